Context: an optimization exercise on an open-source flow, tuned for small area and a short achievable clock period. The choices shown serve that exercise and are no tape-out recipe. Where RTL was checked, it was by simulation tests only, not by an equivalence proof against the original. Runs are listed by start time; runs that overlapped did not see each other's results, and the first one shown may already differ from the original design. The series may have gaps, and a smaller design here may also do less where the tests do not look. Function not checked in runs 1 to 6, 9, 10, 12 and 13: the RTL went through the layout flow alone. No activity file was given, so power comes from the tool's default toggle rates.

[flow/design.v]
package rv_isa_pkg;
	typedef enum logic [7-1:0] {
		OPC_LUI    = 7'b0110111,
		OPC_AUIPC  = 7'b0010111,
		OPC_JAL    = 7'b1101111,
		OPC_JALR   = 7'b1100111,
		OPC_BRANCH = 7'b1100011,
		OPC_LOAD   = 7'b0000011,
		OPC_STORE  = 7'b0100011,
		OPC_OP_IMM = 7'b0010011,
		OPC_OP     = 7'b0110011
	} opcode_e;
	localparam logic [3-1:0] F3_JALR    = 3'b000;
	localparam logic [3-1:0] F3_BEQ     = 3'b000;
	localparam logic [3-1:0] F3_BNE     = 3'b001;
	localparam logic [3-1:0] F3_BLT     = 3'b100;
	localparam logic [3-1:0] F3_BGE     = 3'b101;
	localparam logic [3-1:0] F3_BLTU    = 3'b110;
	localparam logic [3-1:0] F3_BGEU    = 3'b111;
	localparam logic [3-1:0] F3_LB      = 3'b000;
	localparam logic [3-1:0] F3_LH      = 3'b001;
	localparam logic [3-1:0] F3_LW      = 3'b010;
	localparam logic [3-1:0] F3_LBU     = 3'b100;
	localparam logic [3-1:0] F3_LHU     = 3'b101;
	localparam logic [3-1:0] F3_SB      = 3'b000;
	localparam logic [3-1:0] F3_SH      = 3'b001;
	localparam logic [3-1:0] F3_SW      = 3'b010;
	localparam logic [3-1:0] F3_ADD_SUB = 3'b000;
	localparam logic [3-1:0] F3_SLL     = 3'b001;
	localparam logic [3-1:0] F3_SLT     = 3'b010;
	localparam logic [3-1:0] F3_SLTU    = 3'b011;
	localparam logic [3-1:0] F3_XOR     = 3'b100;
	localparam logic [3-1:0] F3_SRL_SRA = 3'b101;
	localparam logic [3-1:0] F3_OR      = 3'b110;
	localparam logic [3-1:0] F3_AND     = 3'b111;
	localparam logic [7-1:0] F7_ADD     = 7'b0000000;
	localparam logic [7-1:0] F7_SUB     = 7'b0100000;
	localparam logic [7-1:0] F7_SRL     = 7'b0000000;
	localparam logic [7-1:0] F7_SRA     = 7'b0100000;
	localparam logic [5-1:0] REG_ZERO = '0;  
	typedef struct packed {
		logic [7-1:0]   funct7;
		logic [5-1:0] rs2;
		logic [5-1:0] rs1;
		logic [3-1:0]   funct3;
		logic [5-1:0] rd;
		logic [7-1:0]  opcode;
	} r_fmt_t;
	typedef struct packed {
		logic [11:0]        imm_11_0;
		logic [5-1:0] rs1;
		logic [3-1:0]   funct3;
		logic [5-1:0] rd;
		logic [7-1:0]  opcode;
	} i_fmt_t;
	typedef struct packed {
		logic [6:0]         imm_11_5;
		logic [5-1:0] rs2;
		logic [5-1:0] rs1;
		logic [3-1:0]   funct3;
		logic [4:0]         imm_4_0;
		logic [7-1:0]  opcode;
	} s_fmt_t;
	typedef struct packed {
		logic               imm_12;
		logic [5:0]         imm_10_5;
		logic [5-1:0] rs2;
		logic [5-1:0] rs1;
		logic [3-1:0]   funct3;
		logic [3:0]         imm_4_1;
		logic               imm_11;
		logic [7-1:0]  opcode;
	} b_fmt_t;
	typedef struct packed {
		logic [19:0]        imm_31_12;
		logic [5-1:0] rd;
		logic [7-1:0]  opcode;
	} u_fmt_t;
	typedef struct packed {
		logic               imm_20;
		logic [9:0]         imm_10_1;
		logic               imm_11;
		logic [7:0]         imm_19_12;
		logic [5-1:0] rd;
		logic [7-1:0]  opcode;
	} j_fmt_t;
	typedef union packed {
		r_fmt_t r;
		i_fmt_t i;
		s_fmt_t s;
		b_fmt_t b;
		u_fmt_t u;
		j_fmt_t j;
	} inst_u;
	typedef enum logic [2:0] {
		IMM_NONE  = 3'd0,
		IMM_I     = 3'd1,
		IMM_SHAMT = 3'd2,
		IMM_S     = 3'd3,
		IMM_B     = 3'd4,
		IMM_U     = 3'd5,
		IMM_J     = 3'd6
	} imm_sel_e;
endpackage
package rv_pipe_pkg;
	typedef enum logic [2:0] {
		ALU_NOP = 3'd0,
		ALU_LOG = 3'd1,  
		ALU_ARI = 3'd2,  
		ALU_SHI = 3'd3,
		ALU_JAB = 3'd4,  
		ALU_LAS = 3'd5   
	} alusel_e;
	typedef struct packed {
		logic               re1;
		logic               re2;
		logic [5-1:0] addr1;
		logic [5-1:0] addr2;
	} rf_read_t;
	typedef struct packed {
		logic               we;
		logic [5-1:0] addr;
		logic [32-1:0]   data;
	} fwd_t;
	typedef struct packed {
		logic               valid;
		logic               illegal;
		alusel_e            alusel;
		logic [7-1:0]  opcode;
		logic [3-1:0]   funct3;
		logic [7-1:0]   funct7;
		logic [32-1:0]   reg1;
		logic [32-1:0]   reg2;
		logic [5-1:0] wd;
		logic               wreg;
		logic [32-1:0]   link_addr;
		logic [32-1:0]   inst;
	} id_ex_t;
	typedef struct packed {
		logic             taken;
		logic [32-1:0] target;
	} branch_t;
endpackage
`timescale 1ns/10ps
import rv_isa_pkg::*;
import rv_pipe_pkg::*;
module inst_decoder (
	input  rv_isa_pkg::inst_u    inst_i,
	output rv_pipe_pkg::rf_read_t rf_read_o,
	output rv_pipe_pkg::alusel_e  alusel_o,
	output logic     wreg_o,
	output rv_isa_pkg::imm_sel_e imm_sel_o,
	output logic     is_jal_o,
	output logic     is_jalr_o,
	output logic     is_branch_o,
	output logic     legal_o
);
	logic re1;
	logic re2;
	logic imm_ok;  
	logic op_ok;   
	function automatic rv_pipe_pkg::alusel_e alu_class(input logic [3-1:0] f3);
		case (f3)
			F3_ADD_SUB, F3_SLT, F3_SLTU: alu_class = ALU_ARI;
			F3_XOR, F3_OR, F3_AND:       alu_class = ALU_LOG;
			default:                     alu_class = ALU_SHI;
		endcase
	endfunction
	always_comb begin
		case (inst_i.r.funct3)
			F3_SLL:     imm_ok = inst_i.r.funct7 == F7_SRL;
			F3_SRL_SRA: imm_ok = inst_i.r.funct7 == F7_SRL || inst_i.r.funct7 == F7_SRA;
			default:    imm_ok = 1'b1;  
		endcase
		case (inst_i.r.funct3)
			F3_ADD_SUB: op_ok = inst_i.r.funct7 == F7_ADD || inst_i.r.funct7 == F7_SUB;
			F3_SRL_SRA: op_ok = inst_i.r.funct7 == F7_SRL || inst_i.r.funct7 == F7_SRA;
			default:    op_ok = inst_i.r.funct7 == F7_ADD;
		endcase
	end
	always_comb begin
		re1         = 1'b0;
		re2         = 1'b0;
		alusel_o    = ALU_NOP;
		wreg_o      = 1'b0;
		imm_sel_o   = IMM_NONE;
		is_jal_o    = 1'b0;
		is_jalr_o   = 1'b0;
		is_branch_o = 1'b0;
		legal_o     = 1'b0;
		case (inst_i.r.opcode)
			OPC_LUI, OPC_AUIPC: begin
				alusel_o  = ALU_LOG;
				wreg_o    = 1'b1;
				imm_sel_o = IMM_U;
				legal_o   = 1'b1;
			end
			OPC_JAL: begin
				alusel_o  = ALU_JAB;
				wreg_o    = 1'b1;
				imm_sel_o = IMM_J;
				is_jal_o  = 1'b1;
				legal_o   = 1'b1;
			end
			OPC_JALR: if (inst_i.i.funct3 == F3_JALR) begin
				re1       = 1'b1;
				alusel_o  = ALU_JAB;
				wreg_o    = 1'b1;
				imm_sel_o = IMM_I;
				is_jalr_o = 1'b1;
				legal_o   = 1'b1;
			end
			OPC_BRANCH: case (inst_i.b.funct3)
				F3_BEQ, F3_BNE, F3_BLT, F3_BGE, F3_BLTU, F3_BGEU: begin
					re1         = 1'b1;
					re2         = 1'b1;
					alusel_o    = ALU_JAB;
					imm_sel_o   = IMM_B;
					is_branch_o = 1'b1;
					legal_o     = 1'b1;
				end
				default: ;  
			endcase
			OPC_LOAD: case (inst_i.i.funct3)
				F3_LB, F3_LH, F3_LW, F3_LBU, F3_LHU: begin
					re1       = 1'b1;
					alusel_o  = ALU_LAS;
					wreg_o    = 1'b1;
					imm_sel_o = IMM_I;
					legal_o   = 1'b1;
				end
				default: ;
			endcase
			OPC_STORE: case (inst_i.s.funct3)
				F3_SB, F3_SH, F3_SW: begin
					re1       = 1'b1;
					re2       = 1'b1;
					alusel_o  = ALU_LAS;
					imm_sel_o = IMM_S;
					legal_o   = 1'b1;
				end
				default: ;
			endcase
			OPC_OP_IMM: if (imm_ok) begin
				re1       = 1'b1;
				alusel_o  = alu_class(inst_i.i.funct3);
				wreg_o    = 1'b1;
				imm_sel_o = alu_class(inst_i.i.funct3) == ALU_SHI ? IMM_SHAMT : IMM_I;
				legal_o   = 1'b1;
			end
			OPC_OP: if (op_ok) begin
				re1      = 1'b1;
				re2      = 1'b1;
				alusel_o = alu_class(inst_i.r.funct3);
				wreg_o   = 1'b1;
				legal_o  = 1'b1;
			end
			default: ;
		endcase
	end
	assign rf_read_o.re1   = re1;
	assign rf_read_o.re2   = re2;
	assign rf_read_o.addr1 = re1 ? inst_i.r.rs1 : REG_ZERO;
	assign rf_read_o.addr2 = re2 ? inst_i.r.rs2 : REG_ZERO;
endmodule
`timescale 1ns/10ps
import rv_isa_pkg::*;
module imm_gen (
	input  rv_isa_pkg::inst_u            inst_i,
	input  logic [32-1:0] pc_i,
	input  rv_isa_pkg::imm_sel_e         imm_sel_i,
	output logic [32-1:0] imm_o
);
	logic [32-1:0] u_imm;
	assign u_imm = {inst_i.u.imm_31_12, 12'b0};
	always_comb begin
		case (imm_sel_i)
			IMM_I: imm_o = {{(32-12){inst_i.i.imm_11_0[11]}}, inst_i.i.imm_11_0};
			IMM_SHAMT: imm_o = {{(32-5){1'b0}}, inst_i.r.rs2};  
			IMM_S: imm_o = {{(32-12){inst_i.s.imm_11_5[6]}},
					inst_i.s.imm_11_5, inst_i.s.imm_4_0};
			IMM_B: imm_o = {{(32-12){inst_i.b.imm_12}}, inst_i.b.imm_11,
					inst_i.b.imm_10_5, inst_i.b.imm_4_1, 1'b0};
			IMM_U: begin
				if (inst_i.u.opcode == OPC_AUIPC)
					imm_o = u_imm + pc_i;
				else
					imm_o = u_imm;
			end
			IMM_J: imm_o = {{(32-20){inst_i.j.imm_20}}, inst_i.j.imm_19_12,
					inst_i.j.imm_11, inst_i.j.imm_10_1, 1'b0};
			default: imm_o = '0;
		endcase
	end
endmodule
`timescale 1ns/10ps
import rv_isa_pkg::*;
import rv_pipe_pkg::*;
module operand_forward (
	input  logic               rd_en_i,
	input  logic [5-1:0] addr_i,
	input  logic [32-1:0]   rf_data_i,
	input  rv_pipe_pkg::fwd_t               ex_fwd_i,
	input  rv_pipe_pkg::fwd_t               mem_fwd_i,
	input  logic [32-1:0]   imm_i,
	output logic [32-1:0]   operand_o
);
	logic ex_hit;
	logic mem_hit;
	assign ex_hit  = ex_fwd_i.we && addr_i != REG_ZERO && ex_fwd_i.addr == addr_i;
	assign mem_hit = mem_fwd_i.we && addr_i != REG_ZERO && mem_fwd_i.addr == addr_i;
	always_comb begin
		if (!rd_en_i)
			operand_o = imm_i;
		else if (ex_hit)
			operand_o = ex_fwd_i.data;  
		else if (mem_hit)
			operand_o = mem_fwd_i.data;
		else
			operand_o = rf_data_i;
	end
endmodule
`timescale 1ns/10ps
import rv_isa_pkg::*;
import rv_pipe_pkg::*;
module branch_unit (
	input  rv_isa_pkg::inst_u            inst_i,
	input  logic [32-1:0] pc_i,
	input  logic [32-1:0] op1_i,
	input  logic [32-1:0] op2_i,
	input  logic [32-1:0] imm_i,
	input  logic             is_jal_i,
	input  logic             is_jalr_i,
	input  logic             is_branch_i,
	input  logic             fire_i,
	output rv_pipe_pkg::branch_t          branch_o,
	output logic [32-1:0] link_addr_o
);
	logic             eq;
	logic             lt_s;
	logic             lt_u;
	logic             cond;
	logic [32-1:0] jalr_sum;
	assign eq   = op1_i == op2_i;
	assign lt_s = $signed(op1_i) < $signed(op2_i);
	assign lt_u = op1_i < op2_i;
	always_comb begin
		case (inst_i.b.funct3)
			F3_BEQ:  cond = eq;
			F3_BNE:  cond = !eq;
			F3_BLT:  cond = lt_s;
			F3_BGE:  cond = !lt_s;
			F3_BLTU: cond = lt_u;
			F3_BGEU: cond = !lt_u;
			default: cond = 1'b0;
		endcase
	end
	assign jalr_sum = op1_i + imm_i;  
	assign branch_o.taken  = fire_i && (is_jal_i || is_jalr_i || (is_branch_i && cond));
	assign branch_o.target = is_jalr_i ? {jalr_sum[32-1:1], 1'b0} : pc_i + imm_i;
	assign link_addr_o = (is_jal_i || is_jalr_i) ? pc_i + 'd4 : '0;
endmodule
`timescale 1ns/10ps
import rv_isa_pkg::*;
import rv_pipe_pkg::*;
module id_stage (
	input  logic             clk,
	input  logic             rst_i,
	input  logic             inst_valid_i,
	input  logic [32-1:0] pc_i,
	input  rv_isa_pkg::inst_u            inst_i,
	input  logic [32-1:0] rf_data1_i,
	input  logic [32-1:0] rf_data2_i,
	input  rv_pipe_pkg::fwd_t             ex_fwd_i,
	input  rv_pipe_pkg::fwd_t             mem_fwd_i,
	input  logic             stall_i,
	output rv_pipe_pkg::rf_read_t         rf_read_o,
	output rv_pipe_pkg::branch_t          branch_o,
	output rv_pipe_pkg::id_ex_t           id_ex_o
);
	rv_pipe_pkg::alusel_e          alusel;
	rv_isa_pkg::imm_sel_e         imm_sel;
	logic             wreg;
	logic             is_jal;
	logic             is_jalr;
	logic             is_branch;
	logic             legal;
	logic             fire;
	logic             keep_f7;
	logic [32-1:0] imm;
	logic [32-1:0] op1;
	logic [32-1:0] op2;
	logic [32-1:0] link_addr;
	rv_pipe_pkg::id_ex_t           id_ex_next;
	assign fire = inst_valid_i && !stall_i;
	inst_decoder u_dec (
		.inst_i      (inst_i),
		.rf_read_o   (rf_read_o),
		.alusel_o    (alusel),
		.wreg_o      (wreg),
		.imm_sel_o   (imm_sel),
		.is_jal_o    (is_jal),
		.is_jalr_o   (is_jalr),
		.is_branch_o (is_branch),
		.legal_o     (legal)
	);
	imm_gen u_imm (
		.inst_i    (inst_i),
		.pc_i      (pc_i),
		.imm_sel_i (imm_sel),
		.imm_o     (imm)
	);
	operand_forward u_fwd1 (
		.rd_en_i   (rf_read_o.re1),
		.addr_i    (rf_read_o.addr1),
		.rf_data_i (rf_data1_i),
		.ex_fwd_i  (ex_fwd_i),
		.mem_fwd_i (mem_fwd_i),
		.imm_i     (imm),
		.operand_o (op1)
	);
	operand_forward u_fwd2 (
		.rd_en_i   (rf_read_o.re2),
		.addr_i    (rf_read_o.addr2),
		.rf_data_i (rf_data2_i),
		.ex_fwd_i  (ex_fwd_i),
		.mem_fwd_i (mem_fwd_i),
		.imm_i     (imm),
		.operand_o (op2)
	);
	branch_unit u_br (
		.inst_i      (inst_i),
		.pc_i        (pc_i),
		.op1_i       (op1),
		.op2_i       (op2),
		.imm_i       (imm),
		.is_jal_i    (is_jal),
		.is_jalr_i   (is_jalr),
		.is_branch_i (is_branch),
		.fire_i      (fire),
		.branch_o    (branch_o),
		.link_addr_o (link_addr)
	);
	assign keep_f7 = alusel == ALU_SHI ||
		(legal && inst_i.r.opcode == OPC_OP && inst_i.r.funct3 == F3_ADD_SUB);
	always_comb begin
		id_ex_next.valid     = inst_valid_i;
		id_ex_next.illegal   = inst_valid_i && !legal;
		id_ex_next.alusel    = alusel;
		id_ex_next.opcode    = inst_i.r.opcode;
		id_ex_next.funct3    = (imm_sel == IMM_U || imm_sel == IMM_J) ? '0 : inst_i.r.funct3;
		id_ex_next.funct7    = keep_f7 ? inst_i.r.funct7 : '0;
		id_ex_next.reg1      = op1;
		id_ex_next.reg2      = op2;
		id_ex_next.wd        = inst_i.r.rd;
		id_ex_next.wreg      = wreg && legal;  
		id_ex_next.link_addr = link_addr;
		id_ex_next.inst      = inst_i;
	end
	always_ff @(posedge clk) begin
		if (rst_i)
			id_ex_o <= '0;
		else if (!stall_i)
			id_ex_o <= id_ex_next;  
	end
endmodule
`timescale 1ns/10ps
import rv_isa_pkg::*;
import rv_pipe_pkg::*;
module id_stage_top (
	input  logic         clk,
	input  logic         rst_i,
	input  logic         inst_valid_i,
	input  logic [31:0]  pc_i,
	input  logic [31:0]  inst_i,
	input  logic [31:0]  rf_data1_i,
	input  logic [31:0]  rf_data2_i,
	input  logic [37:0]  ex_fwd_i,
	input  logic [37:0]  mem_fwd_i,
	input  logic         stall_i,
	output logic [11:0]  rf_read_o,
	output logic [32:0]  branch_o,
	output logic [155:0] id_ex_o
);
	rv_pipe_pkg::rf_read_t rf_read;
	rv_pipe_pkg::branch_t  branch;
	rv_pipe_pkg::id_ex_t   id_ex;
	id_stage u_id (
		.clk          (clk),
		.rst_i        (rst_i),
		.inst_valid_i (inst_valid_i),
		.pc_i         (pc_i),
		.inst_i       (rv_isa_pkg::inst_u'(inst_i)),
		.rf_data1_i   (rf_data1_i),
		.rf_data2_i   (rf_data2_i),
		.ex_fwd_i     (rv_pipe_pkg::fwd_t'(ex_fwd_i)),
		.mem_fwd_i    (rv_pipe_pkg::fwd_t'(mem_fwd_i)),
		.stall_i      (stall_i),
		.rf_read_o    (rf_read),
		.branch_o     (branch),
		.id_ex_o      (id_ex)
	);
	assign rf_read_o = rf_read;
	assign branch_o  = branch;
	assign id_ex_o   = id_ex;
endmodule
[flow/run.sh]
#!/bin/bash
# synth_recipe.tcl (not shown) runs the flow's synth.tcl, then flattens the netlist and writes it again
# the make line also repeats each setting of config.mk as NAME=value (left out here)
make -C /OpenROAD-flow-scripts/flow DESIGN_CONFIG=/design/flow/config.mk WORK_HOME=/design/flow/orfs CLKGATE_MAP_FILE= SYNTH_SCRIPT=/design/flow/synth_recipe.tcl finish
[flow/config.mk]
export PLATFORM = sky130hd
export DESIGN_NAME = id_stage_top
export DESIGN_NICKNAME = id_stage_top
export VERILOG_FILES = /design/flow/design.v
export SDC_FILE = /design/flow/constraint.sdc
export NUM_CORES = 4
export LEC_CHECK = 0
export CAP_MARGIN = 20
export CORE_MARGIN = 2
export CORE_UTILIZATION = 40
export SLEW_MARGIN = 20
[flow/constraint.sdc]
create_clock -name core_clock -period 12.0 [get_ports {clk}]
set_input_delay 2.4000 -clock core_clock [delete_from_list [all_inputs] [get_ports {clk}]]
set_output_delay 2.4000 -clock core_clock [all_outputs]
set_load 0.01 [all_outputs]
==> flow_metrics.py, run 1 <==
metrics = {
    "finish": {
        "fin_util_pct": 54.5,
        "fill_cells": 3556,
        "largestRegisters": "u_id.id_ex_o (144)",
        "drive_gt1_share_pct": 7.11,
        "largest-register": "u_id.id_ex_o",
        "multiInputGateArea_um2": 11100,
        "largest_reg_flops": 144,
        "final_area_um2": 19900,
        "finalNetCount": 2691,
        "regArea_um2": 2880,
        "synthToLayoutAreaGrowth_pct": 35.0,
    },
    "worst_setup_path": {
        "r2r_start": "u_id.id_ex_o[119]$_SDFFE_PP0N_",
        "arrival_ps": 9220,
        "max_stage_delay_ps": 640,
        "cpMostUsedCell": "a21oi_1",
        "reg2reg_to": "u_id.id_ex_o[119]$_SDFFE_PP0N_",
        "slowest_stage": "clkdlybuf4s50_1",
        "start_kind": "primary input",
        "endpoint_kind": "output port",
        "critPathMaxFanout": 21,
        "critPathKind": "in -> out",
        "r2r_cells": 2,
        "r2r_slack_ps": 11220,
        "required_ps": 9600,
    },
    "detailed_routing": {
        "wire_per_inst_um": 22.8,
        "routed_via_density": 5.89,
        "detail_route.first_pass.iterations": 6,
        "num_vias": 16800,
        "drc_errors": 0,
        "drtIter0Drc": 1435,
        "drtAntennaViolNets": 0,
        "wl_um": 65200,
    },
    "floorplanning": {
        "row_count": 70,
        "core_area_um2": 36400,
        "ioPinCount": 409,
        "die_x_um": 196,
        "die-area_um2": 38300,
        "die_h_um": 196,
        "initial_utilization_pct": 40.4,
    },
    "hold_path": {
        "timing.hold.worst.start": "u_id.id_ex_o[126]$_SDFFE_PP0N_",
        "whs_path_depth": 2,
        "min_path_type": "reg -> reg",
        "min_to": "u_id.id_ex_o[126]$_SDFFE_PP0N_",
    },
    "synth": {
        "ys_seq_area_share_pct": 19.6,
        "synth_comb_area_leader": "compound AO/OA/AOI/OAI gates",
        "synth-simple-area-share_pct": 24.8,
        "synth_top_area_share_pct": 19.6,
        "synthArstFlopShare_pct": 0,
        "yosysWarnings": 5,
        "ys_seq_elements": 144,
        "synth_flop_cell": "dfxtp_1",
        "syn_inst": 2018,
        "yosysMostFrequentCell": "nor2_1",
        "synth_compound_area_share_pct": 28.2,
        "ys_top_cells_by_area": "dfxtp_1 (20%), ha_1 (8.8%), nor2_1 (6.6%), nand2_1 (5.9%), mux2i_1 (5.1%)",
        "synth_edf_count": 0,
        "synth_cell_types": 103,
        "yosys.area.top_type": "dfxtp_1",
        "netlist_area_um2": 14700,
        "avgSynthCellArea_um2": 7.29,
        "synth_fa_ha_area_share_pct": 9.16,
        "synth_xor_area_share_pct": 6.90,
        "synthTopCellsByCount": "nor2_1 (259), nand2_1 (230), dfxtp_1 (144), a21oi_1 (135), o21ai_0 (126)",
        "synth_mux_area_share_pct": 6.25,
    },
    "placement": {
        "io_buffer_count": 408,
        "gp_congestion": 0.962,
        "place_area_um2": 19300,
        "dp_hpwl_um": 52300,
    },
    "cts": {
        "clk_latency_ps": 460,
        "hold_buffers": 0,
        "clockRootBuffer": "clkbuf_16",
        "cts_buffer_depth": 2,
        "cts.clk_slew.worst_paths_ps": 60,
        "clock_sinks": 144,
        "cts_htree_levels": 4,
        "post_cts.repair.setup_buffers": 0,
        "cts_made_buffers": 17,
        "cts_tree": "done",
    },
    "timing": {
        "min_period_ps": 11620,
        "max_slew_margin_pct": 33.2,
        "tns_ps": 0,
        "fmax_mhz": 86.1,
        "hold_violations": 0,
        "rsz0062_at_grt": "no",
        "worst_pin_slew_ps": 1000,
        "timing.hold.ws_ps": 463,
        "slew_violations": 0,
        "fin_worst_skew_ps": 0,
        "finalSetupViolations": 0,
        "post-route-period-util_pct": 96.8,
    },
    "global_routing": {
        "grt_pass1_vias": 16400,
        "grt_max_degree": 87,
        "track_usage_pct": 33.2,
        "globalRouteOverflowTotal": 0,
        "grt_pass1_wl_um": 97200,
        "antenna_found_initial": 3,
    },
    "power": {
        "leakage_nw": 8.57,
        "switching_power_w": 0.000526,
        "p_seq_share_pct": 32.6,
        "vdd_ir_drop_max_v": 0.000108,
        "pwr-share-comb_pct": 31.7,
        "power.internal_w": 0.00101,
        "swShare_pct": 34.2,
        "clockPowerShare_pct": 35.6,
        "power_per_cell_area_nw_per_um2": 77.5,
    },
    "run": {
        "cap_violations": 0,
    },
    "status": {
        "status": "finished clean",
    },
}
==> routing by layer <==
metal	GRT usage [%]	part of all wire, %	vias up
met5	0	0	-
met4	17.3	5.2	0
met3	7.34	7.5	162
met2	54.8	46	723
met1	40.5	41	7915
li1	-	-	8037
==> per-stage QoR <==
stage,cells,power [W],setup slack (ps)
after floorplan,2018,0.000756,1810
after global placement,2827,0.000991,500
after detailed placement,2827,0.000992,461
after CTS,2859,0.00154,414
after global routing,2860,0.00161,24.9
final,2861,0.00154,383
==> repair_timing <==
action | CTS | global route
setup endpoints to repair | 0 | 2
hold endpoints to repair | 0 | 0
resized for setup | 0 | 3
==> cell usage in the layout (no fill, tap or decap), drive strengths merged, types with 8 or more instances in the layout <==
cell,count
a22oi,37
nand4,20
a21oi,137
a21o,52
o21a,19
a31oi,27
xor2,43
clkdlybuf4s50,405
nand2,231
a31o,8
mux2i,75
and3,29
mux2,15
xnor2,73
nor2,261
nor3,49
or3,10
a211oi,47
nand2b,32
nand3,64
a21boi,8
clkbuf,17
o211ai,16
o21ai,141
inv,54
or2,12
dfxtp,144
nor2b,14
and2,20
a22o,8
a211o,9
buf,62
o21bai,15
o211a,13
ha,103
==> layout make-up <==
cell class	instances	share of cell area (%)
inverters	48	0.926
diodes	2	0.0252
clock buffers	17	2.14
well taps	468	2.95
repair buffers	468	22.8
flip-flops and latches	144	14.5
multi-input cells	1699	55.9
clock inverters	15	0.749
==> power by group through the flow <==
stage	clock network, W	logic, W	registers (W)
after floorplan	0	0.000237	0.000519
after global placement	0	0.000478	0.000513
after detailed placement	0	0.000479	0.000513
after CTS	0.000558	0.000482	0.000502
after global routing	0.000577	0.000525	0.000504
final	0.000549	0.000488	0.000502
==> cells by family (layout without fill, tap and decap cells) <==
kind of cell	count (synthesis)	count (layout)
xor+xnor	116	116
compound gates	610	610
fa+ha+maj	107	107
simple gates	776	776
other cells	0	2
mux	90	90
flops	144	144
buf+inv	175	548
==> worst max-delay path, delay by kind of cell <==
kind | cells | cell delay, ps
adder cells (fa/ha/maj) | 1 | 320
AND/OR/NAND/NOR | 10 | 1430
multiplexers | 2 | 500
buffers and inverters | 5 | 1960
XOR/XNOR | 1 | 200
AO/OA/AOI/OAI | 12 | 2390
==> worst max-delay path by stage <==
| stage | slack (ps) | cells after the start | end | from |
|---|---|---|---|---|
| global route | 20 | 32 | branch_o[32] | inst_i[2] |
| CTS | 410 | 29 | branch_o[32] | inst_i[13] |
| global placement | 500 | 29 | branch_o[32] | inst_i[13] |
| finish | 380 | 31 | branch_o[32] | inst_i[2] |
| floorplan | 1810 | 33 | branch_o[32] | inst_i[12] |
| detailed placement | 460 | 29 | branch_o[32] | inst_i[13] |
==> run 2, diff against run 1 <==
==> flow/design.v (replaced) <==
package rv_isa_pkg;
	typedef enum logic [7-1:0] {
		OPC_LUI    = 7'b0110111,
		OPC_AUIPC  = 7'b0010111,
		OPC_JAL    = 7'b1101111,
		OPC_JALR   = 7'b1100111,
		OPC_BRANCH = 7'b1100011,
		OPC_LOAD   = 7'b0000011,
		OPC_STORE  = 7'b0100011,
		OPC_OP_IMM = 7'b0010011,
		OPC_OP     = 7'b0110011
	} opcode_e;
	localparam logic [3-1:0] F3_JALR    = 3'b000;
	localparam logic [3-1:0] F3_BEQ     = 3'b000;
	localparam logic [3-1:0] F3_BNE     = 3'b001;
	localparam logic [3-1:0] F3_BLT     = 3'b100;
	localparam logic [3-1:0] F3_BGE     = 3'b101;
	localparam logic [3-1:0] F3_BLTU    = 3'b110;
	localparam logic [3-1:0] F3_BGEU    = 3'b111;
	localparam logic [3-1:0] F3_LB      = 3'b000;
	localparam logic [3-1:0] F3_LH      = 3'b001;
	localparam logic [3-1:0] F3_LW      = 3'b010;
	localparam logic [3-1:0] F3_LBU     = 3'b100;
	localparam logic [3-1:0] F3_LHU     = 3'b101;
	localparam logic [3-1:0] F3_SB      = 3'b000;
	localparam logic [3-1:0] F3_SH      = 3'b001;
	localparam logic [3-1:0] F3_SW      = 3'b010;
	localparam logic [3-1:0] F3_ADD_SUB = 3'b000;
	localparam logic [3-1:0] F3_SLL     = 3'b001;
	localparam logic [3-1:0] F3_SLT     = 3'b010;
	localparam logic [3-1:0] F3_SLTU    = 3'b011;
	localparam logic [3-1:0] F3_XOR     = 3'b100;
	localparam logic [3-1:0] F3_SRL_SRA = 3'b101;
	localparam logic [3-1:0] F3_OR      = 3'b110;
	localparam logic [3-1:0] F3_AND     = 3'b111;
	localparam logic [7-1:0] F7_ADD     = 7'b0000000;
	localparam logic [7-1:0] F7_SUB     = 7'b0100000;
	localparam logic [7-1:0] F7_SRL     = 7'b0000000;
	localparam logic [7-1:0] F7_SRA     = 7'b0100000;
	localparam logic [5-1:0] REG_ZERO = '0;  
	typedef struct packed {
		logic [7-1:0]   funct7;
		logic [5-1:0] rs2;
		logic [5-1:0] rs1;
		logic [3-1:0]   funct3;
		logic [5-1:0] rd;
		logic [7-1:0]  opcode;
	} r_fmt_t;
	typedef struct packed {
		logic [11:0]        imm_11_0;
		logic [5-1:0] rs1;
		logic [3-1:0]   funct3;
		logic [5-1:0] rd;
		logic [7-1:0]  opcode;
	} i_fmt_t;
	typedef struct packed {
		logic [6:0]         imm_11_5;
		logic [5-1:0] rs2;
		logic [5-1:0] rs1;
		logic [3-1:0]   funct3;
		logic [4:0]         imm_4_0;
		logic [7-1:0]  opcode;
	} s_fmt_t;
	typedef struct packed {
		logic               imm_12;
		logic [5:0]         imm_10_5;
		logic [5-1:0] rs2;
		logic [5-1:0] rs1;
		logic [3-1:0]   funct3;
		logic [3:0]         imm_4_1;
		logic               imm_11;
		logic [7-1:0]  opcode;
	} b_fmt_t;
	typedef struct packed {
		logic [19:0]        imm_31_12;
		logic [5-1:0] rd;
		logic [7-1:0]  opcode;
	} u_fmt_t;
	typedef struct packed {
		logic               imm_20;
		logic [9:0]         imm_10_1;
		logic               imm_11;
		logic [7:0]         imm_19_12;
		logic [5-1:0] rd;
		logic [7-1:0]  opcode;
	} j_fmt_t;
	typedef union packed {
		r_fmt_t r;
		i_fmt_t i;
		s_fmt_t s;
		b_fmt_t b;
		u_fmt_t u;
		j_fmt_t j;
	} inst_u;
	typedef enum logic [2:0] {
		IMM_NONE  = 3'd0,
		IMM_I     = 3'd1,
		IMM_SHAMT = 3'd2,
		IMM_S     = 3'd3,
		IMM_B     = 3'd4,
		IMM_U     = 3'd5,
		IMM_J     = 3'd6
	} imm_sel_e;
endpackage
package rv_pipe_pkg;
	typedef enum logic [2:0] {
		ALU_NOP = 3'd0,
		ALU_LOG = 3'd1,  
		ALU_ARI = 3'd2,  
		ALU_SHI = 3'd3,
		ALU_JAB = 3'd4,  
		ALU_LAS = 3'd5   
	} alusel_e;
	typedef struct packed {
		logic               re1;
		logic               re2;
		logic [5-1:0] addr1;
		logic [5-1:0] addr2;
	} rf_read_t;
	typedef struct packed {
		logic               we;
		logic [5-1:0] addr;
		logic [32-1:0]   data;
	} fwd_t;
	typedef struct packed {
		logic               valid;
		logic               illegal;
		alusel_e            alusel;
		logic [7-1:0]  opcode;
		logic [3-1:0]   funct3;
		logic [7-1:0]   funct7;
		logic [32-1:0]   reg1;
		logic [32-1:0]   reg2;
		logic [5-1:0] wd;
		logic               wreg;
		logic [32-1:0]   link_addr;
		logic [32-1:0]   inst;
	} id_ex_t;
	typedef struct packed {
		logic             taken;
		logic [32-1:0] target;
	} branch_t;
endpackage
`timescale 1ns/10ps
module inst_decoder (
	input  logic [31:0] inst_i,
	output logic        lui_o,
	output logic        auipc_o,
	output logic        jal_o,
	output logic        jalr_o,    
	output logic        br_o,      
	output logic        ld_o,      
	output logic        st_o,      
	output logic        opi_o,     
	output logic        op_o,      
	output logic        legal_o,
	output logic        re1_o,
	output logic        re2_o,
	output logic [2:0]  alusel_o
);
	logic [6:0] opc;
	logic [2:0] f3;
	logic [6:0] f7;
	logic       f7_zero;
	logic       f7_alt;   
	logic       shift;
	assign opc     = inst_i[6:0];
	assign f3      = inst_i[14:12];
	assign f7      = inst_i[31:25];
	assign f7_zero = f7 == 7'b0000000;
	assign f7_alt  = f7[6] == 1'b0 && f7[4:0] == 5'b00000;
	assign shift   = f3[1:0] == 2'b01;
	assign lui_o   = opc == 7'b0110111;
	assign auipc_o = opc == 7'b0010111;
	assign jal_o   = opc == 7'b1101111;
	assign jalr_o  = opc == 7'b1100111 && f3 == 3'b000;
	assign br_o    = opc == 7'b1100011 && (f3[2] || !f3[1]);
	assign ld_o    = opc == 7'b0000011 && !(f3[1] && f3[0]) && !(f3[2] && f3[1]);
	assign st_o    = opc == 7'b0100011 && !f3[2] && !(f3[1] && f3[0]);
	assign opi_o   = opc == 7'b0010011 &&
		(f3 == 3'b001 ? f7_zero : f3 == 3'b101 ? f7_alt : 1'b1);
	assign op_o    = opc == 7'b0110011 &&
		((f3 == 3'b000 || f3 == 3'b101) ? f7_alt : f7_zero);
	assign legal_o = lui_o | auipc_o | jal_o | jalr_o | br_o | ld_o | st_o | opi_o | op_o;
	assign re1_o   = jalr_o | br_o | ld_o | st_o | opi_o | op_o;
	assign re2_o   = br_o | st_o | op_o;
	always_comb begin
		if (lui_o || auipc_o)
			alusel_o = 3'd1;
		else if (jal_o || jalr_o || br_o)
			alusel_o = 3'd4;
		else if (ld_o || st_o)
			alusel_o = 3'd5;
		else if (opi_o || op_o)
			alusel_o = shift ? 3'd3 : (f3[2] && f3 != 3'b101) ? 3'd1 : 3'd2;
		else
			alusel_o = 3'd0;
	end
endmodule
`timescale 1ns/10ps
module id_stage_top (
	input  logic         clk,
	input  logic         rst_i,
	input  logic         inst_valid_i,
	input  logic [31:0]  pc_i,
	input  logic [31:0]  inst_i,
	input  logic [31:0]  rf_data1_i,
	input  logic [31:0]  rf_data2_i,
	input  logic [37:0]  ex_fwd_i,
	input  logic [37:0]  mem_fwd_i,
	input  logic         stall_i,
	output logic [11:0]  rf_read_o,
	output logic [32:0]  branch_o,
	output logic [155:0] id_ex_o
);
	logic       lui, auipc, jal, jalr, br, ld, st, opi, op, legal, re1, re2;
	logic [2:0] alusel_unused;
	inst_decoder u_dec (
		.inst_i  (inst_i),
		.lui_o   (lui),
		.auipc_o (auipc),
		.jal_o   (jal),
		.jalr_o  (jalr),
		.br_o    (br),
		.ld_o    (ld),
		.st_o    (st),
		.opi_o   (opi),
		.op_o    (op),
		.legal_o (legal),
		.re1_o   (re1),
		.re2_o   (re2),
		.alusel_o(alusel_unused)
	);
	logic [4:0] rs1, rs2;
	assign rs1 = inst_i[19:15];
	assign rs2 = inst_i[24:20];
	assign rf_read_o = {re1, re2, re1 ? rs1 : 5'd0, re2 ? rs2 : 5'd0};
	logic [31:0] imm_i, imm_s, imm_b, imm_u, imm_j, imm_sh;
	assign imm_i  = {{20{inst_i[31]}}, inst_i[31:20]};
	assign imm_s  = {{20{inst_i[31]}}, inst_i[31:25], inst_i[11:7]};
	assign imm_b  = {{20{inst_i[31]}}, inst_i[7], inst_i[30:25], inst_i[11:8], 1'b0};
	assign imm_u  = {inst_i[31:12], 12'b0};
	assign imm_j  = {{12{inst_i[31]}}, inst_i[19:12], inst_i[20], inst_i[30:21], 1'b0};
	assign imm_sh = {27'b0, inst_i[24:20]};
	logic        ex_we, mem_we;
	logic [4:0]  ex_a, mem_a;
	logic [31:0] ex_d, mem_d;
	assign {ex_we, ex_a, ex_d}    = ex_fwd_i;
	assign {mem_we, mem_a, mem_d} = mem_fwd_i;
	logic ex_hit1, mem_hit1, ex_hit2, mem_hit2;
	assign ex_hit1  = ex_we  && rs1 != 5'd0 && ex_a  == rs1;
	assign mem_hit1 = mem_we && rs1 != 5'd0 && mem_a == rs1;
	assign ex_hit2  = ex_we  && rs2 != 5'd0 && ex_a  == rs2;
	assign mem_hit2 = mem_we && rs2 != 5'd0 && mem_a == rs2;
	logic [31:0] f1, f2;
	assign f1 = ex_hit1 ? ex_d : mem_hit1 ? mem_d : rf_data1_i;
	assign f2 = ex_hit2 ? ex_d : mem_hit2 ? mem_d : rf_data2_i;
	logic eq, lt_u, lt_s, cond;
	assign eq   = f1 == f2;
	assign lt_u = f1 < f2;
	assign lt_s = (f1[31] != f2[31]) ? f1[31] : lt_u;
	always_comb begin
		case (inst_i[14:12])
			3'b000:  cond = eq;
			3'b001:  cond = !eq;
			3'b100:  cond = lt_s;
			3'b101:  cond = !lt_s;
			3'b110:  cond = lt_u;
			3'b111:  cond = !lt_u;
			default: cond = 1'b0;
		endcase
	end
	logic        a_rs1;
	logic [31:0] add_a, add_b, sum;
	assign a_rs1 = inst_i[6] && !inst_i[3] && inst_i[2];
	assign add_a = a_rs1 ? f1 : pc_i;
	assign add_b = !inst_i[6] ? imm_u : inst_i[3] ? imm_j : inst_i[2] ? imm_i : imm_b;
	assign sum   = add_a + add_b;
	assign branch_o = {inst_valid_i && !stall_i && (jal || jalr || (br && cond)),
		sum[31:1], sum[0] && !a_rs1};
	logic [31:0] pc4;
	logic [31:0] imm1, imm2, r1_d, r2_d;
	assign pc4  = {pc_i[31:2] + 30'd1, pc_i[1:0]};
	assign imm1 = lui ? imm_u : auipc ? sum : jal ? imm_j : 32'd0;
	assign imm2 = lui ? imm_u : auipc ? sum : (jal || jalr) ? pc4 :
		(opi && inst_i[13:12] == 2'b01) ? imm_sh : (ld || opi) ? imm_i : 32'd0;
	assign r1_d = re1 ? f1 : imm1;
	assign r2_d = re2 ? f2 : imm2;
	logic        v_q;
	logic [31:0] inst_q, r1_q, r2_q;
	always_ff @(posedge clk) begin
		if (rst_i) begin
			v_q    <= 1'b0;
			inst_q <= '0;
			r1_q   <= '0;
			r2_q   <= '0;
		end else if (!stall_i) begin
			v_q    <= inst_valid_i;
			inst_q <= inst_i;
			r1_q   <= r1_d;
			r2_q   <= r2_d;
		end
	end
	logic       q_lui, q_auipc, q_jal, q_jalr, q_br, q_ld, q_st, q_opi, q_op, q_legal;
	logic       q_re1, q_re2;
	logic [2:0] q_alusel;
	inst_decoder u_qdec (
		.inst_i  (inst_q),
		.lui_o   (q_lui),
		.auipc_o (q_auipc),
		.jal_o   (q_jal),
		.jalr_o  (q_jalr),
		.br_o    (q_br),
		.ld_o    (q_ld),
		.st_o    (q_st),
		.opi_o   (q_opi),
		.op_o    (q_op),
		.legal_o (q_legal),
		.re1_o   (q_re1),
		.re2_o   (q_re2),
		.alusel_o(q_alusel)
	);
	logic        q_jump, q_keep_f7;
	logic [2:0]  q_f3;
	logic [6:0]  q_f7;
	logic [31:0] q_reg2, q_link;
	assign q_jump    = q_jal || q_jalr;
	assign q_keep_f7 = q_alusel == 3'd3 || (q_op && inst_q[14:12] == 3'b000);
	assign q_f3      = (q_lui || q_auipc || q_jal) ? 3'd0 : inst_q[14:12];
	assign q_f7      = q_keep_f7 ? inst_q[31:25] : 7'd0;
	assign q_reg2    = !q_jump ? r2_q : q_jal ? r1_q : {{20{inst_q[31]}}, inst_q[31:20]};
	assign q_link    = q_jump ? r2_q : 32'd0;
	assign id_ex_o = {v_q, v_q && !q_legal, q_alusel, inst_q[6:0], q_f3, q_f7,
		r1_q, q_reg2, inst_q[11:7], q_legal && !q_br && !q_st, q_link, inst_q};
endmodule
==> flow_metrics.py, run 2 <==
metrics = {
    "hold_path": {
        "timing.hold.worst.start": "r2_q[3]$_SDFFE_PP0N_",
        "min_to": "r2_q[3]$_SDFFE_PP0N_",
        "min_path_type": "reg -> reg",
        "whs_path_depth": 2,
    },
    "detailed_routing": {
        "detail_route.first_pass.iterations": 7,
        "drtAntennaViolNets": 0,
        "drc_errors": 0,
        "drtIter0Drc": 1432,
        "wire_per_inst_um": 26.2,
        "num_vias": 14200,
        "routed_via_density": 6.20,
        "wl_um": 60300,
    },
    "synth": {
        "synth_cell_types": 94,
        "ys_seq_area_share_pct": 16.8,
        "syn_inst": 1599,
        "avgSynthCellArea_um2": 7.24,
        "synthArstFlopShare_pct": 0,
        "yosys.area.top_type": "dfxtp_1",
        "synth_edf_count": 0,
        "synthTopCellsByCount": "nand2_1 (169), nor2_1 (148), a21oi_1 (125), o21ai_0 (117), mux2i_1 (110)",
        "yosysWarnings": 2,
        "ys_top_cells_by_area": "dfxtp_1 (17%), mux2i_1 (9.5%), ha_1 (6.9%), nand2_1 (5.5%), a21oi_1 (5.4%)",
        "netlist_area_um2": 11600,
        "synth_flop_cell": "dfxtp_1",
        "yosysMostFrequentCell": "nand2_1",
        "synth_top_area_share_pct": 16.8,
        "ys_seq_elements": 97,
    },
    "cts": {
        "cts_resized": 0,
        "cts_tree": "done",
        "cts_made_buffers": 9,
        "hold_buffers": 0,
        "post_cts.repair.setup_buffers": 0,
        "clk_latency_ps": 360,
        "cts_buffer_depth": 2,
        "cts_htree_levels": 3,
        "cts.clk_slew.worst_paths_ps": 80,
        "clock_sinks": 97,
        "clockRootBuffer": "clkbuf_16",
    },
    "worst_setup_path": {
        "r2r_slack_ps": 10930,
        "slowest_stage": "clkdlybuf4s50_1",
        "cpMostUsedCell": "clkdlybuf4s50_1",
        "arrival_ps": 8570,
        "start_kind": "primary input",
        "endpoint_kind": "output port",
        "worst-path-buf-inv": 3,
        "max_stage_delay_ps": 810,
        "reg2reg_to": "r1_q[19]$_SDFFE_PP0N_",
        "r2r_start": "r1_q[19]$_SDFFE_PP0N_",
        "r2r_cells": 2,
        "critPathMaxFanout": 18,
        "cp_top_family": "buffers and inverters",
        "critPathKind": "in -> out",
        "path_cells": "clkdlybuf4s50_1 > xnor2_1 > nand4_1 > nor2_4 > buf_4 > mux2i_1 > nor2_1 > a21oi_1 > o21ai_0 > ha_1 > fa_1 > a21o_1 > a221o_1 > nand2_1 > a31oi_1 > a31o_1 > nor3_1 > clkdlybuf4s50_1",
        "required_ps": 9600,
    },
    "finish": {
        "synthToLayoutAreaGrowth_pct": 38.0,
        "final_area_um2": 16000,
        "finalNetCount": 2180,
        "finalNonFillerCells": 2297,
        "mostFrequentLayoutCell": "clkdlybuf4s50_1",
        "layout_common_cells": "clkdlybuf4s50_1 (400), nand2_1 (169), nor2_1 (148), a21oi_1 (125), o21ai_0 (117)",
        "drive_gt1_share_pct": 6.01,
        "regArea_um2": 1940,
        "multiInputGateArea_um2": 8820,
        "fill_cells": 2711,
        "largestRegisters": "inst_q (32), r1_q (32), r2_q (32)",
    },
    "timing": {
        "slew_violations": 0,
        "worst_pin_slew_ps": 1100,
        "tns_ps": 0,
        "rsz0062_at_grt": "no",
        "fin_worst_skew_ps": 0,
        "min_period_ps": 10970,
        "post-route-period-util_pct": 91.4,
        "max_slew_margin_pct": 26.8,
        "finalSetupViolations": 0,
        "fmax_mhz": 91.2,
        "hold_violations": 0,
    },
    "global_routing": {
        "track_usage_pct": 38.5,
        "grt_pass1_vias": 13800,
        "antenna_found_initial": 1,
        "grt_pass1_wl_um": 88500,
        "globalRouteOverflowTotal": 0,
        "grt_max_degree": 69,
    },
    "floorplanning": {
        "row_count": 62,
        "die-area_um2": 30300,
        "ioPinCount": 409,
        "die_x_um": 174,
        "core_area_um2": 28600,
        "initial_utilization_pct": 40.5,
        "die_h_um": 174,
    },
    "power": {
        "switching_power_w": 0.000533,
        "power_per_cell_area_nw_per_um2": 81.4,
        "p_seq_share_pct": 27.5,
        "clockPowerShare_pct": 23.7,
        "leakage_nw": 5.98,
        "pwr-share-comb_pct": 48.9,
        "power_w": 0.00130,
        "vdd_ir_drop_max_v": 0.0000683,
        "power.internal_w": 0.000768,
        "swShare_pct": 40.9,
    },
    "placement": {
        "io_buffer_count": 402,
        "place_inst": 2280,
        "dp_hpwl_um": 47900,
        "gp_congestion": 1.02,
        "place_area_um2": 15700,
    },
    "run": {
        "cap_violations": 0,
    },
    "status": {
        "status": "finished clean",
    },
}
==> run 2: area by class of cell <==
type / count / share of cell area [%]
antenna: 1 / 0.0157
multi-input combinational: 1317 / 55.2
tap: 384 / 3.01
clock buffer: 9 / 1.41
timing repair buffer: 433 / 26.6
inverter: 49 / 1.15
sequential: 97 / 12.2
clock inverter: 7 / 0.509
==> run 2: metrics by stage <==
step	setup slack (ps)	hold slack (ps)	utilization [%]
2_1_floorplan	3350	454	-
3_3_place_gp	1370	478	54.8
3_5_place_dp	1270	481	54.8
4_1_cts	1220	496	55.8
5_1_grt	752	515	55.8
6_report	1030	495	55.8
==> run 2: how the worst max path moves through the flow <==
stage	from	to	cells after the start
floorplan	inst_i[16]	branch_o[28]	17
global placement	inst_i[19]	branch_o[28]	18
detailed placement	inst_i[19]	branch_o[28]	18
CTS	inst_i[19]	branch_o[28]	18
global route	inst_i[19]	branch_o[28]	18
finish	inst_i[19]	branch_o[28]	18
==> run 2: power groups by stage <==
| stage | Sequential [W] | Combinational [W] | Clock, W |
|---|---|---|---|
| finish | 0.000358 | 0.000636 | 0.000308 |
| global route | 0.000360 | 0.000672 | 0.000322 |
| detailed placement | 0.000365 | 0.000620 | 0 |
| CTS | 0.000358 | 0.000625 | 0.000310 |
| floorplan | 0.000363 | 0.000307 | 0 |
| global placement | 0.000365 | 0.000620 | 0 |
==> run 2: cells by family after synthesis <==
| family | after synthesis | share of synthesized area [%] |
|---|---|---|
| buffers and inverters | 190 | 7.63 |
| and+or+nand+nor | 528 | 22.3 |
| other | 1 | 0.0324 |
| xor gates and xnor gates | 76 | 5.81 |
| DFF | 97 | 16.8 |
| muxes | 146 | 13.0 |
| AOI/OAI and AO/OA | 496 | 27.4 |
| adders and majority gates | 65 | 7.09 |
==> run 2: metal layers <==
metal  vias up  track usage [%]  share of wire [%]
met1      6774             46.7                 39
met5         -                0                  0
li1       6440                -                  -
met2       824             63.7                 46
met4         0             24.5                7.4
met3       193             5.73                7.9
==> run 2: worst reg2reg max path, cell delays in order, from the launching register on <==
cell       delay [ps]
dfxtp_1           510
inv_1              70
a2111oi_1         380
==> run 3, diff against run 2 <==
==> flow/flow/run.sh (new file) <==
#!/bin/bash
# Standard ORFS layout; the only change is the cell that buffer_ports puts
# on every input and output port (a plain buffer instead of the default
# delay-buffer choice). Every tool's output goes to orfs/logs and flow.log.
set -euo pipefail
export BUFFER_PORTS_ARGS="-buffer_cell sky130_fd_sc_hd__buf_1"
bash standard.sh finish > flow.log 2>&1
==> flow/standard.sh (new file) <==
#!/bin/bash
# synth_recipe.tcl (not shown) runs the flow's synth.tcl, then flattens the netlist and writes it again
# the make line also repeats each setting of config.mk as NAME=value (left out here)
make -C /OpenROAD-flow-scripts/flow DESIGN_CONFIG=/design/flow/config.mk WORK_HOME=/design/flow/orfs CLKGATE_MAP_FILE= SYNTH_SCRIPT=/design/flow/synth_recipe.tcl "${@:-finish}"
removed: flow/run.sh
==> flow_metrics.py, run 3 <==
metrics = {
    "detailed_routing": {
        "num_vias": 14100,
        "drtAntennaViolNets": 0,
        "drc_errors": 0,
        "highest_layer": "met4",
        "routed_via_density": 6.15,
        "wl_met1_um": 22800,
        "met2_length_um": 26500,
        "detail_route.first_pass.iterations": 9,
        "met3_length_um": 4340,
        "wire_per_inst_um": 25.1,
        "drtIter0Drc": 1355,
        "wl_um": 57500,
    },
    "power": {
        "leakage_nw": 4.92,
        "pwr-share-comb_pct": 44.6,
        "swShare_pct": 44.1,
        "vdd_ir_drop_max_v": 0.0000724,
        "switching_power_w": 0.000517,
        "p_seq_share_pct": 30.6,
        "power.internal_w": 0.000655,
        "power_per_cell_area_nw_per_um2": 87.2,
        "clockPowerShare_pct": 24.8,
    },
    "timing": {
        "hold_violations": 0,
        "fmax_mhz": 102,
        "max_slew_margin_pct": 30.0,
        "fin_worst_skew_ps": 0,
        "post-route-period-util_pct": 81.7,
        "worst_pin_slew_ps": 1040,
        "slew_violations": 0,
        "finalSetupViolations": 0,
        "tns_ps": 0,
        "min_period_ps": 9800,
        "rsz0062_at_grt": "no",
    },
    "synth": {
        "ys_top_cells_by_area": "dfxtp_1 (17%), mux2i_1 (9.5%), ha_1 (6.9%), nand2_1 (5.5%), a21oi_1 (5.4%)",
        "syn_inst": 1599,
        "ys_seq_area_share_pct": 16.8,
        "synth-simple-area-share_pct": 22.3,
        "yosysMostFrequentCell": "nand2_1",
        "synth_comb_area_leader": "compound AO/OA/AOI/OAI gates",
        "netlist_area_um2": 11600,
        "synthArstFlopShare_pct": 0,
        "synth_fa_ha_area_share_pct": 7.09,
        "synth_mux_area_share_pct": 13.0,
        "ys_seq_elements": 97,
        "synthTopCellsByCount": "nand2_1 (169), nor2_1 (148), a21oi_1 (125), o21ai_0 (117), mux2i_1 (110)",
        "synth_compound_area_share_pct": 27.4,
        "yosysWarnings": 2,
        "synth_xor_area_share_pct": 5.81,
        "yosys.area.top_type": "dfxtp_1",
        "synth_top_area_share_pct": 16.8,
        "avgSynthCellArea_um2": 7.24,
        "synth_cell_types": 94,
        "synth_flop_cell": "dfxtp_1",
        "synth_edf_count": 0,
    },
    "worst_setup_path": {
        "cp_num_cells": 15,
        "start_kind": "primary input",
        "required_ps": 9600,
        "slowest_stage": "nor3_1",
        "max_stage_delay_ps": 630,
        "r2r_cells": 3,
        "endpoint_kind": "output port",
        "r2r_slack_ps": 10970,
        "r2r_start": "r2_q[24]$_SDFFE_PP0N_",
        "arrival_ps": 7400,
        "critPathKind": "in -> out",
        "critPathMaxFanout": 62,
        "reg2reg_to": "r2_q[24]$_SDFFE_PP0N_",
        "cp-endpoint": "branch_o[28]",
        "startpoint": "inst_i[15]",
        "worst-path-buf-inv": 3,
        "cp_top_family": "compound AO/OA/AOI/OAI gates",
        "path_cells": "buf_1 > xnor2_1 > nand4_1 > nor3_4 > buf_4 > o21ai_1 > mux2_2 > ha_1 > a21o_1 > a21o_1 > a221o_1 > a31oi_1 > mux2_2 > nor3_1 > buf_1",
    },
    "floorplanning": {
        "row_count": 62,
        "die_x_um": 174,
        "die_h_um": 174,
        "initial_utilization_pct": 40.5,
        "die-area_um2": 30300,
        "core_area_um2": 28600,
        "ioPinCount": 409,
    },
    "global_routing": {
        "globalRouteOverflowTotal": 0,
        "grt_max_degree": 69,
        "grt_pass1_vias": 13300,
        "grt_pass1_wl_um": 84200,
        "antenna_found_initial": 0,
        "track_usage_pct": 36.7,
    },
    "cts": {
        "post_cts.repair.setup_buffers": 0,
        "cts_tree": "done",
        "cts_buffer_depth": 2,
        "clock_sinks": 97,
        "cts_resized": 0,
        "cts_made_buffers": 9,
        "cts.clk_slew.worst_paths_ps": 70,
        "cts_htree_levels": 3,
        "clk_latency_ps": 360,
        "clockRootBuffer": "clkbuf_16",
        "hold_buffers": 0,
    },
    "placement": {
        "place_inst": 2279,
        "io_buffer_count": 402,
        "gp_congestion": 1.08,
        "dp_hpwl_um": 45900,
    },
    "finish": {
        "fin_util_pct": 47.0,
        "largestRegisters": "inst_q (32), r1_q (32), r2_q (32)",
        "synthToLayoutAreaGrowth_pct": 16.2,
        "layout_common_cells": "buf_1 (400), nand2_1 (169), nor2_1 (148), a21oi_1 (124), o21ai_0 (117)",
        "n_antenna_cell": 0,
        "mostFrequentLayoutCell": "buf_1",
        "fill_cells": 3032,
        "finalNonFillerCells": 2294,
        "drive_gt1_share_pct": 5.97,
        "finalNetCount": 2179,
    },
    "hold_path": {
        "min_path_type": "reg -> reg",
        "whs_path_depth": 2,
    },
    "status": {
        "status": "finished clean",
    },
    "run": {
        "cap_violations": 0,
    },
}
run 3: cell counts after synthesis:
Identical to the previous run, type by type.
run 3: per-stage QoR:
step,setup WS (ps),hold WS (ps),power [W],area [um2]
finish,2200,501,0.00117,13500
global route,2030,524,0.00122,13500
detailed placement,2330,487,0.000874,13200
global placement,2300,479,0.000876,13200
floorplan,3350,454,0.000670,11600
CTS,2310,506,0.00116,13500
run 3: area by class of cell:
cell class                      count  area [um2]  share of cell area [%]
Multi-Input combinational cell   1317        8830                    65.6
Sequential cell                    97        1940                    14.4
Timing Repair Buffer              432        1740                    12.9
Tap cell                          384         480                    3.57
Clock buffer                        9         225                    1.67
Inverter                           49         184                    1.37
Clock inverter                      6        51.3                   0.381
run 3: worst reg2reg max path, stage by stage (launching register included):
cell	delay (ps)
dfxtp_1	340
inv_1	80
a221o_1	340
a31oi_1	180
run 3: power groups by stage:
stage          combinational, W  clock (W)  sequential, W
3_3_place_gp           0.000510          0       0.000365
2_1_floorplan          0.000307          0       0.000363
4_1_cts                0.000511   0.000295       0.000358
5_1_grt                0.000558   0.000303       0.000361
3_5_place_dp           0.000508          0       0.000366
6_report               0.000523   0.000291       0.000358
run 3: metal layers:
layer  vias up  track usage [%]
li1       6436                -
met1      6735             44.9
met2       772             61.2
met3       162             5.45
met4         0             21.2
met5         -                0
run 3: cells by family after synthesis:
kind of cell	Yosys count
xor+xnor	76
simple gates	528
compound gates	496
mux	146
other cells	1
buf+inv	190
fa+ha+maj	65
flops	97
run 3: worst min path at each step:
stage,start,endpoint,slack [ps]
3_5_place_dp,inst_q[19]$_SDFFE_PP0N_,inst_q[19]$_SDFFE_PP0N_,490
3_3_place_gp,inst_q[19]$_SDFFE_PP0N_,inst_q[19]$_SDFFE_PP0N_,480
6_report,r2_q[15]$_SDFFE_PP0N_,r2_q[15]$_SDFFE_PP0N_,500
4_1_cts,r2_q[6]$_SDFFE_PP0N_,r2_q[6]$_SDFFE_PP0N_,510
5_1_grt,r2_q[10]$_SDFFE_PP0N_,r2_q[10]$_SDFFE_PP0N_,520
2_1_floorplan,v_q$_SDFFE_PP0N_,v_q$_SDFFE_PP0N_,450
==> run 4, diff against run 3 <==
--- a/flow/design.v
+++ b/flow/design.v
@@ -198,6 +198,93 @@
 	end
 endmodule
 `timescale 1ns/10ps
+module pfx_add32 #(parameter int KIND = 0) (
+	input  logic [31:0] a_i,
+	input  logic [31:0] b_i,
+	output logic [31:0] s_o
+);
+	logic [31:0] g [6];
+	logic [31:0] p [6];
+	logic [31:0] c;    
+	always_comb begin
+		g[0] = a_i & b_i;
+		p[0] = a_i ^ b_i;
+		for (int l = 1; l < 6; l++) begin
+			g[l] = g[l-1];
+			p[l] = p[l-1];
+		end
+		if (KIND == 1) begin
+			for (int l = 1; l < 6; l++) begin
+				for (int i = 0; i < 32; i++) begin
+					if ((i >> (l-1)) % 2 == 1) begin
+						int j;
+						j = ((i >> (l-1)) << (l-1)) - 1;
+						g[l][i] = g[l-1][i] | (p[l-1][i] & g[l-1][j]);
+						p[l][i] = p[l-1][i] & p[l-1][j];
+					end else begin
+						g[l][i] = g[l-1][i];
+						p[l][i] = p[l-1][i];
+					end
+				end
+			end
+		end else begin
+			for (int l = 1; l < 6; l++) begin
+				for (int i = 0; i < 32; i++) begin
+					if ((i + 1) % (1 << l) == 0) begin
+						g[l][i] = g[l-1][i] | (p[l-1][i] & g[l-1][i - (1 << (l-1))]);
+						p[l][i] = p[l-1][i] & p[l-1][i - (1 << (l-1))];
+					end else begin
+						g[l][i] = g[l-1][i];
+						p[l][i] = p[l-1][i];
+					end
+				end
+			end
+		end
+	end
+	logic [31:0] gf;   
+	always_comb begin
+		if (KIND == 1) begin
+			gf = g[5];
+		end else begin
+			logic [31:0] gg;
+			gg = g[5];
+			for (int l = 4; l >= 1; l--) begin
+				for (int i = 0; i < 32; i++) begin
+					if ((i + 1) % (1 << l) == (1 << (l-1)) && i >= (1 << l)) begin
+						gg[i] = g[l-1][i] | (p[l-1][i] & gg[i - (1 << (l-1))]);
+					end
+				end
+			end
+			gf = gg;
+		end
+	end
+	assign c   = {gf[30:0], 1'b0};
+	assign s_o = p[0] ^ c;
+endmodule
+module cmp32 (
+	input  logic [31:0] a_i,
+	input  logic [31:0] b_i,
+	output logic        lt_o,
+	output logic        eq_o
+);
+	logic [31:0] l [6];
+	logic [31:0] e [6];
+	always_comb begin
+		l[0] = ~a_i & b_i;
+		e[0] = ~(a_i ^ b_i);
+		for (int k = 1; k < 6; k++) begin
+			l[k] = '0;
+			e[k] = '0;
+			for (int i = 0; i < (32 >> k); i++) begin
+				l[k][i] = l[k-1][2*i+1] | (e[k-1][2*i+1] & l[k-1][2*i]);
+				e[k][i] = e[k-1][2*i+1] & e[k-1][2*i];
+			end
+		end
+	end
+	assign lt_o = l[5][0];
+	assign eq_o = e[5][0];
+endmodule
+`timescale 1ns/10ps
 module id_stage_top (
 	input  logic         clk,
 	input  logic         rst_i,
@@ -256,8 +343,7 @@
 	assign f1 = ex_hit1 ? ex_d : mem_hit1 ? mem_d : rf_data1_i;
 	assign f2 = ex_hit2 ? ex_d : mem_hit2 ? mem_d : rf_data2_i;
 	logic eq, lt_u, lt_s, cond;
-	assign eq   = f1 == f2;
-	assign lt_u = f1 < f2;
+	cmp32 u_cmp (.a_i(f1), .b_i(f2), .lt_o(lt_u), .eq_o(eq));
 	assign lt_s = (f1[31] != f2[31]) ? f1[31] : lt_u;
 	always_comb begin
 		case (inst_i[14:12])
@@ -275,31 +361,53 @@
 	assign a_rs1 = inst_i[6] && !inst_i[3] && inst_i[2];
 	assign add_a = a_rs1 ? f1 : pc_i;
 	assign add_b = !inst_i[6] ? imm_u : inst_i[3] ? imm_j : inst_i[2] ? imm_i : imm_b;
-	assign sum   = add_a + add_b;
+	pfx_add32 #(.KIND(1)) u_add (.a_i(add_a), .b_i(add_b), .s_o(sum));
 	assign branch_o = {inst_valid_i && !stall_i && (jal || jalr || (br && cond)),
 		sum[31:1], sum[0] && !a_rs1};
 	logic [31:0] pc4;
-	logic [31:0] imm1, imm2, r1_d, r2_d;
-	assign pc4  = {pc_i[31:2] + 30'd1, pc_i[1:0]};
-	assign imm1 = lui ? imm_u : auipc ? sum : jal ? imm_j : 32'd0;
-	assign imm2 = lui ? imm_u : auipc ? sum : (jal || jalr) ? pc4 :
-		(opi && inst_i[13:12] == 2'b01) ? imm_sh : (ld || opi) ? imm_i : 32'd0;
-	assign r1_d = re1 ? f1 : imm1;
-	assign r2_d = re2 ? f2 : imm2;
+	logic [31:0] inc_c;   
+	always_comb begin
+		inc_c = '0;
+		inc_c[2] = 1'b1;
+		for (int i = 3; i < 32; i++)
+			inc_c[i] = inc_c[i-1] & pc_i[i-1];
+	end
+	assign pc4 = pc_i ^ inc_c;
+	logic hold, load;
+	assign hold = stall_i && !rst_i;
+	assign load = !stall_i && !rst_i;
+	logic s1_ex, s1_mem, s1_rf, s1_u, s1_sum, s1_j;
+	logic s2_ex, s2_mem, s2_rf, s2_u, s2_sum, s2_pc4, s2_sh, s2_i;
+	logic shift_i;
+	assign shift_i = inst_i[13:12] == 2'b01;
+	assign s1_ex  = load && re1 && ex_hit1;
+	assign s1_mem = load && re1 && !ex_hit1 && mem_hit1;
+	assign s1_rf  = load && re1 && !ex_hit1 && !mem_hit1;
+	assign s1_u   = load && lui;
+	assign s1_sum = load && auipc;
+	assign s1_j   = load && jal;
+	assign s2_ex  = load && re2 && ex_hit2;
+	assign s2_mem = load && re2 && !ex_hit2 && mem_hit2;
+	assign s2_rf  = load && re2 && !ex_hit2 && !mem_hit2;
+	assign s2_u   = load && lui;
+	assign s2_sum = load && auipc;
+	assign s2_pc4 = load && (jal || jalr);
+	assign s2_sh  = load && opi && shift_i;
+	assign s2_i   = load && (ld || (opi && !shift_i));
 	logic        v_q;
 	logic [31:0] inst_q, r1_q, r2_q;
+	logic [31:0] r1_d, r2_d;
+	assign r1_d = ({32{hold}} & r1_q) | ({32{s1_ex}} & ex_d) | ({32{s1_mem}} & mem_d) |
+		({32{s1_rf}} & rf_data1_i) | ({32{s1_u}} & imm_u) | ({32{s1_sum}} & sum) |
+		({32{s1_j}} & imm_j);
+	assign r2_d = ({32{hold}} & r2_q) | ({32{s2_ex}} & ex_d) | ({32{s2_mem}} & mem_d) |
+		({32{s2_rf}} & rf_data2_i) | ({32{s2_u}} & imm_u) | ({32{s2_sum}} & sum) |
+		({32{s2_pc4}} & pc4) | ({32{s2_sh}} & imm_sh) | ({32{s2_i}} & imm_i);
 	always_ff @(posedge clk) begin
-		if (rst_i) begin
-			v_q    <= 1'b0;
-			inst_q <= '0;
-			r1_q   <= '0;
-			r2_q   <= '0;
-		end else if (!stall_i) begin
-			v_q    <= inst_valid_i;
-			inst_q <= inst_i;
-			r1_q   <= r1_d;
-			r2_q   <= r2_d;
-		end
+		v_q    <= (hold && v_q) || (load && inst_valid_i);
+		inst_q <= ({32{hold}} & inst_q) | ({32{load}} & inst_i);
+		r1_q   <= r1_d;
+		r2_q   <= r2_d;
 	end
 	logic       q_lui, q_auipc, q_jal, q_jalr, q_br, q_ld, q_st, q_opi, q_op, q_legal;
 	logic       q_re1, q_re2;
--- a/flow/config.mk
+++ b/flow/config.mk
@@ -8,4 +8,5 @@
 export CAP_MARGIN = 20
 export CORE_MARGIN = 2
 export CORE_UTILIZATION = 40
+export SETUP_SLACK_MARGIN = 3.5
 export SLEW_MARGIN = 20
==> flow_metrics.py, run 4 <==
metrics = {
    "status": {
        "status": "finished clean",
    },
    "timing": {
        "fin_worst_skew_ps": 0,
        "post-route-period-util_pct": 72.3,
        "slew_violations": 0,
        "fmax_mhz": 115,
        "tns_ps": 0,
        "finalSetupViolations": 0,
        "worst_slack_ps": 3330,
        "hold_violations": 0,
        "min_period_ps": 8670,
        "worst_pin_slew_ps": 1010,
        "rsz0062_at_grt": "yes",
        "max_slew_margin_pct": 32.6,
    },
    "synth": {
        "synth_cell_types": 81,
        "synth_flop_cell": "dfxtp_1",
        "ys_seq_area_share_pct": 18.5,
        "netlist_area_um2": 10500,
        "ys_seq_elements": 97,
        "syn_inst": 1429,
        "yosys.area.top_type": "dfxtp_1",
        "yosysWarnings": 8,
        "ys_top_cells_by_area": "dfxtp_1 (18%), mux2i_1 (11%), ha_1 (11%), a21oi_1 (6.8%), nand2_1 (6.4%)",
        "synthArstFlopShare_pct": 0,
        "synthTopCellsByCount": "nand2_1 (178), a21oi_1 (143), o21ai_0 (126), nor2_1 (125), mux2i_1 (113)",
        "synth_edf_count": 0,
        "avgSynthCellArea_um2": 7.36,
        "synth_top_area_share_pct": 18.5,
        "yosysMostFrequentCell": "nand2_1",
    },
    "floorplanning": {
        "row_count": 59,
        "die_h_um": 166,
        "ioPinCount": 409,
        "initial_utilization_pct": 40.6,
        "die_x_um": 166,
        "die-area_um2": 27600,
        "core_area_um2": 25900,
    },
    "power": {
        "swShare_pct": 40.3,
        "clockPowerShare_pct": 28.2,
        "power_per_cell_area_nw_per_um2": 83.7,
        "power.internal_w": 0.000701,
        "pwr-share-comb_pct": 42.8,
        "power_w": 0.00117,
        "vdd_ir_drop_max_v": 0.0000550,
        "switching_power_w": 0.000473,
        "p_seq_share_pct": 29.0,
        "leakage_nw": 5.82,
    },
    "worst_setup_path": {
        "cp_top_family": "simple AND/OR/NAND/NOR gates",
        "start_kind": "primary input",
        "max_stage_delay_ps": 540,
        "path_cells": "buf_12 > or4_4 > nor2_4 > nor3_4 > buf_4 > clkbuf_16 > mux2i_2 > nor2_1 > a21oi_2 > o21ai_1 > ha_1 > nand4_1 > a2111oi_4 > buf_4 > nand3_4 > buf_4 > buf_6 > nand3b_1 > a21oi_2 > xnor2_2 > buf_2",
        "r2r_cells": 3,
        "slowest_stage": "or4_4",
        "critPathMaxFanout": 8,
        "cpMostUsedCell": "buf_4",
        "cp-endpoint": "branch_o[21]",
        "endpoint_kind": "output port",
        "r2r_start": "r2_q[21]$_DFF_P_",
        "arrival_ps": 6270,
        "critPathKind": "in -> out",
        "required_ps": 9600,
        "worst-path-buf-inv": 7,
        "reg2reg_to": "r2_q[21]$_DFF_P_",
        "cp_num_cells": 21,
        "startpoint": "inst_i[17]",
        "r2r_slack_ps": 10730,
    },
    "global_routing": {
        "track_usage_pct": 37.0,
        "globalRouteOverflowTotal": 0,
        "grt_pass1_vias": 12800,
        "antenna_found_initial": 2,
        "grt_max_degree": 65,
        "grt_pass1_wl_um": 78200,
    },
    "finish": {
        "largestRegisters": "inst_q (32), r1_q (32), r2_q (32)",
        "fill_cells": 2623,
        "layout_common_cells": "buf_1 (367), nand2_1 (172), nor2_1 (119), a21oi_1 (113), o21ai_0 (105)",
        "synthToLayoutAreaGrowth_pct": 33.3,
        "drive_gt1_share_pct": 16.5,
        "finalNetCount": 2137,
        "finalNonFillerCells": 2177,
        "mostFrequentLayoutCell": "buf_1",
        "final_area_um2": 14000,
    },
    "cts": {
        "clockRootBuffer": "clkbuf_16",
        "hold_buffers": 0,
        "cts_made_buffers": 9,
        "clock_sinks": 97,
        "cts.clk_slew.worst_paths_ps": 90,
        "cts_tree": "done",
        "cts_htree_levels": 3,
        "clk_latency_ps": 370,
        "cts_buffer_depth": 2,
    },
    "placement": {
        "place_area_um2": 12100,
        "gp_congestion": 0.993,
        "dp_hpwl_um": 39800,
        "place_inst": 2072,
        "place_ws_ps": 1940,
        "io_buffer_count": 402,
    },
    "detailed_routing": {
        "num_vias": 13500,
        "detail_route.first_pass.iterations": 9,
        "drtIter0Drc": 1368,
        "wire_per_inst_um": 25.1,
        "wl_um": 54600,
        "routed_via_density": 6.20,
        "drtAntennaViolNets": 0,
        "drc_errors": 0,
    },
    "hold_path": {
        "timing.hold.worst.start": "v_q$_DFF_P_",
        "min_path_type": "reg -> reg",
    },
    "run": {
        "cap_violations": 0,
    },
}
## run 4: kinds of logic after synthesis
group	share of synthesized area, %
and+or+nand+nor	21.0
AOI/OAI and AO/OA	26.3
buffers and inverters	6.95
muxes	11.4
DFF	18.5
adders and majority gates	11.7
xor gates and xnor gates	4.15
other	0.0357
## run 4: worst min path at each step
stage                    endpoint  slack (ps)  cells past startpoint
2_1_floorplan         v_q$_DFF_P_         450                      2
3_3_place_gp   inst_q[17]$_DFF_P_         480                      2
3_5_place_dp   inst_q[17]$_DFF_P_         490                      2
4_1_cts               v_q$_DFF_P_         510                      2
5_1_grt        inst_q[19]$_DFF_P_         530                      2
6_report              v_q$_DFF_P_         500                      2
## run 4: cell type report
class / instances / area, um2 / area share (%)
Timing Repair Buffer: 513 / 2620 / 18.7
Sequential cell: 97 / 1940 / 13.9
Multi-Input combinational cell: 1178 / 8580 / 61.2
Clock inverter: 7 / 83.8 / 0.598
Clock buffer: 9 / 225 / 1.61
Inverter: 35 / 135 / 0.964
Tap cell: 335 / 419 / 2.99
Antenna cell: 3 / 7.51 / 0.0536
## run 4: power groups by stage
stage	Sequential (W)	Clock, W	Combinational [W]
floorplan	0.000347	0	0.000237
global placement	0.000347	0	0.000389
detailed placement	0.000348	0	0.000391
CTS	0.000340	0.000329	0.000446
global route	0.000342	0.000340	0.000534
finish	0.000340	0.000331	0.000502
## run 4: tightest hold or removal path, stage by stage, from the launching register on
cell and delay (ps):
dfxtp_1 340, nand2_1 70, a21oi_1 60
## run 4: repair_timing
item | CTS | global route
pin swaps | 39 | 43
setup buffers | 41 | 39
gates resized for setup | 131 | 102
endpoints found under the hold margin | 0 | 0
setup endpoints to repair | 31 | 32
cloned | 2 | 4
## run 4: routing by layer
layer / vias up / global-route usage (%) / wire length [um]
met5: - / 0 / 0
met1: 6398 / 45.0 / 20400
met2: 885 / 61.3 / 25100
met4: 0 / 24.2 / 4210
met3: 221 / 4.91 / 4970
li1: 5992 / - / -
## run 4: stage by stage
step / hold slack (ps) / util (%)
4_1_cts: 507 / 51.1
3_5_place_dp: 491 / 46.8
2_1_floorplan: 454 / -
5_1_grt: 529 / 54.1
3_3_place_gp: 480 / 46.8
6_report: 503 / 54.1
==> run 5, diff against run 4 <==
--- a/flow/config.mk
+++ b/flow/config.mk
@@ -8,5 +8,4 @@
 export CAP_MARGIN = 20
 export CORE_MARGIN = 2
 export CORE_UTILIZATION = 40
-export SETUP_SLACK_MARGIN = 3.5
 export SLEW_MARGIN = 20
==> flow_metrics.py, run 5 <==
metrics = {
    "status": {
        "status": "finished clean",
    },
    "detailed_routing": {
        "routed_via_density": 6.09,
        "drtAntennaViolNets": 0,
        "wire_per_inst_um": 24.5,
        "detail_route.first_pass.iterations": 7,
        "drtIter0Drc": 1219,
        "wl_um": 51300,
        "drc_errors": 0,
        "num_vias": 12700,
    },
    "timing": {
        "min_period_ps": 10220,
        "max_slew_margin_pct": 30.1,
        "rsz0062_at_grt": "no",
        "post-route-period-util_pct": 85.2,
        "fmax_mhz": 97.9,
        "tns_ps": 0,
        "worst_pin_slew_ps": 1050,
        "worst_slack_ps": 1780,
        "finalSetupViolations": 0,
        "fin_worst_skew_ps": 0,
        "slew_violations": 0,
        "hold_violations": 0,
    },
    "synth": {
        "ys_seq_area_share_pct": 18.5,
        "synth_flop_cell": "dfxtp_1",
        "netlist_area_um2": 10500,
        "synth_cell_types": 81,
        "ys_top_cells_by_area": "dfxtp_1 (18%), mux2i_1 (11%), ha_1 (11%), a21oi_1 (6.8%), nand2_1 (6.4%)",
        "synth_top_area_share_pct": 18.5,
        "yosysMostFrequentCell": "nand2_1",
        "avgSynthCellArea_um2": 7.36,
        "ys_seq_elements": 97,
        "synthTopCellsByCount": "nand2_1 (178), a21oi_1 (143), o21ai_0 (126), nor2_1 (125), mux2i_1 (113)",
        "syn_inst": 1429,
        "yosys.area.top_type": "dfxtp_1",
        "synthArstFlopShare_pct": 0,
        "synth_edf_count": 0,
        "yosysWarnings": 8,
    },
    "worst_setup_path": {
        "arrival_ps": 7820,
        "max_stage_delay_ps": 790,
        "r2r_slack_ps": 10720,
        "critPathMaxFanout": 34,
        "cpMostUsedCell": "a21oi_1",
        "r2r_start": "r2_q[21]$_DFF_P_",
        "endpoint_kind": "output port",
        "cp_top_family": "compound AO/OA/AOI/OAI gates",
        "start_kind": "primary input",
        "slowest_stage": "a2111oi_0",
        "worst-path-buf-inv": 3,
        "r2r_cells": 3,
        "critPathKind": "in -> out",
        "path_cells": "buf_1 > xnor2_1 > nand4_1 > nor3_4 > buf_4 > mux2i_1 > nor2_1 > a21oi_1 > o21ai_0 > ha_1 > nand4_1 > a2111oi_0 > nand2_1 > a21oi_1 > a21o_1 > a21oi_1 > xnor2_1 > buf_1",
        "reg2reg_to": "r2_q[21]$_DFF_P_",
        "required_ps": 9600,
    },
    "hold_path": {
        "timing.hold.worst.start": "v_q$_DFF_P_",
        "whs_path_depth": 2,
        "min_path_type": "reg -> reg",
        "min_to": "v_q$_DFF_P_",
    },
    "floorplanning": {
        "die_h_um": 166,
        "core_area_um2": 25900,
        "ioPinCount": 409,
        "row_count": 59,
        "initial_utilization_pct": 40.6,
        "die_x_um": 166,
        "die-area_um2": 27600,
    },
    "finish": {
        "mostFrequentLayoutCell": "buf_1",
        "synthToLayoutAreaGrowth_pct": 18.3,
        "drive_gt1_share_pct": 4.39,
        "fin_util_pct": 48.0,
        "finalNetCount": 2051,
        "layout_common_cells": "buf_1 (400), nand2_1 (177), a21oi_1 (143), o21ai_0 (126), nor2_1 (122)",
        "largestRegisters": "inst_q (32), r1_q (32), r2_q (32)",
        "fill_cells": 2761,
    },
    "cts": {
        "cts_made_buffers": 9,
        "cts_buffer_depth": 2,
        "clock_sinks": 97,
        "cts.clk_slew.worst_paths_ps": 80,
        "clk_latency_ps": 370,
        "clockRootBuffer": "clkbuf_16",
        "cts_resized": 0,
        "hold_buffers": 0,
        "cts_tree": "done",
        "post_cts.repair.setup_buffers": 0,
        "cts_htree_levels": 3,
    },
    "placement": {
        "dp_hpwl_um": 39800,
        "place_ws_ps": 1940,
        "io_buffer_count": 402,
        "gp_congestion": 0.993,
    },
    "global_routing": {
        "global_route.usage.met1_pct": 44.1,
        "antenna_found_initial": 2,
        "grt_util_met2_pct": 59.8,
        "globalRouteOverflowTotal": 0,
        "grt_pass1_vias": 12300,
        "track_usage_pct": 35.7,
        "grt_max_degree": 65,
        "busiest_layer": "met2",
        "use_met3_pct": 3.96,
        "grt_pass1_wl_um": 75600,
    },
    "power": {
        "power_per_cell_area_nw_per_um2": 85.7,
        "power_w": 0.00107,
        "leakage_nw": 5.13,
        "vdd_ir_drop_max_v": 0.0000546,
    },
    "run": {
        "cap_violations": 0,
    },
}
-- run 5: cell counts after synthesis --
No cell type changed its count.
-- run 5: through the flow --
step	hold WS, ps	cell area [um2]	instances
detailed placement	491	12100	2072
CTS	507	12400	2088
floorplan	454	10500	1434
finish	502	12400	2090
global placement	480	12100	2072
global route	529	12400	2090
-- run 5: per-layer routing --
layer  vias up  share of wire (%)
met2       753                 47
met3       162                7.6
met4         0                6.3
li1       5808                  -
met5         -                  0
met1      6001                 39
-- run 5: cell families after synthesis --
kind of cell / share of synthesized area [%]
mux: 11.4
buf+inv: 6.95
other cells: 0.0357
simple gates: 21.0
fa+ha+maj: 11.7
compound gates: 26.3
flops: 18.5
xor+xnor: 4.15
-- run 5: final cells by class --
type,instances,area [um2],share of cell area [%]
multi-input combinational,1177,7930,63.7
sequential,97,1940,15.6
timing repair buffer,428,1710,13.7
tap,335,419,3.37
clock buffer,9,225,1.81
inverter,35,131,1.06
clock inverter,7,83.8,0.674
antenna,2,5.00,0.0402
-- run 5: worst max path at each step --
stage / start / slack, ps / depth (start not counted) / end
2_1_floorplan: inst_i[19] / 3570 / 18 / branch_o[15]
3_3_place_gp: inst_i[19] / 1990 / 18 / branch_o[19]
3_5_place_dp: inst_i[19] / 1940 / 18 / branch_o[19]
4_1_cts: inst_i[19] / 1920 / 18 / branch_o[19]
5_1_grt: inst_i[19] / 1560 / 18 / branch_o[19]
6_report: inst_i[19] / 1780 / 18 / branch_o[19]
-- run 5: tightest hold or removal path, cell delays in order, from the launching register on --
cell     delay (ps)
dfxtp_1         330
nand2_1          70
a21oi_1          60
-- run 5: report_power, final --
group,internal [W],switching (W),total (W)
Sequential,0.000330,0.0000104,0.000340
Clock,0.000167,0.000161,0.000327
Combinational,0.000138,0.000261,0.000399
==> run 6, diff against run 5 <==
--- a/flow/design.v
+++ b/flow/design.v
@@ -334,14 +334,24 @@
 	logic [31:0] ex_d, mem_d;
 	assign {ex_we, ex_a, ex_d}    = ex_fwd_i;
 	assign {mem_we, mem_a, mem_d} = mem_fwd_i;
+	logic ex_ok, mem_ok;
+	assign ex_ok  = ex_we  && ex_a  != 5'd0;
+	assign mem_ok = mem_we && mem_a != 5'd0;
 	logic ex_hit1, mem_hit1, ex_hit2, mem_hit2;
-	assign ex_hit1  = ex_we  && rs1 != 5'd0 && ex_a  == rs1;
-	assign mem_hit1 = mem_we && rs1 != 5'd0 && mem_a == rs1;
-	assign ex_hit2  = ex_we  && rs2 != 5'd0 && ex_a  == rs2;
-	assign mem_hit2 = mem_we && rs2 != 5'd0 && mem_a == rs2;
+	assign ex_hit1  = ex_ok  && ex_a  == rs1;
+	assign mem_hit1 = mem_ok && mem_a == rs1;
+	assign ex_hit2  = ex_ok  && ex_a  == rs2;
+	assign mem_hit2 = mem_ok && mem_a == rs2;
+	logic f1_ex, f1_mem, f1_rf, f2_ex, f2_mem, f2_rf;
+	assign f1_ex  = ex_hit1;
+	assign f1_mem = !ex_hit1 && mem_hit1;
+	assign f1_rf  = !ex_hit1 && !mem_hit1;
+	assign f2_ex  = ex_hit2;
+	assign f2_mem = !ex_hit2 && mem_hit2;
+	assign f2_rf  = !ex_hit2 && !mem_hit2;
 	logic [31:0] f1, f2;
-	assign f1 = ex_hit1 ? ex_d : mem_hit1 ? mem_d : rf_data1_i;
-	assign f2 = ex_hit2 ? ex_d : mem_hit2 ? mem_d : rf_data2_i;
+	assign f1 = ({32{f1_ex}} & ex_d) | ({32{f1_mem}} & mem_d) | ({32{f1_rf}} & rf_data1_i);
+	assign f2 = ({32{f2_ex}} & ex_d) | ({32{f2_mem}} & mem_d) | ({32{f2_rf}} & rf_data2_i);
 	logic eq, lt_u, lt_s, cond;
 	cmp32 u_cmp (.a_i(f1), .b_i(f2), .lt_o(lt_u), .eq_o(eq));
 	assign lt_s = (f1[31] != f2[31]) ? f1[31] : lt_u;
@@ -359,27 +369,33 @@
 	logic        a_rs1;
 	logic [31:0] add_a, add_b, sum;
 	assign a_rs1 = inst_i[6] && !inst_i[3] && inst_i[2];
-	assign add_a = a_rs1 ? f1 : pc_i;
+	assign add_a = ({32{a_rs1 && f1_ex}} & ex_d) | ({32{a_rs1 && f1_mem}} & mem_d) |
+		({32{a_rs1 && f1_rf}} & rf_data1_i) | ({32{!a_rs1}} & pc_i);
 	assign add_b = !inst_i[6] ? imm_u : inst_i[3] ? imm_j : inst_i[2] ? imm_i : imm_b;
 	pfx_add32 #(.KIND(1)) u_add (.a_i(add_a), .b_i(add_b), .s_o(sum));
 	assign branch_o = {inst_valid_i && !stall_i && (jal || jalr || (br && cond)),
 		sum[31:1], sum[0] && !a_rs1};
 	logic [31:0] pc4;
 	logic [31:0] inc_c;   
+	logic [29:0] all1 [6];   
 	always_comb begin
-		inc_c = '0;
-		inc_c[2] = 1'b1;
-		for (int i = 3; i < 32; i++)
-			inc_c[i] = inc_c[i-1] & pc_i[i-1];
+		all1[0] = pc_i[31:2];
+		for (int l = 1; l < 6; l++) begin
+			for (int i = 0; i < 30; i++) begin
+				if ((i >> (l-1)) % 2 == 1)
+					all1[l][i] = all1[l-1][i] & all1[l-1][((i >> (l-1)) << (l-1)) - 1];
+				else
+					all1[l][i] = all1[l-1][i];
+			end
+		end
+		inc_c = {all1[5][28:0], 1'b1, 2'b00};
 	end
 	assign pc4 = pc_i ^ inc_c;
 	logic hold, load;
 	assign hold = stall_i && !rst_i;
 	assign load = !stall_i && !rst_i;
 	logic s1_ex, s1_mem, s1_rf, s1_u, s1_sum, s1_j;
-	logic s2_ex, s2_mem, s2_rf, s2_u, s2_sum, s2_pc4, s2_sh, s2_i;
-	logic shift_i;
-	assign shift_i = inst_i[13:12] == 2'b01;
+	logic s2_ex, s2_mem, s2_rf, s2_pc4;
 	assign s1_ex  = load && re1 && ex_hit1;
 	assign s1_mem = load && re1 && !ex_hit1 && mem_hit1;
 	assign s1_rf  = load && re1 && !ex_hit1 && !mem_hit1;
@@ -389,11 +405,7 @@
 	assign s2_ex  = load && re2 && ex_hit2;
 	assign s2_mem = load && re2 && !ex_hit2 && mem_hit2;
 	assign s2_rf  = load && re2 && !ex_hit2 && !mem_hit2;
-	assign s2_u   = load && lui;
-	assign s2_sum = load && auipc;
-	assign s2_pc4 = load && (jal || jalr);
-	assign s2_sh  = load && opi && shift_i;
-	assign s2_i   = load && (ld || (opi && !shift_i));
+	assign s2_pc4 = load && !re2;
 	logic        v_q;
 	logic [31:0] inst_q, r1_q, r2_q;
 	logic [31:0] r1_d, r2_d;
@@ -401,8 +413,7 @@
 		({32{s1_rf}} & rf_data1_i) | ({32{s1_u}} & imm_u) | ({32{s1_sum}} & sum) |
 		({32{s1_j}} & imm_j);
 	assign r2_d = ({32{hold}} & r2_q) | ({32{s2_ex}} & ex_d) | ({32{s2_mem}} & mem_d) |
-		({32{s2_rf}} & rf_data2_i) | ({32{s2_u}} & imm_u) | ({32{s2_sum}} & sum) |
-		({32{s2_pc4}} & pc4) | ({32{s2_sh}} & imm_sh) | ({32{s2_i}} & imm_i);
+		({32{s2_rf}} & rf_data2_i) | ({32{s2_pc4}} & pc4);
 	always_ff @(posedge clk) begin
 		v_q    <= (hold && v_q) || (load && inst_valid_i);
 		inst_q <= ({32{hold}} & inst_q) | ({32{load}} & inst_i);
@@ -436,7 +447,13 @@
 	assign q_keep_f7 = q_alusel == 3'd3 || (q_op && inst_q[14:12] == 3'b000);
 	assign q_f3      = (q_lui || q_auipc || q_jal) ? 3'd0 : inst_q[14:12];
 	assign q_f7      = q_keep_f7 ? inst_q[31:25] : 7'd0;
-	assign q_reg2    = !q_jump ? r2_q : q_jal ? r1_q : {{20{inst_q[31]}}, inst_q[31:20]};
+	logic        q_sel_r1, q_sel_imm, q_shift;
+	logic [31:0] q_imm;
+	assign q_shift   = inst_q[13:12] == 2'b01;
+	assign q_sel_r1  = q_lui || q_auipc || q_jal;
+	assign q_sel_imm = q_jalr || q_ld || q_opi;
+	assign q_imm     = (q_opi && q_shift) ? {27'd0, inst_q[24:20]} : {{20{inst_q[31]}}, inst_q[31:20]};
+	assign q_reg2    = ({32{q_re2}} & r2_q) | ({32{q_sel_r1}} & r1_q) | ({32{q_sel_imm}} & q_imm);
 	assign q_link    = q_jump ? r2_q : 32'd0;
 	assign id_ex_o = {v_q, v_q && !q_legal, q_alusel, inst_q[6:0], q_f3, q_f7,
 		r1_q, q_reg2, inst_q[11:7], q_legal && !q_br && !q_st, q_link, inst_q};
--- a/flow/config.mk
+++ b/flow/config.mk
@@ -7,5 +7,7 @@
 export LEC_CHECK = 0
 export CAP_MARGIN = 20
 export CORE_MARGIN = 2
-export CORE_UTILIZATION = 40
+export CORE_UTILIZATION = 50
+export PLACE_DENSITY = 0.65
+export SETUP_SLACK_MARGIN = 4.0
 export SLEW_MARGIN = 20
==> flow_metrics.py, run 6 <==
metrics = {
    "synth": {
        "avgSynthCellArea_um2": 7.26,
        "ys_top_cells_by_area": "dfxtp_1 (19%), mux2i_1 (10%), ha_1 (8.3%), nand2_1 (6.1%), o21ai_1 (5.1%)",
        "synthArstFlopShare_pct": 0,
        "syn_inst": 1397,
        "yosysMostFrequentCell": "nand2_1",
        "synth_edf_count": 0,
        "synth_top_area_share_pct": 19.1,
        "synth_flop_cell": "dfxtp_1",
        "netlist_area_um2": 10100,
        "yosysWarnings": 9,
        "yosys.area.top_type": "dfxtp_1",
        "synth_cell_types": 65,
        "synthTopCellsByCount": "nand2_1 (164), nor2_1 (130), o21ai_1 (103), mux2i_1 (102)",
        "ys_seq_elements": 97,
        "ys_seq_area_share_pct": 19.1,
    },
    "finish": {
        "drive_gt1_share_pct": 18.0,
        "synthToLayoutAreaGrowth_pct": 37.6,
        "mostFrequentLayoutCell": "buf_1",
        "finalNetCount": 2088,
        "largestRegisters": "inst_q (32), r1_q (32), r2_q (32)",
        "n_antenna_cell": 0,
        "layout_common_cells": "buf_1 (356), nand2_1 (161), nor2_1 (114), dfxtp_1 (97), mux2i_1 (93)",
    },
    "cts": {
        "hold_buffers": 0,
        "cts_htree_levels": 3,
        "clockRootBuffer": "clkbuf_16",
        "cts_made_buffers": 9,
        "cts_buffer_depth": 2,
        "cts.clk_slew.worst_paths_ps": 70,
        "clock_sinks": 97,
        "cts_tree": "done",
        "clk_latency_ps": 360,
    },
    "worst_setup_path": {
        "slowest_stage": "or4_4",
        "cpMostUsedCell": "a21oi_2",
        "path_cells": "buf_8 > or4_4 > o21ai_4 > nor4_4 > buf_12 > clkbuf_16 > mux2i_1 > nor2_2 > a21oi_2 > o21ai_1 > ha_4 > a21oi_1 > o21ai_0 > a21oi_2 > nand2_4 > a31o_1 > a21oi_2 > o21ai_2 > xnor2_2 > buf_2",
        "r2r_cells": 2,
        "required_ps": 9600,
        "startpoint": "mem_fwd_i[34]",
        "cp_num_cells": 20,
        "critPathMaxFanout": 8,
        "endpoint_kind": "output port",
        "worst-path-buf-inv": 4,
        "arrival_ps": 6590,
        "r2r_start": "r1_q[15]$_DFF_P_",
        "reg2reg_to": "r1_q[15]$_DFF_P_",
        "critPathKind": "in -> out",
        "start_kind": "primary input",
        "cp-endpoint": "branch_o[22]",
        "r2r_slack_ps": 10770,
        "cp_top_family": "compound AO/OA/AOI/OAI gates",
        "max_stage_delay_ps": 550,
    },
    "timing": {
        "rsz0062_at_grt": "yes",
        "slew_violations": 0,
        "hold_violations": 0,
        "worst_slack_ps": 3010,
        "tns_ps": 0,
        "worst_pin_slew_ps": 1120,
        "finalSetupViolations": 0,
        "fin_worst_skew_ps": 0,
        "max_slew_margin_pct": 25.5,
        "fmax_mhz": 111,
        "min_period_ps": 8990,
        "post-route-period-util_pct": 74.9,
    },
    "power": {
        "power_per_cell_area_nw_per_um2": 84.7,
        "switching_power_w": 0.000475,
        "swShare_pct": 40.1,
        "vdd_ir_drop_max_v": 0.0000704,
        "power_w": 0.00118,
        "leakage_nw": 5.82,
        "pwr-share-comb_pct": 46.6,
        "clockPowerShare_pct": 23.5,
        "power.internal_w": 0.000709,
        "p_seq_share_pct": 29.9,
    },
    "global_routing": {
        "track_usage_pct": 41.0,
        "antenna_found_initial": 1,
        "grt_max_degree": 71,
        "grt_pass1_vias": 11400,
        "grt_pass1_wl_um": 68200,
        "globalRouteOverflowTotal": 0,
    },
    "floorplanning": {
        "die_h_um": 146,
        "ioPinCount": 409,
        "row_count": 52,
        "initial_utilization_pct": 50.5,
        "die_x_um": 146,
        "die-area_um2": 21500,
        "core_area_um2": 20100,
    },
    "detailed_routing": {
        "drtIter0Drc": 1578,
        "num_vias": 12900,
        "detail_route.first_pass.iterations": 8,
        "drc_errors": 0,
        "wire_per_inst_um": 22.7,
        "wl_um": 47300,
        "routed_via_density": 6.19,
        "drtAntennaViolNets": 0,
    },
    "hold_path": {
        "min_path_type": "reg -> reg",
        "whs_path_depth": 2,
    },
    "placement": {
        "io_buffer_count": 402,
        "dp_hpwl_um": 34300,
        "place_ws_ps": 2220,
        "gp_congestion": 0.994,
    },
    "status": {
        "status": "finished clean",
    },
    "run": {
        "cap_violations": 0,
    },
}
run 6: changes by cell type in the layout (fill, tap and decap cells not counted), sizes merged, moves of 10 or more:
cell / before / now
xor2: 18 / 28
a21oi: 144 / 97
mux2i: 113 / 102
nor3: 11 / 21
xnor2: 31 / 43
nor2b: 45 / 13
o21ai: 128 / 148
buf: 426 / 502
nand3b: 4 / 18
and2: 10 / 53
ha: 90 / 67
nand2: 178 / 164
run 6: what timing repair did:
| action | in CTS | in global routing |
|---|---|---|
| setup buffers | 46 | 43 |
| pin swaps | 38 | 68 |
| gates cloned | 3 | 1 |
| endpoints found under the setup margin | 31 | 31 |
| resized for setup | 119 | 123 |
run 6: metal layers:
metal | up-vias | GRT usage, % | part of all wire (%)
li1 | 5832 | - | -
met1 | 6010 | 57.5 | 41
met2 | 902 | 63.3 | 44
met3 | 150 | 7.09 | 11
met4 | 2 | 14.9 | 4.7
met5 | - | 0 | 0.021
run 6: power by group through the flow:
| stage | Clock, W | Combinational, W | Sequential [W] |
|---|---|---|---|
| 3_5_place_dp | 0 | 0.000407 | 0.000361 |
| 6_report | 0.000278 | 0.000552 | 0.000354 |
| 5_1_grt | 0.000292 | 0.000583 | 0.000355 |
| 4_1_cts | 0.000276 | 0.000459 | 0.000353 |
| 2_1_floorplan | 0 | 0.000263 | 0.000356 |
| 3_3_place_gp | 0 | 0.000406 | 0.000360 |
run 6: final cells by class:
cell class | count | area, um2
sequential | 97 | 1940
clock buffer | 10 | 229
fill | 1794 | 6140
timing repair buffer | 513 | 2680
inverter | 39 | 146
clock inverter | 5 | 32.5
tap | 270 | 338
multi-input combinational | 1148 | 8600
run 6: worst min path at each step:
stage / from / endpoint / slack, ps
final: r2_q[25]$_DFF_P_ / r2_q[25]$_DFF_P_ / 480
after global routing: r2_q[24]$_DFF_P_ / r2_q[24]$_DFF_P_ / 490
after CTS: r2_q[25]$_DFF_P_ / r2_q[25]$_DFF_P_ / 470
after detailed placement: r2_q[25]$_DFF_P_ / r2_q[25]$_DFF_P_ / 460
after global placement: r2_q[25]$_DFF_P_ / r2_q[25]$_DFF_P_ / 450
after floorplan: r2_q[29]$_DFF_P_ / r2_q[29]$_DFF_P_ / 430
run 6: through the flow:
step,instances,hold WS [ps],instance area [um2],utilization [%]
2_1_floorplan,1402,435,10600,-
3_3_place_gp,1974,454,11900,59.3
3_5_place_dp,1974,464,11900,59.3
4_1_cts,2038,473,13100,64.9
5_1_grt,2082,490,14000,69.5
6_report,2082,477,14000,69.5
run 6: kinds of logic after synthesis:
kind of cell               Yosys count  synth area share [%]
DFF                                 97                  19.1
other                                1                0.0370
muxes                              104                  10.3
adders and majority gates           72                  9.25
buffers and inverters              158                  6.76
xor gates and xnor gates            71                  6.13
and+or+nand+nor                    495                  23.4
AOI/OAI and AO/OA                  399                  25.0
run 6: worst min-delay path: cells and delay by family (launching register included):
| family | cells | cell delay [ps] |
|---|---|---|
| flops | 1 | 330 |
| simple gates | 1 | 60 |
| compound gates | 1 | 50 |
==> run 7, diff against run 6 <==
--- a/flow/design.v
+++ b/flow/design.v
@@ -259,7 +259,11 @@
 		end
 	end
 	assign c   = {gf[30:0], 1'b0};
-	assign s_o = p[0] ^ c;
+	if (KIND == 2) begin : g_plain
+		assign s_o = a_i + b_i;
+	end else begin : g_pfx
+		assign s_o = p[0] ^ c;
+	end
 endmodule
 module cmp32 (
 	input  logic [31:0] a_i,
@@ -394,31 +398,24 @@
 	logic hold, load;
 	assign hold = stall_i && !rst_i;
 	assign load = !stall_i && !rst_i;
-	logic s1_ex, s1_mem, s1_rf, s1_u, s1_sum, s1_j;
-	logic s2_ex, s2_mem, s2_rf, s2_pc4;
-	assign s1_ex  = load && re1 && ex_hit1;
-	assign s1_mem = load && re1 && !ex_hit1 && mem_hit1;
-	assign s1_rf  = load && re1 && !ex_hit1 && !mem_hit1;
+	logic s1_f, s1_u, s1_sum, s1_j;
+	assign s1_f   = load && re1;
 	assign s1_u   = load && lui;
 	assign s1_sum = load && auipc;
 	assign s1_j   = load && jal;
-	assign s2_ex  = load && re2 && ex_hit2;
-	assign s2_mem = load && re2 && !ex_hit2 && mem_hit2;
-	assign s2_rf  = load && re2 && !ex_hit2 && !mem_hit2;
-	assign s2_pc4 = load && !re2;
 	logic        v_q;
 	logic [31:0] inst_q, r1_q, r2_q;
-	logic [31:0] r1_d, r2_d;
-	assign r1_d = ({32{hold}} & r1_q) | ({32{s1_ex}} & ex_d) | ({32{s1_mem}} & mem_d) |
-		({32{s1_rf}} & rf_data1_i) | ({32{s1_u}} & imm_u) | ({32{s1_sum}} & sum) |
-		({32{s1_j}} & imm_j);
-	assign r2_d = ({32{hold}} & r2_q) | ({32{s2_ex}} & ex_d) | ({32{s2_mem}} & mem_d) |
-		({32{s2_rf}} & rf_data2_i) | ({32{s2_pc4}} & pc4);
+	logic [31:0] r1_d;
+	assign r1_d = ({32{hold}} & r1_q) | ({32{s1_f}} & f1) | ({32{s1_u}} & imm_u) |
+		({32{s1_sum}} & sum) | ({32{s1_j}} & imm_j);
 	always_ff @(posedge clk) begin
 		v_q    <= (hold && v_q) || (load && inst_valid_i);
 		inst_q <= ({32{hold}} & inst_q) | ({32{load}} & inst_i);
 		r1_q   <= r1_d;
-		r2_q   <= r2_d;
+	end
+	always_ff @(posedge clk) begin
+		if (!stall_i)
+			r2_q <= re2 ? f2 : pc4;
 	end
 	logic       q_lui, q_auipc, q_jal, q_jalr, q_br, q_ld, q_st, q_opi, q_op, q_legal;
 	logic       q_re1, q_re2;
--- a/flow/config.mk
+++ b/flow/config.mk
@@ -7,7 +7,7 @@
 export LEC_CHECK = 0
 export CAP_MARGIN = 20
 export CORE_MARGIN = 2
-export CORE_UTILIZATION = 50
-export PLACE_DENSITY = 0.65
-export SETUP_SLACK_MARGIN = 4.0
+export CORE_UTILIZATION = 40
+export CTS_BUF_LIST = sky130_fd_sc_hd__clkbuf_4 sky130_fd_sc_hd__clkbuf_8
+export SETUP_SLACK_MARGIN = 3.0
 export SLEW_MARGIN = 20
==> flow_metrics.py, run 7 <==
metrics = {
    "timing": {
        "rsz0062_at_grt": "yes",
        "max_slew_margin_pct": 20.3,
        "min_period_ps": 8950,
        "worst_pin_slew_ps": 1200,
        "post-route-period-util_pct": 74.6,
        "fin_worst_skew_ps": 0,
        "fmax_mhz": 112,
        "timing.hold.ws_ps": 506,
        "finalSetupViolations": 0,
        "hold_violations": 0,
        "tns_ps": 0,
        "slew_violations": 0,
    },
    "worst_setup_path": {
        "critPathMaxFanout": 6,
        "endpoint_kind": "output port",
        "arrival_ps": 6550,
        "startpoint": "mem_fwd_i[35]",
        "required_ps": 9600,
        "start_kind": "primary input",
        "r2r_start": "r1_q[19]$_DFF_P_",
        "critPathKind": "in -> out",
    },
    "synth": {
        "syn_inst": 1277,
        "synth_compound_area_share_pct": 23.5,
        "synthArstFlopShare_pct": 0,
        "synth_flop_cell": "dfxtp_1",
        "avgSynthCellArea_um2": 7.81,
        "synth_fa_ha_area_share_pct": 9.42,
        "synthTopCellsByCount": "nand2_1 (159), o21ai_0 (110), mux2i_1 (103), nor2_1 (96), clkbuf_1 (69)",
        "yosys.area.top_type": "dfxtp_1",
        "netlist_area_um2": 9970,
        "ys_top_cells_by_area": "dfxtp_1 (13%), mux2i_1 (10%), edfxtp_1 (9.6%), ha_1 (8.4%), nand2_1 (6.0%)",
        "synth_mux_area_share_pct": 11.1,
        "synth_top_area_share_pct": 13.1,
        "yosysWarnings": 9,
        "synth_comb_area_leader": "compound AO/OA/AOI/OAI gates",
        "synth_xor_area_share_pct": 6.41,
        "ys_seq_area_share_pct": 22.7,
        "synth_cell_types": 68,
        "synth_edf_count": 32,
        "yosysMostFrequentCell": "nand2_1",
        "ys_seq_elements": 97,
        "synth-simple-area-share_pct": 20.0,
    },
    "power": {
        "vdd_ir_drop_max_v": 0.0000701,
        "p_seq_share_pct": 36.5,
        "swShare_pct": 41.3,
        "clockPowerShare_pct": 22.5,
        "pwr-share-comb_pct": 41.0,
        "leakage_nw": 5.09,
        "power_w": 0.00103,
        "power.internal_w": 0.000602,
        "power_per_cell_area_nw_per_um2": 82.5,
        "switching_power_w": 0.000424,
    },
    "detailed_routing": {
        "met3_length_um": 4850,
        "wire_per_inst_um": 22.7,
        "highest_layer": "met5",
        "routed_via_density": 5.83,
        "wl_met1_um": 18900,
        "drc_errors": 0,
        "drtAntennaViolNets": 0,
        "drtIter0Drc": 1161,
        "detail_route.first_pass.iterations": 7,
        "num_vias": 11500,
        "met2_length_um": 20000,
        "wl_um": 44800,
    },
    "cts": {
        "clock_sinks": 97,
        "clockRootBuffer": "clkbuf_8",
        "cts.clk_slew.worst_paths_ps": 110,
        "cts_buffer_depth": 2,
        "cts_made_buffers": 9,
        "cts_tree": "done",
        "hold_buffers": 0,
        "clk_latency_ps": 390,
        "cts_htree_levels": 3,
    },
    "floorplanning": {
        "initial_utilization_pct": 40.9,
        "die_x_um": 162,
        "die-area_um2": 26200,
        "core_area_um2": 24400,
        "row_count": 57,
        "ioPinCount": 409,
        "die_h_um": 162,
    },
    "finish": {
        "final_area_um2": 12400,
        "regArea_um2": 2260,
        "finalNetCount": 1926,
        "n_antenna_cell": 0,
        "synthToLayoutAreaGrowth_pct": 24.7,
        "largestRegisters": "inst_q (32), r1_q (32), r2_q (32)",
        "drive_gt1_share_pct": 11.2,
        "layout_common_cells": "buf_1 (388), nand2_1 (158), mux2i_1 (99), o21ai_0 (95), nor2_1 (92)",
        "fill_cells": 2487,
        "mostFrequentLayoutCell": "buf_1",
        "multiInputGateArea_um2": 7400,
    },
    "global_routing": {
        "grt_pass1_vias": 10200,
        "grt_max_degree": 66,
        "track_usage_pct": 31.5,
        "globalRouteOverflowTotal": 0,
        "antenna_found_initial": 0,
        "grt_pass1_wl_um": 62500,
    },
    "run": {
        "cap_violations": 0,
    },
    "hold_path": {
        "timing.hold.worst.start": "inst_q[17]$_DFF_P_",
        "min_path_type": "reg -> reg",
    },
    "placement": {
        "place_area_um2": 11600,
        "gp_congestion": 0.957,
        "io_buffer_count": 402,
        "dp_hpwl_um": 34500,
    },
    "status": {
        "status": "finished clean",
    },
}
==> run 7: final timing paths <==
path	cells past startpoint	slack [ps]	to
worst max-delay path	21	3050	branch_o[28]
worst min-delay path	2	510	inst_q[17]$_DFF_P_
worst max register to register	2	10700	r1_q[19]$_DFF_P_
worst min register to register	2	510	inst_q[17]$_DFF_P_
==> run 7: through the flow <==
| step | setup WS, ps | std cells | util (%) |
|---|---|---|---|
| after floorplan | 3330 | 1282 | - |
| after global placement | 2340 | 1924 | 47.6 |
| after detailed placement | 2230 | 1924 | 47.6 |
| after CTS | 2940 | 1953 | 49.4 |
| after global routing | 2840 | 1975 | 51.0 |
| final | 3050 | 1975 | 51.0 |
==> run 7: power groups by stage <==
stage / sequential, W / combinational [W] / clock (W)
floorplan: 0.000376 / 0.000231 / 0
global placement: 0.000381 / 0.000374 / 0
detailed placement: 0.000382 / 0.000376 / 0
CTS: 0.000374 / 0.000391 / 0.000231
global route: 0.000376 / 0.000454 / 0.000245
finish: 0.000374 / 0.000420 / 0.000231
==> run 7: cells by family after synthesis <==
family | count (synthesis)
simple gates | 414
compound gates | 361
buf+inv | 149
mux | 110
flops | 97
xor+xnor | 73
fa+ha+maj | 72
other cells | 1
==> run 7: layer usage <==
metal / up-vias / GRT usage, %
li1: 5347 / -
met1: 5370 / 43.6
met2: 725 / 49.4
met3: 66 / 7.15
met4: 2 / 8.25
met5: - / 0.947
==> run 7: cell type report <==
type | instances | area share, %
multi-input cells | 1038 | 59.5
flip-flops and latches | 97 | 18.2
repair buffers | 461 | 16.3
well taps | 324 | 3.26
clock buffers | 12 | 1.23
inverters | 39 | 1.18
clock inverters | 4 | 0.282
==> run 7: what timing repair did <==
item / 4_1_cts / 5_1_grt
hold endpoints to repair: 0 / 0
gates cloned: 0 / 2
gates resized for setup: 41 / 61
setup buffers: 13 / 20
pin swaps: 8 / 22
setup endpoints to repair: 22 / 19
==> run 7: worst max-delay path, stage by stage <==
cell,delay (ps)
buf_8,100
or4_4,560
o211ai_4,210
nor2_4,60
buf_12,140
buf_4,170
buf_6,140
mux2i_1,110
nor2_1,150
a21oi_2,70
o21ai_0,240
ha_1,310
o211ai_1,260
nor2_2,110
a31o_4,270
o2111ai_4,250
a21boi_2,120
a311o_1,440
a21oi_2,160
xnor2_1,120
buf_2,140
==> run 8, diff against run 7 <==
--- a/flow/config.mk
+++ b/flow/config.mk
@@ -5,6 +5,7 @@
 export SDC_FILE = /design/flow/constraint.sdc
 export NUM_CORES = 4
 export LEC_CHECK = 0
+export ABC_AREA = 1
 export CAP_MARGIN = 20
 export CORE_MARGIN = 2
 export CORE_UTILIZATION = 40
==> flow_metrics.py, run 8 <==
metrics = {
    "worst_setup_path": {
        "r2r_slack_ps": 11030,
        "reg2reg_to": "r1_q[30]$_DFF_P_",
        "arrival_ps": 6280,
        "r2r_cells": 3,
        "endpoint_kind": "output port",
        "r2r_start": "r1_q[30]$_DFF_P_",
        "required_ps": 9600,
        "startpoint": "inst_i[19]",
        "start_kind": "primary input",
        "critPathMaxFanout": 20,
        "critPathKind": "in -> out",
    },
    "cts": {
        "cts_htree_levels": 3,
        "cts_tree": "done",
        "clock_sinks": 97,
        "clockRootBuffer": "clkbuf_8",
        "clk_latency_ps": 400,
        "cts.clk_slew.worst_paths_ps": 120,
        "cts_made_buffers": 9,
        "cts_buffer_depth": 2,
    },
    "timing": {
        "fmax_mhz": 115,
        "rsz0062_at_grt": "yes",
        "slew_violations": 0,
        "timing.hold.ws_ps": 468,
        "post-route-period-util_pct": 72.3,
        "hold_violations": 0,
        "fin_worst_skew_ps": 0,
        "max_slew_margin_pct": 30.9,
        "min_period_ps": 8680,
        "worst_pin_slew_ps": 1030,
        "finalSetupViolations": 0,
        "tns_ps": 0,
    },
    "global_routing": {
        "track_usage_pct": 33.1,
        "grt_pass1_vias": 12100,
        "globalRouteOverflowTotal": 0,
        "grt_max_degree": 47,
        "grt_pass1_wl_um": 70900,
        "antenna_found_initial": 0,
    },
    "power": {
        "vdd_ir_drop_max_v": 0.0000533,
        "power_per_cell_area_nw_per_um2": 82.0,
        "leakage_nw": 6.00,
    },
    "detailed_routing": {
        "drc_errors": 0,
        "routed_via_density": 5.45,
        "wl_um": 48100,
        "detail_route.first_pass.iterations": 5,
        "wire_per_inst_um": 20.0,
        "drtIter0Drc": 951,
        "num_vias": 13100,
        "drtAntennaViolNets": 0,
    },
    "finish": {
        "layout_common_cells": "nand2_1 (575), buf_1 (397), inv_1 (217), nand3_1 (138), nor2_1 (111)",
        "drive_gt1_share_pct": 5.91,
        "n_antenna_cell": 0,
        "largestRegisters": "inst_q (32), r1_q (32), r2_q (32)",
        "synthToLayoutAreaGrowth_pct": 17.1,
        "finalNetCount": 2339,
        "fin_util_pct": 47.7,
        "fill_cells": 2880,
        "mostFrequentLayoutCell": "nand2_1",
    },
    "floorplanning": {
        "row_count": 59,
        "initial_utilization_pct": 40.8,
        "die_h_um": 167,
        "die_x_um": 167,
        "ioPinCount": 409,
        "core_area_um2": 26100,
        "die-area_um2": 27900,
    },
    "synth": {
        "synthTopCellsByCount": "nand2_1 (578), inv_1 (217), nand3_1 (139), nor2_1 (113), o21ai_0 (70)",
        "yosys.area.top_type": "nand2_1",
        "yosysWarnings": 9,
        "synthArstFlopShare_pct": 0,
        "ys_seq_elements": 97,
        "ys_seq_area_share_pct": 21.3,
        "ys_top_cells_by_area": "nand2_1 (20%), dfxtp_1 (12%), edfxtp_1 (9.0%), ha_1 (7.9%), inv_1 (7.7%)",
        "syn_inst": 1714,
        "synth_flop_cell": "dfxtp_1",
        "avgSynthCellArea_um2": 6.20,
        "synth_edf_count": 32,
        "synth_cell_types": 61,
        "yosysMostFrequentCell": "nand2_1",
        "netlist_area_um2": 10600,
        "synth_top_area_share_pct": 20.4,
    },
    "hold_path": {
        "min_path_type": "reg -> reg",
        "min_to": "inst_q[15]$_DFF_P_",
        "timing.hold.worst.start": "inst_q[15]$_DFF_P_",
        "whs_path_depth": 2,
    },
    "placement": {
        "gp_congestion": 1.02,
        "io_buffer_count": 402,
        "dp_hpwl_um": 39100,
    },
    "run": {
        "cap_violations": 0,
    },
    "status": {
        "status": "finished clean",
    },
}
-- run 8: cell count changes after synthesis, sizes merged, moves of 28 or more --
cell	before	now
mux2i	103	0
inv	39	233
nor2	96	124
clkbuf	69	27
and2	55	7
o21ai	154	82
nand3	17	143
nand2	160	589
-- run 8: logic make-up (layout without fill, tap and decap cells) --
| family | after synthesis | count (layout) | synth area share, % |
|---|---|---|---|
| AND/OR/NAND/NOR | 920 | 920 | 36.9 |
| buffers and inverters | 317 | 662 | 13.0 |
| AO/OA/AOI/OAI | 268 | 268 | 16.7 |
| flip-flops | 97 | 97 | 21.3 |
| adder cells (fa/ha/maj) | 72 | 72 | 8.83 |
| XOR/XNOR | 39 | 39 | 3.22 |
| other | 1 | 6 | 0.0353 |
-- run 8: worst max-delay path, stage by stage --
cell and delay, ps:
buf_1 290, xor2_1 120, nor2_1 200, nand3_4 180
buf_4 230, inv_2 290, nand2_1 170, nand3_1 260
inv_1 80, ha_1 390, nand2_1 120, nor2_1 160
nand4_1 160, nor2_1 300, nand2_1 150, nand2_1 100
nand2_1 50, a21oi_1 110, nand3_1 170, nand2_1 130
a21oi_1 70, buf_1 130
-- run 8: how the worst max path moves through the flow --
stage | slack [ps] | cells past startpoint | to
after CTS | 3010 | 23 | branch_o[32]
after global routing | 2990 | 24 | branch_o[32]
after detailed placement | 2590 | 24 | branch_o[32]
after floorplan | 3980 | 24 | branch_o[17]
final | 3320 | 22 | branch_o[32]
after global placement | 2580 | 24 | branch_o[32]
-- run 8: power by group --
group | leakage, nW | switching, W | total, W | internal [W]
clock network | 0.107 | 0.000148 | 0.000251 | 0.000103
logic | 5.05 | 0.000268 | 0.000395 | 0.000127
registers | 0.843 | 0.0000162 | 0.000374 | 0.000358
-- run 8: what timing repair did --
| action | 4_1_cts | 5_1_grt |
|---|---|---|
| gates resized for setup | 5 | 13 |
| endpoints found under the setup margin | 18 | 13 |
| pin swaps | 1 | 0 |
| hold buffers | 0 | 0 |
| setup buffers | 2 | 0 |
| hold endpoints to repair | 0 | 0 |
-- run 8: per-layer routing --
layer,GRT usage (%),vias up,share of wire [%]
met3,4.02,94,7.0
met5,0,-,0
met2,57.9,627,49
met4,11.2,0,3.6
met1,42.1,6113,41
li1,-,6247,-
-- run 8: cell type report --
type	instances	area (um2)	area share, %
multi-input cells	1305	7060	56.7
flip-flops and latches	97	2260	18.2
repair buffers	412	1590	12.8
inverters	234	888	7.14
well taps	335	419	3.37
clock buffers	9	124	0.996
clock inverters	7	98.8	0.795
-- run 8: metrics by stage --
| stage | worst slack [ps] | instance area, um2 | cells | power (W) |
|---|---|---|---|---|
| 5_1_grt | 2990 | 12400 | 2399 | 0.00108 |
| 3_3_place_gp | 2580 | 12100 | 2381 | 0.000764 |
| 6_report | 3320 | 12400 | 2399 | 0.00102 |
| 4_1_cts | 3010 | 12400 | 2399 | 0.00101 |
| 3_5_place_dp | 2590 | 12100 | 2381 | 0.000765 |
| 2_1_floorplan | 3980 | 10600 | 1719 | 0.000616 |
==> run 9, diff against run 8 <==
--- a/flow/design.v
+++ b/flow/design.v
@@ -268,6 +268,7 @@
 module cmp32 (
 	input  logic [31:0] a_i,
 	input  logic [31:0] b_i,
+	input  logic        signed_i,
 	output logic        lt_o,
 	output logic        eq_o
 );
@@ -275,6 +276,7 @@
 	logic [31:0] e [6];
 	always_comb begin
 		l[0] = ~a_i & b_i;
+		l[0][31] = signed_i ? (a_i[31] & ~b_i[31]) : (~a_i[31] & b_i[31]);
 		e[0] = ~(a_i ^ b_i);
 		for (int k = 1; k < 6; k++) begin
 			l[k] = '0;
@@ -356,25 +358,13 @@
 	logic [31:0] f1, f2;
 	assign f1 = ({32{f1_ex}} & ex_d) | ({32{f1_mem}} & mem_d) | ({32{f1_rf}} & rf_data1_i);
 	assign f2 = ({32{f2_ex}} & ex_d) | ({32{f2_mem}} & mem_d) | ({32{f2_rf}} & rf_data2_i);
-	logic eq, lt_u, lt_s, cond;
-	cmp32 u_cmp (.a_i(f1), .b_i(f2), .lt_o(lt_u), .eq_o(eq));
-	assign lt_s = (f1[31] != f2[31]) ? f1[31] : lt_u;
-	always_comb begin
-		case (inst_i[14:12])
-			3'b000:  cond = eq;
-			3'b001:  cond = !eq;
-			3'b100:  cond = lt_s;
-			3'b101:  cond = !lt_s;
-			3'b110:  cond = lt_u;
-			3'b111:  cond = !lt_u;
-			default: cond = 1'b0;
-		endcase
-	end
+	logic eq, lt, cond;
+	cmp32 u_cmp (.a_i(f1), .b_i(f2), .signed_i(!inst_i[13]), .lt_o(lt), .eq_o(eq));
+	assign cond = (inst_i[14] ? lt : eq) ^ inst_i[12];
 	logic        a_rs1;
 	logic [31:0] add_a, add_b, sum;
 	assign a_rs1 = inst_i[6] && !inst_i[3] && inst_i[2];
-	assign add_a = ({32{a_rs1 && f1_ex}} & ex_d) | ({32{a_rs1 && f1_mem}} & mem_d) |
-		({32{a_rs1 && f1_rf}} & rf_data1_i) | ({32{!a_rs1}} & pc_i);
+	assign add_a = a_rs1 ? f1 : pc_i;
 	assign add_b = !inst_i[6] ? imm_u : inst_i[3] ? imm_j : inst_i[2] ? imm_i : imm_b;
 	pfx_add32 #(.KIND(1)) u_add (.a_i(add_a), .b_i(add_b), .s_o(sum));
 	assign branch_o = {inst_valid_i && !stall_i && (jal || jalr || (br && cond)),
--- a/flow/config.mk
+++ b/flow/config.mk
@@ -9,6 +9,5 @@
 export CAP_MARGIN = 20
 export CORE_MARGIN = 2
 export CORE_UTILIZATION = 40
-export CTS_BUF_LIST = sky130_fd_sc_hd__clkbuf_4 sky130_fd_sc_hd__clkbuf_8
-export SETUP_SLACK_MARGIN = 3.0
+export SETUP_SLACK_MARGIN = 3.5
 export SLEW_MARGIN = 20
==> flow_metrics.py, run 9 <==
metrics = {
    "timing": {
        "max_slew_margin_pct": 27.0,
        "min_period_ps": 8360,
        "tns_ps": 0,
        "post-route-period-util_pct": 69.7,
        "rsz0062_at_grt": "no",
        "worst_pin_slew_ps": 1090,
        "slew_violations": 0,
        "timing.hold.ws_ps": 468,
        "hold_violations": 0,
        "finalSetupViolations": 0,
        "worst_slack_ps": 3640,
        "fmax_mhz": 120,
        "fin_worst_skew_ps": 0,
    },
    "detailed_routing": {
        "wl_um": 48700,
        "drtIter0Drc": 966,
        "drtAntennaViolNets": 0,
        "wire_per_inst_um": 20.5,
        "routed_via_density": 5.43,
        "detail_route.first_pass.iterations": 5,
        "num_vias": 12900,
        "drc_errors": 0,
    },
    "synth": {
        "synthTopCellsByCount": "nand2_1 (565), inv_1 (170), nand3_1 (115), nor2_1 (108), o21ai_0 (78)",
        "avgSynthCellArea_um2": 6.46,
        "syn_inst": 1639,
        "yosys.area.top_type": "nand2_1",
        "ys_top_cells_by_area": "nand2_1 (20%), dfxtp_1 (12%), edfxtp_1 (9.1%), ha_1 (8.0%), inv_1 (6.0%)",
        "yosysWarnings": 9,
        "ys_seq_elements": 97,
        "synth_top_area_share_pct": 20.0,
        "synthArstFlopShare_pct": 0,
        "synth_cell_types": 63,
        "synth_flop_cell": "dfxtp_1",
        "synth_edf_count": 32,
        "netlist_area_um2": 10600,
        "yosysMostFrequentCell": "nand2_1",
        "ys_seq_area_share_pct": 21.4,
    },
    "worst_setup_path": {
        "cp-endpoint": "branch_o[17]",
        "start_kind": "primary input",
        "reg2reg_to": "r1_q[19]$_DFF_P_",
        "arrival_ps": 5960,
        "r2r_cells": 2,
        "startpoint": "ex_fwd_i[33]",
        "r2r_start": "r1_q[19]$_DFF_P_",
        "required_ps": 9600,
        "endpoint_kind": "output port",
        "r2r_slack_ps": 10950,
        "critPathMaxFanout": 23,
        "critPathKind": "in -> out",
    },
    "finish": {
        "largestRegisters": "inst_q (32), r1_q (32), r2_q (32)",
        "drive_gt1_share_pct": 11.7,
        "finalNetCount": 2320,
        "fill_cells": 2763,
        "finalNonFillerCells": 2380,
        "regArea_um2": 2260,
        "fin_util_pct": 51.4,
        "layout_common_cells": "nand2_1 (558), buf_1 (384), inv_1 (165), nand3_1 (111), nor2_1 (103)",
        "multiInputGateArea_um2": 7490,
        "synthToLayoutAreaGrowth_pct": 26.2,
        "mostFrequentLayoutCell": "nand2_1",
    },
    "cts": {
        "cts.clk_slew.worst_paths_ps": 80,
        "cts_made_buffers": 9,
        "cts_buffer_depth": 2,
        "hold_buffers": 0,
        "cts_htree_levels": 3,
        "clock_sinks": 97,
        "cts_tree": "done",
        "clk_latency_ps": 360,
        "clockRootBuffer": "clkbuf_16",
    },
    "power": {
        "power_per_cell_area_nw_per_um2": 84.1,
        "pwr-share-comb_pct": 38.8,
        "switching_power_w": 0.000462,
        "p_seq_share_pct": 33.1,
        "swShare_pct": 41.1,
        "power.internal_w": 0.000661,
        "leakage_nw": 6.22,
        "clockPowerShare_pct": 28.1,
        "vdd_ir_drop_max_v": 0.0000623,
    },
    "floorplanning": {
        "die_h_um": 167,
        "row_count": 59,
        "die-area_um2": 27800,
        "core_area_um2": 26000,
        "ioPinCount": 409,
        "die_x_um": 167,
        "initial_utilization_pct": 40.7,
    },
    "placement": {
        "place_ws_ps": 2210,
        "dp_hpwl_um": 39000,
        "gp_congestion": 1.00,
        "io_buffer_count": 402,
        "place_inst": 2312,
    },
    "global_routing": {
        "grt_pass1_wl_um": 71300,
        "track_usage_pct": 33.6,
        "grt_max_degree": 44,
        "globalRouteOverflowTotal": 0,
        "antenna_found_initial": 1,
        "grt_pass1_vias": 12200,
    },
    "hold_path": {
        "min_path_type": "reg -> reg",
    },
    "run": {
        "cap_violations": 0,
    },
    "status": {
        "status": "finished clean",
    },
}
run 9: logic make-up (layout without fill, tap and decap cells):
kind of cell	after synthesis	count (layout)	synth area share (%)
AOI/OAI and AO/OA	276	276	18.3
xor gates and xnor gates	41	41	3.39
adders and majority gates	73	73	8.98
buffers and inverters	268	668	11.4
DFF	97	97	21.4
other	1	7	0.0354
and+or+nand+nor	883	883	36.5
run 9: what timing repair did:
item / 4_1_cts / 5_1_grt
setup buffers: 16 / 30
pin swaps: 6 / 32
endpoints found under the setup margin: 31 / 23
gates cloned: 2 / 3
resized for setup: 38 / 78
run 9: worst min-delay path by stage:
stage	slack (ps)	cells past startpoint	endpoint	from
2_1_floorplan	460	2	v_q$_DFF_P_	v_q$_DFF_P_
3_3_place_gp	450	2	inst_q[17]$_DFF_P_	inst_q[17]$_DFF_P_
3_5_place_dp	450	2	inst_q[17]$_DFF_P_	inst_q[17]$_DFF_P_
4_1_cts	470	2	inst_q[7]$_DFF_P_	inst_q[7]$_DFF_P_
5_1_grt	490	2	inst_q[17]$_DFF_P_	inst_q[17]$_DFF_P_
6_report	470	2	inst_q[7]$_DFF_P_	inst_q[7]$_DFF_P_
run 9: final cells by class:
cell class                 count  share of cell area (%)
inverter                     185                    5.55
clock inverter                 7                   0.628
multi-input combinational   1279                    56.1
timing repair buffer         464                    15.8
timing repair inverter         3                   0.159
antenna                        1                  0.0187
tap                          335                    3.14
clock buffer                   9                    1.69
sequential                    97                    16.9
run 9: power groups by stage:
stage               logic (W)  clock network, W  registers (W)
finish               0.000436          0.000316       0.000372
global route         0.000475          0.000326       0.000374
CTS                  0.000398          0.000317       0.000371
detailed placement   0.000384                 0       0.000378
global placement     0.000383                 0       0.000378
floorplan            0.000234                 0       0.000377
run 9: layer usage:
metal	track usage, %	up-vias	part of all wire (%)
met5	0	-	0
met4	14.6	0	4.6
met3	4.11	110	6.9
met2	59.4	630	49
met1	40.9	5997	40
li1	-	6188	-
run 9: critical path, cell delays in order:
cell	delay, ps
buf_1	180
nand2_1	80
nand2_1	70
nand2_1	60
nor2_2	130
nand3b_1	120
buf_6	160
buf_12	130
nand2_4	200
inv_16	130
a221oi_4	360
o21ai_2	80
ha_1	340
a21o_1	210
a21oi_4	160
o21bai_4	120
nand2_2	90
nand2_4	100
fa_2	420
xor2_2	230
buf_2	170
run 9: metrics by stage:
stage                     power [W]  cell area, um2
final                       0.00112           13400
after global placement     0.000761           12100
after global routing        0.00117           13400
after CTS                   0.00109           12700
after detailed placement   0.000762           12100
after floorplan            0.000611           10600
==> run 10, diff against run 9 <==
==> flow/flow/run.sh (replaced) <==
#!/bin/bash
# Standard ORFS layout with two changes: the cell that buffer_ports puts on
# every input and output port (a plain buffer instead of the default
# delay-buffer choice), and no adder-cell mapping in synthesis (ADDER_MAP_FILE
# empty), so abc maps the adders and comparator from plain gates. Registers
# come out of synthesis exactly as in the standard flow.
# Every tool's output goes to orfs/logs and flow.log.
set -euo pipefail
export BUFFER_PORTS_ARGS="-buffer_cell sky130_fd_sc_hd__buf_1"
bash standard.sh ADDER_MAP_FILE= finish > flow.log 2>&1
--- a/flow/config.mk
+++ b/flow/config.mk
@@ -9,5 +9,5 @@
 export CAP_MARGIN = 20
 export CORE_MARGIN = 2
 export CORE_UTILIZATION = 40
-export SETUP_SLACK_MARGIN = 3.5
+export SETUP_SLACK_MARGIN = 4.0
 export SLEW_MARGIN = 20
==> flow_metrics.py, run 10 <==
metrics = {
    "worst_setup_path": {
        "start_kind": "primary input",
        "cpMostUsedCell": "nand2_1",
        "worst-path-buf-inv": 7,
        "cp_top_family": "simple AND/OR/NAND/NOR gates",
        "slowest_stage": "buf_16",
        "max_stage_delay_ps": 230,
        "required_ps": 9600,
        "arrival_ps": 5520,
        "critPathMaxFanout": 24,
        "endpoint_kind": "output port",
        "critPathKind": "in -> out",
    },
    "finish": {
        "finalNonFillerCells": 2835,
        "largestRegisters": "inst_q (32), r1_q (32), r2_q (32)",
        "synthToLayoutAreaGrowth_pct": 25.2,
        "mostFrequentLayoutCell": "nand2_1",
        "layout_common_cells": "nand2_1 (633), buf_1 (384), inv_1 (293), nor2_1 (227), nand3_1 (181)",
        "fin_util_pct": 51.3,
        "fill_cells": 3181,
        "finalNetCount": 2659,
        "drive_gt1_share_pct": 11.1,
    },
    "synth": {
        "ys_seq_area_share_pct": 19.7,
        "synth_flop_cell": "dfxtp_1",
        "synth-simple-area-share_pct": 46.8,
        "synth_fa_ha_area_share_pct": 0,
        "synth_mux_area_share_pct": 0,
        "synth_edf_count": 32,
        "synthArstFlopShare_pct": 0,
        "netlist_area_um2": 11500,
        "ys_seq_elements": 97,
        "yosysWarnings": 9,
        "synth_xor_area_share_pct": 2.50,
        "yosys.area.top_type": "nand2_1",
        "avgSynthCellArea_um2": 5.56,
        "synth_cell_types": 59,
        "synth_comb_area_leader": "simple AND/OR/NAND/NOR gates",
        "syn_inst": 2063,
        "ys_top_cells_by_area": "nand2_1 (21%), dfxtp_1 (11%), inv_1 (9.8%), edfxtp_1 (8.4%), nand3_1 (8.3%)",
        "yosysMostFrequentCell": "nand2_1",
        "synthTopCellsByCount": "nand2_1 (646), inv_1 (299), nor2_1 (250), nand3_1 (190), o21ai_0 (91)",
        "synth_compound_area_share_pct": 15.7,
        "synth_top_area_share_pct": 21.1,
    },
    "run": {
        "cap_violations": 0,
    },
    "timing": {
        "slew_violations": 0,
        "fmax_mhz": 126,
        "rsz0062_at_grt": "yes",
        "post-route-period-util_pct": 66.0,
        "fin_worst_skew_ps": 0,
        "worst_pin_slew_ps": 1040,
        "hold_violations": 0,
        "min_period_ps": 7920,
        "finalSetupViolations": 0,
        "tns_ps": 0,
        "max_slew_margin_pct": 30.1,
    },
    "power": {
        "pwr-share-comb_pct": 40.8,
        "p_seq_share_pct": 32.1,
        "leakage_nw": 7.09,
        "power_per_cell_area_nw_per_um2": 79.8,
        "clockPowerShare_pct": 27.1,
        "vdd_ir_drop_max_v": 0.0000728,
        "switching_power_w": 0.000495,
        "power.internal_w": 0.000652,
        "swShare_pct": 43.1,
    },
    "global_routing": {
        "grt_max_degree": 64,
        "grt_pass1_wl_um": 82300,
        "grt_pass1_vias": 13400,
        "globalRouteOverflowTotal": 0,
        "track_usage_pct": 35.7,
        "antenna_found_initial": 1,
    },
    "floorplanning": {
        "die-area_um2": 30000,
        "initial_utilization_pct": 40.9,
        "die_h_um": 173,
        "ioPinCount": 409,
        "core_area_um2": 28000,
        "row_count": 61,
        "die_x_um": 173,
    },
    "detailed_routing": {
        "wire_per_inst_um": 20.3,
        "wl_um": 57500,
        "drtIter0Drc": 1609,
        "drc_errors": 0,
        "detail_route.first_pass.iterations": 6,
        "num_vias": 15400,
        "routed_via_density": 5.42,
        "drtAntennaViolNets": 0,
    },
    "cts": {
        "clk_latency_ps": 380,
        "cts_made_buffers": 9,
        "cts_buffer_depth": 2,
        "cts_htree_levels": 3,
        "clock_sinks": 97,
        "clockRootBuffer": "clkbuf_16",
        "cts.clk_slew.worst_paths_ps": 90,
        "cts_tree": "done",
    },
    "placement": {
        "io_buffer_count": 402,
        "place_inst": 2770,
        "dp_hpwl_um": 45200,
        "gp_congestion": 1.05,
    },
    "status": {
        "status": "finished clean",
    },
    "hold_path": {
        "min_path_type": "reg -> reg",
    },
}
## run 10: cell types whose count changed after synthesis, sizes merged, moves of 14 or more
cell,previous run,this run
nor2,118,280
inv,183,321
nand2,572,662
nand3,121,206
ha,68,0
a21oi,85,49
o21ai,87,108
o22ai,11,25
## run 10: routing by layer
layer  wire length (um)  global-route usage [%]
met1              25100                    50.3
met2              24500                    53.5
met3               5670                    7.11
met4               2100                    13.0
met5                110                    2.24
## run 10: worst paths after layout
check                startpoint                  to  slack, ps  cells past startpoint
min reg2reg   inst_q[7]$_DFF_P_   inst_q[7]$_DFF_P_        470                      2
max reg2reg  inst_q[14]$_DFF_P_  inst_q[14]$_DFF_P_      10950                      2
max                ex_fwd_i[32]        branch_o[32]       4080                     25
min           inst_q[7]$_DFF_P_   inst_q[7]$_DFF_P_        470                      2
## run 10: cell families after synthesis
logic type,Yosys count
DFF,97
and+or+nand+nor,1237
xor gates and xnor gates,31
AOI/OAI and AO/OA,284
buffers and inverters,413
other,1
## run 10: layout make-up
type	count	area, um2	area share [%]
multi-input combinational	1559	7920	55.1
tap	378	473	3.29
clock buffer	9	225	1.57
clock inverter	7	67.6	0.470
inverter	322	1240	8.66
sequential	97	2260	15.8
timing repair inverter	3	17.5	0.122
timing repair buffer	459	2160	15.0
antenna	1	2.50	0.0174
## run 10: power groups by stage
stage / Combinational, W / Clock (W) / Sequential, W
after floorplan: 0.000265 / 0 / 0.000374
after global placement: 0.000415 / 0 / 0.000374
after detailed placement: 0.000416 / 0 / 0.000375
after CTS: 0.000423 / 0.000311 / 0.000367
after global routing: 0.000512 / 0.000320 / 0.000369
final: 0.000468 / 0.000311 / 0.000368
## run 10: worst reg2reg max path: stages, from the launching register on
cell and delay (ps):
dfxtp_1 550, inv_1 240, o22ai_1 160
## run 10: what timing repair did
action | 4_1_cts | 5_1_grt
setup buffers | 11 | 29
gates cloned | 3 | 5
hold buffers | 0 | 0
resized for setup | 38 | 111
pin swaps | 2 | 13
endpoints found under the setup margin | 43 | 30
## run 10: metrics by stage
| stage | hold slack [ps] | area, um2 | power (W) | setup WS, ps |
|---|---|---|---|---|
| 3_3_place_gp | 446 | 13100 | 0.000789 | 2720 |
| 4_1_cts | 468 | 13600 | 0.00110 | 3990 |
| 3_5_place_dp | 448 | 13100 | 0.000791 | 2810 |
| 2_1_floorplan | 462 | 11500 | 0.000640 | 5060 |
| 5_1_grt | 490 | 14400 | 0.00120 | 3870 |
| 6_report | 467 | 14400 | 0.00115 | 4080 |
==> run 11, diff against run 10 <==
--- a/flow/design.v
+++ b/flow/design.v
@@ -268,7 +268,6 @@
 module cmp32 (
 	input  logic [31:0] a_i,
 	input  logic [31:0] b_i,
-	input  logic        signed_i,
 	output logic        lt_o,
 	output logic        eq_o
 );
@@ -276,7 +275,6 @@
 	logic [31:0] e [6];
 	always_comb begin
 		l[0] = ~a_i & b_i;
-		l[0][31] = signed_i ? (a_i[31] & ~b_i[31]) : (~a_i[31] & b_i[31]);
 		e[0] = ~(a_i ^ b_i);
 		for (int k = 1; k < 6; k++) begin
 			l[k] = '0;
@@ -358,13 +356,25 @@
 	logic [31:0] f1, f2;
 	assign f1 = ({32{f1_ex}} & ex_d) | ({32{f1_mem}} & mem_d) | ({32{f1_rf}} & rf_data1_i);
 	assign f2 = ({32{f2_ex}} & ex_d) | ({32{f2_mem}} & mem_d) | ({32{f2_rf}} & rf_data2_i);
-	logic eq, lt, cond;
-	cmp32 u_cmp (.a_i(f1), .b_i(f2), .signed_i(!inst_i[13]), .lt_o(lt), .eq_o(eq));
-	assign cond = (inst_i[14] ? lt : eq) ^ inst_i[12];
+	logic eq, lt_u, lt_s, cond;
+	cmp32 u_cmp (.a_i(f1), .b_i(f2), .lt_o(lt_u), .eq_o(eq));
+	assign lt_s = (f1[31] != f2[31]) ? f1[31] : lt_u;
+	always_comb begin
+		case (inst_i[14:12])
+			3'b000:  cond = eq;
+			3'b001:  cond = !eq;
+			3'b100:  cond = lt_s;
+			3'b101:  cond = !lt_s;
+			3'b110:  cond = lt_u;
+			3'b111:  cond = !lt_u;
+			default: cond = 1'b0;
+		endcase
+	end
 	logic        a_rs1;
 	logic [31:0] add_a, add_b, sum;
 	assign a_rs1 = inst_i[6] && !inst_i[3] && inst_i[2];
-	assign add_a = a_rs1 ? f1 : pc_i;
+	assign add_a = ({32{a_rs1 && f1_ex}} & ex_d) | ({32{a_rs1 && f1_mem}} & mem_d) |
+		({32{a_rs1 && f1_rf}} & rf_data1_i) | ({32{!a_rs1}} & pc_i);
 	assign add_b = !inst_i[6] ? imm_u : inst_i[3] ? imm_j : inst_i[2] ? imm_i : imm_b;
 	pfx_add32 #(.KIND(1)) u_add (.a_i(add_a), .b_i(add_b), .s_o(sum));
 	assign branch_o = {inst_valid_i && !stall_i && (jal || jalr || (br && cond)),
==> flow/flow/run.sh (replaced) <==
#!/bin/bash
# Standard ORFS layout; the only change is the cell that buffer_ports puts
# on every input and output port (a plain buffer instead of the default
# delay-buffer choice). Every tool's output goes to orfs/logs and flow.log.
set -euo pipefail
export BUFFER_PORTS_ARGS="-buffer_cell sky130_fd_sc_hd__buf_1"
bash standard.sh finish > flow.log 2>&1
--- a/flow/config.mk
+++ b/flow/config.mk
@@ -9,5 +9,5 @@
 export CAP_MARGIN = 20
 export CORE_MARGIN = 2
 export CORE_UTILIZATION = 40
-export SETUP_SLACK_MARGIN = 4.0
+export SETUP_SLACK_MARGIN = 3.0
 export SLEW_MARGIN = 20
==> flow_metrics.py, run 11 <==
metrics = {
    "worst_setup_path": {
        "required_ps": 9600,
        "startpoint": "inst_i[19]",
        "path_cells": "buf_1 > xor2_1 > nor2_1 > nand3_4 > buf_4 > inv_2 > nand2_1 > nand2_1 > a21oi_2 > o21ai_1 > ha_1 > fa_1 > nand2_1 > nand2_1 > o21ai_0 > o21bai_2 > nand2_1 > nand2_2 > nand3_1 > nand2_4 > fa_1 > xor2_2 > clkbuf_2",
        "start_kind": "primary input",
        "arrival_ps": 6330,
        "r2r_start": "r1_q[24]$_DFF_P_",
        "worst-path-buf-inv": 4,
        "cpMostUsedCell": "nand2_1",
        "critPathMaxFanout": 20,
        "cp_top_family": "adder cells",
        "critPathKind": "in -> out",
        "max_stage_delay_ps": 440,
        "slowest_stage": "fa_1",
        "endpoint_kind": "output port",
    },
    "power": {
        "vdd_ir_drop_max_v": 0.0000632,
        "power_per_cell_area_nw_per_um2": 86.6,
        "leakage_nw": 6.05,
        "power_w": 0.00109,
    },
    "placement": {
        "place_area_um2": 12100,
        "io_buffer_count": 402,
        "dp_hpwl_um": 39100,
        "gp_congestion": 1.02,
        "place_ws_ps": 2590,
    },
    "synth": {
        "syn_inst": 1714,
        "ys_seq_area_share_pct": 21.3,
        "ys_top_cells_by_area": "nand2_1 (20%), dfxtp_1 (12%), edfxtp_1 (9.0%), ha_1 (7.9%), inv_1 (7.7%)",
        "avgSynthCellArea_um2": 6.20,
        "yosys.area.top_type": "nand2_1",
        "ys_seq_elements": 97,
        "yosysWarnings": 9,
        "synth_top_area_share_pct": 20.4,
        "synth_flop_cell": "dfxtp_1",
        "synth_edf_count": 32,
        "synthTopCellsByCount": "nand2_1 (578), inv_1 (217), nand3_1 (139), nor2_1 (113), o21ai_0 (70)",
        "synthArstFlopShare_pct": 0,
        "synth_cell_types": 61,
        "yosysMostFrequentCell": "nand2_1",
        "netlist_area_um2": 10600,
    },
    "floorplanning": {
        "core_area_um2": 26100,
        "die_h_um": 167,
        "initial_utilization_pct": 40.8,
        "die-area_um2": 27900,
        "ioPinCount": 409,
        "die_x_um": 167,
        "row_count": 59,
    },
    "timing": {
        "max_slew_margin_pct": 27.0,
        "worst_pin_slew_ps": 1090,
        "fin_worst_skew_ps": 0,
        "post-route-period-util_pct": 72.7,
        "tns_ps": 0,
        "hold_violations": 0,
        "worst_slack_ps": 3270,
        "fmax_mhz": 115,
        "min_period_ps": 8730,
        "slew_violations": 0,
        "finalSetupViolations": 0,
        "rsz0062_at_grt": "no",
    },
    "global_routing": {
        "grt_pass1_wl_um": 71000,
        "antenna_found_initial": 0,
        "grt_pass1_vias": 12100,
        "grt_max_degree": 47,
        "track_usage_pct": 33.3,
        "globalRouteOverflowTotal": 0,
    },
    "finish": {
        "n_antenna_cell": 0,
        "final_area_um2": 12500,
        "fill_cells": 2862,
        "finalNetCount": 2339,
        "layout_common_cells": "nand2_1 (575), buf_1 (397), inv_1 (217), nand3_1 (138), nor2_1 (110)",
        "drive_gt1_share_pct": 5.91,
        "fin_util_pct": 48.2,
        "synthToLayoutAreaGrowth_pct": 18.2,
        "largestRegisters": "inst_q (32), r1_q (32), r2_q (32)",
        "mostFrequentLayoutCell": "nand2_1",
    },
    "hold_path": {
        "min_path_type": "reg -> reg",
        "timing.hold.worst.start": "inst_q[15]$_DFF_P_",
    },
    "cts": {
        "cts_htree_levels": 3,
        "clk_latency_ps": 370,
        "cts_made_buffers": 9,
        "clockRootBuffer": "clkbuf_16",
        "clock_sinks": 97,
        "hold_buffers": 0,
        "cts_tree": "done",
        "cts_buffer_depth": 2,
        "cts.clk_slew.worst_paths_ps": 80,
    },
    "run": {
        "cap_violations": 0,
    },
    "detailed_routing": {
        "wire_per_inst_um": 20.1,
        "num_vias": 13000,
        "wl_um": 48100,
        "drc_errors": 0,
        "drtAntennaViolNets": 0,
        "drtIter0Drc": 998,
        "routed_via_density": 5.43,
        "detail_route.first_pass.iterations": 5,
    },
    "status": {
        "status": "finished clean",
    },
}
==> run 11: changes by cell type in the layout (fill, tap and decap cells not counted), sizes merged, moves of 11 or more <==
cell,previous run,this run
nand3b,18,6
nand2,663,589
a2111oi,11,0
nand3,206,143
o22ai,25,12
and2,20,7
buf,445,409
inv,321,235
o211ai,36,24
ha,0,67
nor2,280,124
o21ai,108,82
a21oi,49,81
==> run 11: tightest hold or removal path, delay by kind of cell (launching register included) <==
family / cells / cell delay (ps)
flops: 1 / 330
simple gates: 1 / 50
compound gates: 1 / 50
==> run 11: cell families (layout without fill, tap and decap cells) <==
kind of cell               Yosys count  after routing  synth area share (%)
buffers and inverters              317            662                  13.0
adders and majority gates           72             72                  8.83
other                                1              6                0.0353
xor gates and xnor gates            39             39                  3.22
DFF                                 97             97                  21.3
and+or+nand+nor                    920            920                  36.9
AOI/OAI and AO/OA                  268            268                  16.7
==> run 11: where the power goes <==
part | internal, W | switching, W
Clock | 0.000160 | 0.000158
Sequential | 0.000358 | 0.0000163
Combinational | 0.000127 | 0.000268
Total | 0.000644 | 0.000443
==> run 11: per-layer routing <==
metal  vias to the layer above  track usage [%]  share of wire, %
li1                       6251                -                 -
met1                      6071             42.1                40
met2                       610             58.2                49
met5                         -                0                 0
met4                         0             10.3               3.2
met3                        84             4.90               7.1
==> run 11: layout make-up <==
type / count / area, um2 / share of cell area [%]
multi-input combinational: 1305 / 7070 / 56.3
sequential: 97 / 2260 / 18.0
timing repair buffer: 412 / 1590 / 12.7
inverter: 234 / 891 / 7.10
tap: 335 / 419 / 3.34
clock buffer: 10 / 250 / 1.99
clock inverter: 6 / 68.8 / 0.548
==> run 11: path summary, 6_finish.rpt <==
path	endpoint	slack (ps)	depth (start not counted)
worst max-delay path	branch_o[17]	3270	23
worst min-delay path	inst_q[15]$_DFF_P_	460	2
worst max register to register	r1_q[24]$_DFF_P_	11020	3
worst min register to register	inst_q[15]$_DFF_P_	460	2
==> run 11: per-stage QoR <==
stage / hold WS, ps / std cells
detailed placement: 444 / 2381
finish: 460 / 2399
floorplan: 461 / 1719
global placement: 445 / 2381
CTS: 464 / 2399
global route: 481 / 2399
==> run 11: repair_timing <==
action	CTS	global route
resized for setup	5	16
pin swaps	1	1
endpoints found under the hold margin	0	0
setup endpoints to repair	18	12
setup buffers	2	0
==> run 12, diff against run 11 <==
--- a/flow/design.v
+++ b/flow/design.v
@@ -268,6 +268,7 @@
 module cmp32 (
 	input  logic [31:0] a_i,
 	input  logic [31:0] b_i,
+	input  logic        signed_i,
 	output logic        lt_o,
 	output logic        eq_o
 );
@@ -275,6 +276,7 @@
 	logic [31:0] e [6];
 	always_comb begin
 		l[0] = ~a_i & b_i;
+		l[0][31] = signed_i ? (a_i[31] & ~b_i[31]) : (~a_i[31] & b_i[31]);
 		e[0] = ~(a_i ^ b_i);
 		for (int k = 1; k < 6; k++) begin
 			l[k] = '0;
@@ -356,25 +358,13 @@
 	logic [31:0] f1, f2;
 	assign f1 = ({32{f1_ex}} & ex_d) | ({32{f1_mem}} & mem_d) | ({32{f1_rf}} & rf_data1_i);
 	assign f2 = ({32{f2_ex}} & ex_d) | ({32{f2_mem}} & mem_d) | ({32{f2_rf}} & rf_data2_i);
-	logic eq, lt_u, lt_s, cond;
-	cmp32 u_cmp (.a_i(f1), .b_i(f2), .lt_o(lt_u), .eq_o(eq));
-	assign lt_s = (f1[31] != f2[31]) ? f1[31] : lt_u;
-	always_comb begin
-		case (inst_i[14:12])
-			3'b000:  cond = eq;
-			3'b001:  cond = !eq;
-			3'b100:  cond = lt_s;
-			3'b101:  cond = !lt_s;
-			3'b110:  cond = lt_u;
-			3'b111:  cond = !lt_u;
-			default: cond = 1'b0;
-		endcase
-	end
+	logic eq, lt, cond;
+	cmp32 u_cmp (.a_i(f1), .b_i(f2), .signed_i(!inst_i[13]), .lt_o(lt), .eq_o(eq));
+	assign cond = (inst_i[14] ? lt : eq) ^ inst_i[12];
 	logic        a_rs1;
 	logic [31:0] add_a, add_b, sum;
 	assign a_rs1 = inst_i[6] && !inst_i[3] && inst_i[2];
-	assign add_a = ({32{a_rs1 && f1_ex}} & ex_d) | ({32{a_rs1 && f1_mem}} & mem_d) |
-		({32{a_rs1 && f1_rf}} & rf_data1_i) | ({32{!a_rs1}} & pc_i);
+	assign add_a = a_rs1 ? f1 : pc_i;
 	assign add_b = !inst_i[6] ? imm_u : inst_i[3] ? imm_j : inst_i[2] ? imm_i : imm_b;
 	pfx_add32 #(.KIND(1)) u_add (.a_i(add_a), .b_i(add_b), .s_o(sum));
 	assign branch_o = {inst_valid_i && !stall_i && (jal || jalr || (br && cond)),
==> flow_metrics.py, run 12 <==
metrics = {
    "status": {
        "status": "finished clean",
    },
    "cts": {
        "clock_sinks": 97,
        "cts_buffer_depth": 2,
        "clk_latency_ps": 360,
        "cts_tree": "done",
        "hold_buffers": 0,
        "cts.clk_slew.worst_paths_ps": 80,
        "cts_htree_levels": 3,
        "cts_made_buffers": 9,
        "clockRootBuffer": "clkbuf_16",
    },
    "placement": {
        "place_ws_ps": 2210,
        "dp_hpwl_um": 39000,
        "io_buffer_count": 402,
        "gp_congestion": 1.00,
    },
    "timing": {
        "rsz0062_at_grt": "no",
        "hold_violations": 0,
        "fmax_mhz": 114,
        "max_slew_margin_pct": 25.5,
        "min_period_ps": 8760,
        "worst_pin_slew_ps": 1120,
        "fin_worst_skew_ps": 0,
        "post-route-period-util_pct": 73.0,
        "finalSetupViolations": 0,
        "worst_slack_ps": 3240,
        "tns_ps": 0,
        "slew_violations": 0,
    },
    "synth": {
        "yosys.area.top_type": "nand2_1",
        "ys_seq_area_share_pct": 21.4,
        "avgSynthCellArea_um2": 6.46,
        "syn_inst": 1639,
        "synth_top_area_share_pct": 20.0,
        "synthArstFlopShare_pct": 0,
        "ys_seq_elements": 97,
        "synth_cell_types": 63,
        "ys_top_cells_by_area": "nand2_1 (20%), dfxtp_1 (12%), edfxtp_1 (9.1%), ha_1 (8.0%), inv_1 (6.0%)",
        "synth_flop_cell": "dfxtp_1",
        "synth_edf_count": 32,
        "yosysMostFrequentCell": "nand2_1",
        "synthTopCellsByCount": "nand2_1 (565), inv_1 (170), nand3_1 (115), nor2_1 (108), o21ai_0 (78)",
        "netlist_area_um2": 10600,
        "yosysWarnings": 9,
    },
    "power": {
        "leakage_nw": 5.91,
        "power_w": 0.00108,
        "power_per_cell_area_nw_per_um2": 85.8,
        "vdd_ir_drop_max_v": 0.0000605,
    },
    "global_routing": {
        "use_met3_pct": 3.80,
        "global_route.usage.met1_pct": 41.0,
        "busiest_layer": "met2",
        "grt_pass1_vias": 12100,
        "grt_pass1_wl_um": 70800,
        "grt_max_degree": 44,
        "antenna_found_initial": 1,
        "globalRouteOverflowTotal": 0,
        "grt_util_met2_pct": 58.4,
        "track_usage_pct": 33.4,
    },
    "floorplanning": {
        "die-area_um2": 27800,
        "die_x_um": 167,
        "ioPinCount": 409,
        "initial_utilization_pct": 40.7,
        "row_count": 59,
        "die_h_um": 167,
        "core_area_um2": 26000,
    },
    "finish": {
        "mostFrequentLayoutCell": "nand2_1",
        "largestRegisters": "inst_q (32), r1_q (32), r2_q (32)",
        "drive_gt1_share_pct": 7.54,
        "fill_cells": 2814,
        "synthToLayoutAreaGrowth_pct": 19.3,
        "multiInputGateArea_um2": 7210,
        "finalNetCount": 2278,
        "regArea_um2": 2260,
        "layout_common_cells": "nand2_1 (562), buf_1 (396), inv_1 (167), nand3_1 (114), nor2_1 (105)",
    },
    "detailed_routing": {
        "drtIter0Drc": 984,
        "routed_via_density": 5.45,
        "num_vias": 12700,
        "drtAntennaViolNets": 0,
        "wl_um": 47700,
        "detail_route.first_pass.iterations": 8,
        "wire_per_inst_um": 20.4,
        "drc_errors": 0,
    },
    "worst_setup_path": {
        "required_ps": 9600,
        "critPathKind": "in -> out",
        "endpoint_kind": "output port",
        "critPathMaxFanout": 19,
        "arrival_ps": 6360,
        "start_kind": "primary input",
    },
    "hold_path": {
        "min_path_type": "reg -> reg",
    },
    "run": {
        "cap_violations": 0,
    },
}
## run 12: timing repair
| action | CTS | global route |
|---|---|---|
| pin swaps | 1 | 1 |
| resized for setup | 13 | 15 |
| setup buffers | 7 | 1 |
| gates cloned | 1 | 0 |
| endpoints found under the setup margin | 23 | 16 |
## run 12: critical path, cell delays in order
cell and delay [ps]:
buf_1 140, inv_1 120, nand2_1 60, nand2_1 70
nand2_1 60, nor2_1 160, nand3_2 180, nand2_1 160
clkinvlp_4 110, buf_4 220, nand2_1 80, o221ai_1 150
nand2_1 90, o21ai_0 90, ha_1 220, fa_1 410
nand3_1 90, nand2_1 140, a21oi_4 200, o21bai_4 110
nand2_1 110, nand2_4 150, fa_1 450, xor2_2 210
buf_1 180
## run 12: metrics by stage
step	util [%]	instances	hold slack (ps)	area, um2
3_3_place_gp	46.7	2312	449	12100
3_5_place_dp	46.7	2312	455	12100
5_1_grt	48.6	2337	493	12600
4_1_cts	48.3	2336	469	12600
2_1_floorplan	-	1644	461	10600
6_report	48.6	2338	468	12600
## run 12: worst paths after layout
| check | start | endpoint | slack, ps | depth (start not counted) |
|---|---|---|---|---|
| worst max-delay path | mem_fwd_i[32] | branch_o[17] | 3240 | 25 |
| worst min-delay path | inst_q[7]$_DFF_P_ | inst_q[7]$_DFF_P_ | 470 | 2 |
| worst max register to register | r1_q[19]$_DFF_P_ | r1_q[19]$_DFF_P_ | 10910 | 2 |
| worst min register to register | inst_q[7]$_DFF_P_ | inst_q[7]$_DFF_P_ | 470 | 2 |
## run 12: layer usage
layer,up-vias,wire (um),part of all wire [%]
met2,614,23100,48
met4,0,2290,4.8
met3,109,3270,6.9
met5,-,0,0
li1,6101,-,-
met1,5918,19000,40
## run 12: cells by family (layout without fill, tap and decap cells)
group	count (synthesis)	in the layout	share of synthesized area, %
DFF	97	97	21.4
adders and majority gates	73	73	8.98
xor gates and xnor gates	41	41	3.39
and+or+nand+nor	883	883	36.5
buffers and inverters	268	626	11.4
other	1	7	0.0354
AOI/OAI and AO/OA	276	276	18.3
## run 12: layout make-up
class	count	share of cell area [%]
multi-input combinational	1279	57.1
sequential	97	17.9
timing repair buffer	424	13.4
inverter	185	5.73
tap	335	3.32
clock buffer	9	1.78
clock inverter	7	0.664
timing repair inverter	1	0.0595
antenna	1	0.0198
## run 12: power breakdown
group          switching, W  internal [W]
Sequential        0.0000143      0.000357
Clock              0.000164      0.000150
Combinational      0.000268      0.000129
==> run 13, diff against run 12 <==
--- a/flow/design.v
+++ b/flow/design.v
@@ -265,31 +265,6 @@
 		assign s_o = p[0] ^ c;
 	end
 endmodule
-module cmp32 (
-	input  logic [31:0] a_i,
-	input  logic [31:0] b_i,
-	input  logic        signed_i,
-	output logic        lt_o,
-	output logic        eq_o
-);
-	logic [31:0] l [6];
-	logic [31:0] e [6];
-	always_comb begin
-		l[0] = ~a_i & b_i;
-		l[0][31] = signed_i ? (a_i[31] & ~b_i[31]) : (~a_i[31] & b_i[31]);
-		e[0] = ~(a_i ^ b_i);
-		for (int k = 1; k < 6; k++) begin
-			l[k] = '0;
-			e[k] = '0;
-			for (int i = 0; i < (32 >> k); i++) begin
-				l[k][i] = l[k-1][2*i+1] | (e[k-1][2*i+1] & l[k-1][2*i]);
-				e[k][i] = e[k-1][2*i+1] & e[k-1][2*i];
-			end
-		end
-	end
-	assign lt_o = l[5][0];
-	assign eq_o = e[5][0];
-endmodule
 `timescale 1ns/10ps
 module id_stage_top (
 	input  logic         clk,
@@ -358,15 +333,19 @@
 	logic [31:0] f1, f2;
 	assign f1 = ({32{f1_ex}} & ex_d) | ({32{f1_mem}} & mem_d) | ({32{f1_rf}} & rf_data1_i);
 	assign f2 = ({32{f2_ex}} & ex_d) | ({32{f2_mem}} & mem_d) | ({32{f2_rf}} & rf_data2_i);
-	logic eq, lt, cond;
-	cmp32 u_cmp (.a_i(f1), .b_i(f2), .signed_i(!inst_i[13]), .lt_o(lt), .eq_o(eq));
+	logic        eq, lt, cond;
+	logic [31:0] c1, c2;
+	assign c1   = {f1[31] ^ !inst_i[13], f1[30:0]};
+	assign c2   = {f2[31] ^ !inst_i[13], f2[30:0]};
+	assign lt   = c1 < c2;
+	assign eq   = f1 == f2;
 	assign cond = (inst_i[14] ? lt : eq) ^ inst_i[12];
 	logic        a_rs1;
 	logic [31:0] add_a, add_b, sum;
 	assign a_rs1 = inst_i[6] && !inst_i[3] && inst_i[2];
 	assign add_a = a_rs1 ? f1 : pc_i;
 	assign add_b = !inst_i[6] ? imm_u : inst_i[3] ? imm_j : inst_i[2] ? imm_i : imm_b;
-	pfx_add32 #(.KIND(1)) u_add (.a_i(add_a), .b_i(add_b), .s_o(sum));
+	pfx_add32 #(.KIND(2)) u_add (.a_i(add_a), .b_i(add_b), .s_o(sum));
 	assign branch_o = {inst_valid_i && !stall_i && (jal || jalr || (br && cond)),
 		sum[31:1], sum[0] && !a_rs1};
 	logic [31:0] pc4;
==> flow_metrics.py, run 13 <==
metrics = {
    "status": {
        "status": "finished clean",
    },
    "synth": {
        "netlist_area_um2": 10000,
        "ys_seq_elements": 97,
        "syn_inst": 1576,
        "yosys.area.top_type": "nand2_1",
        "yosysWarnings": 6,
        "ys_seq_area_share_pct": 22.5,
        "synthTopCellsByCount": "nand2_1 (417), inv_1 (211), nor2_1 (136), o21ai_0 (116), a21oi_1 (70)",
        "synth_flop_cell": "dfxtp_1",
        "synth_cell_types": 56,
        "synth_edf_count": 32,
        "yosysMostFrequentCell": "nand2_1",
        "synth_top_area_share_pct": 15.6,
        "synthArstFlopShare_pct": 0,
        "avgSynthCellArea_um2": 6.37,
        "ys_top_cells_by_area": "nand2_1 (16%), dfxtp_1 (13%), edfxtp_1 (9.6%), ha_1 (8.3%), inv_1 (7.9%)",
    },
    "floorplanning": {
        "ioPinCount": 409,
        "die_x_um": 162,
        "die-area_um2": 26400,
        "row_count": 57,
        "initial_utilization_pct": 41.1,
        "core_area_um2": 24500,
        "die_h_um": 162,
    },
    "timing": {
        "hold_violations": 0,
        "timing.hold.ws_ps": 483,
        "rsz0062_at_grt": "yes",
        "min_period_ps": 8940,
        "fin_worst_skew_ps": 0,
        "fmax_mhz": 112,
        "max_slew_margin_pct": 27.8,
        "slew_violations": 0,
        "post-route-period-util_pct": 74.5,
        "worst_pin_slew_ps": 1080,
        "tns_ps": 0,
        "finalSetupViolations": 0,
    },
    "cts": {
        "clk_latency_ps": 360,
        "hold_buffers": 0,
        "clock_sinks": 97,
        "cts.clk_slew.worst_paths_ps": 90,
        "clockRootBuffer": "clkbuf_16",
        "cts_buffer_depth": 2,
        "cts_made_buffers": 9,
        "cts_tree": "done",
        "cts_htree_levels": 3,
    },
    "finish": {
        "drive_gt1_share_pct": 7.44,
        "fill_cells": 2654,
        "n_antenna_cell": 0,
        "largestRegisters": "inst_q (32), r1_q (32), r2_q (32)",
        "final_area_um2": 12500,
        "layout_common_cells": "nand2_1 (413), buf_1 (394), inv_1 (206), nor2_1 (130), o21ai_0 (115)",
        "mostFrequentLayoutCell": "nand2_1",
        "synthToLayoutAreaGrowth_pct": 24.8,
        "finalNetCount": 2233,
        "multiInputGateArea_um2": 6790,
        "regArea_um2": 2260,
    },
    "detailed_routing": {
        "drtIter0Drc": 1211,
        "drc_errors": 0,
        "detail_route.first_pass.iterations": 6,
        "wl_um": 50400,
        "drtAntennaViolNets": 0,
        "num_vias": 12900,
        "routed_via_density": 5.65,
        "wire_per_inst_um": 22.0,
    },
    "global_routing": {
        "grt_pass1_vias": 11900,
        "grt_max_degree": 62,
        "antenna_found_initial": 0,
        "grt_pass1_wl_um": 70800,
        "globalRouteOverflowTotal": 0,
        "track_usage_pct": 36.2,
    },
    "worst_setup_path": {
        "critPathKind": "in -> out",
        "critPathMaxFanout": 5,
        "arrival_ps": 6540,
        "start_kind": "primary input",
        "endpoint_kind": "output port",
        "required_ps": 9600,
    },
    "placement": {
        "dp_hpwl_um": 40300,
        "io_buffer_count": 402,
        "gp_congestion": 0.984,
        "place_area_um2": 11700,
    },
    "power": {
        "power_w": 0.00110,
        "vdd_ir_drop_max_v": 0.0000580,
        "leakage_nw": 5.68,
        "power_per_cell_area_nw_per_um2": 87.9,
    },
    "run": {
        "cap_violations": 0,
    },
    "hold_path": {
        "min_path_type": "reg -> reg",
    },
}
## run 13: changes by cell type in the layout (fill, tap and decap cells not counted), sizes merged, moves of 20 or more
cell / delta
nand2: -147
o21ai: +38
nor2: +26
a221oi: +20
o211ai: +22
nand3: -54
inv: +38
## run 13: kinds of logic (layout without fill, tap and decap cells)
family	count (synthesis)	in the layout	synth area share (%)
compound gates	365	365	23.0
xor+xnor	50	50	4.36
fa+ha+maj	68	68	8.55
buf+inv	305	683	12.3
flops	97	97	22.5
other cells	1	6	0.0373
simple gates	690	693	29.2
## run 13: area by class of cell
| class | count | share of cell area [%] |
|---|---|---|
| Clock buffer | 9 | 1.80 |
| Clock inverter | 7 | 0.559 |
| Timing Repair inverter | 3 | 0.180 |
| Tap cell | 324 | 3.23 |
| Sequential cell | 97 | 18.0 |
| Multi-Input combinational cell | 1182 | 54.2 |
| Inverter | 223 | 7.05 |
| Timing Repair Buffer | 441 | 15.0 |
## run 13: through the flow
stage               setup slack (ps)  utilization (%)  cells
floorplan                       4090                -   1581
global placement                2250             47.7   2234
detailed placement              2180             47.7   2234
CTS                             2950             49.5   2254
global route                    2970             51.3   2286
finish                          3060             51.3   2286
## run 13: layer usage
metal | vias up | global-route usage (%) | wire length [um]
met5 | - | 0 | 0
met4 | 0 | 15.6 | 2350
met3 | 122 | 5.09 | 4240
met2 | 686 | 63.7 | 24200
met1 | 6042 | 44.2 | 19600
li1 | 6058 | - | -
## run 13: critical path: stages
cell and delay (ps):
buf_1 170, inv_2 250, nand2_1 80, nand2_1 60, inv_1 40, nor2_1 150, nand3_1 330, nand2_2 270
clkinvlp_4 190, buf_4 190, a221oi_1 470, ha_1 240, nand2_1 60, inv_1 100, nand3_1 80, nor3_1 420
a211oi_1 220, nand2_1 160, nand2_1 70, nand2_1 60, nand3_1 160, a21oi_1 190, buf_1 170
## run 13: power by group
group	switching, W	total (W)	internal [W]
Clock	0.000159	0.000306	0.000147
Combinational	0.000289	0.000427	0.000138
Sequential	0.0000119	0.000369	0.000357
Total	0.000460	0.00110	0.000642
## run 13: path summary, 6_finish.rpt
kind / from / end / slack, ps / cells after the start
hold / removal: inst_q[18]$_DFF_P_ / inst_q[18]$_DFF_P_ / 480 / 2
hold reg to reg: inst_q[18]$_DFF_P_ / inst_q[18]$_DFF_P_ / 480 / 2
setup reg to reg: r1_q[1]$_DFF_P_ / r1_q[1]$_DFF_P_ / 10760 / 4
setup / recovery: inst_i[24] / branch_o[32] / 3060 / 23
## run 13: repair_timing
item | 4_1_cts | 5_1_grt
cloned | 0 | 6
endpoints found under the setup margin | 21 | 13
hold endpoints to repair | 0 | 0
gates resized for setup | 24 | 43
pin swaps | 4 | 13
setup buffers | 4 | 26
==> run 14, diff against run 13 <==
--- a/flow/design.v
+++ b/flow/design.v
@@ -345,7 +345,7 @@
 	assign a_rs1 = inst_i[6] && !inst_i[3] && inst_i[2];
 	assign add_a = a_rs1 ? f1 : pc_i;
 	assign add_b = !inst_i[6] ? imm_u : inst_i[3] ? imm_j : inst_i[2] ? imm_i : imm_b;
-	pfx_add32 #(.KIND(2)) u_add (.a_i(add_a), .b_i(add_b), .s_o(sum));
+	pfx_add32 #(.KIND(1)) u_add (.a_i(add_a), .b_i(add_b), .s_o(sum));
 	assign branch_o = {inst_valid_i && !stall_i && (jal || jalr || (br && cond)),
 		sum[31:1], sum[0] && !a_rs1};
 	logic [31:0] pc4;
==> flow_metrics.py, run 14 <==
metrics = {
    "synth": {
        "synth_top_area_share_pct": 15.1,
        "yosysMostFrequentCell": "nand2_1",
        "ys_top_cells_by_area": "nand2_1 (15%), dfxtp_1 (13%), edfxtp_1 (9.8%), ha_1 (8.3%), inv_1 (7.9%)",
        "syn_inst": 1515,
        "ys_seq_area_share_pct": 23.2,
        "synthArstFlopShare_pct": 0,
        "synthTopCellsByCount": "nand2_1 (393), inv_1 (205), nor2_1 (123), o21ai_0 (92), a21oi_1 (69)",
        "avgSynthCellArea_um2": 6.45,
        "yosysWarnings": 6,
        "synth_cell_types": 55,
        "netlist_area_um2": 9770,
        "yosys.area.top_type": "nand2_1",
        "synth_flop_cell": "dfxtp_1",
        "ys_seq_elements": 97,
        "synth_edf_count": 32,
    },
    "timing": {
        "min_period_ps": 8780,
        "tns_ps": 0,
        "fmax_mhz": 114,
        "max_slew_margin_pct": 35.5,
        "slew_violations": 0,
        "fin_worst_skew_ps": 0,
        "rsz0062_at_grt": "yes",
        "worst_slack_ps": 3220,
        "post-route-period-util_pct": 73.1,
        "finalSetupViolations": 0,
        "worst_pin_slew_ps": 963,
        "hold_violations": 0,
    },
    "cts": {
        "hold_buffers": 0,
        "cts_tree": "done",
        "clockRootBuffer": "clkbuf_16",
        "cts_htree_levels": 3,
        "cts_buffer_depth": 2,
        "cts_made_buffers": 9,
        "clk_latency_ps": 360,
        "cts.clk_slew.worst_paths_ps": 90,
        "clock_sinks": 97,
    },
    "floorplanning": {
        "core_area_um2": 24200,
        "die_x_um": 160,
        "initial_utilization_pct": 40.4,
        "die_h_um": 160,
        "row_count": 57,
        "ioPinCount": 409,
        "die-area_um2": 25700,
    },
    "detailed_routing": {
        "wl_um": 48300,
        "wire_per_inst_um": 21.9,
        "drtAntennaViolNets": 0,
        "met3_length_um": 3910,
        "wl_met1_um": 20700,
        "detail_route.first_pass.iterations": 5,
        "drc_errors": 0,
        "highest_layer": "met4",
        "drtIter0Drc": 1434,
        "num_vias": 12300,
        "met2_length_um": 21800,
        "routed_via_density": 5.56,
    },
    "placement": {
        "place_inst": 2178,
        "dp_hpwl_um": 39500,
        "io_buffer_count": 402,
        "place_ws_ps": 2330,
        "gp_congestion": 0.992,
    },
    "global_routing": {
        "track_usage_pct": 35.7,
        "grt_pass1_vias": 11000,
        "antenna_found_initial": 0,
        "globalRouteOverflowTotal": 0,
        "grt_max_degree": 61,
        "grt_pass1_wl_um": 69200,
    },
    "worst_setup_path": {
        "cp_top_family": "simple AND/OR/NAND/NOR gates",
        "start_kind": "primary input",
        "critPathKind": "in -> out",
        "r2r_cells": 4,
        "required_ps": 9600,
        "cpMostUsedCell": "nand2_1",
        "path_cells": "buf_1 > inv_2 > nand2_1 > nand2_1 > nand2_1 > nor2_1 > nand3_1 > buf_4 > nand2_2 > clkinvlp_4 > buf_12 > a221oi_1 > ha_1 > nand2_1 > a21oi_1 > nand2_1 > nor3_1 > nand3_1 > nand3_1 > nand3_1 > a21oi_1 > buf_1",
        "max_stage_delay_ps": 470,
        "arrival_ps": 6380,
        "critPathMaxFanout": 15,
        "endpoint_kind": "output port",
        "r2r_slack_ps": 11000,
        "cp_num_cells": 22,
        "slowest_stage": "a221oi_1",
        "worst-path-buf-inv": 6,
    },
    "power": {
        "vdd_ir_drop_max_v": 0.0000676,
        "power_per_cell_area_nw_per_um2": 88.9,
        "leakage_nw": 5.51,
    },
    "finish": {
        "synthToLayoutAreaGrowth_pct": 23.3,
        "finalNonFillerCells": 2208,
        "n_antenna_cell": 0,
        "drive_gt1_share_pct": 7.43,
        "largestRegisters": "inst_q (32), r1_q (32), r2_q (32)",
        "finalNetCount": 2157,
        "fill_cells": 2682,
        "layout_common_cells": "nand2_1 (386), buf_1 (386), inv_1 (202), nor2_1 (118), o21ai_0 (90)",
    },
    "hold_path": {
        "min_path_type": "reg -> reg",
        "whs_path_depth": 2,
    },
    "status": {
        "status": "finished clean",
    },
    "run": {
        "cap_violations": 0,
    },
}
[run 14: path summary, 6_finish.rpt]
kind | end | from
setup / recovery | branch_o[32] | inst_i[21]
setup reg to reg | r1_q[5]$_DFF_P_ | r1_q[5]$_DFF_P_
hold / removal | inst_q[7]$_DFF_P_ | inst_q[7]$_DFF_P_
hold reg to reg | inst_q[7]$_DFF_P_ | inst_q[7]$_DFF_P_
[run 14: area by class of cell]
cell class	count	area [um2]	area share, %
multi-input cells	1114	6440	53.4
flip-flops and latches	97	2260	18.8
repair buffers	427	1770	14.7
inverters	228	867	7.20
well taps	324	405	3.36
clock buffers	9	225	1.87
clock inverters	7	72.6	0.602
repair inverters	2	12.5	0.104
[run 14: per-stage QoR]
stage | hold slack (ps) | utilization (%) | power (W) | area, um2
final | 469 | 49.8 | 0.00107 | 12000
after global routing | 493 | 49.8 | 0.00111 | 12000
after CTS | 472 | 48.9 | 0.00105 | 11800
after detailed placement | 457 | 47.3 | 0.000742 | 11400
after global placement | 456 | 47.3 | 0.000741 | 11400
after floorplan | 463 | - | 0.000590 | 9790
[run 14: what timing repair did]
action	CTS	global route
endpoints found under the hold margin	0	0
gates cloned	0	2
setup buffers	5	7
endpoints found under the setup margin	24	20
resized for setup	15	47
pin swaps	2	9
[run 14: layer usage]
metal	vias to the layer above	GRT usage [%]
li1	5781	-
met1	5753	49.4
met4	0	12.8
met5	-	0
met2	665	57.3
met3	79	4.47
[run 14: worst register-to-register path, stage by stage, from the launching register on]
cell	delay [ps]
dfxtp_1	350
nand2_1	70
o21ai_0	100
a21oi_1	170
o21ai_0	170
[run 14: cells by family after synthesis]
| logic type | synth area share [%] |
|---|---|
| AND/OR/NAND/NOR | 28.3 |
| AO/OA/AOI/OAI | 22.4 |
| buffers and inverters | 12.8 |
| flip-flops | 23.2 |
| adder cells (fa/ha/maj) | 9.35 |
| XOR/XNOR | 3.95 |
| other | 0.0384 |
[run 14: report_power, final]
part           internal [W]  switching [W]  total [W]
clock              0.000148       0.000164   0.000312
sequential         0.000357      0.0000115   0.000369
combinational      0.000127       0.000263   0.000391
total              0.000633       0.000438    0.00107
==> run 15, diff against run 14 <==
--- a/flow/config.mk
+++ b/flow/config.mk
@@ -9,5 +9,5 @@
 export CAP_MARGIN = 20
 export CORE_MARGIN = 2
 export CORE_UTILIZATION = 40
-export SETUP_SLACK_MARGIN = 3.0
+export SETUP_SLACK_MARGIN = 3.4
 export SLEW_MARGIN = 20
==> flow_metrics.py, run 15 <==
metrics = {
    "timing": {
        "slew_violations": 0,
        "fin_worst_skew_ps": 0,
        "rsz0062_at_grt": "yes",
        "min_period_ps": 8640,
        "finalSetupViolations": 0,
        "max_slew_margin_pct": 35.9,
        "worst_pin_slew_ps": 958,
        "fmax_mhz": 116,
        "hold_violations": 0,
        "post-route-period-util_pct": 72.0,
        "tns_ps": 0,
    },
    "hold_path": {
        "min_path_type": "reg -> reg",
    },
    "finish": {
        "fill_cells": 2621,
        "layout_common_cells": "nand2_1 (379), buf_1 (373), inv_1 (196), nor2_1 (115), o21ai_0 (90)",
        "drive_gt1_share_pct": 11.4,
        "largestRegisters": "inst_q (32), r1_q (32), r2_q (32)",
        "finalNetCount": 2184,
        "n_antenna_cell": 0,
        "synthToLayoutAreaGrowth_pct": 29.3,
        "finalNonFillerCells": 2235,
        "mostFrequentLayoutCell": "nand2_1",
    },
    "placement": {
        "io_buffer_count": 402,
        "gp_congestion": 0.992,
        "place_inst": 2178,
        "dp_hpwl_um": 39500,
    },
    "synth": {
        "synth_edf_count": 32,
        "synthArstFlopShare_pct": 0,
        "ys_seq_area_share_pct": 23.2,
        "ys_top_cells_by_area": "nand2_1 (15%), dfxtp_1 (13%), edfxtp_1 (9.8%), ha_1 (8.3%), inv_1 (7.9%)",
        "synth_top_area_share_pct": 15.1,
        "synth_cell_types": 55,
        "ys_seq_elements": 97,
        "netlist_area_um2": 9770,
        "synthTopCellsByCount": "nand2_1 (393), inv_1 (205), nor2_1 (123), o21ai_0 (92), a21oi_1 (69)",
        "synth_flop_cell": "dfxtp_1",
        "syn_inst": 1515,
        "yosysWarnings": 6,
        "yosys.area.top_type": "nand2_1",
        "avgSynthCellArea_um2": 6.45,
        "yosysMostFrequentCell": "nand2_1",
    },
    "cts": {
        "clockRootBuffer": "clkbuf_16",
        "clk_latency_ps": 360,
        "cts_htree_levels": 3,
        "clock_sinks": 97,
        "cts_buffer_depth": 2,
        "cts_made_buffers": 9,
        "cts.clk_slew.worst_paths_ps": 80,
        "cts_tree": "done",
    },
    "power": {
        "swShare_pct": 40.8,
        "power_per_cell_area_nw_per_um2": 87.4,
        "vdd_ir_drop_max_v": 0.0000655,
        "clockPowerShare_pct": 28.3,
        "p_seq_share_pct": 33.4,
        "power.internal_w": 0.000654,
        "leakage_nw": 5.74,
        "pwr-share-comb_pct": 38.3,
        "switching_power_w": 0.000450,
    },
    "floorplanning": {
        "die_x_um": 160,
        "core_area_um2": 24200,
        "die_h_um": 160,
        "initial_utilization_pct": 40.4,
        "row_count": 57,
        "die-area_um2": 25700,
        "ioPinCount": 409,
    },
    "worst_setup_path": {
        "critPathMaxFanout": 28,
        "cpMostUsedCell": "nand2_1",
        "critPathKind": "in -> out",
        "max_stage_delay_ps": 390,
        "endpoint_kind": "output port",
        "arrival_ps": 6240,
        "slowest_stage": "ha_1",
        "required_ps": 9600,
        "start_kind": "primary input",
    },
    "status": {
        "status": "finished clean",
    },
    "detailed_routing": {
        "routed_via_density": 5.58,
        "num_vias": 12500,
        "drtAntennaViolNets": 0,
        "wl_um": 49500,
        "drc_errors": 0,
        "wire_per_inst_um": 22.1,
        "detail_route.first_pass.iterations": 5,
        "drtIter0Drc": 1403,
    },
    "global_routing": {
        "antenna_found_initial": 0,
        "track_usage_pct": 36.3,
        "grt_max_degree": 61,
        "globalRouteOverflowTotal": 0,
        "grt_pass1_wl_um": 70200,
        "grt_pass1_vias": 11200,
    },
    "run": {
        "cap_violations": 0,
    },
}
[run 15: cell counts after synthesis]
Identical to the previous run, type by type.
[run 15: critical path, delay by kind of cell]
family | cells | cell delay [ps]
xor gates and xnor gates | 1 | 140
buffers and inverters | 7 | 710
AOI/OAI and AO/OA | 6 | 1290
and+or+nand+nor | 12 | 1270
adders and majority gates | 1 | 390
[run 15: layout make-up]
type / count / area (um2) / share of cell area (%)
well taps: 324 / 405 / 3.21
multi-input cells: 1116 / 6690 / 52.9
clock inverters: 7 / 72.6 / 0.574
inverters: 228 / 910 / 7.20
flip-flops and latches: 97 / 2260 / 17.9
repair inverters: 1 / 7.51 / 0.0594
repair buffers: 453 / 2060 / 16.3
clock buffers: 9 / 225 / 1.78
[run 15: cell families after synthesis]
group | Yosys count | share of synthesized area [%]
other cells | 1 | 0.0384
fa+ha+maj | 70 | 9.35
buf+inv | 309 | 12.8
simple gates | 651 | 28.3
flops | 97 | 23.2
xor+xnor | 44 | 3.95
compound gates | 343 | 22.4
[run 15: power groups by stage]
stage / clock network (W) / registers, W / logic, W
after CTS: 0.000310 / 0.000368 / 0.000384
after floorplan: 0 / 0.000375 / 0.000216
after detailed placement: 0 / 0.000376 / 0.000366
after global placement: 0 / 0.000376 / 0.000366
after global routing: 0.000320 / 0.000370 / 0.000457
final: 0.000312 / 0.000369 / 0.000423
[run 15: worst paths after layout]
kind                     startpoint           endpoint  slack [ps]  cells after the start
hold / removal    inst_q[7]$_DFF_P_  inst_q[7]$_DFF_P_         470                      2
hold reg to reg   inst_q[7]$_DFF_P_  inst_q[7]$_DFF_P_         470                      2
setup reg to reg    r1_q[5]$_DFF_P_    r1_q[5]$_DFF_P_       10950                      4
setup / recovery       ex_fwd_i[32]       branch_o[31]        3360                     27
[run 15: per-stage QoR]
stage / utilization [%] / total power [W] / hold slack (ps) / setup slack, ps / cell area [um2]
4_1_cts: 50.1 / 0.00106 / 472 / 3390 / 12100
2_1_floorplan: - / 0.000590 / 463 / 3720 / 9790
3_3_place_gp: 47.3 / 0.000741 / 456 / 2430 / 11400
6_report: 52.2 / 0.00110 / 470 / 3360 / 12600
5_1_grt: 52.2 / 0.00115 / 493 / 3160 / 12600
3_5_place_dp: 47.3 / 0.000742 / 457 / 2330 / 11400
[run 15: timing repair]
action                     in CTS  in global routing
hold buffers                    0                  0
setup buffers                  19                 18
setup endpoints to repair      27                 21
resized for setup              65                103
gates cloned                    1                  3
pin swaps                      10                 34
[run 15: layer usage]
| layer | global-route usage, % | share of wire, % |
|---|---|---|
| met1 | 49.7 | 42 |
| met5 | 0 | 0 |
| met2 | 59.2 | 46 |
| met4 | 11.9 | 3.6 |
| met3 | 4.49 | 8.9 |
==> run 16, diff against run 15 <==
--- a/flow/config.mk
+++ b/flow/config.mk
@@ -8,6 +8,7 @@
 export ABC_AREA = 1
 export CAP_MARGIN = 20
 export CORE_MARGIN = 2
-export CORE_UTILIZATION = 40
-export SETUP_SLACK_MARGIN = 3.4
+export CORE_UTILIZATION = 45
+export PLACE_DENSITY = 0.65
+export SETUP_SLACK_MARGIN = 3.0
 export SLEW_MARGIN = 20
==> flow_metrics.py, run 16 <==
metrics = {
    "finish": {
        "synthToLayoutAreaGrowth_pct": 22.8,
        "fin_util_pct": 56.7,
        "drive_gt1_share_pct": 7.37,
        "mostFrequentLayoutCell": "buf_1",
        "largestRegisters": "inst_q (32), r1_q (32), r2_q (32)",
        "final_area_um2": 12000,
        "layout_common_cells": "buf_1 (390), nand2_1 (388), inv_1 (201), nor2_1 (118), o21ai_0 (90)",
        "finalNetCount": 2160,
    },
    "worst_setup_path": {
        "required_ps": 9600,
        "critPathKind": "in -> out",
        "arrival_ps": 6420,
        "slowest_stage": "fa_2",
        "r2r_slack_ps": 11090,
        "endpoint_kind": "output port",
        "critPathMaxFanout": 30,
        "cpMostUsedCell": "nand2_1",
        "max_stage_delay_ps": 350,
        "start_kind": "primary input",
    },
    "detailed_routing": {
        "wire_per_inst_um": 22.3,
        "num_vias": 12500,
        "drc_errors": 0,
        "detail_route.first_pass.iterations": 6,
        "routed_via_density": 5.79,
        "wl_um": 48200,
        "drtAntennaViolNets": 0,
        "drtIter0Drc": 1234,
    },
    "synth": {
        "avgSynthCellArea_um2": 6.45,
        "yosysWarnings": 6,
        "synthTopCellsByCount": "nand2_1 (393), inv_1 (205), nor2_1 (123), o21ai_0 (92), a21oi_1 (69)",
        "syn_inst": 1515,
        "ys_seq_elements": 97,
        "yosys.area.top_type": "nand2_1",
        "synth_cell_types": 55,
        "synth_top_area_share_pct": 15.1,
        "netlist_area_um2": 9770,
        "ys_seq_area_share_pct": 23.2,
        "synth_flop_cell": "dfxtp_1",
        "synthArstFlopShare_pct": 0,
        "synth_xor_area_share_pct": 3.95,
        "synth_comb_area_leader": "simple AND/OR/NAND/NOR gates",
        "synth_fa_ha_area_share_pct": 9.35,
        "ys_top_cells_by_area": "nand2_1 (15%), dfxtp_1 (13%), edfxtp_1 (9.8%), ha_1 (8.3%), inv_1 (7.9%)",
        "synth_compound_area_share_pct": 22.4,
        "yosysMostFrequentCell": "nand2_1",
        "synth_edf_count": 32,
        "synth-simple-area-share_pct": 28.3,
        "synth_mux_area_share_pct": 0,
    },
    "cts": {
        "cts_htree_levels": 3,
        "hold_buffers": 0,
        "cts_tree": "done",
        "clk_latency_ps": 370,
        "cts_made_buffers": 9,
        "clockRootBuffer": "clkbuf_16",
        "clock_sinks": 97,
        "cts_buffer_depth": 2,
        "cts.clk_slew.worst_paths_ps": 80,
    },
    "timing": {
        "max_slew_margin_pct": 34.0,
        "finalSetupViolations": 0,
        "rsz0062_at_grt": "yes",
        "worst_pin_slew_ps": 989,
        "fin_worst_skew_ps": 0,
        "hold_violations": 0,
        "tns_ps": 0,
        "slew_violations": 0,
        "post-route-period-util_pct": 73.5,
        "min_period_ps": 8820,
        "fmax_mhz": 113,
    },
    "global_routing": {
        "grt_max_degree": 61,
        "antenna_found_initial": 0,
        "grt_pass1_wl_um": 68000,
        "grt_pass1_vias": 11100,
        "track_usage_pct": 40.5,
        "globalRouteOverflowTotal": 0,
    },
    "floorplanning": {
        "die_h_um": 151,
        "initial_utilization_pct": 46.2,
        "ioPinCount": 409,
        "core_area_um2": 21200,
        "row_count": 53,
        "die-area_um2": 22900,
        "die_x_um": 151,
    },
    "power": {
        "power_per_cell_area_nw_per_um2": 89.4,
        "vdd_ir_drop_max_v": 0.0000899,
        "leakage_nw": 5.51,
    },
    "placement": {
        "io_buffer_count": 402,
        "gp_congestion": 1.03,
        "place_area_um2": 11300,
        "dp_hpwl_um": 39100,
    },
    "hold_path": {
        "min_path_type": "reg -> reg",
    },
    "status": {
        "status": "finished clean",
    },
    "run": {
        "cap_violations": 0,
    },
}
==> run 16: cell counts after synthesis <==
No cell type changed its count.
==> run 16: worst max-delay path, delay by kind of cell <==
kind            cells  cell delay, ps
simple gates       14            1330
compound gates      7            1200
buf+inv             5             720
fa+ha+maj           2             550
xor+xnor            1             210
==> run 16: layout make-up <==
cell class	instances	area, um2
Clock inverter	7	68.8
Fill cell	2215	9160
Timing Repair Buffer	431	1780
Multi-Input combinational cell	1114	6430
Tap cell	275	344
Timing Repair inverter	1	7.51
Inverter	228	872
Clock buffer	9	225
Sequential cell	97	2260
Antenna cell	1	2.50
==> run 16: what timing repair did <==
item | CTS | global route
pin swaps | 3 | 14
setup buffers | 8 | 11
gates resized for setup | 20 | 39
cloned | 1 | 0
setup endpoints to repair | 25 | 21
==> run 16: kinds of logic after synthesis <==
logic type      count (synthesis)
flops                          97
fa+ha+maj                      70
simple gates                  651
buf+inv                       309
compound gates                343
other cells                     1
xor+xnor                       44
==> run 16: final timing paths <==
kind | from | to | cells after the start
worst max register to register | inst_q[14]$_DFF_P_ | inst_q[14]$_DFF_P_ | 2
worst max-delay path | mem_fwd_i[33] | branch_o[30] | 29
worst min-delay path | inst_q[7]$_DFF_P_ | inst_q[7]$_DFF_P_ | 2
worst min register to register | inst_q[7]$_DFF_P_ | inst_q[7]$_DFF_P_ | 2
==> run 16: per-layer routing <==
metal	global-route usage [%]	wire length [um]
met1	54.2	19800
met2	64.5	21700
met3	8.22	5010
met4	14.6	1740
met5	0	0
==> run 16: per-stage QoR <==
stage	hold WS, ps	worst slack [ps]	instances	total power, W
finish	475	3180	2163	0.00107
global route	508	2950	2162	0.00111
CTS	473	3010	2151	0.00105
detailed placement	457	2330	2126	0.000744
global placement	448	2430	2126	0.000743
floorplan	463	3720	1520	0.000590
==> run 16: power by group <==
group | internal, W | total [W] | switching (W)
clock network | 0.000147 | 0.000308 | 0.000161
logic | 0.000127 | 0.000393 | 0.000266
registers | 0.000357 | 0.000370 | 0.0000134
==> run 17, diff against run 16 <==
==> flow/flow/run.sh (replaced) <==
#!/bin/bash
# Standard ORFS layout with two changes: the cell that buffer_ports puts on
# every input and output port (a plain buffer instead of the default
# delay-buffer choice), and clock tree synthesis without dummy load cells.
# Every tool's output goes to orfs/logs and flow.log.
set -euo pipefail
export BUFFER_PORTS_ARGS="-buffer_cell sky130_fd_sc_hd__buf_1"
export CTS_ARGS="-sink_clustering_enable -repair_clock_nets -dont_use_dummy_load"
bash standard.sh finish > flow.log 2>&1
--- a/flow/config.mk
+++ b/flow/config.mk
@@ -8,7 +8,6 @@
 export ABC_AREA = 1
 export CAP_MARGIN = 20
 export CORE_MARGIN = 2
-export CORE_UTILIZATION = 45
-export PLACE_DENSITY = 0.65
+export CORE_UTILIZATION = 40
 export SETUP_SLACK_MARGIN = 3.0
 export SLEW_MARGIN = 20
==> flow_metrics.py, run 17 <==
metrics = {
    "timing": {
        "rsz0062_at_grt": "yes",
        "min_period_ps": 8810,
        "fmax_mhz": 113,
        "tns_ps": 0,
        "worst_pin_slew_ps": 982,
        "finalSetupViolations": 0,
        "post-route-period-util_pct": 73.4,
        "fin_worst_skew_ps": 0,
        "hold_violations": 0,
        "slew_violations": 0,
        "max_slew_margin_pct": 34.5,
    },
    "synth": {
        "synth_flop_cell": "dfxtp_1",
        "yosysMostFrequentCell": "nand2_1",
        "synth_top_area_share_pct": 15.1,
        "synthTopCellsByCount": "nand2_1 (393), inv_1 (205), nor2_1 (123), o21ai_0 (92), a21oi_1 (69)",
        "yosysWarnings": 6,
        "synth_cell_types": 55,
        "synthArstFlopShare_pct": 0,
        "netlist_area_um2": 9770,
        "yosys.area.top_type": "nand2_1",
        "ys_top_cells_by_area": "nand2_1 (15%), dfxtp_1 (13%), edfxtp_1 (9.8%), ha_1 (8.3%), inv_1 (7.9%)",
        "avgSynthCellArea_um2": 6.45,
        "ys_seq_elements": 97,
        "syn_inst": 1515,
        "synth_edf_count": 32,
        "ys_seq_area_share_pct": 23.2,
    },
    "global_routing": {
        "grt_max_degree": 61,
        "use_met3_pct": 4.05,
        "track_usage_pct": 35.7,
        "grt_util_met2_pct": 57.8,
        "busiest_layer": "met2",
        "grt_pass1_vias": 11000,
        "grt_pass1_wl_um": 69100,
        "global_route.usage.met1_pct": 49.6,
        "globalRouteOverflowTotal": 0,
        "antenna_found_initial": 0,
    },
    "worst_setup_path": {
        "r2r_slack_ps": 11000,
        "worst-path-buf-inv": 5,
        "endpoint_kind": "output port",
        "slowest_stage": "o211ai_1",
        "critPathMaxFanout": 28,
        "cp_num_cells": 27,
        "cpMostUsedCell": "nand2_1",
        "r2r_cells": 4,
        "cp_top_family": "simple AND/OR/NAND/NOR gates",
        "start_kind": "primary input",
        "critPathKind": "in -> out",
        "required_ps": 9600,
        "max_stage_delay_ps": 470,
        "arrival_ps": 6410,
    },
    "detailed_routing": {
        "routed_via_density": 5.56,
        "wl_um": 48200,
        "num_vias": 12200,
        "detail_route.first_pass.iterations": 6,
        "drtIter0Drc": 1379,
        "drc_errors": 0,
        "wire_per_inst_um": 21.9,
        "drtAntennaViolNets": 0,
    },
    "finish": {
        "layout_common_cells": "buf_1 (388), nand2_1 (386), inv_1 (202), nor2_1 (118), o21ai_0 (90)",
        "mostFrequentLayoutCell": "buf_1",
        "regArea_um2": 2260,
        "largestRegisters": "inst_q (32), r1_q (32), r2_q (32)",
        "fill_cells": 2685,
        "n_antenna_cell": 0,
        "drive_gt1_share_pct": 6.93,
        "multiInputGateArea_um2": 6430,
        "finalNetCount": 2157,
        "synthToLayoutAreaGrowth_pct": 22.5,
        "finalNonFillerCells": 2201,
    },
    "cts": {
        "clk_latency_ps": 350,
        "cts_htree_levels": 3,
        "cts_buffer_depth": 2,
        "hold_buffers": 0,
        "clock_sinks": 97,
        "cts.clk_slew.worst_paths_ps": 80,
        "clockRootBuffer": "clkbuf_16",
        "cts_tree": "done",
        "cts_made_buffers": 9,
    },
    "power": {
        "pwr-share-comb_pct": 38.1,
        "power.internal_w": 0.000617,
        "power_per_cell_area_nw_per_um2": 85.5,
        "p_seq_share_pct": 36.0,
        "vdd_ir_drop_max_v": 0.0000682,
        "switching_power_w": 0.000406,
        "clockPowerShare_pct": 25.9,
        "swShare_pct": 39.7,
        "leakage_nw": 5.47,
    },
    "placement": {
        "place_inst": 2178,
        "dp_hpwl_um": 39500,
        "gp_congestion": 0.992,
        "io_buffer_count": 402,
    },
    "status": {
        "status": "finished clean",
    },
    "floorplanning": {
        "die_x_um": 160,
        "die_h_um": 160,
        "die-area_um2": 25700,
        "core_area_um2": 24200,
        "initial_utilization_pct": 40.4,
        "row_count": 57,
        "ioPinCount": 409,
    },
    "hold_path": {
        "whs_path_depth": 2,
        "min_path_type": "reg -> reg",
    },
    "run": {
        "cap_violations": 0,
    },
}
-- run 17: cell counts after synthesis --
Identical to the previous run, type by type.
-- run 17: worst paths after layout --
path                  endpoint         startpoint
min          inst_q[7]$_DFF_P_  inst_q[7]$_DFF_P_
max reg2reg    r1_q[5]$_DFF_P_    r1_q[5]$_DFF_P_
max               branch_o[31]         inst_i[15]
min reg2reg  inst_q[7]$_DFF_P_  inst_q[7]$_DFF_P_
-- run 17: cell type report --
| class | count | area share, % |
|---|---|---|
| timing repair inverter | 2 | 0.105 |
| sequential | 97 | 18.9 |
| clock buffer | 9 | 1.88 |
| timing repair buffer | 427 | 14.7 |
| tap | 324 | 3.39 |
| inverter | 228 | 7.24 |
| multi-input combinational | 1114 | 53.8 |
-- run 17: power by group through the flow --
stage / sequential [W] / clock, W / combinational, W
global placement: 0.000376 / 0 / 0.000366
CTS: 0.000368 / 0.000265 / 0.000373
finish: 0.000369 / 0.000265 / 0.000390
global route: 0.000370 / 0.000274 / 0.000423
floorplan: 0.000375 / 0 / 0.000216
detailed placement: 0.000376 / 0 / 0.000366
-- run 17: stage by stage --
step / instance area, um2 / hold slack, ps / utilization, % / worst slack (ps) / total power, W
floorplan: 9790 / 463 / - / 3720 / 0.000590
global placement: 11400 / 456 / 47.3 / 2430 / 0.000741
detailed placement: 11400 / 457 / 47.3 / 2330 / 0.000742
CTS: 11800 / 472 / 48.6 / 2960 / 0.00101
global route: 12000 / 493 / 49.5 / 2940 / 0.00107
finish: 12000 / 468 / 49.5 / 3190 / 0.00102
-- run 17: worst register-to-register path: stages, from the launching register on --
cell and delay, ps:
dfxtp_1 340, nand2_1 70, o21ai_0 100, a21oi_1 180, o21ai_0 160
-- run 17: timing repair --
item / in CTS / in global routing
setup buffers: 5 / 7
pin swaps: 2 / 9
resized for setup: 15 / 44
cloned: 0 / 2
endpoints found under the setup margin: 24 / 20
-- run 17: logic make-up (layout without fill, tap and decap cells) --
kind of cell               after synthesis  count (layout)  synth area share (%)
and+or+nand+nor                        651             651                  28.3
AOI/OAI and AO/OA                      343             343                  22.4
DFF                                     97              97                  23.2
buffers and inverters                  309             666                  12.8
xor gates and xnor gates                44              44                  3.95
adders and majority gates               70              70                  9.35
other                                    1               6                0.0384
-- run 17: routing by layer --
layer,wire length [um],up-vias,part of all wire (%)
li1,-,5769,-
met1,20600,5731,43
met2,22000,664,46
met3,3920,73,8.1
met4,1660,0,3.4
met5,0,-,0
==> run 18, diff against run 17 <==
--- a/flow/config.mk
+++ b/flow/config.mk
@@ -9,5 +9,5 @@
 export CAP_MARGIN = 20
 export CORE_MARGIN = 2
 export CORE_UTILIZATION = 40
-export SETUP_SLACK_MARGIN = 3.0
+export SETUP_SLACK_MARGIN = 2.8
 export SLEW_MARGIN = 20
==> flow_metrics.py, run 18 <==
metrics = {
    "synth": {
        "ys_seq_elements": 97,
        "yosysWarnings": 6,
        "synth_cell_types": 55,
        "yosysMostFrequentCell": "nand2_1",
        "synthArstFlopShare_pct": 0,
        "yosys.area.top_type": "nand2_1",
        "synth_top_area_share_pct": 15.1,
        "ys_top_cells_by_area": "nand2_1 (15%), dfxtp_1 (13%), edfxtp_1 (9.8%), ha_1 (8.3%), inv_1 (7.9%)",
        "syn_inst": 1515,
        "synth_edf_count": 32,
        "avgSynthCellArea_um2": 6.45,
        "netlist_area_um2": 9770,
        "synth_flop_cell": "dfxtp_1",
        "ys_seq_area_share_pct": 23.2,
        "synthTopCellsByCount": "nand2_1 (393), inv_1 (205), nor2_1 (123), o21ai_0 (92), a21oi_1 (69)",
    },
    "timing": {
        "max_slew_margin_pct": 34.1,
        "rsz0062_at_grt": "no",
        "fmax_mhz": 110,
        "worst_pin_slew_ps": 988,
        "hold_violations": 0,
        "finalSetupViolations": 0,
        "post-route-period-util_pct": 75.5,
        "min_period_ps": 9060,
        "fin_worst_skew_ps": 0,
        "slew_violations": 0,
        "tns_ps": 0,
    },
    "finish": {
        "largestRegisters": "inst_q (32), r1_q (32), r2_q (32)",
        "finalNetCount": 2150,
        "layout_common_cells": "buf_1 (398), nand2_1 (391), inv_1 (204), nor2_1 (118), o21ai_0 (92)",
        "finalNonFillerCells": 2194,
        "multiInputGateArea_um2": 6390,
        "synthToLayoutAreaGrowth_pct": 21.1,
        "fill_cells": 2695,
        "mostFrequentLayoutCell": "buf_1",
        "regArea_um2": 2260,
        "n_antenna_cell": 0,
        "final_area_um2": 11800,
        "drive_gt1_share_pct": 5.40,
    },
    "worst_setup_path": {
        "start_kind": "primary input",
        "required_ps": 9600,
        "endpoint_kind": "output port",
        "slowest_stage": "a221oi_1",
        "critPathMaxFanout": 15,
        "cp_top_family": "simple AND/OR/NAND/NOR gates",
        "worst-path-buf-inv": 5,
        "reg2reg_to": "r1_q[5]$_DFF_P_",
        "path_cells": "buf_1 > inv_2 > nand2_1 > nand2_1 > nand2_1 > nor2_1 > nand3_1 > buf_4 > nand2_1 > clkinvlp_4 > a221oi_1 > ha_1 > nand4_1 > nor4_1 > nand4_1 > nor2_1 > nand3_1 > nand3_1 > nand3_1 > a21oi_1 > buf_1",
        "critPathKind": "in -> out",
        "cp_num_cells": 21,
        "arrival_ps": 6660,
        "r2r_slack_ps": 11000,
        "r2r_start": "r1_q[5]$_DFF_P_",
        "r2r_cells": 4,
        "max_stage_delay_ps": 540,
    },
    "placement": {
        "place_area_um2": 11400,
        "io_buffer_count": 402,
        "dp_hpwl_um": 39500,
        "gp_congestion": 0.992,
        "place_inst": 2178,
    },
    "global_routing": {
        "antenna_found_initial": 0,
        "grt_max_degree": 61,
        "track_usage_pct": 35.6,
        "globalRouteOverflowTotal": 0,
        "grt_pass1_vias": 10900,
        "grt_pass1_wl_um": 69000,
    },
    "hold_path": {
        "min_path_type": "reg -> reg",
        "timing.hold.worst.start": "inst_q[7]$_DFF_P_",
        "whs_path_depth": 2,
        "min_to": "inst_q[7]$_DFF_P_",
    },
    "cts": {
        "cts_tree": "done",
        "hold_buffers": 0,
        "cts.clk_slew.worst_paths_ps": 80,
        "cts_made_buffers": 9,
        "cts_htree_levels": 3,
        "cts_buffer_depth": 2,
        "clk_latency_ps": 350,
        "clock_sinks": 97,
        "clockRootBuffer": "clkbuf_16",
    },
    "floorplanning": {
        "die_h_um": 160,
        "die_x_um": 160,
        "row_count": 57,
        "ioPinCount": 409,
        "die-area_um2": 25700,
        "core_area_um2": 24200,
        "initial_utilization_pct": 40.4,
    },
    "power": {
        "power_per_cell_area_nw_per_um2": 85.8,
        "leakage_nw": 5.39,
        "vdd_ir_drop_max_v": 0.0000650,
    },
    "detailed_routing": {
        "wl_um": 48000,
        "num_vias": 12300,
        "detail_route.first_pass.iterations": 6,
        "wire_per_inst_um": 21.9,
        "routed_via_density": 5.60,
        "drc_errors": 0,
        "drtAntennaViolNets": 0,
        "drtIter0Drc": 1419,
    },
    "run": {
        "cap_violations": 0,
    },
    "status": {
        "status": "finished clean",
    },
}
==> run 18: cell count changes in the layout (fill, tap and decap cells not counted), moves of 3 or more <==
| cell | delta |
|---|---|
| clkbuf_2 | -5 |
| nand2_2 | -4 |
| buf_4 | -3 |
| nand2_1 | +5 |
| buf_1 | +10 |
| buf_2 | -5 |
==> run 18: cells by family (layout without fill, tap and decap cells) <==
family                   after synthesis  after routing  share of synthesized area (%)
AO/OA/AOI/OAI                        343            343                           22.4
XOR/XNOR                              44             44                           3.95
adder cells (fa/ha/maj)               70             70                           9.35
buffers and inverters                309            659                           12.8
flip-flops                            97             97                           23.2
other                                  1              6                         0.0384
AND/OR/NAND/NOR                      651            651                           28.3
==> run 18: where the power goes <==
| part | total [W] | switching, W | internal, W |
|---|---|---|---|
| sequential | 0.000369 | 0.0000115 | 0.000357 |
| combinational | 0.000381 | 0.000260 | 0.000121 |
| clock | 0.000266 | 0.000133 | 0.000133 |
| total | 0.00102 | 0.000405 | 0.000611 |
==> run 18: layout make-up <==
cell class	count	area share, %
tap	324	3.43
sequential	97	19.1
inverter	228	7.32
clock buffer	9	1.90
multi-input combinational	1114	54.0
timing repair buffer	421	14.2
timing repair inverter	1	0.0635
==> run 18: worst max-delay path by stage <==
stage | from | endpoint | slack [ps]
after CTS | inst_i[18] | branch_o[31] | 2840
after global routing | inst_i[15] | branch_o[31] | 2790
after global placement | inst_i[18] | branch_o[31] | 2430
final | inst_i[20] | branch_o[32] | 2940
after detailed placement | inst_i[18] | branch_o[31] | 2330
after floorplan | inst_i[17] | branch_o[31] | 3720
==> run 18: metal layers <==
layer / up-vias / global-route usage (%) / share of wire [%]
li1: 5772 / - / -
met4: 0 / 11.7 / 3.1
met5: - / 0 / 0
met1: 5784 / 49.5 / 43
met2: 680 / 57.6 / 46
met3: 61 / 4.05 / 8.4
==> run 18: what timing repair did <==
item                       4_1_cts  5_1_grt
resized for setup                7       22
gates cloned                     0        1
pin swaps                        1        4
setup endpoints to repair       20       18
setup buffers                    2        4
==> run 18: stage by stage <==
stage                     worst slack, ps  hold slack [ps]  utilization, %  total power (W)
after floorplan                      3720              463               -         0.000590
after global placement               2430              456            47.3         0.000741
after detailed placement             2330              457            47.3         0.000742
after CTS                            2840              472            48.4          0.00100
after global routing                 2790              493            48.9          0.00106
final                                2940              468            48.9          0.00102
==> run 18: tightest hold or removal path, delay by kind of cell, from the launching register on <==
family / cells / cell delay [ps]
simple gates: 2 / 100
flops: 1 / 330
==> run 19, diff against run 18 <==
--- a/flow/config.mk
+++ b/flow/config.mk
@@ -9,5 +9,6 @@
 export CAP_MARGIN = 20
 export CORE_MARGIN = 2
 export CORE_UTILIZATION = 40
-export SETUP_SLACK_MARGIN = 2.8
+export GPL_ROUTABILITY_DRIVEN = 0
+export SETUP_SLACK_MARGIN = 3.0
 export SLEW_MARGIN = 20
==> flow_metrics.py, run 19 <==
metrics = {
    "detailed_routing": {
        "wl_um": 47000,
        "num_vias": 12400,
        "detail_route.first_pass.iterations": 6,
        "wire_per_inst_um": 21.3,
        "drc_errors": 0,
        "routed_via_density": 5.62,
        "drtAntennaViolNets": 0,
        "drtIter0Drc": 1370,
    },
    "cts": {
        "clock_sinks": 97,
        "cts_buffer_depth": 2,
        "cts.clk_slew.worst_paths_ps": 80,
        "clockRootBuffer": "clkbuf_16",
        "cts_htree_levels": 3,
        "cts_made_buffers": 9,
        "cts_tree": "done",
        "clk_latency_ps": 360,
    },
    "worst_setup_path": {
        "reg2reg_to": "r1_q[5]$_DFF_P_",
        "r2r_cells": 4,
        "r2r_start": "r1_q[5]$_DFF_P_",
        "critPathMaxFanout": 15,
        "required_ps": 9600,
        "critPathKind": "in -> out",
        "arrival_ps": 6500,
        "r2r_slack_ps": 11050,
        "endpoint_kind": "output port",
        "start_kind": "primary input",
    },
    "synth": {
        "synthArstFlopShare_pct": 0,
        "ys_top_cells_by_area": "nand2_1 (15%), dfxtp_1 (13%), edfxtp_1 (9.8%), ha_1 (8.3%), inv_1 (7.9%)",
        "synth_top_area_share_pct": 15.1,
        "yosysWarnings": 6,
        "yosysMostFrequentCell": "nand2_1",
        "synth_cell_types": 55,
        "avgSynthCellArea_um2": 6.45,
        "yosys.area.top_type": "nand2_1",
        "synth_edf_count": 32,
        "synth_flop_cell": "dfxtp_1",
        "netlist_area_um2": 9770,
        "synthTopCellsByCount": "nand2_1 (393), inv_1 (205), nor2_1 (123), o21ai_0 (92), a21oi_1 (69)",
        "ys_seq_elements": 97,
        "ys_seq_area_share_pct": 23.2,
        "syn_inst": 1515,
    },
    "timing": {
        "min_period_ps": 8900,
        "max_slew_margin_pct": 35.4,
        "fin_worst_skew_ps": 0,
        "fmax_mhz": 112,
        "worst_slack_ps": 3100,
        "slew_violations": 0,
        "tns_ps": 0,
        "worst_pin_slew_ps": 967,
        "rsz0062_at_grt": "yes",
        "timing.hold.ws_ps": 463,
        "post-route-period-util_pct": 74.2,
        "hold_violations": 0,
        "finalSetupViolations": 0,
    },
    "floorplanning": {
        "core_area_um2": 24200,
        "initial_utilization_pct": 40.4,
        "row_count": 57,
        "die-area_um2": 25700,
        "die_x_um": 160,
        "die_h_um": 160,
        "ioPinCount": 409,
    },
    "hold_path": {
        "min_to": "inst_q[7]$_DFF_P_",
        "min_path_type": "reg -> reg",
        "whs_path_depth": 2,
        "timing.hold.worst.start": "inst_q[7]$_DFF_P_",
    },
    "power": {
        "power_per_cell_area_nw_per_um2": 85.0,
        "clockPowerShare_pct": 25.8,
        "pwr-share-comb_pct": 38.0,
        "vdd_ir_drop_max_v": 0.0000674,
        "leakage_nw": 5.49,
        "power.internal_w": 0.000618,
        "swShare_pct": 39.5,
        "switching_power_w": 0.000403,
        "p_seq_share_pct": 36.2,
    },
    "placement": {
        "io_buffer_count": 402,
        "dp_hpwl_um": 38400,
        "place_ws_ps": 2260,
        "place_area_um2": 11400,
    },
    "global_routing": {
        "grt_pass1_vias": 11300,
        "track_usage_pct": 34.9,
        "antenna_found_initial": 1,
        "globalRouteOverflowTotal": 0,
        "grt_max_degree": 61,
        "grt_pass1_wl_um": 68100,
    },
    "finish": {
        "n_antenna_cell": 0,
        "drive_gt1_share_pct": 7.06,
        "mostFrequentLayoutCell": "buf_1",
        "finalNetCount": 2163,
        "synthToLayoutAreaGrowth_pct": 23.0,
        "fill_cells": 2638,
        "final_area_um2": 12000,
        "fin_util_pct": 49.7,
        "largestRegisters": "inst_q (32), r1_q (32), r2_q (32)",
        "layout_common_cells": "buf_1 (390), nand2_1 (389), inv_1 (203), nor2_1 (117), o21ai_0 (91)",
    },
    "status": {
        "status": "finished clean",
    },
    "run": {
        "cap_violations": 0,
    },
}
[run 19: area by class of cell]
type	count	area, um2	area share (%)
multi-input combinational	1114	6440	53.6
inverter	228	872	7.26
clock buffer	9	225	1.87
timing repair inverter	1	7.51	0.0625
sequential	97	2260	18.8
tap	324	405	3.37
timing repair buffer	434	1800	15.0
[run 19: logic make-up (layout without fill, tap and decap cells)]
group / Yosys count / in the layout / synth area share, %
AND/OR/NAND/NOR: 651 / 651 / 28.3
AO/OA/AOI/OAI: 343 / 343 / 22.4
buffers and inverters: 309 / 672 / 12.8
flip-flops: 97 / 97 / 23.2
adder cells (fa/ha/maj): 70 / 70 / 9.35
XOR/XNOR: 44 / 44 / 3.95
other: 1 / 6 / 0.0384
[run 19: worst max-delay path by stage]
stage                     slack (ps)        from  cells past startpoint            to
after floorplan                 3720  inst_i[17]                     30  branch_o[31]
after global placement          2360  inst_i[18]                     28  branch_o[31]
after detailed placement        2260  inst_i[18]                     29  branch_o[31]
after CTS                       2970  inst_i[18]                     31  branch_o[31]
after global routing            2940  inst_i[19]                     26  branch_o[26]
final                           3100  inst_i[20]                     20  branch_o[32]
[run 19: per-stage QoR]
step / power, W / std cells
3_5_place_dp: 0.000740 / 2178
3_3_place_gp: 0.000735 / 2178
6_report: 0.00102 / 2207
2_1_floorplan: 0.000590 / 1520
5_1_grt: 0.00107 / 2207
4_1_cts: 0.000999 / 2193
[run 19: power groups by stage]
stage,clock network (W),registers [W],logic (W)
global route,0.000271,0.000371,0.000423
floorplan,0,0.000375,0.000216
global placement,0,0.000376,0.000359
CTS,0.000260,0.000369,0.000370
finish,0.000263,0.000370,0.000389
detailed placement,0,0.000376,0.000363
[run 19: repair_timing]
| action | CTS | global route |
|---|---|---|
| cloned | 0 | 1 |
| hold buffers | 0 | 0 |
| hold endpoints to repair | 0 | 0 |
| endpoints found under the setup margin | 24 | 21 |
| gates resized for setup | 13 | 45 |
| pin swaps | 2 | 12 |
| setup buffers | 6 | 13 |
[run 19: critical path: stages]
cell and delay, ps:
buf_1 420, nand2_1 120, nand2_1 90, nand2_1 50, nor2_1 90, nand3_1 120, buf_4 220, nand2_1 250
clkinvlp_4 390, a221oi_1 560, ha_1 250, nand3_1 110, inv_1 90, nand3_1 70, nor3_1 300, nand3_1 250
nand3_1 170, nand3_1 130, a21oi_1 230, buf_1 180
[run 19: per-layer routing]
layer | track usage [%] | wire length [um]
met1 | 46.4 | 19300
met2 | 57.0 | 21300
met3 | 6.03 | 4510
met4 | 12.9 | 1850
met5 | 0 | 0
==> run 20, diff against run 19 <==
--- a/flow/config.mk
+++ b/flow/config.mk
@@ -9,6 +9,5 @@
 export CAP_MARGIN = 20
 export CORE_MARGIN = 2
 export CORE_UTILIZATION = 40
-export GPL_ROUTABILITY_DRIVEN = 0
-export SETUP_SLACK_MARGIN = 3.0
+export SETUP_SLACK_MARGIN = 3.15
 export SLEW_MARGIN = 20
==> flow_metrics.py, run 20 <==
metrics = {
    "cts": {
        "clockRootBuffer": "clkbuf_16",
        "cts.clk_slew.worst_paths_ps": 90,
        "cts_made_buffers": 9,
        "cts_htree_levels": 3,
        "hold_buffers": 0,
        "clock_sinks": 97,
        "cts_tree": "done",
        "clk_latency_ps": 350,
        "cts_buffer_depth": 2,
    },
    "timing": {
        "fmax_mhz": 115,
        "post-route-period-util_pct": 72.6,
        "tns_ps": 0,
        "rsz0062_at_grt": "yes",
        "max_slew_margin_pct": 34.4,
        "min_period_ps": 8710,
        "slew_violations": 0,
        "fin_worst_skew_ps": 0,
        "hold_violations": 0,
        "worst_pin_slew_ps": 983,
        "finalSetupViolations": 0,
    },
    "synth": {
        "syn_inst": 1515,
        "synth_flop_cell": "dfxtp_1",
        "netlist_area_um2": 9770,
        "avgSynthCellArea_um2": 6.45,
        "ys_seq_area_share_pct": 23.2,
        "synth_cell_types": 55,
        "synthArstFlopShare_pct": 0,
        "synth_edf_count": 32,
        "synth_top_area_share_pct": 15.1,
        "ys_top_cells_by_area": "nand2_1 (15%), dfxtp_1 (13%), edfxtp_1 (9.8%), ha_1 (8.3%), inv_1 (7.9%)",
        "yosysMostFrequentCell": "nand2_1",
        "yosysWarnings": 6,
        "yosys.area.top_type": "nand2_1",
        "ys_seq_elements": 97,
        "synthTopCellsByCount": "nand2_1 (393), inv_1 (205), nor2_1 (123), o21ai_0 (92), a21oi_1 (69)",
    },
    "power": {
        "power_per_cell_area_nw_per_um2": 85.0,
        "leakage_nw": 5.58,
        "vdd_ir_drop_max_v": 0.0000693,
        "p_seq_share_pct": 35.5,
        "pwr-share-comb_pct": 38.7,
        "switching_power_w": 0.000412,
        "clockPowerShare_pct": 25.7,
        "power.internal_w": 0.000625,
        "power_w": 0.00104,
        "swShare_pct": 39.7,
    },
    "finish": {
        "largestRegisters": "inst_q (32), r1_q (32), r2_q (32)",
        "fill_cells": 2662,
        "finalNonFillerCells": 2215,
        "n_antenna_cell": 0,
        "finalNetCount": 2171,
        "synthToLayoutAreaGrowth_pct": 25.0,
        "layout_common_cells": "nand2_1 (384), buf_1 (384), inv_1 (199), nor2_1 (117), o21ai_0 (91)",
        "drive_gt1_share_pct": 8.46,
    },
    "worst_setup_path": {
        "r2r_cells": 4,
        "startpoint": "inst_i[15]",
        "r2r_start": "r1_q[5]$_DFF_P_",
        "critPathKind": "in -> out",
        "cp-endpoint": "branch_o[31]",
        "reg2reg_to": "r1_q[5]$_DFF_P_",
        "worst-path-buf-inv": 6,
        "critPathMaxFanout": 28,
        "endpoint_kind": "output port",
        "cp_num_cells": 28,
        "cp_top_family": "simple AND/OR/NAND/NOR gates",
        "start_kind": "primary input",
        "r2r_slack_ps": 10990,
        "required_ps": 9600,
        "arrival_ps": 6310,
        "slowest_stage": "nor3_4",
        "max_stage_delay_ps": 350,
    },
    "detailed_routing": {
        "detail_route.first_pass.iterations": 5,
        "num_vias": 12300,
        "routed_via_density": 5.55,
        "drtAntennaViolNets": 0,
        "drc_errors": 0,
        "drtIter0Drc": 1348,
        "wire_per_inst_um": 22.1,
        "wl_um": 48900,
    },
    "global_routing": {
        "busiest_layer": "met2",
        "use_met3_pct": 4.08,
        "grt_pass1_vias": 11100,
        "grt_max_degree": 61,
        "globalRouteOverflowTotal": 0,
        "global_route.usage.met1_pct": 49.7,
        "track_usage_pct": 36.0,
        "grt_util_met2_pct": 58.6,
        "antenna_found_initial": 0,
        "grt_pass1_wl_um": 69700,
    },
    "run": {
        "cap_violations": 0,
    },
    "floorplanning": {
        "ioPinCount": 409,
        "die-area_um2": 25700,
        "die_h_um": 160,
        "core_area_um2": 24200,
        "die_x_um": 160,
        "initial_utilization_pct": 40.4,
        "row_count": 57,
    },
    "placement": {
        "io_buffer_count": 402,
        "gp_congestion": 0.992,
        "place_inst": 2178,
        "dp_hpwl_um": 39500,
    },
    "status": {
        "status": "finished clean",
    },
    "hold_path": {
        "min_path_type": "reg -> reg",
    },
}
run 20: changes by cell type in the layout (fill, tap and decap cells not counted), sizes merged:
| cell | delta |
|---|---|
| clkbuf | +5 |
| buf | +1 |
| clkinvlp | +1 |
| nand2 | +1 |
run 20: worst min path at each step:
stage	endpoint	slack, ps	cells after the start	start
detailed placement	inst_q[16]$_DFF_P_	460	2	inst_q[16]$_DFF_P_
finish	inst_q[7]$_DFF_P_	470	2	inst_q[7]$_DFF_P_
floorplan	v_q$_DFF_P_	460	2	v_q$_DFF_P_
CTS	inst_q[7]$_DFF_P_	470	2	inst_q[7]$_DFF_P_
global placement	inst_q[7]$_DFF_P_	460	2	inst_q[7]$_DFF_P_
global route	inst_q[7]$_DFF_P_	490	2	inst_q[7]$_DFF_P_
run 20: cell type report:
type | instances | area, um2 | share of cell area [%]
sequential | 97 | 2260 | 18.5
inverter | 228 | 885 | 7.25
tap | 324 | 405 | 3.32
timing repair buffer | 440 | 1920 | 15.7
clock buffer | 9 | 225 | 1.85
timing repair inverter | 2 | 12.5 | 0.103
multi-input combinational | 1115 | 6490 | 53.2
run 20: routing by layer:
metal / part of all wire [%] / wire length, um / vias to the layer above
met5: 0 / 0 / -
met4: 3.5 / 1710 / 0
met3: 8.3 / 4080 / 77
met2: 46 / 22400 / 668
met1: 42 / 20700 / 5744
li1: - / - / 5807
run 20: cell families (layout without fill, tap and decap cells):
group / count (synthesis) / in the layout / share of synthesized area [%]
AOI/OAI and AO/OA: 343 / 343 / 22.4
adders and majority gates: 70 / 70 / 9.35
xor gates and xnor gates: 44 / 44 / 3.95
buffers and inverters: 309 / 679 / 12.8
and+or+nand+nor: 651 / 652 / 28.3
other: 1 / 6 / 0.0384
DFF: 97 / 97 / 23.2
run 20: worst register-to-register path: cells and delay by family (launching register included):
family           cells  cell delay, ps
AO/OA/AOI/OAI        3             450
flip-flops           1             340
AND/OR/NAND/NOR      1              70
run 20: power groups by stage:
stage | clock (W) | combinational, W | sequential (W)
floorplan | 0 | 0.000216 | 0.000375
global placement | 0 | 0.000366 | 0.000376
detailed placement | 0 | 0.000366 | 0.000376
CTS | 0.000265 | 0.000376 | 0.000368
global route | 0.000274 | 0.000435 | 0.000370
finish | 0.000267 | 0.000402 | 0.000369
run 20: what timing repair did:
action                     CTS  global route
pin swaps                    2            24
setup endpoints to repair   25            21
setup buffers                8            16
gates cloned                 1             3
resized for setup           29            61
run 20: through the flow:
step / setup WS, ps / hold slack, ps / utilization [%] / cell area (um2)
floorplan: 3720 / 463 / - / 9790
global placement: 2430 / 456 / 47.3 / 11400
detailed placement: 2330 / 457 / 47.3 / 11400
CTS: 3130 / 472 / 49.1 / 11900
global route: 3060 / 493 / 50.5 / 12200
finish: 3290 / 469 / 50.5 / 12200

-- port drivers added, routing unchanged --
How much do the figures lean on ideal ports? The routed layouts below were timed once more, with nothing changed but the port constraints. Step 1 (the two cells are an assumption about what drives the block):
set clk [get_ports {clk}]
set_driving_cell -lib_cell sky130_fd_sc_hd__clkbuf_16 $clk
set_driving_cell -lib_cell sky130_fd_sc_hd__buf_2 [delete_from_list [all_inputs] $clk]
Step 2, shift: input delay + t, output delay - t, t = (earliest + latest rising clock arrival at the registers) / 2. This alone moves slack from input paths to output paths. Three values: ideal ports, drivers, drivers and shift; two values: the first two.
run	shift t [ns]	slack for setup (ns)	worst hold slack (ns)
run 1	0.514	0.383 / 0.357 / 0.357	0.463 / 0.463 / 0.463
run 2	0.423	1.034 / 1.009 / 1.009	0.495 / 0.495 / 0.495
run 3	0.417	2.199 / 2.175 / 2.175	0.501 / 0.501 / 0.501
run 4	0.414	3.327 / 3.278 / 3.278	0.503 / 0.503 / 0.503
run 5	0.413	1.780 / 1.757 / 1.757	0.502 / 0.502 / 0.502
run 6	0.406	3.012 / 2.960 / 2.960	0.477 / 0.477 / 0.477
run 7	0.432	3.054 / 3.008 / 3.008	0.506 / 0.506 / 0.506
run 8	0.438	3.321 / 3.295 / 3.295	0.468 / 0.468 / 0.468
run 9	0.414	3.637 / 3.606 / 3.606	0.468 / 0.468 / 0.468
run 10	0.419	4.081 / 4.053 / 4.053	0.467 / 0.467 / 0.467
run 11	0.412	3.272 / 3.246 / 3.246	0.460 / 0.460 / 0.460
run 12	0.412	3.235 / 3.214 / 3.214	0.468 / 0.468 / 0.468
run 13	0.409	3.057 / 3.031 / 3.031	0.483 / 0.483 / 0.483
run 14	0.404	3.223 / 3.200 / 3.200	0.469 / 0.469 / 0.469
run 15	0.407	3.362 / 3.312 / 3.312	0.470 / 0.470 / 0.470
run 16	0.406	3.178 / 3.147 / 3.147	0.475 / 0.475 / 0.475
run 17	0.395	3.187 / 3.167 / 3.167	0.468 / 0.468 / 0.468
run 18	0.396	2.942 / 2.919 / 2.919	0.468 / 0.468 / 0.468
run 19	0.407	3.096 / 3.069 / 3.069	0.463 / 0.463 / 0.463
run 20	0.399	3.291 / 3.268 / 3.268	0.469 / 0.469 / 0.469
After both steps setup and hold are still met in every run listed. The setup slack of run 6, which loses most, moves by -0.052 ns with the drivers and by -0.052 ns with both steps.
